What follows belongs to an exercise in optimizing a design on an open flow for small area, a short achievable clock period and few clock cycles per item; a production flow would make more cautious choices. Where RTL was checked, it was by simulation tests only, not by an equivalence proof against the original. Order is by start time. A run may have started before the one above it ended, and the first run may already hold edits. Not every run is shown, and edits may drop behaviour that the tests do not exercise. Only the layout flow was run in runs 3, 4 and 15; the RTL was not checked for function there. Power and IR drop assume default switching activity.

==> flow/design.v <==
package dcc_pkg;
  localparam logic [31:0] ONE_MIN_RST  = 32'd52;
  localparam logic [31:0] ONE_MAX_RST  = 32'd64;
  localparam logic [30:0] ONE_SKEW_RST = 31'd6;
  localparam logic [31:0] ZERO_MIN_RST = 32'd90;
  localparam logic [31:0] ZERO_MAX_RST = 32'd10000;
  localparam logic [1:0] ST_AWAIT    = 2'd0;
  localparam logic [1:0] ST_COLLECT  = 2'd1;
  localparam logic [1:0] ST_RECEIVED = 2'd2;
  localparam logic [1:0] ST_ERROR    = 2'd3;
  localparam int PKT_EDGES = 54;
  localparam int PRE_ONES  = 10;
endpackage
module dcc_ctrl (
  input  logic       clk,
  input  logic       rst_n,
  input  logic       in_valid,
  output logic       in_ready,
  output logic       acc,         
  input  logic       res_v,       
  input  logic [1:0] res_st,      
  output logic       out_valid,
  input  logic       out_ready,
  output logic [1:0] out_status,
  output logic       out_is_rcv   
);
  logic [1:0] q0_r, q1_r, q2_r;
  logic [1:0] qn_r;
  logic       in_ready_r;
  logic       ov_r;
  logic       q0_rcv_r;
  logic       take;
  logic [1:0] qn_nxt;
  logic [1:0] qm;          
  assign acc  = in_valid & in_ready_r;
  assign take = ov_r & out_ready;
  assign qm   = qn_r - {1'b0, take};
  assign qn_nxt = qm + {1'b0, res_v};
  always_ff @(posedge clk) begin
    if (!rst_n) begin
      qn_r       <= 2'd0;
      in_ready_r <= 1'b1;
      ov_r       <= 1'b0;
    end else begin
      qn_r       <= qn_nxt;
      ov_r       <= qn_nxt != 2'd0;
      in_ready_r <= ({1'b0, qn_nxt} + {2'b0, acc}) <= 3'd2;
    end
  end
  always_ff @(posedge clk) begin
    if (take) begin
      q0_r     <= q1_r;
      q0_rcv_r <= q1_r == dcc_pkg::ST_RECEIVED;
      q1_r     <= q2_r;
    end
    if (res_v) begin
      unique case (qm)
        2'd0: begin q0_r <= res_st; q0_rcv_r <= res_st == dcc_pkg::ST_RECEIVED; end
        2'd1: q1_r <= res_st;
        default: q2_r <= res_st;
      endcase
    end
  end
  assign in_ready   = in_ready_r;
  assign out_valid  = ov_r;
  assign out_status = q0_r;
  assign out_is_rcv = q0_rcv_r;
endmodule
module dcc_dpath (
  input  logic        clk,
  input  logic        rst_n,
  input  logic        acc,
  input  logic        in_operation,
  input  logic [31:0] in_edge_time,
  input  logic        cfg_valid,
  input  logic [2:0]  cfg_index,
  input  logic [31:0] cfg_data,
  output logic        res_v,
  output logic [1:0]  res_st,
  output logic [23:0] pkt
);
  logic [31:0] one_min_r, one_max_r, zero_min_r, zero_max_r;
  logic [30:0] one_skew_r;
  always_ff @(posedge clk) begin
    if (!rst_n) begin
      one_min_r  <= dcc_pkg::ONE_MIN_RST;
      one_max_r  <= dcc_pkg::ONE_MAX_RST;
      one_skew_r <= dcc_pkg::ONE_SKEW_RST;
      zero_min_r <= dcc_pkg::ZERO_MIN_RST;
      zero_max_r <= dcc_pkg::ZERO_MAX_RST;
    end else if (cfg_valid) begin
      case (cfg_index)
        3'd0: one_min_r  <= cfg_data;
        3'd1: one_max_r  <= cfg_data;
        3'd2: one_skew_r <= cfg_data[30:0];
        3'd3: zero_min_r <= cfg_data;
        3'd4: zero_max_r <= cfg_data;
        default: ;
      endcase
    end
  end
  logic [31:0] t_r, d_r;
  logic        gt_r, v_r, op_r;
  logic [32:0] d_sub;
  assign d_sub = {1'b0, in_edge_time} - {1'b0, t_r};
  always_ff @(posedge clk) begin
    if (!rst_n) begin
      t_r <= '0;
      v_r <= 1'b0;
    end else begin
      v_r <= acc;
      if (acc && !in_operation)
        t_r <= in_edge_time;
    end
  end
  always_ff @(posedge clk) begin
    if (acc) begin
      op_r <= in_operation;
      if (!in_operation) begin
        d_r  <= d_sub[31:0];
        gt_r <= !d_sub[32] && d_sub[31:0] != '0;
      end
    end
  end
  logic [31:0] d1_r;
  logic        p1_r, p0_r;    
  logic        in1, in0, skew_ok, is_one, is_zero, is_bad;
  logic [32:0] dd;
  logic [31:0] adiff;
  assign in1 = d_r >= one_min_r  && d_r <= one_max_r;
  assign in0 = d_r >= zero_min_r && d_r <= zero_max_r;
  assign dd  = {1'b0, d1_r} - {1'b0, d_r};
  assign adiff = dd[32] ? (d_r - d1_r) : dd[31:0];
  assign skew_ok = adiff <= {1'b0, one_skew_r};
  assign is_one  = p1_r && gt_r && in1 && skew_ok;
  assign is_zero = !is_one && p0_r && gt_r && in0;
  assign is_bad  = !is_one && !is_zero;
  logic push;
  assign push = v_r && !op_r;
  always_ff @(posedge clk) begin
    if (!rst_n) begin
      p1_r <= 1'b0;
      p0_r <= 1'b0;
    end else if (push) begin
      p1_r <= gt_r && in1;
      p0_r <= gt_r && in0;
    end
  end
  always_ff @(posedge clk) begin
    if (push)
      d1_r <= d_r;
  end
  logic [3:0] run_a_r, run_b_r;
  logic [1:0] st_r, st_nxt;
  logic [5:0] esc_r, esc_nxt;
  logic       fail_r, fail_nxt;
  logic [23:0] sr_r;
  logic       shift;
  always_comb begin
    st_nxt   = st_r;
    esc_nxt  = esc_r;
    fail_nxt = fail_r;
    shift    = 1'b0;
    if (op_r) begin
      st_nxt = dcc_pkg::ST_AWAIT;
    end else if (st_r == dcc_pkg::ST_AWAIT) begin
      if (is_zero && run_a_r == 4'(dcc_pkg::PRE_ONES)) begin
        st_nxt   = dcc_pkg::ST_COLLECT;
        esc_nxt  = '0;
        fail_nxt = 1'b0;
      end
    end else if (st_r == dcc_pkg::ST_COLLECT) begin
      esc_nxt = esc_r + 1'b1;
      if (!esc_nxt[0]) begin
        if (esc_nxt == 6'd18 || esc_nxt == 6'd36) begin
          if (!is_zero) fail_nxt = 1'b1;
        end else if (esc_nxt == 6'(dcc_pkg::PKT_EDGES)) begin
          if (!is_one) fail_nxt = 1'b1;
        end else begin
          if (is_bad) fail_nxt = 1'b1;
          shift = 1'b1;
        end
      end
      if (esc_nxt == 6'(dcc_pkg::PKT_EDGES))
        st_nxt = fail_nxt ? dcc_pkg::ST_ERROR : dcc_pkg::ST_RECEIVED;
    end
  end
  always_ff @(posedge clk) begin
    if (!rst_n) begin
      run_a_r <= '0;
      run_b_r <= '0;
      st_r    <= dcc_pkg::ST_AWAIT;
      esc_r   <= '0;
      fail_r  <= 1'b0;
    end else if (v_r) begin
      st_r   <= st_nxt;
      esc_r  <= esc_nxt;
      fail_r <= fail_nxt;
      if (!op_r) begin
        run_a_r <= run_b_r;
        run_b_r <= !is_one ? 4'd0 :
                   (run_a_r == 4'(dcc_pkg::PRE_ONES)) ? run_a_r : run_a_r + 1'b1;
      end
    end
  end
  always_ff @(posedge clk) begin
    if (v_r && shift)
      sr_r <= {sr_r[22:0], is_one};
  end
  assign res_v  = v_r;
  assign res_st = st_nxt;
  assign pkt    = sr_r;
endmodule
module dcc_packet_decoder (
  input  logic        clk,
  input  logic        rst_n,
  input  logic        in_valid,
  output logic        in_ready,
  input  logic        in_operation,
  input  logic [31:0] in_edge_time,
  output logic        out_valid,
  input  logic        out_ready,
  output logic [1:0]  out_decoder_status,
  output logic [7:0]  out_address_byte,
  output logic [7:0]  out_instruction_byte,
  output logic [7:0]  out_check_byte,
  input  logic        cfg_valid,
  output logic        cfg_ready,
  input  logic [2:0]  cfg_index,
  input  logic [31:0] cfg_data
);
  logic        acc, res_v, out_is_rcv;
  logic [1:0]  res_st;
  logic [23:0] pkt;
  assign cfg_ready = 1'b1;
  dcc_ctrl u_ctrl (
    .clk        (clk),
    .rst_n      (rst_n),
    .in_valid   (in_valid),
    .in_ready   (in_ready),
    .acc        (acc),
    .res_v      (res_v),
    .res_st     (res_st),
    .out_valid  (out_valid),
    .out_ready  (out_ready),
    .out_status (out_decoder_status),
    .out_is_rcv (out_is_rcv)
  );
  dcc_dpath u_dpath (
    .clk          (clk),
    .rst_n        (rst_n),
    .acc          (acc),
    .in_operation (in_operation),
    .in_edge_time (in_edge_time),
    .cfg_valid    (cfg_valid),
    .cfg_index    (cfg_index),
    .cfg_data     (cfg_data),
    .res_v        (res_v),
    .res_st       (res_st),
    .pkt          (pkt)
  );
  assign {out_address_byte, out_instruction_byte, out_check_byte} =
    pkt & {24{out_is_rcv}};
endmodule
==> flow/run.sh <==
#!/bin/bash
# synth_recipe.tcl (not shown) runs the flow's synth.tcl, then flattens the netlist and writes it again
# the make line also repeats each setting of config.mk as NAME=value (left out here)
make -C /OpenROAD-flow-scripts/flow DESIGN_CONFIG=/design/flow/config.mk WORK_HOME=/design/flow/orfs CLKGATE_MAP_FILE= SYNTH_SCRIPT=/design/flow/synth_recipe.tcl finish
==> flow/config.mk <==
export PLATFORM = sky130hd
export DESIGN_NAME = dcc_packet_decoder
export DESIGN_NICKNAME = dcc_packet_decoder
export VERILOG_FILES = /design/flow/design.v
export SDC_FILE = /design/flow/constraint.sdc
export NUM_CORES = 4
export LEC_CHECK = 0
export CAP_MARGIN = 20
export CORE_MARGIN = 2
export CORE_UTILIZATION = 40
export SLEW_MARGIN = 20
==> flow/constraint.sdc <==
create_clock -name core_clock -period 8.0 [get_ports {clk}]
set_input_delay 1.6000 -clock core_clock [delete_from_list [all_inputs] [get_ports {clk}]]
set_output_delay 1.6000 -clock core_clock [all_outputs]
set_load 0.01 [all_outputs]
==> results of run 1 <==
## layout make-up
class,instances,share of cell area
clock buffer,50,0.04648
clock inverter,22,0.007702
inverter,309,0.05015
multi-input combinational,1823,0.5033
sequential,312,0.3085
tap,672,0.03620
timing repair buffer,114,0.04761
## stage by stage
stage	hold WS [ps]	cells	power [mW]	cell area, um^2
2_1_floorplan	418.1	2551	2.761	20400
3_5_place_dp	427.0	3230	3.239	21970
3_3_place_gp	424.9	3230	3.214	21970
5_1_grt	452.9	3302	5.222	23230
4_1_cts	442.2	3302	4.980	23230
6_report	441.4	3302	4.952	23230
## report_power, final
group          switching [mW]  total, mW  internal (mW)
clock                   0.713       1.74           1.02
combinational           0.829       1.40          0.568
sequential             0.0914       1.82           1.73
## per-layer routing
layer  global-route usage  up-vias  wire [um]
met4              0.07802        0       1844
met5                    0        -          0
met1               0.2980     8433      27180
met2               0.3854      405      28770
li1                     -     8879          -
met3              0.02815       94       2946
## Yosys cell counts, types with 4 or more instances
cell type	count	area [um^2]
nand2_1	483	1813
a21oi_1	357	1787
inv_1	309	1160
ha_1	264	3303
dfxtp_1	220	4404
clkbuf_1	92	345.3
edfxtp_1	92	2763
o21ai_0	90	450.4
nor2_1	89	334.1
nand3_1	51	255.2
nand4_1	40	250.2
and2_1	36	225.2
a21o_1	34	255.2
xnor2_1	34	297.8
o211ai_1	30	225.2
nor3_1	28	140.1
a211oi_1	20	150.1
o21bai_1	20	150.1
xor2_1	20	175.2
a31oi_1	16	100.1
mux2i_1	14	140.1
nor2b_1	14	87.58
nor4_1	12	75.07
and3_1	11	68.82
nand2b_1	11	68.82
buf_1	10	37.54
a221oi_1	9	78.83
and4_1	9	78.83
o21a_1	9	67.56
mux2_2	8	90.09
or3_1	8	50.05
a2111oi_0	7	61.31
a211o_1	7	61.31
a21boi_0	6	45.04
o31ai_1	6	45.04
nor3b_1	5	37.54
o31a_1	5	43.79
or2_2	5	31.28
a31o_2	4	35.03
and4b_1	4	40.04
o22ai_1	4	25.02
o311a_1	4	40.04
## kinds of logic (layout without fill, tap and decap cells)
family,after synthesis,count (layout)
mux,22,22
buf+inv,416,495
xor+xnor,54,54
compound gates,660,660
flops,312,312
simple gates,819,819
fa+ha+maj,267,267
other cells,1,1
## critical path, cell delays in order, from the launching register on
cell	delay [ps]
edfxtp_1	500
ha_1	470
a21oi_1	190
nor2_1	60
a211oi_1	330
o221ai_1	310
a21oi_4	550
buf_4	450
mux2i_1	230
a21oi_1	90
o21ai_0	360
a31oi_1	160
xnor2_1	170
ha_1	340
a211o_1	310
a311oi_1	210
nand4_1	110
a21boi_0	580
a311oi_1	280
nor2_1	360
o221a_2	260
## path summary, 6_finish.rpt
| kind | to | depth (start not counted) |
|---|---|---|
| worst min register to register | u_dpath.sr_r[9] | 0 |
| worst max-delay path | u_dpath.esc_r[0] | 20 |
| worst max register to register | u_dpath.esc_r[0] | 20 |
| worst min-delay path | u_dpath.sr_r[9] | 0 |
## flip-flops by register name, summed over array words and instances (netlist names), 2 cells and up
signal and flops:
u_dpath.d_r 32, u_ctrl.qn_r 2, u_dpath.zero_max_r 32, u_dpath.esc_r 6
u_dpath.d1_r 32, u_dpath.zero_min_r 32, u_ctrl.q0_r 2, u_dpath.run_b_r 4
u_ctrl.q1_r 2, u_dpath.one_skew_r 31, u_dpath.one_max_r 32, u_dpath.t_r 32
u_dpath.st_r 2, u_dpath.one_min_r 32, u_ctrl.q2_r 2, u_dpath.sr_r 24
u_dpath.run_a_r 4
==> run notes, run 1 <==
initial antenna violation count 1; crit share post-route 0.8014; cts hold-fix bufs 0; grt total ovfl 0; Setup TNS 0 ps; Static Leakage between 8 and 9 nW; min Tclk post-route about 6400 ps; Compound-Gate Fraction of Synth Area 0.1922; synthesized flop and latch total between 300 and 400; Final Skew between 20 and 30 ps; Layout fillers a little over 5000; GPL Wtd Cong a little over 0.9; Hold Startpoint u_dpath.sr_r[8]; commonest non-fill, non-tap cell in the layout nand2_1; CTS tree built; Vias/cell 5.394; PortBufs 100; postcts setup bufs 0; Worst Path Max Fanout 32; required time worst endpoint around 8500 ps; RSZ-0062 raised after global routing no; CP Launch Point u_dpath.d_r[25]; worst slew pin tran roughly 1000 ps; DP Wirelength 46.37 mm; Worst Setup Start Kind register; r2r startpoint u_dpath.d_r[25]; Ys Warns 2; mux cell area share after synthesis 0.01128; endpoints failing setup 0; largest family of logic cells by synthesized area compound AO/OA/AOI/OAI gates; DR pass1 iterations 5; fraction of registers with async set or reset after synthesis 0; adder-cell area share of the yosys netlist 0.1648; ys flop type dfxtp_1; nets ~2900; XOR/XNOR share of the synthesized area 0.02318; Die Area 52830 um^2; gr usage total 0.2272; Hold Crit Class register to register; final core occ 0.4621; most frequent cells in the layout nand2_1 (482), a21oi_1 (356), inv_1 (307), ha_1 (264), dfxtp_1 (220); syn_nets a little under 3000; Multi-input gate area roughly 12000 um^2; Routed Antenna Nets 0; antenna cells 0; VDD IR max around 0.17 mV; clk latency of the worst-skew pair roughly 570 ps; DRT iter0 DRCs between 1000 and 1500; share of post-route cells with drive strength above 1 0.04183; Syn Area/Cell approximately 8 um^2; Seq/Total Area, Yosys 0.3513; first-pass GRT wire length between 90 and 100 mm; Slew HR 0.3198; CTS clk-pin slew, worst paths about 60 ps; io pins roughly 100; Remaining DRCs 0; Post-synth EDFFs 92; CP arrival 6910 ps; clk sinks 312; Die X between 200 and 250 um; dpl ws approximately 1700 ps; largest net degree at the start of global routing 99; area added between synthesis and finish 13.85%; initial core utilization 0.4058; R2R setup slack ~1600 ps; max-capacitance violation count 0; Total Wirelength 60.74 mm; CP endpoint kind register; clk root buf clkbuf_16; drt wl/cell about 18 um; Max Root-Sink Buffers 3; cts bufs inserted 39; simple-gate portion of the synthesized area 0.1798; total number of vias 17811; FMAX around 160 MHz; hold violation count in the final report 0; status no timing/DRC/antenna violations; post-cts sizing count 0; synthesized area 20400 um^2; CP Class register to register; core area about 50000 um^2; CTS H-tree lvls 2; Worst Slack Setup Final 1589 ps; cell count after synthesis around 2600; Netlist cell types 73; Die Height between 200 and 250 um; Reg area between 7000 and 8000 um^2; vias in the first global route between 15000 and 20000; Max Slew Vio Count 0; Rows 82; P per Cell Area about 210 nW/um^2
Testbench counts, summed over its fixed seeds: cycles 16,443, items 16,427.
==> run 2: changes to the inputs <==
--- a/flow/config.mk
+++ b/flow/config.mk
@@ -5,7 +5,9 @@
 export SDC_FILE = /design/flow/constraint.sdc
 export NUM_CORES = 4
 export LEC_CHECK = 0
+export ABC_CLOCK_PERIOD_IN_PS = 4000
 export CAP_MARGIN = 20
 export CORE_MARGIN = 2
 export CORE_UTILIZATION = 40
+export SETUP_SLACK_MARGIN = 4
 export SLEW_MARGIN = 20
==> run 2 against run 1 <==
  * Non-clock buffer count increased by 110
  * Wire length increased by 7.5%
  * Global-route usage increased by 1.6 points
  * Critical path depth increased by 3
  * First-iteration DRC count decreased by 10%
  * Combinational power increased by 26%
  * Synthesized cell count unchanged
  * Worst hold slack about the same
  * Power increased by 9.7%
  * Largest power group is now the clock network
  * Critical path type unchanged
  * Fmax increased by 28%
==> run notes, run 2 <==
status no timing/DRC/antenna violations; cell count after synthesis 2551; worst slew pin tran approximately 1100 ps; CP endpoint kind register; endpoints failing setup 0; nets approximately 3100; initial antenna violation count 0; DP Wirelength 46.33 mm; commonest non-fill, non-tap cell in the layout nand2_1; Total Wirelength approximately 65 mm; CP Class register to register; Seq/Total Area, Yosys 0.3513; adder-cell area share of the yosys netlist 0.1648; Vias/cell roughly 5.5; combinational group share of total power 0.323; sw power 1.786 mW; antenna cells 0; total number of vias 18765; vias in the first global route ~19000; Worst Slack Setup Final around 3000 ps; Syn Area/Cell roughly 8.0 um^2; Slew HR 0.2631; FMAX roughly 200 MHz; Final Skew 26.12 ps; gr usage total 0.2430; hold path depth 0; grt total ovfl 0; synthesized flop and latch total approximately 310; Netlist cell types 73; fraction of registers with async set or reset after synthesis 0; Die Area approximately 53000 um^2; RSZ-0062 raised after global routing yes; largest family of logic cells by synthesized area compound AO/OA/AOI/OAI gates; initial core utilization 0.4058; Rows between 80 and 90; drt wl/cell around 19 um; clk root buf clkbuf_16; XOR/XNOR share of the synthesized area 0.02318; DR pass1 iterations 5; P per Cell Area about 210 nW/um^2; hold violation count in the final report 0; most frequent cells in the layout nand2_1 (482), a21oi_1 (335), inv_1 (303), dfxtp_1 (220), ha_1 (215); Die Height between 200 and 250 um; Worst Setup Start Kind register; Post-synth EDFFs between 90 and 100; dpl ws roughly 2100 ps; Clock Power Share 0.345; Hold Crit Class register to register; synthesized area 20400 um^2; CP arrival 5300 ps; syn_nets just under 3000; Synth area leader dfxtp_1; simple-gate portion of the synthesized area 0.1798; first-pass GRT wire length slightly above 100 mm; VDD IR max about 0.16 mV; Routed Antenna Nets 0; Ys Warns 2; mux cell area share after synthesis 0.01128; PortBufs 100; io pins roughly 100; switching share of power 0.3286; required time worst endpoint 8310 ps; CTS clk-pin slew, worst paths approximately 60 ps; synth top area cells dfxtp_1 (22%), ha_1 (16%), edfxtp_1 (14%); Reg power frac 0.332; Remaining DRCs 0; commonest cells in the netlist nand2_1 (483), a21oi_1 (357), inv_1 (309), ha_1 (264), dfxtp_1 (220); share of post-route cells with drive strength above 1 0.1339; area added between synthesis and finish 24.57%; min Tclk post-route about 5000 ps; design area between 20000 and 30000 um^2; total power ~5.4 mW; Worst Path Max Fanout 5; Area after DPL 22050 um^2; clk sinks about 310; Setup TNS 0 ps; most frequent cell after synthesis nand2_1; clk latency of the worst-skew pair between 500 and 600 ps; CTS H-tree lvls 2; Pint 3.649 mW; core area 50270 um^2; largest net degree at the start of global routing around 110; Die X roughly 230 um; DRT iter0 DRCs 1017; Max Root-Sink Buffers 3; cts bufs inserted 39; FF-to-FF path depth 23; final core occ 0.5056; Compound-Gate Fraction of Synth Area 0.1922; ys flop type dfxtp_1; worst hold slack about 440 ps; CTS tree built; max-capacitance violation count 0; Final Instance Count excl. Fillers 3413; Placed Instances 3231; Static Leakage around 10 nW; Max Slew Vio Count 0; Yosys top cell area share 0.2159; GPL Wtd Cong ~0.89; crit share post-route 0.6247
==> run 2: cell counts after synthesis <==
No cell type changed its count.
==> run 2: critical path: stages, from the launching register on <==
cell and delay (ps):
edfxtp_1 410, inv_1 60, ha_1 400, nand4_1 220
or2_2 410, o221ai_4 280, a21oi_4 90, buf_4 160
buf_8 130, nor3_2 100, a31oi_1 50, a221o_1 350
a31oi_2 170, xnor2_1 170, ha_1 280, a211o_1 310
a311oi_2 210, nand4_1 150, a21boi_2 190, buf_6 140
buf_4 120, a31oi_4 100, o21bai_4 190, nor2_1 60
==> run 2: worst paths after layout <==
path                      end              from  slack, ps
max            u_ctrl.q2_r[0]   u_dpath.d_r[31]       3000
max reg2reg    u_ctrl.q2_r[0]   u_dpath.d_r[31]       3000
min reg2reg  u_dpath.sr_r[21]  u_dpath.sr_r[20]        440
min          u_dpath.sr_r[21]  u_dpath.sr_r[20]        440
==> run 2: cells by family (layout without fill, tap and decap cells) <==
kind of cell	Yosys count	count (layout)
adders and majority gates	267	267
AOI/OAI and AO/OA	660	661
DFF	312	312
xor gates and xnor gates	54	54
other	1	1
and+or+nand+nor	819	819
buffers and inverters	416	605
muxes	22	22
==> run 2: power groups by stage <==
| stage | combinational [mW] | sequential [mW] | clock [mW] |
|---|---|---|---|
| finish | 1.76 | 1.80 | 1.87 |
| CTS | 1.66 | 1.80 | 1.91 |
| global route | 1.93 | 1.81 | 1.97 |
| global placement | 1.37 | 1.85 | 0 |
| floorplan | 0.968 | 1.82 | 0 |
| detailed placement | 1.39 | 1.85 | 0 |
==> run 2: timing repair <==
action	4_1_cts	5_1_grt
cloned	3	0
hold buffers	0	0
resized for setup	200	71
endpoints found under the setup margin	27	23
pin swaps	62	42
setup buffers	88	19
==> run 2: layer usage <==
metal | global-route usage | routed length (um) | share of wire | vias up
met5 | 0 | 0 | 0 | -
met1 | 0.3109 | 28960 | 0.44 | 9009
li1 | - | - | - | 9115
met4 | 0.1101 | 2883 | 0.044 | 0
met2 | 0.4002 | 30100 | 0.46 | 499
met3 | 0.04167 | 3377 | 0.052 | 142
==> run 2: final cells by class <==
| type | count | area, um^2 |
|---|---|---|
| Clock buffer | 53 | 1121 |
| Tap cell | 672 | 840.8 |
| Timing Repair Buffer | 224 | 2079 |
| Sequential cell | 312 | 7167 |
| Clock inverter | 19 | 239.0 |
| Fill cell | 4748 | 24860 |
| Multi-Input combinational cell | 1824 | 12800 |
| Inverter | 309 | 1167 |
==> run 3: changes to the inputs <==
--- a/flow/design.v
+++ b/flow/design.v
@@ -11,7 +11,9 @@
   localparam int PKT_EDGES = 54;
   localparam int PRE_ONES  = 10;
 endpackage
-module dcc_ctrl (
+module dcc_ctrl #(
+  parameter int STAGES = 3    
+) (
   input  logic       clk,
   input  logic       rst_n,
   input  logic       in_valid,
@@ -24,47 +26,98 @@
   output logic [1:0] out_status,
   output logic       out_is_rcv   
 );
-  logic [1:0] q0_r, q1_r, q2_r;
-  logic [1:0] qn_r;
-  logic       in_ready_r;
-  logic       ov_r;
-  logic       q0_rcv_r;
+  localparam int QN = STAGES + 1;
+  logic [1:0] q_r [QN];
+  logic [2:0] qn_r;           
+  logic [2:0] fl_r;           
+  logic       in_ready_r, ov_r, q0_rcv_r;
   logic       take;
-  logic [1:0] qn_nxt;
-  logic [1:0] qm;          
-  assign acc  = in_valid & in_ready_r;
-  assign take = ov_r & out_ready;
-  assign qm   = qn_r - {1'b0, take};
-  assign qn_nxt = qm + {1'b0, res_v};
+  logic [2:0] qm, fl_nxt;
+  assign acc    = in_valid & in_ready_r;
+  assign take   = ov_r & out_ready;
+  assign qm     = qn_r - {2'b0, take};
+  assign fl_nxt = fl_r - {2'b0, take} + {2'b0, acc};
   always_ff @(posedge clk) begin
     if (!rst_n) begin
-      qn_r       <= 2'd0;
+      qn_r       <= '0;
+      fl_r       <= '0;
       in_ready_r <= 1'b1;
       ov_r       <= 1'b0;
     end else begin
-      qn_r       <= qn_nxt;
-      ov_r       <= qn_nxt != 2'd0;
-      in_ready_r <= ({1'b0, qn_nxt} + {2'b0, acc}) <= 3'd2;
+      qn_r       <= qm + {2'b0, res_v};
+      fl_r       <= fl_nxt;
+      ov_r       <= (qm != '0) || res_v;
+      in_ready_r <= fl_nxt < 3'(QN);
     end
   end
   always_ff @(posedge clk) begin
     if (take) begin
-      q0_r     <= q1_r;
-      q0_rcv_r <= q1_r == dcc_pkg::ST_RECEIVED;
-      q1_r     <= q2_r;
+      for (int i = 0; i < QN - 1; i++)
+        q_r[i] <= q_r[i+1];
+      q0_rcv_r <= q_r[1] == dcc_pkg::ST_RECEIVED;
     end
     if (res_v) begin
-      unique case (qm)
-        2'd0: begin q0_r <= res_st; q0_rcv_r <= res_st == dcc_pkg::ST_RECEIVED; end
-        2'd1: q1_r <= res_st;
-        default: q2_r <= res_st;
-      endcase
+      for (int i = 0; i < QN; i++)
+        if (qm == 3'(i))
+          q_r[i] <= res_st;
+      if (qm == '0)
+        q0_rcv_r <= res_st == dcc_pkg::ST_RECEIVED;
     end
   end
   assign in_ready   = in_ready_r;
   assign out_valid  = ov_r;
-  assign out_status = q0_r;
+  assign out_status = q_r[0];
   assign out_is_rcv = q0_rcv_r;
+endmodule
+module dcc_sub #(
+  parameter int W = 32
+) (
+  input  logic [W-1:0] a,
+  input  logic [W-1:0] b,
+  output logic [W-1:0] d,
+  output logic         nb
+);
+  localparam int L = $clog2(W);
+  logic [W-1:0] p, g, gg, pp;
+  always_comb begin
+    p  = ~(a ^ b);
+    g  = a & ~b;
+    g[0] = a[0] | ~b[0];        
+    gg = g;
+    pp = p;
+    for (int l = 0; l < L; l++)
+      for (int i = 0; i < W; i++)
+        if ((i >> l) & 1) begin
+          gg[i] = gg[i] | (pp[i] & gg[((i >> l) << l) - 1]);
+          pp[i] = pp[i] & pp[((i >> l) << l) - 1];
+        end
+    d[0] = ~p[0];
+    for (int i = 1; i < W; i++)
+      d[i] = p[i] ^ gg[i-1];
+    nb = gg[W-1];
+  end
+endmodule
+module dcc_ge #(
+  parameter int W = 32
+) (
+  input  logic [W-1:0] a,
+  input  logic [W-1:0] b,
+  input  logic         ci,
+  output logic         ge
+);
+  localparam int L = $clog2(W);
+  logic [W-1:0] g, p;
+  always_comb begin
+    g = a & ~b;
+    p = a | ~b;
+    g[0] = g[0] | (p[0] & ci);
+    for (int l = 0; l < L; l++)
+      for (int i = 0; i < (W >> (l + 1)); i++) begin
+        g[i] = g[2*i+1] | (p[2*i+1] & g[2*i]);
+        p[i] = p[2*i+1] & p[2*i];
+      end
+    ge = g[0];
+  end
 endmodule
 module dcc_dpath (
   input  logic        clk,
@@ -81,74 +134,86 @@
 );
   logic [31:0] one_min_r, one_max_r, zero_min_r, zero_max_r;
   logic [30:0] one_skew_r;
+  logic [31:0] wd0, wd1;      
+  logic [4:0]  we;
+  assign wd0 = cfg_data & {32{rst_n}};
+  assign wd1 = cfg_data | {32{!rst_n}};
+  always_comb
+    for (int i = 0; i < 5; i++)
+      we[i] = !rst_n || (cfg_valid && cfg_index == 3'(i));
+  function automatic logic [31:0] cfg_word(input logic [31:0] rv);
+    for (int k = 0; k < 32; k++)
+      cfg_word[k] = rv[k] ? wd1[k] : wd0[k];
+  endfunction
+  logic [31:0] skew_wd;
+  assign skew_wd = cfg_word({1'b0, dcc_pkg::ONE_SKEW_RST});
+  always_ff @(posedge clk) begin
+    if (we[0]) one_min_r  <= cfg_word(dcc_pkg::ONE_MIN_RST);
+    if (we[1]) one_max_r  <= cfg_word(dcc_pkg::ONE_MAX_RST);
+    if (we[2]) one_skew_r <= skew_wd[30:0];
+    if (we[3]) zero_min_r <= cfg_word(dcc_pkg::ZERO_MIN_RST);
+    if (we[4]) zero_max_r <= cfg_word(dcc_pkg::ZERO_MAX_RST);
+  end
+  logic [31:0] t_r, d_r, d_a;
+  logic        gt_r, va_r, opa_r, nb_a;
+  dcc_sub #(.W(32)) u_sub_a (.a(in_edge_time), .b(t_r), .d(d_a), .nb(nb_a));
   always_ff @(posedge clk) begin
     if (!rst_n) begin
-      one_min_r  <= dcc_pkg::ONE_MIN_RST;
-      one_max_r  <= dcc_pkg::ONE_MAX_RST;
-      one_skew_r <= dcc_pkg::ONE_SKEW_RST;
-      zero_min_r <= dcc_pkg::ZERO_MIN_RST;
-      zero_max_r <= dcc_pkg::ZERO_MAX_RST;
-    end else if (cfg_valid) begin
-      case (cfg_index)
-        3'd0: one_min_r  <= cfg_data;
-        3'd1: one_max_r  <= cfg_data;
-        3'd2: one_skew_r <= cfg_data[30:0];
-        3'd3: zero_min_r <= cfg_data;
-        3'd4: zero_max_r <= cfg_data;
-        default: ;
-      endcase
-    end
-  end
-  logic [31:0] t_r, d_r;
-  logic        gt_r, v_r, op_r;
-  logic [32:0] d_sub;
-  assign d_sub = {1'b0, in_edge_time} - {1'b0, t_r};
-  always_ff @(posedge clk) begin
-    if (!rst_n) begin
-      t_r <= '0;
-      v_r <= 1'b0;
+      t_r  <= '0;
+      va_r <= 1'b0;
     end else begin
-      v_r <= acc;
+      va_r <= acc;
       if (acc && !in_operation)
         t_r <= in_edge_time;
     end
   end
   always_ff @(posedge clk) begin
-    if (acc) begin
-      op_r <= in_operation;
-      if (!in_operation) begin
-        d_r  <= d_sub[31:0];
-        gt_r <= !d_sub[32] && d_sub[31:0] != '0;
-      end
-    end
-  end
-  logic [31:0] d1_r;
+    opa_r <= in_operation;
+    d_r   <= d_a;
+    gt_r  <= nb_a && d_a != '0;
+  end
+  logic [31:0] d1_r, x_b, u_r;
+  logic        nb_b, ci_r, vb_r, opb_r, gtb_r, in1_r, in0_r;
+  logic        ge1, le1, ge0, le0;
+  dcc_sub #(.W(32)) u_sub_b (.a(d1_r), .b(d_r), .d(x_b), .nb(nb_b));
+  dcc_ge  #(.W(32)) u_ge1 (.a(d_r), .b(one_min_r),  .ci(1'b1), .ge(ge1));
+  dcc_ge  #(.W(32)) u_le1 (.a(one_max_r), .b(d_r),  .ci(1'b1), .ge(le1));
+  dcc_ge  #(.W(32)) u_ge0 (.a(d_r), .b(zero_min_r), .ci(1'b1), .ge(ge0));
+  dcc_ge  #(.W(32)) u_le0 (.a(zero_max_r), .b(d_r), .ci(1'b1), .ge(le0));
+  always_ff @(posedge clk) begin
+    if (!rst_n)
+      vb_r <= 1'b0;
+    else
+      vb_r <= va_r;
+  end
+  always_ff @(posedge clk) begin
+    if (va_r && !opa_r)
+      d1_r <= d_r;
+  end
+  always_ff @(posedge clk) begin
+    opb_r <= opa_r;
+    u_r   <= x_b ^ {32{!nb_b}};
+    ci_r  <= nb_b;
+    gtb_r <= gt_r;
+    in1_r <= ge1 && le1;
+    in0_r <= ge0 && le0;
+  end
   logic        p1_r, p0_r;    
-  logic        in1, in0, skew_ok, is_one, is_zero, is_bad;
-  logic [32:0] dd;
-  logic [31:0] adiff;
-  assign in1 = d_r >= one_min_r  && d_r <= one_max_r;
-  assign in0 = d_r >= zero_min_r && d_r <= zero_max_r;
-  assign dd  = {1'b0, d1_r} - {1'b0, d_r};
-  assign adiff = dd[32] ? (d_r - d1_r) : dd[31:0];
-  assign skew_ok = adiff <= {1'b0, one_skew_r};
-  assign is_one  = p1_r && gt_r && in1 && skew_ok;
-  assign is_zero = !is_one && p0_r && gt_r && in0;
+  logic        skew_ok, is_one, is_zero, is_bad;
+  dcc_ge #(.W(32)) u_skew (.a({1'b0, one_skew_r}), .b(u_r), .ci(ci_r), .ge(skew_ok));
+  assign is_one  = p1_r && gtb_r && in1_r && skew_ok;
+  assign is_zero = !is_one && p0_r && gtb_r && in0_r;
   assign is_bad  = !is_one && !is_zero;
   logic push;
-  assign push = v_r && !op_r;
+  assign push = vb_r && !opb_r;
   always_ff @(posedge clk) begin
     if (!rst_n) begin
       p1_r <= 1'b0;
       p0_r <= 1'b0;
     end else if (push) begin
-      p1_r <= gt_r && in1;
-      p0_r <= gt_r && in0;
-    end
-  end
-  always_ff @(posedge clk) begin
-    if (push)
-      d1_r <= d_r;
+      p1_r <= gtb_r && in1_r;
+      p0_r <= gtb_r && in0_r;
+    end
   end
   logic [3:0] run_a_r, run_b_r;
   logic [1:0] st_r, st_nxt;
@@ -161,7 +226,7 @@
     esc_nxt  = esc_r;
     fail_nxt = fail_r;
     shift    = 1'b0;
-    if (op_r) begin
+    if (opb_r) begin
       st_nxt = dcc_pkg::ST_AWAIT;
     end else if (st_r == dcc_pkg::ST_AWAIT) begin
       if (is_zero && run_a_r == 4'(dcc_pkg::PRE_ONES)) begin
@@ -192,11 +257,11 @@
       st_r    <= dcc_pkg::ST_AWAIT;
       esc_r   <= '0;
       fail_r  <= 1'b0;
-    end else if (v_r) begin
+    end else if (vb_r) begin
       st_r   <= st_nxt;
       esc_r  <= esc_nxt;
       fail_r <= fail_nxt;
-      if (!op_r) begin
+      if (!opb_r) begin
         run_a_r <= run_b_r;
         run_b_r <= !is_one ? 4'd0 :
                    (run_a_r == 4'(dcc_pkg::PRE_ONES)) ? run_a_r : run_a_r + 1'b1;
@@ -204,10 +269,10 @@
     end
   end
   always_ff @(posedge clk) begin
-    if (v_r && shift)
+    if (vb_r && shift)
       sr_r <= {sr_r[22:0], is_one};
   end
-  assign res_v  = v_r;
+  assign res_v  = vb_r;
   assign res_st = st_nxt;
   assign pkt    = sr_r;
 endmodule
@@ -233,7 +298,9 @@
   logic [1:0]  res_st;
   logic [23:0] pkt;
   assign cfg_ready = 1'b1;
-  dcc_ctrl u_ctrl (
+  dcc_ctrl #(
+    .STAGES (3)
+  ) u_ctrl (
     .clk        (clk),
     .rst_n      (rst_n),
     .in_valid   (in_valid),
--- a/flow/config.mk
+++ b/flow/config.mk
@@ -5,9 +5,9 @@
 export SDC_FILE = /design/flow/constraint.sdc
 export NUM_CORES = 4
 export LEC_CHECK = 0
-export ABC_CLOCK_PERIOD_IN_PS = 4000
+export ABC_CLOCK_PERIOD_IN_PS = 3500
 export CAP_MARGIN = 20
 export CORE_MARGIN = 2
 export CORE_UTILIZATION = 40
-export SETUP_SLACK_MARGIN = 4
+export SETUP_SLACK_MARGIN = 4.5
 export SLEW_MARGIN = 20
==> run 3 against run 2 <==
  * Die area shrank 16%
  * Via count down 36%
  * Clock-buffer cell count down 1
  * Global-route usage fell by 5.7 points
  * Combinational power increased by 5%
  * Clock power fell by 5%
  * First-iteration DRC count is 20% lower
  * Still clean on timing, DRC and antenna
  * Wire length shrank 37%
==> run notes, run 3 <==
core area approximately 42000 um^2; total number of vias roughly 12000; Crit-path slowest cell or4b_4; Worst Path Max Fanout 2; sw power between 1.5 and 2 mW; endpoints failing setup 0; switching share of power 0.3086; CTS clk-pin slew, worst paths 60 ps; CTS tree built; most frequent cells in the layout edfxtp_1 (217), nand2_1 (135), dfxtp_1 (130), inv_1 (129), a21oi_1 (84); largest net degree at the start of global routing 73; FF-to-FF path depth 15; nets 1855; commonest cells in the netlist edfxtp_1 (217), dfxtp_1 (139), nand2_1 (137), inv_1 (132), a21oi_1 (91); adder-cell area share of the yosys netlist 0.09851; gr usage total 0.1861; drt wl/cell 18.21 um; VDD IR max 0.1446 mV; Pint between 4 and 5 mW; DP Wirelength between 20 and 30 mm; synthesized flop and latch total 356; CP delay by family, top simple AND/OR/NAND/NOR gates; Final Skew ~29 ps; first-pass GRT wire length about 64 mm; hold violation count in the final report 0; Hold Startpoint u_dpath.gt_r; crit share post-route 0.6057; Multi-input gate area 7830 um^2; r2r startpoint u_dpath.t_r[0]; Vias/cell about 5.3; initial core utilization 0.4054; Netlist cell types 78; simple-gate portion of the synthesized area 0.1330; CP max stage delay between 500 and 600 ps; fraction of registers with async set or reset after synthesis 0; CP endpoint kind register; io pins between 100 and 150; clk sinks 356; max-capacitance violation count 0; status no timing/DRC/antenna violations; Max Slew Vio Count 0; Clock Power Share 0.292; clk latency of the worst-skew pair 550 ps; total power ~6.1 mW; hold path depth 0; RSZ-0062 raised after global routing yes; R2R setup slack a little under 4000 ps; most frequent cell after synthesis edfxtp_1; Max Root-Sink Buffers 3; Yosys top cell area share 0.3832; Seq/Total Area, Yosys 0.5468; cts hold-fix bufs 0; Worst Path Buf+Inv 5; Total Wirelength roughly 41 mm; mux cell area share after synthesis 0.002943; Routed Antenna Nets 0; CTS H-tree lvls 2; vias in the first global route 11536; combinational group share of total power 0.304; CP arrival between 5000 and 6000 ps; Hold Crit Class register to register; DR pass1 iterations 6; Synth area leader edfxtp_1; DRT iter0 DRCs 817; initial antenna violation count 0; antenna cells 0; Slew HR 0.3629; Compound-Gate Fraction of Synth Area 0.1349; share of post-route cells with drive strength above 1 0.1557; CP cell instances buf_12, inv_12, ha_4, inv_2, fa_2, buf_4, buf_4, a21o_1, a21o_1, fa_1, nor4_1, nand4_1, or4_1, or4b_4, a2111oi_4, o2111ai_1, nor2b_1; Setup TNS 0 ps; largest family of logic cells by synthesized area compound AO/OA/AOI/OAI gates; P per Cell Area ~290 nW/um^2; syn_nets around 1700; RR Endpoint u_dpath.gt_r; area added between synthesis and finish 24.93%; Reg power frac 0.404; Endpoint, Worst Hold u_dpath.gtb_r; clk root buf clkbuf_16; Layout fillers 3613; grt total ovfl 0; Die X approximately 210 um; worst slew pin tran 931.5 ps; ys flop type edfxtp_1; XOR/XNOR share of the synthesized area 0.04275; PortBufs 100; CP Class input pin to register; cts bufs inserted 40; Syn Area/Cell about 11 um^2; synth top area cells edfxtp_1 (38%), dfxtp_1 (16%), ha_1 (5.4%); Reg area roughly 9300 um^2; Die Height 210.2 um; synthesized area ~17000 um^2; Rows 75; GPL Wtd Cong 0.8451; FMAX about 210 MHz; Post-synth EDFFs around 220; commonest non-fill, non-tap cell in the layout edfxtp_1; cell count after synthesis roughly 1500; CP Launch Point in_edge_time[0]; min Tclk post-route between 4000 and 5000 ps; Remaining DRCs 0; Static Leakage a little under 8 nW; Worst Setup Start Kind input pin; Die Area 44180 um^2; required time worst endpoint ~8400 ps; Ys Warns 5
==> run 3: cell count changes in the layout (fill, tap and decap cells not counted), sizes merged, moves of 30 or more <==
cell,previous run,this run
edfxtp,92,217
dfxtp,220,139
and2,37,67
nand2,483,137
maj3,0,53
inv,312,140
ha,264,73
o21ai,91,50
a21oi,358,93
nand2b,11,41
buf,128,55
nor2,89,50
==> run 3: timing repair <==
item,4_1_cts,5_1_grt
cloned,2,1
gates resized for setup,108,85
pin swaps,29,44
endpoints found under the setup margin,85,59
setup buffers,25,13
==> run 3: cells by family (layout without fill, tap and decap cells) <==
| logic type | after synthesis | after routing |
|---|---|---|
| AND/OR/NAND/NOR | 437 | 437 |
| flip-flops | 356 | 356 |
| AO/OA/AOI/OAI | 338 | 338 |
| buffers and inverters | 178 | 371 |
| adder cells (fa/ha/maj) | 137 | 137 |
| XOR/XNOR | 83 | 83 |
| multiplexers | 5 | 5 |
| other | 1 | 1 |
==> run 3: area by class of cell <==
class,instances,share of cell area
Clock inverter,20,0.007126
Clock buffer,52,0.05212
Timing Repair Buffer,151,0.07309
Tap cell,539,0.03174
Inverter,148,0.02833
Multi-Input combinational cell,1001,0.3686
Sequential cell,356,0.4390
==> run 3: worst max-delay path by stage <==
stage / end / cells past startpoint
floorplan: u_dpath.gt_r / 17
global placement: u_dpath.gt_r / 18
detailed placement: u_dpath.gt_r / 18
CTS: u_dpath.gt_r / 17
global route: u_dpath.gt_r / 17
finish: u_dpath.gt_r / 17
==> run 3: through the flow <==
step	std cells	worst slack [ps]	utilization	hold WS [ps]	instance area (um^2)
2_1_floorplan	1535	2925	-	309.6	17100
3_3_place_gp	2152	1931	0.4464	360.3	18720
3_5_place_dp	2153	1875	0.4470	353.0	18750
4_1_cts	2252	3217	0.4918	360.8	20630
5_1_grt	2267	2975	0.5065	362.5	21250
6_report	2267	3155	0.5065	351.0	21250
==> run 3: per-layer routing <==
metal  track usage  vias to the layer above  part of all wire
met1        0.2547                     5738              0.46
met2        0.3075                      282              0.47
met5             0                        -                 0
li1              -                     5862                 -
met4       0.04867                        0             0.020
met3       0.03099                       55             0.051
==> run 3: power groups by stage <==
stage,sequential [mW],clock (mW),combinational (mW)
after CTS,2.45,1.81,1.64
after global placement,2.47,0,1.48
after detailed placement,2.48,0,1.51
final,2.46,1.77,1.85
after floorplan,2.39,0,1.12
after global routing,2.49,1.88,2.02
==> run 4: changes to the inputs <==
--- a/flow/design.v
+++ b/flow/design.v
@@ -70,7 +70,8 @@
   assign out_is_rcv = q0_rcv_r;
 endmodule
 module dcc_sub #(
-  parameter int W = 32
+  parameter int W = 32,
+  parameter bit FAST = 1'b0   
 ) (
   input  logic [W-1:0] a,
   input  logic [W-1:0] b,
@@ -79,6 +80,9 @@
 );
   localparam int L = $clog2(W);
   logic [W-1:0] p, g, gg, pp;
+  if (FAST) begin : g_fast
+    assign {nb, d} = {1'b1, a} - {1'b0, b};
+  end else begin : g_prefix
   always_comb begin
     p  = ~(a ^ b);
     g  = a & ~b;
@@ -96,6 +100,7 @@
       d[i] = p[i] ^ gg[i-1];
     nb = gg[W-1];
   end
+  end
 endmodule
 module dcc_ge #(
   parameter int W = 32
@@ -119,7 +124,9 @@
     ge = g[0];
   end
 endmodule
-module dcc_dpath (
+module dcc_dpath #(
+  parameter bit SUB_FAST = 1'b1
+) (
   input  logic        clk,
   input  logic        rst_n,
   input  logic        acc,
@@ -154,28 +161,40 @@
     if (we[3]) zero_min_r <= cfg_word(dcc_pkg::ZERO_MIN_RST);
     if (we[4]) zero_max_r <= cfg_word(dcc_pkg::ZERO_MAX_RST);
   end
+  logic [31:0] t_in_r;
+  logic        v0_r, op0_r;
+  always_ff @(posedge clk) begin
+    if (!rst_n)
+      v0_r <= 1'b0;
+    else
+      v0_r <= acc;
+  end
+  always_ff @(posedge clk) begin
+    t_in_r <= in_edge_time;
+    op0_r  <= in_operation;
+  end
   logic [31:0] t_r, d_r, d_a;
-  logic        gt_r, va_r, opa_r, nb_a;
-  dcc_sub #(.W(32)) u_sub_a (.a(in_edge_time), .b(t_r), .d(d_a), .nb(nb_a));
+  logic        nb_r, va_r, opa_r, nb_a;
+  dcc_sub #(.W(32), .FAST(SUB_FAST)) u_sub_a (.a(t_in_r), .b(t_r), .d(d_a), .nb(nb_a));
   always_ff @(posedge clk) begin
     if (!rst_n) begin
       t_r  <= '0;
       va_r <= 1'b0;
     end else begin
-      va_r <= acc;
-      if (acc && !in_operation)
-        t_r <= in_edge_time;
+      va_r <= v0_r;
+      if (v0_r && !op0_r)
+        t_r <= t_in_r;
     end
   end
   always_ff @(posedge clk) begin
-    opa_r <= in_operation;
+    opa_r <= op0_r;
     d_r   <= d_a;
-    gt_r  <= nb_a && d_a != '0;
+    nb_r  <= nb_a;
   end
   logic [31:0] d1_r, x_b, u_r;
   logic        nb_b, ci_r, vb_r, opb_r, gtb_r, in1_r, in0_r;
   logic        ge1, le1, ge0, le0;
-  dcc_sub #(.W(32)) u_sub_b (.a(d1_r), .b(d_r), .d(x_b), .nb(nb_b));
+  dcc_sub #(.W(32), .FAST(SUB_FAST)) u_sub_b (.a(d1_r), .b(d_r), .d(x_b), .nb(nb_b));
   dcc_ge  #(.W(32)) u_ge1 (.a(d_r), .b(one_min_r),  .ci(1'b1), .ge(ge1));
   dcc_ge  #(.W(32)) u_le1 (.a(one_max_r), .b(d_r),  .ci(1'b1), .ge(le1));
   dcc_ge  #(.W(32)) u_ge0 (.a(d_r), .b(zero_min_r), .ci(1'b1), .ge(ge0));
@@ -194,7 +213,7 @@
     opb_r <= opa_r;
     u_r   <= x_b ^ {32{!nb_b}};
     ci_r  <= nb_b;
-    gtb_r <= gt_r;
+    gtb_r <= nb_r && d_r != '0;
     in1_r <= ge1 && le1;
     in0_r <= ge0 && le0;
   end
@@ -220,12 +239,13 @@
   logic [5:0] esc_r, esc_nxt;
   logic       fail_r, fail_nxt;
   logic [23:0] sr_r;
-  logic       shift;
+  logic       shift, last;
   always_comb begin
     st_nxt   = st_r;
     esc_nxt  = esc_r;
     fail_nxt = fail_r;
     shift    = 1'b0;
+    last     = 1'b0;
     if (opb_r) begin
       st_nxt = dcc_pkg::ST_AWAIT;
     end else if (st_r == dcc_pkg::ST_AWAIT) begin
@@ -246,8 +266,10 @@
           shift = 1'b1;
         end
       end
-      if (esc_nxt == 6'(dcc_pkg::PKT_EDGES))
+      if (esc_nxt == 6'(dcc_pkg::PKT_EDGES)) begin
+        last   = 1'b1;
         st_nxt = fail_nxt ? dcc_pkg::ST_ERROR : dcc_pkg::ST_RECEIVED;
+      end
     end
   end
   always_ff @(posedge clk) begin
@@ -268,9 +290,12 @@
       end
     end
   end
+  logic pend_r;
   always_ff @(posedge clk) begin
     if (vb_r && shift)
-      sr_r <= {sr_r[22:0], is_one};
+      pend_r <= is_one;
+    if (vb_r && ((shift && esc_nxt != 6'd2) || last))
+      sr_r <= {sr_r[22:0], pend_r};
   end
   assign res_v  = vb_r;
   assign res_st = st_nxt;
@@ -299,7 +324,7 @@
   logic [23:0] pkt;
   assign cfg_ready = 1'b1;
   dcc_ctrl #(
-    .STAGES (3)
+    .STAGES (4)
   ) u_ctrl (
     .clk        (clk),
     .rst_n      (rst_n),
--- a/flow/config.mk
+++ b/flow/config.mk
@@ -5,9 +5,9 @@
 export SDC_FILE = /design/flow/constraint.sdc
 export NUM_CORES = 4
 export LEC_CHECK = 0
-export ABC_CLOCK_PERIOD_IN_PS = 3500
+export ABC_CLOCK_PERIOD_IN_PS = 3000
 export CAP_MARGIN = 20
 export CORE_MARGIN = 2
 export CORE_UTILIZATION = 40
-export SETUP_SLACK_MARGIN = 4.5
+export SETUP_SLACK_MARGIN = 5
 export SLEW_MARGIN = 20
==> run 4 against run 3 <==
  * Sequential share of layout area shrank 0.55 points
  * Power up 5.8%
  * Clock power grew 22%
  * Via count increased by 14%
  * Die area up 9.7%
  * Fmax grew 50%
  * Worst setup slack better by 1600 ps
  * Synthesized cell count is 12% higher
  * Combinational power decreased by 11%
  * Cell count grew 12%
  * Register-to-register slack better by 790 ps
  * Critical path type is now register to register
==> run notes, run 4 <==
status no timing/DRC/antenna violations; VDD IR max between 0.15 and 0.2 mV; Die X about 220 um; top sig layer met5; Final Skew 17.97 ps; Multi-input gate area 8657 um^2; Max Root-Sink Buffers 3; worst hold slack ~380 ps; Vias/cell ~5.4; DRT met1 WL about 21 mm; met3 wire len about 2.7 mm; Worst Setup Start Kind register; DRT iter0 DRCs around 950; commonest cells in the netlist edfxtp_1 (218), dfxtp_1 (175), inv_1 (143), nand2_1 (136), a21oi_1 (90); most frequent cells in the layout edfxtp_1 (218), dfxtp_1 (150), nand2_1 (135), inv_1 (133), a21oi_1 (86); cts hold-fix bufs 0; PortBufs 100; gr usage total 0.1949; CTS clk-pin slew, worst paths ~60 ps; endpoints failing setup 0; io pins between 100 and 150; Final Instance Count excl. Fillers approximately 2500; DR pass1 iterations 7; Post-synth EDFFs approximately 220; Total Wirelength 47.49 mm; RSZ-0062 raised after global routing yes; final core occ 0.5022; initial core utilization 0.4030; Die Area 48450 um^2; ys flop type edfxtp_1; min Tclk post-route between 3000 and 4000 ps; first-pass GRT wire length around 73 mm; Slew HR 0.2826; Static Leakage approximately 8.8 nW; Worst Path Max Fanout 6; Syn Area/Cell 10.85 um^2; met2 wire len approximately 22 mm; DP Wirelength around 33 mm; CTS H-tree lvls 2; CP Class register to register; crit share post-route 0.4051; Placed Instances 2400; Routed Antenna Nets 0; Synth area leader edfxtp_1; Compound-Gate Fraction of Synth Area 0.1611; Max Slew Vio Count 0; Seq/Total Area, Yosys 0.5380; area added between synthesis and finish 24.62%; Rows between 70 and 80; CP endpoint kind register; synthesized flop and latch total 393; adder-cell area share of the yosys netlist 0.07944; mux cell area share after synthesis 0.005023; clk root buf clkbuf_16; share of post-route cells with drive strength above 1 0.1661; Die Height between 200 and 250 um; clk latency of the worst-skew pair between 500 and 600 ps; Netlist cell types between 80 and 90; antenna cells 0; CTS tree built; nets 2038; clk sinks approximately 390; FMAX approximately 310 MHz; CP arrival 3530 ps; total number of vias 13574; synth top area cells edfxtp_1 (35%), dfxtp_1 (19%), ha_1 (5.0%); core area between 40000 and 50000 um^2; Remaining DRCs 0; cts bufs inserted 43; Hold Crit Class register to register; CP cell instances nor2b_1, maj3_1, nor4_4, o21ai_0, a21oi_1, o31ai_2, buf_4, buf_4, buf_4, nor2_2, o21ai_2, buf_12, a41oi_4, clkbuf_16; largest net degree at the start of global routing between 80 and 90; Crit-path slowest cell maj3_1; Layout fillers a little over 4000; XOR/XNOR share of the synthesized area 0.04394; fraction of registers with async set or reset after synthesis 0; CP max stage delay 420 ps; P per Cell Area about 280 nW/um^2; largest family of logic cells by synthesized area compound AO/OA/AOI/OAI gates; synthesized area approximately 19000 um^2; Reg area between 10000 and 15000 um^2; most frequent cell after synthesis edfxtp_1; vias in the first global route between 10000 and 15000; hold violation count in the final report 0; cell count after synthesis between 1500 and 2000; commonest non-fill, non-tap cell in the layout edfxtp_1; initial antenna violation count 1; Yosys top cell area share 0.3504; GPL Wtd Cong about 0.88; Setup TNS 0 ps; Ys Warns 4; syn_nets ~1900; worst slew pin tran roughly 1100 ps; required time worst endpoint between 8000 and 9000 ps; crit-path most repeated cell buf_4; drt wl/cell roughly 19 um; grt total ovfl 0; max-capacitance violation count 0; simple-gate portion of the synthesized area 0.1322
[run 4: cell types whose count changed after synthesis, sizes merged, moves of 12 or more]
cell,previous run,this run
a21o,20,32
nor2,50,68
and3,6,19
nand2b,41,56
dfxtp,139,175
inv,135,147
a21boi,17,39
[run 4: power breakdown]
part,switching [mW],internal [mW],leakage [nW]
Combinational,0.862,0.784,4.54
Clock,0.828,1.33,0.758
Sequential,0.201,2.42,3.55
Total,1.89,4.54,8.85
[run 4: cells by family after synthesis]
kind of cell / count (synthesis)
adder cells (fa/ha/maj): 126
AND/OR/NAND/NOR: 480
multiplexers: 9
flip-flops: 393
other: 1
AO/OA/AOI/OAI: 429
XOR/XNOR: 89
buffers and inverters: 194
[run 4: through the flow]
step	setup slack (ps)	instance area [um^2]	total power [mW]
2_1_floorplan	4902	18850	3.581
3_3_place_gp	4247	20510	3.986
3_5_place_dp	4249	20540	4.019
4_1_cts	4813	22750	6.336
5_1_grt	4669	23280	6.719
6_report	4759	23280	6.426
[run 4: per-layer routing]
metal,vias to the layer above,track usage
met1,6494,0.2569
met2,390,0.3190
met3,112,0.03175
li1,6576,-
met5,-,0
met4,2,0.08098
[run 4: area by class of cell]
cell class / count / area share
Inverter: 156 / 0.02677
Tap cell: 607 / 0.03262
Clock buffer: 58 / 0.05579
Sequential cell: 393 / 0.4336
Clock inverter: 21 / 0.01123
Timing Repair Buffer: 158 / 0.06815
Multi-Input combinational cell: 1135 / 0.3719
[run 4: final timing paths]
check,start,to,slack [ps],cells past startpoint
max,u_dpath.u_r[6],u_dpath.sr_r[18],4760,14
min,u_dpath.op0_r,u_dpath.opa_r,380,0
max reg2reg,u_dpath.u_r[6],u_dpath.sr_r[18],4760,14
min reg2reg,u_dpath.op0_r,u_dpath.opa_r,380,0
[run 4: timing repair]
item | 4_1_cts | 5_1_grt
pin swaps | 23 | 29
setup endpoints to repair | 93 | 76
resized for setup | 198 | 74
gates cloned | 5 | 1
setup buffers | 30 | 13
[run 4: critical path, delay by kind of cell, from the launching register on]
family / cells / cell delay [ps]
AOI/OAI and AO/OA: 5 / 870
adders and majority gates: 1 / 420
buffers and inverters: 5 / 790
DFF: 1 / 300
and+or+nand+nor: 3 / 590
==> run 5: changes to the inputs <==
--- a/flow/design.v
+++ b/flow/design.v
@@ -125,7 +125,7 @@
   end
 endmodule
 module dcc_dpath #(
-  parameter bit SUB_FAST = 1'b1
+  parameter bit SUB_FAST = 1'b0
 ) (
   input  logic        clk,
   input  logic        rst_n,
==> run 5 against run 4 <==
  * Non-clock buffer count up 1
  * Clock skew up 9.4 ps
  * Register-to-register slack better by 80 ps
  * Sequential cell count unchanged
  * Worst setup slack better by 80 ps
  * Sequential power about the same
  * Critical path depth unchanged
  * Die area down 3.6%
  * Via count down 7.8%
  * Worst hold slack worse by 12 ps
  * Design area down 3.7%
  * Critical path type unchanged
  * Critical endpoint is now u_dpath.u_r[10]
==> run notes, run 5 <==
status no timing/DRC/antenna violations; Ys Warns 5; Yosys top cell area share 0.3638; synth top area cells edfxtp_1 (36%), dfxtp_1 (19%), ha_1 (5.1%); Multi-input gate area 8051 um^2; CTS clk-pin slew, worst paths approximately 60 ps; R2R setup slack roughly 4800 ps; CTS H-tree lvls 2; total number of vias about 13000; Netlist cell types 77; Worst Path Max Fanout 9; Syn Area/Cell roughly 11 um^2; cell count after synthesis 1615; most frequent cell after synthesis edfxtp_1; Max Slew Vio Count 0; RSZ-0062 raised after global routing yes; synthesized area between 15000 and 20000 um^2; P per Cell Area 269.8 nW/um^2; simple-gate portion of the synthesized area 0.1291; Setup TNS 0 ps; largest net degree at the start of global routing 59; Vias/cell 5.200; fraction of registers with async set or reset after synthesis 0; Slew HR 0.4781; commonest non-fill, non-tap cell in the layout edfxtp_1; CP Capture Point u_dpath.u_r[10]; Hold Crit Class register to register; clk sinks around 400; Remaining DRCs 0; Rows between 70 and 80; Max Root-Sink Buffers 3; CTS tree built; XOR/XNOR share of the synthesized area 0.03942; Post-synth EDFFs roughly 220; first-pass GRT wire length ~67 mm; hold violation count in the final report 0; most frequent cells in the layout edfxtp_1 (218), dfxtp_1 (161), nand2_1 (140), inv_1 (137), clkdlybuf4s50_1 (71); FF-to-FF path depth 14; initial core utilization 0.4061; VDD IR max ~0.16 mV; CP Launch Point u_dpath.d_r[17]; synthesized flop and latch total about 390; FMAX about 320 MHz; Final Skew around 27 ps; r2r startpoint u_dpath.d_r[17]; PortBufs 100; CP Class register to register; Total Wirelength between 40 and 50 mm; antenna cells 0; GPL Wtd Cong around 0.84; DRT iter0 DRCs 904; cts hold-fix bufs 0; Die Height 216.1 um; CP max stage delay 440 ps; Crit-path slowest cell dfxtp_1; Die Area between 40000 and 50000 um^2; adder-cell area share of the yosys netlist 0.08524; Static Leakage approximately 8.5 nW; grt total ovfl 0; clk latency of the worst-skew pair approximately 570 ps; mux cell area share after synthesis 0.005423; CP arrival around 3600 ps; area added between synthesis and finish 24.51%; Layout fillers approximately 3900; syn_nets ~1800; Synth area leader edfxtp_1; Worst Setup Start Kind register; CP cell instances clkinvlp_4, ha_1, a21o_1, a21o_1, a21oi_1, o21ai_1, nor2b_2, a21oi_4, o21ai_4, a21oi_4, buf_6, o21ba_4, buf_12, xor2_1; required time worst endpoint between 8000 and 9000 ps; max-capacitance violation count 0; Reg area between 10000 and 15000 um^2; nets about 1900; commonest cells in the netlist edfxtp_1 (218), dfxtp_1 (175), inv_1 (144), nand2_1 (141), ha_1 (73); vias in the first global route about 12000; drt wl/cell 18.19 um; Worst Slack Setup Final just under 5000 ps; RR Endpoint u_dpath.u_r[10]; initial antenna violation count 2; endpoints failing setup 0; CP endpoint kind register; dpl ws 4017 ps; DP Wirelength between 30 and 40 mm; io pins approximately 100; min Tclk post-route ~3200 ps; ys flop type edfxtp_1; crit share post-route 0.3951; worst slew pin tran roughly 780 ps; cts bufs inserted between 40 and 50; DR pass1 iterations 6; Die X 216.1 um; gr usage total 0.1855; share of post-route cells with drive strength above 1 0.1713; clk root buf clkbuf_16; Routed Antenna Nets 0; Seq/Total Area, Yosys 0.5584; Hold Startpoint u_dpath.opa_r; Compound-Gate Fraction of Synth Area 0.1402; largest family of logic cells by synthesized area compound AO/OA/AOI/OAI gates; core area 44320 um^2
[run 5: changes by cell type after synthesis, sizes merged, moves of 9 or more]
cell / previous run / this run
a21oi: 91 / 60
and3: 19 / 8
nand2b: 56 / 47
xnor2: 60 / 51
[run 5: through the flow]
stage,std cells,area [um^2],util,hold slack [ps],power (mW)
floorplan,1615,18160,-,331.4,3.481
global placement,2275,19780,0.4463,362.9,3.851
global route,2408,22410,0.5056,377.8,6.357
CTS,2386,21850,0.4930,366.8,5.976
detailed placement,2276,19810,0.4469,363.3,3.881
finish,2408,22410,0.5056,369.3,6.046
[run 5: kinds of logic after synthesis]
logic type | after synthesis
xor gates and xnor gates | 81
DFF | 393
muxes | 9
buffers and inverters | 195
other | 1
AOI/OAI and AO/OA | 354
adders and majority gates | 124
and+or+nand+nor | 458
[run 5: worst min path at each step]
stage	end	slack, ps	depth (start not counted)
final	u_dpath.opb_r	370	0
after global routing	u_dpath.opb_r	380	0
after CTS	u_dpath.opb_r	370	0
after detailed placement	u_dpath.opb_r	360	0
after global placement	u_dpath.opb_r	360	0
after floorplan	u_dpath.opb_r	330	0
[run 5: report_power, final]
| group | switching (mW) | internal [mW] |
|---|---|---|
| combinational | 0.778 | 0.762 |
| clock | 0.797 | 1.10 |
| sequential | 0.196 | 2.41 |
[run 5: cell type report]
cell class,instances,share of cell area
Sequential cell,393,0.4498
Multi-Input combinational cell,1029,0.3593
Clock buffer,60,0.05422
Tap cell,592,0.03306
Clock inverter,18,0.006812
Timing Repair Buffer,159,0.06941
Inverter,157,0.02736
[run 5: layer usage]
layer / routed length (um) / vias up / track usage
met5: 0 / - / 0
met4: 1021 / 0 / 0.05822
met3: 2701 / 78 / 0.02933
met2: 19080 / 374 / 0.2841
met1: 21000 / 5938 / 0.2697
li1: - / 6132 / -
[run 5: critical path, delay by kind of cell (launching register included)]
| family | cells | cell delay (ps) |
|---|---|---|
| AO/OA/AOI/OAI | 8 | 1200 |
| buffers and inverters | 3 | 530 |
| flip-flops | 1 | 440 |
| adder cells (fa/ha/maj) | 1 | 410 |
| AND/OR/NAND/NOR | 1 | 260 |
| XOR/XNOR | 1 | 150 |
[run 5: timing repair]
item | 4_1_cts | 5_1_grt
resized for setup | 193 | 74
setup endpoints to repair | 169 | 206
pin swaps | 44 | 35
gates cloned | 5 | 0
setup buffers | 27 | 20
Testbench counts for the RTL of run 5, summed over its fixed seeds: cycles 16,459, items 16,427.
==> run 6: changes to the inputs <==
--- a/flow/config.mk
+++ b/flow/config.mk
@@ -8,6 +8,8 @@
 export ABC_CLOCK_PERIOD_IN_PS = 3000
 export CAP_MARGIN = 20
 export CORE_MARGIN = 2
-export CORE_UTILIZATION = 40
+export CORE_UTILIZATION = 55
+export CTS_BUF_LIST = sky130_fd_sc_hd__clkbuf_4
+export CTS_CLUSTER_SIZE = 30
 export SETUP_SLACK_MARGIN = 5
 export SLEW_MARGIN = 20
==> run 6 against run 5 <==
  * Utilization increased by 18 points
  * Highest routed layer unchanged
  * Register-to-register slack got worse by 30 ps
  * Non-clock buffer count decreased by 1
  * Fmax decreased by 1.9%
  * Worst setup slack got worse by 61 ps
==> run notes, run 6 <==
status no timing/DRC/antenna violations; min Tclk post-route ~3200 ps; PortBufs 100; Synth area leader edfxtp_1; Rows 66; GPL Wtd Cong slightly below 0.9; Max Root-Sink Buffers 3; synth top area cells edfxtp_1 (36%), dfxtp_1 (19%), ha_1 (5.1%); clk latency of the worst-skew pair 800 ps; crit share post-route 0.4028; Die Area between 30000 and 40000 um^2; VDD IR max 0.2005 mV; CP cell instances clkbuf_16, and2_4, buf_6; CP endpoint kind output pin; syn_nets between 1500 and 2000; cell count after synthesis about 1600; Seq/Total Area, Yosys 0.5584; Die Height about 180 um; commonest cells in the netlist edfxtp_1 (218), dfxtp_1 (175), inv_1 (144), nand2_1 (141), ha_1 (73); max-capacitance violation count 0; Final Skew around 59 ps; hold violation count in the final report 0; total number of vias between 10000 and 15000; CP Class register to output pin; commonest non-fill, non-tap cell in the layout edfxtp_1; vias in the first global route about 12000; core area roughly 32000 um^2; Worst Path Max Fanout 6; Max Slew Vio Count 0; clk sinks between 300 and 400; Slew HR 0.4429; RSZ-0062 raised after global routing yes; clk root buf clkbuf_4; cts bufs inserted 99; endpoints failing setup 0; CTS clk-pin slew, worst paths about 60 ps; worst slew pin tran a little over 800 ps; Worst Path Buf+Inv 2; Remaining DRCs 0; Layout fillers roughly 2600; largest net degree at the start of global routing 62; synthesized area 18000 um^2; share of post-route cells with drive strength above 1 0.2284; fraction of registers with async set or reset after synthesis 0; required time worst endpoint roughly 6400 ps; CTS tree built; Reg area roughly 10000 um^2; Pint around 4.2 mW; io pins just over 100; Multi-input gate area roughly 8000 um^2; initial antenna violation count 5; most frequent cell after synthesis edfxtp_1; Netlist cell types 77; Vias/cell 5.486; gr usage total 0.2554; CTS H-tree lvls 3; Syn Area/Cell between 10 and 15 um^2; Worst Setup Start Kind register; Die X 184.9 um; DP Wirelength 29.05 mm; P per Cell Area 266.6 nW/um^2; Total Wirelength roughly 43 mm; FMAX between 300 and 400 MHz; synthesized flop and latch total about 390; Yosys top cell area share 0.3638; most frequent cells in the layout edfxtp_1 (218), clkbuf_4 (161), dfxtp_1 (154), nand2_1 (140), inv_1 (134); area added between synthesis and finish 24.01%; Clock Power Share 0.296; CP max stage delay 440 ps; Reg power frac 0.439; dpl ws just under 4000 ps; drt wl/cell 18.38 um; CP delay by family, top flip-flops; DRT iter0 DRCs around 860; grt total ovfl 0; cts hold-fix bufs 0; Ys Warns 5; Routed Antenna Nets 0; ys flop type edfxtp_1; nets 1995; Crit-path slowest cell dfxtp_4; sw power 1.781 mW; combinational group share of total power 0.265; switching share of power 0.2993; Post-synth EDFFs 218; first-pass GRT wire length 66.43 mm; Setup TNS 0 ps; initial core utilization 0.5559; Static Leakage roughly 8.6 nW; Hold Crit Class register to register; Worst Slack Setup Final approximately 4800 ps; CP arrival about 1600 ps; DR pass1 iterations 5
[run 6: changes by cell type in the layout (fill, tap and decap cells not counted), sizes merged]
cell           before  now
bufinv              1    2
clkbuf             60  164
buf                84   82
dlygate4sd2         4    0
diode               0    3
clkinvlp            7    4
clkdlybuf4s15       0    2
clkinv             18   22
[run 6: worst paths after layout]
kind | from | to | slack (ps) | cells after the start
min | u_dpath.opa_r | u_dpath.opb_r | 360 | 0
max reg2reg | u_dpath.u_r[11] | u_dpath.sr_r[19] | 4810 | 13
max | u_ctrl.q0_rcv_r | out_check_byte[4] | 4780 | 3
min reg2reg | u_dpath.opa_r | u_dpath.opb_r | 360 | 0
[run 6: layout make-up]
type	instances	share of cell area
antenna	3	0.0003364
clock buffer	161	0.05416
clock inverter	20	0.005887
inverter	157	0.02742
multi-input combinational	1029	0.3602
sequential	393	0.4520
tap	442	0.02478
timing repair buffer	158	0.07524
[run 6: cell families after synthesis]
family / Yosys count / synth area share
multiplexers: 9 / 0.005423
XOR/XNOR: 81 / 0.03942
AND/OR/NAND/NOR: 458 / 0.1291
flip-flops: 393 / 0.5584
buffers and inverters: 195 / 0.04192
other: 1 / 0.0002084
AO/OA/AOI/OAI: 354 / 0.1402
adder cells (fa/ha/maj): 124 / 0.08524
[run 6: metrics by stage]
stage	hold WS (ps)	total power, mW	area (um^2)	util	cells
floorplan	331.4	3.481	18160	-	1615
global placement	364.7	3.867	19610	0.6059	2128
detailed placement	368.2	3.891	19640	0.6068	2129
CTS	362.4	5.768	21560	0.6659	2342
global route	351.5	6.284	22320	0.6894	2363
finish	356.7	5.950	22320	0.6894	2363
[run 6: power by group through the flow]
| stage | sequential [mW] | clock, mW | combinational (mW) |
|---|---|---|---|
| after floorplan | 2.56 | 0 | 0.920 |
| after global placement | 2.64 | 0 | 1.23 |
| after detailed placement | 2.64 | 0 | 1.25 |
| after CTS | 2.60 | 1.81 | 1.36 |
| after global routing | 2.64 | 1.92 | 1.72 |
| final | 2.61 | 1.76 | 1.58 |
[run 6: layer usage]
metal | track usage | up-vias | share of wire
met5 | 0 | - | 0
met4 | 0.1044 | 0 | 0.029
met3 | 0.06528 | 88 | 0.070
met2 | 0.3810 | 437 | 0.43
met1 | 0.3558 | 6123 | 0.47
li1 | - | 6316 | -
[run 6: timing repair]
item	4_1_cts	5_1_grt
resized for setup	187	132
setup endpoints to repair	110	111
cloned	4	2
setup buffers	28	16
pin swaps	35	54
[run 6: worst reg2reg max path, delay by kind of cell, from the launching register on]
family / cells / cell delay [ps]
flip-flops: 1 / 320
AO/OA/AOI/OAI: 8 / 1780
buffers and inverters: 3 / 500
AND/OR/NAND/NOR: 2 / 350
==> run 7: changes to the inputs <==
--- a/flow/config.mk
+++ b/flow/config.mk
@@ -9,7 +9,6 @@
 export CAP_MARGIN = 20
 export CORE_MARGIN = 2
 export CORE_UTILIZATION = 55
-export CTS_BUF_LIST = sky130_fd_sc_hd__clkbuf_4
-export CTS_CLUSTER_SIZE = 30
+export CTS_BUF_LIST = sky130_fd_sc_hd__clkbuf_8
 export SETUP_SLACK_MARGIN = 5
 export SLEW_MARGIN = 20
==> run 7 against run 6 <==
  * Combinational power is essentially flat
  * Via count shrank 1.0%
  * Worst setup slack lost 29 ps
  * Sequential share of layout area grew 0.13 points
  * Register-to-register slack lost 60 ps
  * Synthesized cell count is the same
  * Clock skew shrank 35 ps
  * Clock power is essentially flat
  * Fmax shrank 0.90%
  * Sequential cell count is the same
  * Cell count shrank 2.5%
  * Sequential power is essentially flat
==> run notes, run 7 <==
area added between synthesis and finish 23.54%; max-capacitance violation count 0; VDD IR max 0.1611 mV; RSZ-0062 raised after global routing yes; nets 1967; Area after DPL 19640 um^2; combinational group share of total power 0.264; total number of vias ~13000; drt wl/cell 18.99 um; fraction of registers with async set or reset after synthesis 0; most frequent cells in the layout edfxtp_1 (218), inv_1 (161), dfxtp_1 (157), nand2_1 (140), clkbuf_8 (80); gr usage total 0.2542; sw power between 1.5 and 2 mW; Syn Area/Cell around 11 um^2; io pins roughly 100; CTS H-tree lvls 3; most frequent cell after synthesis edfxtp_1; switching share of power 0.3023; cell count after synthesis around 1600; FF-to-FF path depth 13; crit share post-route 0.4064; CP arrival between 3000 and 4000 ps; dpl ws a little under 4000 ps; final core occ 0.6868; Setup TNS 0 ps; cts bufs inserted 66; design area 22230 um^2; grt total ovfl 0; worst slew pin tran ~800 ps; Die X roughly 180 um; Post-synth EDFFs 218; hold violation count in the final report 0; syn_nets about 1800; P per Cell Area about 270 nW/um^2; CP Class register to register; Worst Setup Start Kind register; Routed Antenna Nets 0; initial core utilization 0.5559; endpoints failing setup 0; Vias/cell between 5 and 6; synthesized flop and latch total 393; DRT iter0 DRCs around 940; Max Root-Sink Buffers 3; DP Wirelength between 20 and 30 mm; synthesized area 18000 um^2; commonest cells in the netlist edfxtp_1 (218), dfxtp_1 (175), inv_1 (144), nand2_1 (141), ha_1 (73); Worst Path Max Fanout 7; Hold Crit Class register to register; Seq/Total Area, Yosys 0.5584; PortBufs 100; hold path depth 0; synth top area cells edfxtp_1 (36%), dfxtp_1 (19%), ha_1 (5.1%); Synth area leader edfxtp_1; clk sinks 393; Ys Warns 5; Layout fillers approximately 2600; min Tclk post-route between 3000 and 4000 ps; first-pass GRT wire length roughly 66 mm; DR pass1 iterations 5; clk root buf clkbuf_8; largest net degree at the start of global routing 62; core area 32370 um^2; required time worst endpoint between 8000 and 9000 ps; Final Skew 23.81 ps; clk latency of the worst-skew pair 590 ps; Static Leakage ~8.6 nW; commonest non-fill, non-tap cell in the layout edfxtp_1; Worst Slack Setup Final around 4700 ps; antenna cells 0; initial antenna violation count 2; FMAX 307.6 MHz; Yosys top cell area share 0.3638; Remaining DRCs 0; Die Height 184.9 um; share of post-route cells with drive strength above 1 0.1852; CP endpoint kind register; Total Wirelength 43.78 mm; Reg power frac 0.441; vias in the first global route roughly 12000; Slew HR 0.4395; CTS tree built; Rows 66; Max Slew Vio Count 0; Pint ~4.1 mW; status no timing/DRC/antenna violations; GPL Wtd Cong approximately 0.9; Clock Power Share 0.295; ys flop type edfxtp_1; CTS clk-pin slew, worst paths 60 ps; Netlist cell types 77; Die Area around 34000 um^2
[run 7: changes by cell type in the layout (fill, tap and decap cells not counted), moves of 6 or more]
cell,change
clkbuf_4,-161
clkbuf_8,+80
inv_1,+27
clkinv_1,-6
xnor2_1,+6
xnor2_2,-6
[run 7: kinds of logic after synthesis]
family / count (synthesis) / synth area share
and+or+nand+nor: 458 / 0.1291
xor gates and xnor gates: 81 / 0.03942
AOI/OAI and AO/OA: 354 / 0.1402
buffers and inverters: 195 / 0.04192
adders and majority gates: 124 / 0.08524
muxes: 9 / 0.005423
other: 1 / 0.0002084
DFF: 393 / 0.5584
[run 7: final cells by class]
class                      count  area, um^2  area share
sequential                   393       10080      0.4533
multi-input combinational   1029        7961      0.3581
timing repair buffer         163        1725     0.07761
clock buffer                  80        1101     0.04952
inverter                     157       605.6     0.02724
tap                          442       553.0     0.02487
clock inverter                41       209.0    0.009398
[run 7: routing by layer]
metal,routed length [um],track usage
met1,20150,0.3602
met2,19220,0.3907
met3,3154,0.05132
met4,1254,0.08698
met5,0,0
[run 7: critical path: stages (launching register included)]
cell and delay, ps:
edfxtp_1 400, nor2b_4 60, a2111oi_4 360, nand4_1 200
a21oi_2 160, a22oi_2 120, o211ai_1 440, a211oi_2 130
buf_4 180, o311a_4 330, a211oi_4 280, buf_6 150
o22ai_4 60, buf_6 160
[run 7: stage by stage]
step	hold WS (ps)	instances	total power [mW]
after floorplan	331.4	1615	3.481
after global placement	364.7	2128	3.867
after detailed placement	368.2	2129	3.891
after CTS	375.7	2284	5.768
after global routing	376.8	2305	6.228
final	372.5	2305	5.930
[run 7: timing repair]
item | 4_1_cts | 5_1_grt
endpoints found under the setup margin | 108 | 125
gates resized for setup | 182 | 106
cloned | 4 | 2
setup buffers | 30 | 19
hold buffers | 0 | 0
pin swaps | 40 | 56
[run 7: path summary, 6_finish.rpt]
kind | start | endpoint | slack, ps
max reg2reg | u_dpath.one_skew_r[11] | u_dpath.sr_r[1] | 4750
min reg2reg | u_dpath.op0_r | u_dpath.opa_r | 370
max | u_dpath.one_skew_r[11] | u_dpath.sr_r[1] | 4750
min | u_dpath.op0_r | u_dpath.opa_r | 370
[run 7: power groups by stage]
| stage | Combinational, mW | Clock [mW] | Sequential [mW] |
|---|---|---|---|
| finish | 1.57 | 1.75 | 2.61 |
| global route | 1.71 | 1.88 | 2.64 |
| CTS | 1.38 | 1.79 | 2.60 |
| detailed placement | 1.25 | 0 | 2.64 |
| global placement | 1.23 | 0 | 2.64 |
| floorplan | 0.920 | 0 | 2.56 |
==> run 8: changes to the inputs <==
==> flow/config.mk (replaced) <==
export PLATFORM = sky130hd
export DESIGN_NAME = dcc_packet_decoder
export DESIGN_NICKNAME = dcc_packet_decoder
export VERILOG_FILES = /design/flow/design.v
export SDC_FILE = /design/flow/constraint.sdc
export NUM_CORES = 4
export LEC_CHECK = 0
export ABC_CLOCK_PERIOD_IN_PS = 3700
export CAP_MARGIN = 20
export CORE_MARGIN = 2
export CORE_UTILIZATION = 40
export SETUP_SLACK_MARGIN = 4.3
export SLEW_MARGIN = 20
==> run 8 against run 7 <==
  * Register-to-register slack got worse by 310 ps
  * Critical path depth fell by 1
  * Combinational power fell by 18%
  * Clock power rose by 11%
  * Design area fell by 4.3%
  * Clock skew fell by 9.9 ps
  * Utilization fell by 21 points
  * Die area rose by 37%
  * Clock-buffer cell count fell by 19
  * Cell count rose by 2.6%
  * Worst setup slack got worse by 310 ps
==> run notes, run 8 <==
Multi-input gate area ~7300 um^2; Synth area leader edfxtp_1; crit share post-route 0.4451; Layout fillers 4067; clk sinks 393; R2R setup slack 4440 ps; min Tclk post-route 3561 ps; CP arrival roughly 3900 ps; DR pass1 iterations 5; hold violation count in the final report 0; DRT iter0 DRCs 998; VDD IR max 0.1579 mV; fraction of registers with async set or reset after synthesis 0; CP cell instances nor2b_1, a2111oi_1, nand4_1, a21oi_1, a22oi_1, o211ai_1, buf_4, a211oi_2, o311a_1, a211oi_2, o22ai_4, buf_6; Netlist cell types 77; Post-synth EDFFs ~220; core area 44320 um^2; final core occ 0.4802; Die Area 46700 um^2; Remaining DRCs 0; RSZ-0062 raised after global routing no; Ys Warns 5; Reg area just over 10000 um^2; first-pass GRT wire length between 60 and 70 mm; commonest cells in the netlist edfxtp_1 (218), dfxtp_1 (175), inv_1 (144), nand2_1 (141), ha_1 (73); P per Cell Area approximately 270 nW/um^2; Worst Slack Setup Final 4439 ps; worst hold slack ~370 ps; most frequent cell after synthesis edfxtp_1; area added between synthesis and finish 18.24%; cts bufs inserted between 40 and 50; DP Wirelength ~30 mm; cell count after synthesis roughly 1600; CP max stage delay 500 ps; Yosys top cell area share 0.3638; CP endpoint kind register; Static Leakage roughly 8 nW; endpoints failing setup 0; share of post-route cells with drive strength above 1 0.07223; Seq/Total Area, Yosys 0.5584; Pint 4.156 mW; CP Class register to register; grt total ovfl 0; GPL Wtd Cong ~0.87; Die Height between 200 and 250 um; crit-path most repeated cell a211oi_2; CTS clk-pin slew, worst paths about 60 ps; combinational group share of total power 0.219; Reg power frac 0.449; Vias/cell about 5.2; Setup TNS 0 ps; Max Slew Vio Count 0; sw power 1.672 mW; Worst Setup Start Kind register; top sig layer met4; DRT met1 WL around 19 mm; PortBufs 100; syn_nets 1772; switching share of power 0.2869; required time worst endpoint a little over 8000 ps; Total Wirelength roughly 42 mm; gr usage total 0.1819; antenna cells 0; status no timing/DRC/antenna violations; worst slew pin tran about 980 ps; clk latency of the worst-skew pair between 500 and 600 ps; Worst Path Max Fanout 16; drt wl/cell between 15 and 20 um; Area after DPL just under 20000 um^2; synthesized area about 18000 um^2; io pins around 100; FMAX between 200 and 300 MHz; ys flop type edfxtp_1; Rows a little under 80; nets approximately 1900; commonest non-fill, non-tap cell in the layout edfxtp_1; dpl ws roughly 3800 ps; Slew HR 0.3416; most frequent cells in the layout edfxtp_1 (218), dfxtp_1 (173), inv_1 (144), nand2_1 (141), clkdlybuf4s50_1 (99); synthesized flop and latch total 393; Crit-path slowest cell a2111oi_1; initial core utilization 0.4061; synth top area cells edfxtp_1 (36%), dfxtp_1 (19%), ha_1 (5.1%); initial antenna violation count 1; Max Root-Sink Buffers 3; design area about 21000 um^2; Clock Power Share 0.332; CTS H-tree lvls 2; Die X about 220 um; Syn Area/Cell about 11 um^2; CTS tree built; clk root buf clkbuf_16; Routed Antenna Nets 0; Hold Crit Class register to register; largest net degree at the start of global routing between 50 and 60; met3 wire len 2.735 mm; max-capacitance violation count 0; met2 wire len about 19 mm; vias in the first global route around 12000; Final Skew 13.87 ps; total number of vias between 10000 and 15000
-- run 8: cell counts after synthesis --
Identical to the previous run, type by type.
-- run 8: per-layer routing --
layer  vias up  GRT usage
met3        74    0.02975
met2       351     0.2957
met5         -          0
met1      5831     0.2454
met4         0    0.06644
li1       6024          -
-- run 8: critical path: cells and delay by family (launching register included) --
family,cells,cell delay (ps)
simple gates,2,400
buf+inv,2,370
flops,1,320
compound gates,8,2210
-- run 8: cell families (layout without fill, tap and decap cells) --
group | Yosys count | count (layout) | share of synthesized area
simple gates | 458 | 458 | 0.1291
flops | 393 | 393 | 0.5584
compound gates | 354 | 355 | 0.1402
buf+inv | 195 | 351 | 0.04192
fa+ha+maj | 124 | 124 | 0.08524
xor+xnor | 81 | 81 | 0.03942
mux | 9 | 9 | 0.005423
other cells | 1 | 1 | 0.0002084
-- run 8: area by class of cell --
| cell class | count | area share |
|---|---|---|
| clock buffer | 61 | 0.05809 |
| clock inverter | 18 | 0.007173 |
| inverter | 157 | 0.02805 |
| multi-input combinational | 1028 | 0.3444 |
| sequential | 393 | 0.4724 |
| tap | 592 | 0.03481 |
| timing repair buffer | 115 | 0.05509 |
-- run 8: repair_timing --
| action | in CTS | in global routing |
|---|---|---|
| gates cloned | 1 | 0 |
| setup buffers | 3 | 2 |
| setup endpoints to repair | 50 | 47 |
| pin swaps | 2 | 1 |
| hold buffers | 0 | 0 |
| resized for setup | 6 | 8 |
-- run 8: through the flow --
| stage | std cells | power [mW] |
|---|---|---|
| finish | 2364 | 5.827 |
| CTS | 2362 | 5.862 |
| detailed placement | 2279 | 3.876 |
| global placement | 2277 | 3.851 |
| global route | 2364 | 6.123 |
| floorplan | 1615 | 3.456 |
-- run 8: power groups by stage --
stage                     clock network, mW  logic, mW  registers, mW
after floorplan                           0      0.896           2.56
after global placement                    0       1.21           2.65
after detailed placement                  0       1.23           2.65
after CTS                              1.99       1.26           2.61
after global routing                   2.07       1.42           2.64
final                                  1.94       1.28           2.61
-- run 8: path summary, 6_finish.rpt --
| check | end | depth (start not counted) | startpoint |
|---|---|---|---|
| max | u_dpath.sr_r[9] | 12 | u_dpath.u_r[11] |
| min | u_dpath.opb_r | 0 | u_dpath.opa_r |
| min reg2reg | u_dpath.opb_r | 0 | u_dpath.opa_r |
| max reg2reg | u_dpath.sr_r[9] | 12 | u_dpath.u_r[11] |
==> run 9: changes to the inputs <==
==> flow/flow/run.sh (new file) <==
#!/bin/bash
# The standard layout, with plain buf_1 cells as the port buffers (the
# standard flow's buffer_ports picks a larger delay buffer); the repair
# steps still size them as timing needs.
set -euo pipefail
export BUFFER_PORTS_ARGS="-buffer_cell sky130_fd_sc_hd__buf_1"
bash standard.sh > standard.log 2>&1
==> flow/standard.sh (new file) <==
#!/bin/bash
# synth_recipe.tcl (not shown) runs the flow's synth.tcl, then flattens the netlist and writes it again
# the make line also repeats each setting of config.mk as NAME=value (left out here)
make -C /OpenROAD-flow-scripts/flow DESIGN_CONFIG=/design/flow/config.mk WORK_HOME=/design/flow/orfs CLKGATE_MAP_FILE= SYNTH_SCRIPT=/design/flow/synth_recipe.tcl "${@:-finish}"
--- a/flow/config.mk
+++ b/flow/config.mk
@@ -5,9 +5,9 @@
 export SDC_FILE = /design/flow/constraint.sdc
 export NUM_CORES = 4
 export LEC_CHECK = 0
-export ABC_CLOCK_PERIOD_IN_PS = 3700
+export ABC_CLOCK_PERIOD_IN_PS = 3000
 export CAP_MARGIN = 20
 export CORE_MARGIN = 2
 export CORE_UTILIZATION = 40
-export SETUP_SLACK_MARGIN = 4.3
+export SETUP_SLACK_MARGIN = 5
 export SLEW_MARGIN = 20
removed: flow/run.sh
==> run 9 against run 8 <==
  * Fmax grew 15%
  * Worst setup slack better by 460 ps
  * Power rose by 1.6%
  * Still clean on timing, DRC and antenna
  * Critical path depth is 1 higher
  * Synthesized cell count unchanged
  * Area after synthesis unchanged
==> run notes, run 9 <==
initial antenna violation count 0; CP Class register to register; Static Leakage 8.027 nW; CP endpoint kind register; Layout fillers slightly below 4000; DR pass1 iterations 7; clk root buf clkbuf_16; DRT iter0 DRCs around 900; required time worst endpoint 8310 ps; grt total ovfl 0; Die Area around 47000 um^2; total number of vias 12348; cell count after synthesis 1615; clk latency of the worst-skew pair around 540 ps; commonest cells in the netlist edfxtp_1 (218), dfxtp_1 (175), inv_1 (144), nand2_1 (141), ha_1 (73); cts hold-fix bufs 0; synthesized area roughly 18000 um^2; CP delay by family, top compound AO/OA/AOI/OAI gates; nets 1932; hold violation count in the final report 0; Area after DPL around 19000 um^2; Post-synth EDFFs roughly 220; most frequent cells in the layout edfxtp_1 (218), dfxtp_1 (161), nand2_1 (140), inv_1 (135), buf_1 (99); Routed Antenna Nets 0; Crit-path slowest cell edfxtp_1; initial core utilization 0.4061; most frequent cell after synthesis edfxtp_1; Max Root-Sink Buffers 3; antenna cells 0; DRT met1 WL 20.91 mm; fraction of registers with async set or reset after synthesis 0; area added between synthesis and finish 19.97%; cts bufs inserted roughly 40; Worst Setup Start Kind register; Total Wirelength around 42 mm; endpoints failing setup 0; io pins around 100; design area approximately 22000 um^2; Placed Instances roughly 2300; Synth area leader edfxtp_1; Worst Slack Setup Final ~5000 ps; CTS tree built; Seq/Total Area, Yosys 0.5584; Rows 77; Max Slew Vio Count 0; DP Wirelength a little over 30 mm; Worst Path Max Fanout 7; synth top area cells edfxtp_1 (36%), dfxtp_1 (19%), ha_1 (5.1%); commonest non-fill, non-tap cell in the layout edfxtp_1; Remaining DRCs 0; core area between 40000 and 50000 um^2; VDD IR max between 0.1 and 0.15 mV; Die X around 220 um; Worst Path Buf+Inv 3; vias in the first global route 12045; total power approximately 5.9 mW; min Tclk post-route roughly 3100 ps; synthesized flop and latch total just under 400; Slew HR 0.2843; Syn Area/Cell ~11 um^2; PortBufs 100; top sig layer met4; met2 wire len ~18 mm; largest net degree at the start of global routing 58; clk sinks between 300 and 400; drt wl/cell ~18 um; Setup TNS 0 ps; crit share post-route 0.3876; FMAX ~320 MHz; dpl ws ~4100 ps; syn_nets 1772; RSZ-0062 raised after global routing yes; CP arrival around 3400 ps; Vias/cell between 5 and 6; CTS clk-pin slew, worst paths ~60 ps; CP cell instances nor2b_4, a2111oi_4, nand4_1, a21oi_2, a22oi_2, o211ai_1, a211oi_2, buf_4, o311a_4, a211oi_4, buf_6, o22ai_4, buf_6; Reg area 10080 um^2; CP max stage delay 400 ps; Netlist cell types between 70 and 80; GPL Wtd Cong ~0.85; Final Instance Count excl. Fillers 2400; Die Height roughly 220 um; Multi-input gate area between 7000 and 8000 um^2; Yosys top cell area share 0.3638; ys flop type edfxtp_1; Final Skew around 17 ps; first-pass GRT wire length roughly 66 mm; worst slew pin tran ~1100 ps; status no timing/DRC/antenna violations; CTS H-tree lvls 2; P per Cell Area around 270 nW/um^2; Hold Crit Class register to register; gr usage total 0.1779; share of post-route cells with drive strength above 1 0.1427; met3 wire len roughly 2.2 mm; Ys Warns 5; max-capacitance violation count 0; crit-path most repeated cell buf_6
run 9: what timing repair did:
item,CTS,global route
gates cloned,4,1
endpoints found under the hold margin,0,0
resized for setup,62,69
setup endpoints to repair,165,84
setup buffers,21,21
pin swaps,26,48
run 9: layout make-up:
type,instances,share of cell area
Clock inverter,17,0.008171
Sequential cell,393,0.4669
Multi-Input combinational cell,1029,0.3621
Tap cell,592,0.03431
Timing Repair Buffer,153,0.04364
Inverter,157,0.02840
Clock buffer,59,0.05656
run 9: where the power goes:
group	switching [mW]	internal (mW)	leakage, nW	total [mW]
clock	0.784	1.16	0.680	1.95
sequential	0.194	2.41	3.55	2.61
combinational	0.715	0.650	3.80	1.37
total	1.69	4.23	8.03	5.92
run 9: cells by family (layout without fill, tap and decap cells):
kind of cell | Yosys count | after routing | synth area share
mux | 9 | 9 | 0.005423
buf+inv | 195 | 386 | 0.04192
fa+ha+maj | 124 | 124 | 0.08524
flops | 393 | 393 | 0.5584
compound gates | 354 | 356 | 0.1402
xor+xnor | 81 | 81 | 0.03942
other cells | 1 | 1 | 0.0002084
simple gates | 458 | 458 | 0.1291
run 9: worst paths after layout:
| kind | from | slack (ps) | cells after the start | endpoint |
|---|---|---|---|---|
| worst max-delay path | u_dpath.one_skew_r[10] | 4900 | 13 | u_dpath.sr_r[15] |
| worst min-delay path | u_dpath.opa_r | 370 | 0 | u_dpath.opb_r |
| worst min register to register | u_dpath.opa_r | 370 | 0 | u_dpath.opb_r |
| worst max register to register | u_dpath.one_skew_r[10] | 4900 | 13 | u_dpath.sr_r[15] |
run 9: per-layer routing:
layer,vias to the layer above,GRT usage
li1,6107,-
met1,5878,0.2669
met2,301,0.2650
met3,62,0.02582
met4,0,0.05502
met5,-,0
run 9: through the flow:
step	utilization	hold WS, ps
finish	0.4872	373.0
global route	0.4872	383.2
CTS	0.4756	379.7
detailed placement	0.4325	368.4
global placement	0.4325	359.2
floorplan	-	331.4
==> run 10: changes to the inputs <==
==> flow/run.sh (new file) <==
#!/bin/bash
# synth_recipe.tcl (not shown) runs the flow's synth.tcl, then flattens the netlist and writes it again
# the make line also repeats each setting of config.mk as NAME=value (left out here)
make -C /OpenROAD-flow-scripts/flow DESIGN_CONFIG=/design/flow/config.mk WORK_HOME=/design/flow/orfs CLKGATE_MAP_FILE= SYNTH_SCRIPT=/design/flow/synth_recipe.tcl finish
--- a/flow/config.mk
+++ b/flow/config.mk
@@ -9,5 +9,8 @@
 export CAP_MARGIN = 20
 export CORE_MARGIN = 2
 export CORE_UTILIZATION = 40
+export CTS_BUF_LIST = sky130_fd_sc_hd__clkbuf_16
+export CTS_CLUSTER_DIAMETER = 80
+export CTS_CLUSTER_SIZE = 24
 export SETUP_SLACK_MARGIN = 5
 export SLEW_MARGIN = 20
removed: flow/flow/run.sh
removed: flow/standard.sh
==> run 10 against run 9 <==
  * Fmax decreased by 1.2%
  * Largest cell class unchanged
  * Synthesized cell count stayed put
  * Critical endpoint is now u_dpath.sr_r[0]
  * Non-clock buffer count is 13 higher
  * Worst setup slack got worse by 38 ps
  * Still clean on timing, DRC and antenna
==> run notes, run 10 <==
clk root buf clkbuf_16; dpl ws 4017 ps; area added between synthesis and finish 20.91%; CTS clk-pin slew, worst paths roughly 100 ps; Final Skew ~26 ps; design area ~22000 um^2; Die Area 46700 um^2; cell count after synthesis around 1600; DRT iter0 DRCs about 1000; crit share post-route 0.3924; simple-gate portion of the synthesized area 0.1291; Die Height between 200 and 250 um; Netlist cell types a little under 80; Yosys top cell area share 0.3638; CP Class register to register; combinational group share of total power 0.291; DP Wirelength roughly 31 mm; sw power 1.625 mW; drt wl/cell between 15 and 20 um; commonest non-fill, non-tap cell in the layout edfxtp_1; most frequent cell after synthesis edfxtp_1; min Tclk post-route around 3100 ps; Post-synth EDFFs between 200 and 250; Seq/Total Area, Yosys 0.5584; Synth area leader edfxtp_1; PortBufs 100; Remaining DRCs 0; synthesized area 18000 um^2; ys flop type edfxtp_1; most frequent cells in the layout edfxtp_1 (218), dfxtp_1 (157), inv_1 (146), nand2_1 (140), clkdlybuf4s50_1 (71); Final Instance Count excl. Fillers between 2000 and 2500; Worst Slack Setup Final 4861 ps; CP endpoint kind register; commonest cells in the netlist edfxtp_1 (218), dfxtp_1 (175), inv_1 (144), nand2_1 (141), ha_1 (73); DR pass1 iterations 5; RSZ-0062 raised after global routing yes; Ys Warns 5; FMAX ~320 MHz; Max Root-Sink Buffers 3; share of post-route cells with drive strength above 1 0.1610; mux cell area share after synthesis 0.005423; Reg power frac 0.490; antenna cells 0; syn_nets between 1500 and 2000; adder-cell area share of the yosys netlist 0.08524; hold violation count in the final report 0; max-capacitance violation count 0; largest net degree at the start of global routing between 50 and 60; Worst Path Max Fanout 8; Worst Setup Start Kind register; initial antenna violation count 2; fraction of registers with async set or reset after synthesis 0; Setup TNS 0 ps; Compound-Gate Fraction of Synth Area 0.1402; Vias/cell roughly 5.2; core area about 44000 um^2; clk latency of the worst-skew pair roughly 550 ps; total power 5.321 mW; worst slew pin tran about 760 ps; Hold Crit Class register to register; Area after DPL 19810 um^2; grt total ovfl 0; cts hold-fix bufs 0; vias in the first global route roughly 12000; CP arrival about 3500 ps; P per Cell Area 244.5 nW/um^2; io pins 102; final core occ 0.4910; CTS H-tree lvls 1; Max Slew Vio Count 0; synth top area cells edfxtp_1 (36%), dfxtp_1 (19%), ha_1 (5.1%); Die X approximately 220 um; XOR/XNOR share of the synthesized area 0.03942; total number of vias ~12000; Placed Instances roughly 2300; synthesized flop and latch total between 300 and 400; nets slightly below 2000; Slew HR 0.4897; endpoints failing setup 0; first-pass GRT wire length 66.56 mm; worst hold slack ~360 ps; GPL Wtd Cong about 0.84; CTS tree built; VDD IR max about 0.15 mV; Clock Power Share 0.219; clk sinks 393; required time worst endpoint between 8000 and 9000 ps; Total Wirelength roughly 43 mm; Pint around 3.7 mW; cts bufs inserted 21; Static Leakage 8.190 nW; switching share of power 0.3053; Syn Area/Cell approximately 11 um^2; largest family of logic cells by synthesized area compound AO/OA/AOI/OAI gates; gr usage total 0.1812; Routed Antenna Nets 0; Rows 77; status no timing/DRC/antenna violations; initial core utilization 0.4061
==> run 10: worst max-delay path, stage by stage, from the launching register on <==
cell       delay [ps]
edfxtp_1          410
nor2b_4            60
a2111oi_4         330
nand4_1           160
a21oi_2           160
a22oi_2           110
o211ai_1          390
a211oi_2          130
buf_4             190
o311a_4           340
a211oi_4          240
buf_4             180
o22ai_4            60
buf_6             150
==> run 10: layout make-up <==
type | count | area (um^2)
clock buffers | 22 | 550.5
clock inverters | 16 | 92.59
fillers | 3918 | 22560
inverters | 157 | 624.3
multi-input cells | 1029 | 8024
flip-flops and latches | 393 | 10090
well taps | 592 | 740.7
repair buffers | 166 | 1639
==> run 10: path summary, 6_finish.rpt <==
path	start	end	slack [ps]	cells past startpoint
worst max-delay path	u_dpath.one_skew_r[10]	u_dpath.sr_r[0]	4860	13
worst min-delay path	u_dpath.op0_r	u_dpath.opa_r	360	0
worst max register to register	u_dpath.one_skew_r[10]	u_dpath.sr_r[0]	4860	13
worst min register to register	u_dpath.op0_r	u_dpath.opa_r	360	0
==> run 10: power groups by stage <==
stage               combinational, mW  clock [mW]  sequential (mW)
finish                           1.55        1.16             2.61
global route                     1.70        1.28             2.64
CTS                              1.43        1.21             2.59
detailed placement               1.24           0             2.64
global placement                 1.22           0             2.63
floorplan                       0.920           0             2.56
==> run 10: what timing repair did <==
action | 4_1_cts | 5_1_grt
cloned | 5 | 1
endpoints found under the hold margin | 0 | 0
setup endpoints to repair | 169 | 210
setup buffers | 30 | 23
pin swaps | 47 | 35
resized for setup | 198 | 79
==> run 10: kinds of logic after synthesis <==
| kind of cell | Yosys count |
|---|---|
| AND/OR/NAND/NOR | 458 |
| flip-flops | 393 |
| adder cells (fa/ha/maj) | 124 |
| XOR/XNOR | 81 |
| multiplexers | 9 |
| buffers and inverters | 195 |
| AO/OA/AOI/OAI | 354 |
| other | 1 |
==> run 10: layer usage <==
metal / part of all wire / vias to the layer above / wire, um / global-route usage
li1: - / 6076 / - / -
met3: 0.054 / 50 / 2339 / 0.02204
met5: 0 / - / 0 / 0
met2: 0.44 / 320 / 19070 / 0.2843
met4: 0.018 / 0 / 784 / 0.04064
met1: 0.49 / 5942 / 21070 / 0.2684
==> run 11: changes to the inputs <==
==> flow/flow/run.sh (new file) <==
#!/bin/bash
# The standard layout, with plain buf_1 cells as the port buffers (the
# standard flow's buffer_ports picks a larger delay buffer); the repair
# steps still size them as timing needs.
set -euo pipefail
export BUFFER_PORTS_ARGS="-buffer_cell sky130_fd_sc_hd__buf_1"
bash standard.sh > standard.log 2>&1
==> flow/standard.sh (new file) <==
#!/bin/bash
# synth_recipe.tcl (not shown) runs the flow's synth.tcl, then flattens the netlist and writes it again
# the make line also repeats each setting of config.mk as NAME=value (left out here)
make -C /OpenROAD-flow-scripts/flow DESIGN_CONFIG=/design/flow/config.mk WORK_HOME=/design/flow/orfs CLKGATE_MAP_FILE= SYNTH_SCRIPT=/design/flow/synth_recipe.tcl "${@:-finish}"
removed: flow/run.sh
==> run 11 against run 10 <==
  * Still clean on timing, DRC and antenna
  * Worst setup slack gained 81 ps
  * Wire length shrank 3.3%
  * Synthesized cell count is the same
  * Sequential share of layout area grew 1.7 points
  * Clock power grew 14%
  * Sequential power is essentially flat
  * Sequential cell count is the same
  * Critical endpoint is now u_dpath.sr_r[17]
  * Largest cell class unchanged
==> run notes, run 11 <==
Die Area 46700 um^2; Ys Warns 5; CP Launch Point u_dpath.one_skew_r[10]; Max Root-Sink Buffers 3; Final Instance Count excl. Fillers 2361; CTS tree built; Reg power frac 0.490; min Tclk post-route between 3000 and 4000 ps; initial core utilization 0.4061; antenna cells 0; RSZ-0062 raised after global routing yes; Setup TNS 0 ps; synth top area cells edfxtp_1 (36%), dfxtp_1 (19%), ha_1 (5.1%); most frequent cell after synthesis edfxtp_1; total number of vias between 10000 and 15000; FF-to-FF path depth 13; clk sinks between 300 and 400; Netlist cell types 77; Synth area leader edfxtp_1; Rows 77; Static Leakage just under 8 nW; Remaining DRCs 0; Seq/Total Area, Yosys 0.5584; Worst Setup Start Kind register; hold violation count in the final report 0; Yosys top cell area share 0.3638; drt wl/cell approximately 18 um; Hold Startpoint u_dpath.op0_r; PortBufs 100; Final Skew between 20 and 25 ps; status no timing/DRC/antenna violations; switching share of power 0.3054; crit share post-route 0.3822; grt total ovfl 0; Post-synth EDFFs 218; clk latency of the worst-skew pair ~560 ps; Total Wirelength between 40 and 50 mm; Endpoint, Worst Hold u_dpath.opa_r; Routed Antenna Nets 0; Reg area around 10000 um^2; synthesized flop and latch total a little under 400; synthesized area roughly 18000 um^2; Placed Instances between 2000 and 2500; required time worst endpoint about 8400 ps; DP Wirelength around 30 mm; area added between synthesis and finish 16.57%; CP Class register to register; cts bufs inserted 23; r2r startpoint u_dpath.one_skew_r[10]; largest net degree at the start of global routing 58; Worst Slack Setup Final about 4900 ps; Pint around 3.7 mW; VDD IR max 0.2068 mV; FMAX about 330 MHz; fraction of registers with async set or reset after synthesis 0; total power between 5 and 6 mW; Slew HR 0.2767; vias in the first global route approximately 12000; Die X 216.1 um; CP arrival approximately 3400 ps; io pins 102; gr usage total 0.1751; commonest cells in the netlist edfxtp_1 (218), dfxtp_1 (175), inv_1 (144), nand2_1 (141), ha_1 (73); Vias/cell approximately 5.2; Hold Crit Class register to register; syn_nets between 1500 and 2000; ys flop type edfxtp_1; clk root buf clkbuf_16; max-capacitance violation count 0; CTS H-tree lvls 1; endpoints failing setup 0; R2R setup slack between 4000 and 5000 ps; cell count after synthesis approximately 1600; Clock Power Share 0.248; Worst Path Max Fanout 6; share of post-route cells with drive strength above 1 0.1334; Die Height 216.1 um; hold path depth 0; worst slew pin tran 1081 ps; Max Slew Vio Count 0; nets 1909; initial antenna violation count 1; cts hold-fix bufs 0; CP endpoint kind register; core area 44320 um^2; dpl ws 4090 ps; sw power 1.619 mW; combinational group share of total power 0.262; DR pass1 iterations 5; CTS clk-pin slew, worst paths around 90 ps; Syn Area/Cell between 10 and 15 um^2; GPL Wtd Cong 0.8467; first-pass GRT wire length 64.98 mm; worst hold slack between 300 and 400 ps; P per Cell Area approximately 250 nW/um^2; DRT iter0 DRCs just under 900; Layout fillers slightly above 4000; most frequent cells in the layout edfxtp_1 (218), dfxtp_1 (157), inv_1 (144), nand2_1 (140), buf_1 (92); commonest non-fill, non-tap cell in the layout edfxtp_1; Multi-input gate area around 7800 um^2; RR Endpoint u_dpath.sr_r[17]
run 11: cell counts after synthesis:
Identical to the previous run, type by type.
run 11: power by group through the flow:
stage                     clock, mW  sequential [mW]  combinational, mW
after global placement            0             2.63               1.14
after global routing           1.42             2.63               1.54
after detailed placement          0             2.64               1.16
final                          1.32             2.60               1.39
after CTS                      1.35             2.60               1.26
after floorplan                   0             2.56              0.920
run 11: worst max-delay path by stage:
stage / endpoint / slack, ps / cells past startpoint
after floorplan: u_dpath.one_skew_r[0] / 4810 / 3
after global placement: u_dpath.u_r[7] / 4220 / 12
after detailed placement: u_dpath.u_r[6] / 4090 / 12
after CTS: u_dpath.sr_r[2] / 4860 / 13
after global routing: u_dpath.sr_r[15] / 4750 / 13
final: u_dpath.sr_r[17] / 4940 / 13
run 11: layout make-up:
class,count,share of cell area
clock buffers,26,0.03102
repair buffers,148,0.04378
multi-input cells,1029,0.3736
well taps,592,0.03531
inverters,157,0.02917
clock inverters,16,0.006263
flip-flops and latches,393,0.4809
run 11: metal layers:
metal,global-route usage,up-vias,share of wire,routed length [um]
met2,0.2626,328,0.43,17790
met1,0.2683,5836,0.50,20930
met3,0.02035,42,0.055,2297
li1,-,6038,-,-
met5,0,-,0,0
met4,0.04452,0,0.019,796
run 11: through the flow:
stage                     area [um^2]    util
final                           20980  0.4733
after floorplan                 18160       -
after CTS                       20520  0.4631
after global placement          19170  0.4325
after detailed placement        19170  0.4325
after global routing            20980  0.4733
run 11: cell families (layout without fill, tap and decap cells):
kind of cell | after synthesis | in the layout | share of synthesized area
other | 1 | 1 | 0.0002084
multiplexers | 9 | 9 | 0.005423
AND/OR/NAND/NOR | 458 | 458 | 0.1291
AO/OA/AOI/OAI | 354 | 356 | 0.1402
buffers and inverters | 195 | 347 | 0.04192
adder cells (fa/ha/maj) | 124 | 124 | 0.08524
XOR/XNOR | 81 | 81 | 0.03942
flip-flops | 393 | 393 | 0.5584
run 11: repair_timing:
action | CTS | global route
setup buffers | 25 | 13
cloned | 4 | 0
pin swaps | 28 | 38
hold endpoints to repair | 0 | 0
resized for setup | 62 | 72
setup endpoints to repair | 165 | 106
run 11: worst max-delay path, cell delays in order, from the launching register on:
cell,delay [ps]
edfxtp_1,420
nor2b_4,60
a2111oi_4,340
nand4_1,170
a21oi_2,160
a22oi_2,110
o211ai_1,350
a211oi_2,120
buf_4,180
o311a_4,320
a211oi_4,180
buf_4,160
o22ai_4,90
buf_12,170
==> run 12: changes to the inputs <==
--- a/flow/config.mk
+++ b/flow/config.mk
@@ -5,7 +5,7 @@
 export SDC_FILE = /design/flow/constraint.sdc
 export NUM_CORES = 4
 export LEC_CHECK = 0
-export ABC_CLOCK_PERIOD_IN_PS = 3000
+export ABC_CLOCK_PERIOD_IN_PS = 8000
 export CAP_MARGIN = 20
 export CORE_MARGIN = 2
 export CORE_UTILIZATION = 40
==> run 12 against run 11 <==
  * Area after synthesis did not move
  * Clock power barely moved
  * Still clean on timing, DRC and antenna
  * Design area did not move
  * Register-to-register slack barely moved
  * Critical path depth did not move
  * Fmax did not move
  * Worst setup slack did not move
  * Critical endpoint unchanged
  * Clock-buffer cell count did not move
  * Power did not move
  * Sequential cell count did not move
  * Die area did not move
==> run notes, run 12 <==
DR pass1 iterations 5; CP Class register to register; FMAX between 300 and 400 MHz; Post-synth EDFFs 218; fraction of registers with async set or reset after synthesis 0; nets 1909; Vias/cell 5.186; core area ~44000 um^2; area added between synthesis and finish 16.57%; Final Skew ~25 ps; synth top area cells edfxtp_1 (36%), dfxtp_1 (19%), ha_1 (5.1%); commonest non-fill, non-tap cell in the layout edfxtp_1; clk latency of the worst-skew pair around 560 ps; share of post-route cells with drive strength above 1 0.1334; Total Wirelength between 40 and 50 mm; Static Leakage 7.784 nW; Worst Setup Start Kind register; DRT iter0 DRCs around 890; Worst Path Max Fanout 6; Synth area leader edfxtp_1; CP arrival ~3400 ps; clk root buf clkbuf_16; Hold Crit Class register to register; grt total ovfl 0; drt wl/cell 17.71 um; vias in the first global route roughly 12000; Placed Instances around 2300; CTS H-tree lvls 1; most frequent cells in the layout edfxtp_1 (218), dfxtp_1 (157), inv_1 (144), nand2_1 (140), buf_1 (92); status no timing/DRC/antenna violations; min Tclk post-route around 3100 ps; Setup TNS 0 ps; most frequent cell after synthesis edfxtp_1; Slew HR 0.2767; Netlist cell types a little under 80; cts hold-fix bufs 0; Yosys top cell area share 0.3638; CTS tree built; Max Root-Sink Buffers 3; first-pass GRT wire length around 65 mm; largest net degree at the start of global routing 58; io pins 102; PortBufs 100; required time worst endpoint 8350 ps; Die X approximately 220 um; worst hold slack roughly 380 ps; Die Height between 200 and 250 um; hold violation count in the final report 0; Seq/Total Area, Yosys 0.5584; synthesized flop and latch total approximately 390; RSZ-0062 raised after global routing yes; Ys Warns 5; Remaining DRCs 0; initial antenna violation count 1; antenna cells 0; Routed Antenna Nets 0; commonest cells in the netlist edfxtp_1 (218), dfxtp_1 (175), inv_1 (144), nand2_1 (141), ha_1 (73); Rows 77; endpoints failing setup 0; Die Area approximately 47000 um^2; clk sinks 393; gr usage total 0.1751; Syn Area/Cell approximately 11 um^2; GPL Wtd Cong 0.8467; total number of vias between 10000 and 15000; cell count after synthesis roughly 1600; CTS clk-pin slew, worst paths 90 ps; DP Wirelength 30.17 mm; ys flop type edfxtp_1; VDD IR max between 0.2 and 0.25 mV; syn_nets around 1800; synthesized area between 15000 and 20000 um^2; Final Instance Count excl. Fillers 2361; initial core utilization 0.4061; CP endpoint kind register; P per Cell Area 252.7 nW/um^2; crit share post-route 0.3822; max-capacitance violation count 0; cts bufs inserted 23; Max Slew Vio Count 0; worst slew pin tran between 1000 and 1500 ps
-- run 12: worst max-delay path, stage by stage (launching register included) --
cell and delay, ps:
edfxtp_1 420, nor2b_4 60, a2111oi_4 340, nand4_1 170, a21oi_2 160, a22oi_2 110
o211ai_1 350, a211oi_2 120, buf_4 180, o311a_4 320, a211oi_4 180, buf_4 160
o22ai_4 90, buf_12 170
-- run 12: kinds of logic after synthesis --
kind of cell               count (synthesis)  synth area share
and+or+nand+nor                          458            0.1291
DFF                                      393            0.5584
AOI/OAI and AO/OA                        354            0.1402
buffers and inverters                    195           0.04192
adders and majority gates                124           0.08524
xor gates and xnor gates                  81           0.03942
muxes                                      9          0.005423
other                                      1         0.0002084
-- run 12: final cells by class --
cell class,count,area [um^2]
well taps,592,740.7
inverters,157,611.8
clock inverters,16,131.4
multi-input cells,1029,7838
flip-flops and latches,393,10090
fillers,4037,23340
repair buffers,148,918.4
clock buffers,26,650.6
-- run 12: per-layer routing --
layer  routed length, um  global-route usage  vias up  share of wire
met5                   0                   0        -              0
li1                    -                   -     6038              -
met3                2297             0.02035       42          0.055
met1               20930              0.2683     5836           0.50
met4                 796             0.04452        0          0.019
met2               17790              0.2626      328           0.43
-- run 12: worst paths after layout --
check / start / endpoint / slack, ps / depth (start not counted)
min: u_dpath.op0_r / u_dpath.opa_r / 380 / 0
max: u_dpath.one_skew_r[10] / u_dpath.sr_r[17] / 4940 / 13
max reg2reg: u_dpath.one_skew_r[10] / u_dpath.sr_r[17] / 4940 / 13
min reg2reg: u_dpath.op0_r / u_dpath.opa_r / 380 / 0
-- run 12: per-stage QoR --
stage,total power [mW],worst slack (ps),cell area [um^2],util
finish,5.301,4942,20980,0.4733
global route,5.590,4749,20980,0.4733
CTS,5.210,4861,20520,0.4631
detailed placement,3.799,4090,19170,0.4325
global placement,3.768,4219,19170,0.4325
floorplan,3.481,4806,18160,-
-- run 12: repair_timing --
item	CTS	global route
setup buffers	25	13
pin swaps	28	38
gates resized for setup	62	72
cloned	4	0
endpoints found under the setup margin	165	106
-- run 12: power breakdown --
part | internal, mW | total, mW | switching (mW)
Clock | 0.610 | 1.32 | 0.705
Sequential | 2.41 | 2.60 | 0.189
Combinational | 0.663 | 1.39 | 0.726
==> run 13: changes to the inputs <==
--- a/flow/config.mk
+++ b/flow/config.mk
@@ -8,7 +8,7 @@
 export ABC_CLOCK_PERIOD_IN_PS = 8000
 export CAP_MARGIN = 20
 export CORE_MARGIN = 2
-export CORE_UTILIZATION = 40
+export CORE_UTILIZATION = 60
 export CTS_BUF_LIST = sky130_fd_sc_hd__clkbuf_16
 export CTS_CLUSTER_DIAMETER = 80
 export CTS_CLUSTER_SIZE = 24
==> run 13 against run 12 <==
  * Clock-buffer cell count is 4 lower
  * Still clean on timing, DRC and antenna
  * Sequential share of layout area up 0.32 points
  * Combinational power increased by 6%
  * Synthesized cell count unchanged
  * Largest power group unchanged
==> run notes, run 13 <==
Max Slew Vio Count 0; worst slew pin tran between 700 and 800 ps; fraction of registers with async set or reset after synthesis 0; crit-path most repeated cell buf_4; design area roughly 21000 um^2; Worst Path Buf+Inv 4; CTS clk-pin slew, worst paths 90 ps; FMAX 310.6 MHz; total number of vias roughly 13000; io pins just over 100; cts hold-fix bufs 0; clk sinks ~390; Yosys top cell area share 0.3638; Post-synth EDFFs 218; CTS H-tree lvls 1; RSZ-0062 raised after global routing yes; Rows 63; cts bufs inserted 20; CP max stage delay between 300 and 400 ps; grt total ovfl 0; clk latency of the worst-skew pair 550 ps; worst hold slack 376.4 ps; largest net degree at the start of global routing 75; CP delay by family, top compound AO/OA/AOI/OAI gates; Routed Antenna Nets 0; Endpoint, Worst Hold u_dpath.opb_r; initial antenna violation count 0; vias in the first global route 11716; Syn Area/Cell about 11 um^2; Crit-path slowest cell a2111oi_4; first-pass GRT wire length between 60 and 70 mm; drt wl/cell roughly 19 um; most frequent cells in the layout edfxtp_1 (218), dfxtp_1 (155), inv_1 (148), nand2_1 (139), buf_1 (98); CP cell instances nor2b_2, a2111oi_4, nand4_1, a21oi_2, a22oi_2, o211ai_1, buf_4, a211oi_2, buf_4, o311a_4, a211oi_4, buf_4, o22ai_4, clkbuf_16; CP arrival roughly 3500 ps; FF-to-FF path depth 14; Seq/Total Area, Yosys 0.5584; clk root buf clkbuf_16; antenna cells 0; DP Wirelength 28.39 mm; most frequent cell after synthesis edfxtp_1; Hold Startpoint u_dpath.opa_r; gr usage total 0.2636; initial core utilization 0.6088; synthesized area 18000 um^2; Die Height about 180 um; total power 5.184 mW; max-capacitance violation count 0; cell count after synthesis 1615; Static Leakage between 7 and 8 nW; nets a little under 2000; Hold Crit Class register to register; Total Wirelength about 42 mm; VDD IR max 0.2242 mV; P per Cell Area approximately 250 nW/um^2; Slew HR 0.5128; synth top area cells edfxtp_1 (36%), dfxtp_1 (19%), ha_1 (5.1%); hold violation count in the final report 0; core area about 30000 um^2; RR Endpoint u_dpath.sr_r[21]; share of post-route cells with drive strength above 1 0.1388; Die X ~180 um; Die Area roughly 31000 um^2; GPL Wtd Cong 0.8757; Area after DPL around 19000 um^2; Max Root-Sink Buffers 3; status no timing/DRC/antenna violations; Vias/cell between 5 and 6; crit share post-route 0.4025; Worst Path Max Fanout 6; DRT iter0 DRCs 1044; syn_nets ~1800; Remaining DRCs 0; CP endpoint kind register; Layout fillers between 2000 and 2500; ys flop type edfxtp_1; R2R setup slack 4780 ps; Synth area leader edfxtp_1; min Tclk post-route 3220 ps; area added between synthesis and finish 15.76%; Final Skew roughly 33 ps; required time worst endpoint 8320 ps; Worst Setup Start Kind register; CTS tree built; commonest non-fill, non-tap cell in the layout edfxtp_1; hold path depth 0; Netlist cell types 77; Setup TNS 0 ps; DR pass1 iterations 5; r2r startpoint u_dpath.u_r[10]; PortBufs 100; CP Class register to register; Ys Warns 5; commonest cells in the netlist edfxtp_1 (218), dfxtp_1 (175), inv_1 (144), nand2_1 (141), ha_1 (73); synthesized flop and latch total 393; endpoints failing setup 0
## run 13: cell counts after synthesis
No cell type changed its count.
## run 13: worst register-to-register path, stage by stage (launching register included)
cell and delay [ps]:
dfxtp_1 310, nor2b_2 170, a2111oi_4 330, nand4_1 240, a21oi_2 240, a22oi_2 140, o211ai_1 190, buf_4 160
a211oi_2 70, buf_4 180, o311a_4 320, a211oi_4 200, buf_4 170, o22ai_4 100, clkbuf_16 190
## run 13: power breakdown
part / leakage, nW / total (mW) / internal [mW] / switching, mW
combinational: 3.90 / 1.47 / 0.686 / 0.781
sequential: 3.55 / 2.60 / 2.41 / 0.189
clock: 0.336 / 1.12 / 0.500 / 0.619
total: 7.78 / 5.18 / 3.60 / 1.59
## run 13: kinds of logic after synthesis
kind of cell,share of synthesized area
AND/OR/NAND/NOR,0.1291
flip-flops,0.5584
AO/OA/AOI/OAI,0.1402
buffers and inverters,0.04192
adder cells (fa/ha/maj),0.08524
XOR/XNOR,0.03942
multiplexers,0.005423
other,0.0002084
## run 13: worst max path at each step
stage / startpoint / to / slack, ps / depth (start not counted)
2_1_floorplan: rst_n / u_dpath.one_skew_r[0] / 4810 / 3
3_3_place_gp: u_dpath.d_r[2] / u_dpath.u_r[11] / 4160 / 12
3_5_place_dp: u_dpath.d_r[2] / u_dpath.u_r[19] / 3990 / 12
4_1_cts: u_dpath.one_skew_r[10] / u_dpath.sr_r[20] / 4760 / 13
5_1_grt: u_dpath.one_skew_r[0] / u_dpath.sr_r[21] / 4640 / 14
6_report: u_dpath.u_r[10] / u_dpath.sr_r[21] / 4780 / 14
## run 13: layout make-up
class / count / area [um^2] / share of cell area
clock buffer: 22 / 550.5 / 0.02643
clock inverter: 13 / 53.80 / 0.002583
inverter: 157 / 614.3 / 0.02949
multi-input combinational: 1029 / 7996 / 0.3838
sequential: 393 / 10080 / 0.4841
tap: 390 / 488.0 / 0.02342
timing repair buffer: 166 / 1045 / 0.05015
## run 13: layer usage
layer  wire [um]  track usage  vias to the layer above
li1            -            -                     6065
met1       20120       0.4011                     6041
met2       18610       0.4082                      371
met3        2422      0.03565                       42
met4         803      0.04787                        0
met5           0            0                        -
## run 13: timing repair
action,4_1_cts,5_1_grt
gates cloned,3,1
gates resized for setup,71,82
endpoints found under the setup margin,108,180
endpoints found under the hold margin,0,0
setup buffers,32,23
pin swaps,30,44
## run 13: per-stage QoR
stage / utilization / setup slack, ps / cells
CTS: 0.6844 / 4758 / 2146
finish: 0.7048 / 4780 / 2170
detailed placement: 0.6404 / 3989 / 2076
global route: 0.7048 / 4642 / 2170
floorplan: - / 4806 / 1615
global placement: 0.6404 / 4163 / 2076
==> run 14: changes to the inputs <==
--- a/flow/design.v
+++ b/flow/design.v
@@ -124,8 +124,47 @@
     ge = g[0];
   end
 endmodule
+module dcc_carries (
+  input  logic [31:0] a,
+  input  logic [31:0] b,
+  output logic [3:0]  c
+);
+  logic [3:0] g, p;
+  always_comb begin
+    for (int k = 0; k < 4; k++) begin
+      logic [7:0] gg, pp;
+      gg = a[8*k +: 8] & ~b[8*k +: 8];
+      pp = a[8*k +: 8] | ~b[8*k +: 8];
+      for (int l = 0; l < 3; l++)
+        for (int i = 0; i < (8 >> (l + 1)); i++) begin
+          gg[i] = gg[2*i+1] | (pp[2*i+1] & gg[2*i]);
+          pp[i] = pp[2*i+1] & pp[2*i];
+        end
+      g[k] = gg[0];
+      p[k] = pp[0];
+    end
+    c[0] = g[0] | p[0];
+    c[1] = g[1] | (p[1] & c[0]);
+    c[2] = g[2] | (p[2] & g[1]) | (p[2] & p[1] & c[0]);
+    c[3] = g[3] | (p[3] & g[2]) | (p[3] & p[2] & g[1]) | (p[3] & p[2] & p[1] & c[0]);
+  end
+endmodule
+module dcc_sub_blk (
+  input  logic [31:0] a,
+  input  logic [31:0] b,
+  input  logic [2:0]  ci,     
+  output logic [31:0] d
+);
+  logic [3:0] cin;
+  assign cin = {ci, 1'b1};
+  for (genvar k = 0; k < 4; k++) begin : g_blk
+    logic [8:0] s;
+    assign s = {1'b0, a[8*k +: 8]} + {1'b0, ~b[8*k +: 8]} + {8'b0, cin[k]};
+    assign d[8*k +: 8] = s[7:0];
+  end
+endmodule
 module dcc_dpath #(
-  parameter bit SUB_FAST = 1'b0
+  parameter bit SUB_FAST = 1'b0   
 ) (
   input  logic        clk,
   input  logic        rst_n,
@@ -161,38 +200,33 @@
     if (we[3]) zero_min_r <= cfg_word(dcc_pkg::ZERO_MIN_RST);
     if (we[4]) zero_max_r <= cfg_word(dcc_pkg::ZERO_MAX_RST);
   end
-  logic [31:0] t_in_r;
-  logic        v0_r, op0_r;
-  always_ff @(posedge clk) begin
-    if (!rst_n)
-      v0_r <= 1'b0;
-    else
-      v0_r <= acc;
-  end
-  always_ff @(posedge clk) begin
-    t_in_r <= in_edge_time;
-    op0_r  <= in_operation;
-  end
-  logic [31:0] t_r, d_r, d_a;
-  logic        nb_r, va_r, opa_r, nb_a;
-  dcc_sub #(.W(32), .FAST(SUB_FAST)) u_sub_a (.a(t_in_r), .b(t_r), .d(d_a), .nb(nb_a));
+  logic [31:0] t_r, t_old_r, d_r, d_a;
+  logic [3:0]  c_r, c_in;
+  logic        nb_r, va_r, opa_r;
+  dcc_carries u_carries (.a(in_edge_time), .b(t_r), .c(c_in));
   always_ff @(posedge clk) begin
     if (!rst_n) begin
       t_r  <= '0;
       va_r <= 1'b0;
     end else begin
-      va_r <= v0_r;
-      if (v0_r && !op0_r)
-        t_r <= t_in_r;
+      va_r <= acc;
+      if (acc && !in_operation)
+        t_r <= in_edge_time;
     end
   end
   always_ff @(posedge clk) begin
-    opa_r <= op0_r;
-    d_r   <= d_a;
-    nb_r  <= nb_a;
+    t_old_r <= t_r;
+    c_r     <= c_in;
+    opa_r   <= in_operation;
+  end
+  dcc_sub_blk u_sub_a (.a(t_r), .b(t_old_r), .ci(c_r[2:0]), .d(d_a));
+  always_ff @(posedge clk) begin
+    opb0_r <= opa_r;
+    d_r    <= d_a;
+    nb_r   <= c_r[3];
   end
-  logic [31:0] d1_r, x_b, u_r;
-  logic        nb_b, ci_r, vb_r, opb_r, gtb_r, in1_r, in0_r;
+  logic [31:0] d1_r, x_b, x_r;
+  logic        nb_b, ci_r, vb_r, opb0_r, opb_r, gtb_r, in1_r, in0_r, vb0_r;
   logic        ge1, le1, ge0, le0;
   dcc_sub #(.W(32), .FAST(SUB_FAST)) u_sub_b (.a(d1_r), .b(d_r), .d(x_b), .nb(nb_b));
   dcc_ge  #(.W(32)) u_ge1 (.a(d_r), .b(one_min_r),  .ci(1'b1), .ge(ge1));
@@ -200,40 +234,55 @@
   dcc_ge  #(.W(32)) u_ge0 (.a(d_r), .b(zero_min_r), .ci(1'b1), .ge(ge0));
   dcc_ge  #(.W(32)) u_le0 (.a(zero_max_r), .b(d_r), .ci(1'b1), .ge(le0));
   always_ff @(posedge clk) begin
-    if (!rst_n)
-      vb_r <= 1'b0;
-    else
-      vb_r <= va_r;
+    if (!rst_n) begin
+      vb0_r <= 1'b0;
+      vb_r  <= 1'b0;
+    end else begin
+      vb0_r <= va_r;
+      vb_r  <= vb0_r;
+    end
   end
   always_ff @(posedge clk) begin
-    if (va_r && !opa_r)
+    if (vb0_r && !opb0_r)
       d1_r <= d_r;
   end
   always_ff @(posedge clk) begin
-    opb_r <= opa_r;
-    u_r   <= x_b ^ {32{!nb_b}};
+    opb_r <= opb0_r;
+    x_r   <= x_b;
     ci_r  <= nb_b;
     gtb_r <= nb_r && d_r != '0;
     in1_r <= ge1 && le1;
     in0_r <= ge0 && le0;
   end
   logic        p1_r, p0_r;    
-  logic        skew_ok, is_one, is_zero, is_bad;
-  dcc_ge #(.W(32)) u_skew (.a({1'b0, one_skew_r}), .b(u_r), .ci(ci_r), .ge(skew_ok));
-  assign is_one  = p1_r && gtb_r && in1_r && skew_ok;
-  assign is_zero = !is_one && p0_r && gtb_r && in0_r;
-  assign is_bad  = !is_one && !is_zero;
-  logic push;
-  assign push = vb_r && !opb_r;
+  logic        skew_ok, one_c, zero_c;
+  logic [31:0] u;
+  assign u = x_r ^ {32{!ci_r}};
+  dcc_ge #(.W(32)) u_skew (.a({1'b0, one_skew_r}), .b(u), .ci(ci_r), .ge(skew_ok));
+  assign one_c  = p1_r && gtb_r && in1_r && skew_ok;
+  assign zero_c = !one_c && p0_r && gtb_r && in0_r;
   always_ff @(posedge clk) begin
     if (!rst_n) begin
       p1_r <= 1'b0;
       p0_r <= 1'b0;
-    end else if (push) begin
+    end else if (vb_r && !opb_r) begin
       p1_r <= gtb_r && in1_r;
       p0_r <= gtb_r && in0_r;
     end
   end
+  logic vc_r, opc_r, is_one, is_zero, is_bad;
+  always_ff @(posedge clk) begin
+    if (!rst_n)
+      vc_r <= 1'b0;
+    else
+      vc_r <= vb_r;
+  end
+  always_ff @(posedge clk) begin
+    opc_r   <= opb_r;
+    is_one  <= one_c;
+    is_zero <= zero_c;
+  end
+  assign is_bad = !is_one && !is_zero;
   logic [3:0] run_a_r, run_b_r;
   logic [1:0] st_r, st_nxt;
   logic [5:0] esc_r, esc_nxt;
@@ -246,7 +295,7 @@
     fail_nxt = fail_r;
     shift    = 1'b0;
     last     = 1'b0;
-    if (opb_r) begin
+    if (opc_r) begin
       st_nxt = dcc_pkg::ST_AWAIT;
     end else if (st_r == dcc_pkg::ST_AWAIT) begin
       if (is_zero && run_a_r == 4'(dcc_pkg::PRE_ONES)) begin
@@ -279,11 +328,11 @@
       st_r    <= dcc_pkg::ST_AWAIT;
       esc_r   <= '0;
       fail_r  <= 1'b0;
-    end else if (vb_r) begin
+    end else if (vc_r) begin
       st_r   <= st_nxt;
       esc_r  <= esc_nxt;
       fail_r <= fail_nxt;
-      if (!opb_r) begin
+      if (!opc_r) begin
         run_a_r <= run_b_r;
         run_b_r <= !is_one ? 4'd0 :
                    (run_a_r == 4'(dcc_pkg::PRE_ONES)) ? run_a_r : run_a_r + 1'b1;
@@ -292,12 +341,12 @@
   end
   logic pend_r;
   always_ff @(posedge clk) begin
-    if (vb_r && shift)
+    if (vc_r && shift)
       pend_r <= is_one;
-    if (vb_r && ((shift && esc_nxt != 6'd2) || last))
+    if (vc_r && ((shift && esc_nxt != 6'd2) || last))
       sr_r <= {sr_r[22:0], pend_r};
   end
-  assign res_v  = vb_r;
+  assign res_v  = vc_r;
   assign res_st = st_nxt;
   assign pkt    = sr_r;
 endmodule
@@ -324,7 +373,7 @@
   logic [23:0] pkt;
   assign cfg_ready = 1'b1;
   dcc_ctrl #(
-    .STAGES (4)
+    .STAGES (5)
   ) u_ctrl (
     .clk        (clk),
     .rst_n      (rst_n),
--- a/flow/config.mk
+++ b/flow/config.mk
@@ -8,7 +8,7 @@
 export ABC_CLOCK_PERIOD_IN_PS = 8000
 export CAP_MARGIN = 20
 export CORE_MARGIN = 2
-export CORE_UTILIZATION = 60
+export CORE_UTILIZATION = 40
 export CTS_BUF_LIST = sky130_fd_sc_hd__clkbuf_16
 export CTS_CLUSTER_DIAMETER = 80
 export CTS_CLUSTER_SIZE = 24
==> run 14 against run 13 <==
  * Still clean
  * Critical path depth fell by 11
  * Sequential power rose by 12%
  * Worst hold slack got worse by 30 ps
  * Global-route usage fell by 8.5 points
  * Clock power rose by 11%
  * Wire length rose by 7.5%
  * Sequential share of layout area rose by 0.11 points
  * Largest power group unchanged
==> run notes, run 14 <==
Final Skew between 15 and 20 ps; VDD IR max around 0.18 mV; R2R setup slack between 5000 and 6000 ps; combinational group share of total power 0.337; most frequent cells in the layout edfxtp_1 (218), inv_1 (169), dfxtp_1 (169), nand2_1 (134), buf_1 (95); largest net degree at the start of global routing 110; max-capacitance violation count 0; Rows a little under 80; Slew HR 0.4454; share of post-route cells with drive strength above 1 0.09984; CTS clk-pin slew, worst paths 90 ps; Seq/Total Area, Yosys 0.5445; most frequent cell after synthesis edfxtp_1; RR Endpoint u_dpath.x_r[26]; CP endpoint kind output pin; CTS tree built; FF-to-FF path depth 13; commonest non-fill, non-tap cell in the layout edfxtp_1; Pint a little over 4 mW; Hold Crit Class register to register; CTS H-tree lvls 1; crit share post-route 0.3677; sw power approximately 2.2 mW; hold violation count in the final report 0; min Tclk post-route 2942 ps; Multi-input gate area approximately 8200 um^2; Total Wirelength 45.09 mm; gr usage total 0.1785; Layout fillers approximately 4300; cts bufs inserted 22; Hold Startpoint u_dpath.opa_r; total power ~6.3 mW; GPL Wtd Cong between 0.8 and 0.9; io pins a little over 100; Max Slew Vio Count 0; Synth area leader edfxtp_1; Ys Warns 6; RSZ-0062 raised after global routing yes; CP Class register to output pin; Max Root-Sink Buffers 3; core area 46460 um^2; Setup TNS 0 ps; clk sinks around 400; clk root buf clkbuf_16; nets 1990; Remaining DRCs 0; synthesized flop and latch total 403; synthesized area about 19000 um^2; switching share of power 0.3566; DRT iter0 DRCs 891; hold path depth 0; synth top area cells edfxtp_1 (35%), dfxtp_1 (20%), ha_1 (4.5%); status no timing/DRC/antenna violations; cts hold-fix bufs 0; drt wl/cell 18.33 um; total number of vias about 13000; Vias/cell 5.366; Worst Setup Start Kind register; Syn Area/Cell around 11 um^2; endpoints failing setup 0; Endpoint, Worst Hold u_dpath.opb0_r; PortBufs 100; Routed Antenna Nets 0; P per Cell Area 295.0 nW/um^2; Die Height 220.9 um; Die X roughly 220 um; grt total ovfl 0; Die Area 48810 um^2; initial antenna violation count 1; Clock Power Share 0.198; Reg power frac 0.465; commonest cells in the netlist edfxtp_1 (218), dfxtp_1 (185), inv_1 (162), nand2_1 (136), a21oi_1 (84); CP arrival roughly 1300 ps; r2r startpoint u_dpath.d1_r[0]; DR pass1 iterations 5; fraction of registers with async set or reset after synthesis 0; vias in the first global route roughly 13000; syn_nets between 1500 and 2000; Yosys top cell area share 0.3478; Worst Path Max Fanout 8; Reg area 10280 um^2; DP Wirelength 33.34 mm; antenna cells 0; FMAX about 340 MHz; cell count after synthesis roughly 1700; Static Leakage about 7.8 nW; ys flop type edfxtp_1; required time worst endpoint roughly 6400 ps; Post-synth EDFFs ~220; area added between synthesis and finish 12.55%; initial core utilization 0.4052; first-pass GRT wire length 69.76 mm; worst slew pin tran between 800 and 900 ps; Netlist cell types ~80; clk latency of the worst-skew pair 560 ps
## run 14: routing by layer
metal / up-vias / global-route usage / routed length (um)
met4: 2 / 0.06235 / 1426
met1: 6377 / 0.2482 / 21290
met3: 72 / 0.02536 / 2163
met2: 297 / 0.2853 / 20200
li1: 6453 / - / -
met5: - / 0 / 16
## run 14: layout make-up
cell class              count  share of cell area
multi-input cells        1106              0.3853
well taps                 607             0.03585
clock inverters            17            0.005728
clock buffers              23             0.02717
repair buffers            121             0.02705
inverters                 183             0.03372
flip-flops and latches    403              0.4852
## run 14: power groups by stage
| stage | registers (mW) | logic (mW) | clock network, mW |
|---|---|---|---|
| global placement | 2.93 | 1.93 | 0 |
| floorplan | 2.78 | 1.53 | 0 |
| CTS | 2.90 | 2.04 | 1.28 |
| detailed placement | 2.94 | 1.98 | 0 |
| finish | 2.91 | 2.11 | 1.24 |
| global route | 2.95 | 2.34 | 1.35 |
## run 14: through the flow
step	utilization	instance area (um^2)	worst slack [ps]	hold slack, ps	std cells
floorplan	-	19010	4790	309.6	1724
global route	0.4560	21190	4924	370.2	2460
detailed placement	0.4319	20070	4218	322.5	2406
finish	0.4560	21190	5058	346.4	2460
global placement	0.4319	20070	4282	313.9	2406
CTS	0.4510	20950	5001	352.0	2449
## run 14: what timing repair did
| item | CTS | global route |
|---|---|---|
| setup buffers | 3 | 9 |
| endpoints found under the setup margin | 104 | 67 |
| gates cloned | 0 | 1 |
| pin swaps | 11 | 14 |
| resized for setup | 43 | 41 |
## run 14: cells by family (layout without fill, tap and decap cells)
group	after synthesis	after routing	synth area share
xor+xnor	64	64	0.02978
mux	11	11	0.006115
fa+ha+maj	128	128	0.08534
flops	403	403	0.5445
buf+inv	216	344	0.04347
other cells	1	1	0.0001992
compound gates	438	439	0.1628
simple gates	463	463	0.1278
## run 14: how the worst max path moves through the flow
stage | startpoint | to | cells past startpoint
final | u_ctrl.q0_rcv_r | out_address_byte[3] | 3
after detailed placement | in_edge_time[1] | u_dpath.c_r[3] | 10
after floorplan | in_edge_time[1] | u_dpath.c_r[3] | 9
after global placement | in_edge_time[1] | u_dpath.c_r[3] | 10
after global routing | u_dpath.d1_r[0] | u_dpath.x_r[26] | 13
after CTS | u_dpath.d1_r[0] | u_dpath.x_r[26] | 13
## run 14: worst max-delay path, stage by stage (launching register included)
cell and delay [ps]:
dfxtp_4 370, buf_4 140, and2_1 130, buf_1 160
Testbench counts for the RTL of run 14, summed over its fixed seeds: cycles 16,467, items 16,427.
==> run 15: changes to the inputs <==
--- a/flow/design.v
+++ b/flow/design.v
@@ -124,12 +124,12 @@
     ge = g[0];
   end
 endmodule
-module dcc_carries (
+module dcc_blk_gp (
   input  logic [31:0] a,
   input  logic [31:0] b,
-  output logic [3:0]  c
+  output logic [3:0]  g,
+  output logic [3:0]  p
 );
-  logic [3:0] g, p;
   always_comb begin
     for (int k = 0; k < 4; k++) begin
       logic [7:0] gg, pp;
@@ -143,10 +143,6 @@
       g[k] = gg[0];
       p[k] = pp[0];
     end
-    c[0] = g[0] | p[0];
-    c[1] = g[1] | (p[1] & c[0]);
-    c[2] = g[2] | (p[2] & g[1]) | (p[2] & p[1] & c[0]);
-    c[3] = g[3] | (p[3] & g[2]) | (p[3] & p[2] & g[1]) | (p[3] & p[2] & p[1] & c[0]);
   end
 endmodule
 module dcc_sub_blk (
@@ -164,7 +160,7 @@
   end
 endmodule
 module dcc_dpath #(
-  parameter bit SUB_FAST = 1'b0   
+  parameter bit SUB_FAST = 1'b0
 ) (
   input  logic        clk,
   input  logic        rst_n,
@@ -201,9 +197,9 @@
     if (we[4]) zero_max_r <= cfg_word(dcc_pkg::ZERO_MAX_RST);
   end
   logic [31:0] t_r, t_old_r, d_r, d_a;
-  logic [3:0]  c_r, c_in;
+  logic [3:0]  g_r, p_r, g_in, p_in, c_a;
   logic        nb_r, va_r, opa_r;
-  dcc_carries u_carries (.a(in_edge_time), .b(t_r), .c(c_in));
+  dcc_blk_gp u_blk_gp (.a(in_edge_time), .b(t_r), .g(g_in), .p(p_in));
   always_ff @(posedge clk) begin
     if (!rst_n) begin
       t_r  <= '0;
@@ -216,19 +212,25 @@
   end
   always_ff @(posedge clk) begin
     t_old_r <= t_r;
-    c_r     <= c_in;
+    g_r     <= g_in;
+    p_r     <= p_in;
     opa_r   <= in_operation;
   end
-  dcc_sub_blk u_sub_a (.a(t_r), .b(t_old_r), .ci(c_r[2:0]), .d(d_a));
+  assign c_a[0] = g_r[0] | p_r[0];
+  assign c_a[1] = g_r[1] | (p_r[1] & c_a[0]);
+  assign c_a[2] = g_r[2] | (p_r[2] & g_r[1]) | (p_r[2] & p_r[1] & c_a[0]);
+  assign c_a[3] = g_r[3] | (p_r[3] & g_r[2]) | (p_r[3] & p_r[2] & g_r[1]) |
+                  (p_r[3] & p_r[2] & p_r[1] & c_a[0]);
+  dcc_sub_blk u_sub_a (.a(t_r), .b(t_old_r), .ci(c_a[2:0]), .d(d_a));
   always_ff @(posedge clk) begin
     opb0_r <= opa_r;
     d_r    <= d_a;
-    nb_r   <= c_r[3];
+    nb_r   <= c_a[3];
   end
   logic [31:0] d1_r, x_b, x_r;
   logic        nb_b, ci_r, vb_r, opb0_r, opb_r, gtb_r, in1_r, in0_r, vb0_r;
   logic        ge1, le1, ge0, le0;
-  dcc_sub #(.W(32), .FAST(SUB_FAST)) u_sub_b (.a(d1_r), .b(d_r), .d(x_b), .nb(nb_b));
+  dcc_sub #(.W(32), .FAST(1'b1)) u_sub_b (.a(d1_r), .b(d_r), .d(x_b), .nb(nb_b));
   dcc_ge  #(.W(32)) u_ge1 (.a(d_r), .b(one_min_r),  .ci(1'b1), .ge(ge1));
   dcc_ge  #(.W(32)) u_le1 (.a(one_max_r), .b(d_r),  .ci(1'b1), .ge(le1));
   dcc_ge  #(.W(32)) u_ge0 (.a(d_r), .b(zero_min_r), .ci(1'b1), .ge(ge0));
==> run 15 against run 14 <==
  * Non-clock buffer count is 1 lower
  * Critical path type is now input pin to register
  * Design area is 1.3% higher
  * Clock power down 9.7%
  * Clock skew fell by 3.5 ps
  * Sequential power is essentially flat
  * Largest power group unchanged
==> run notes, run 15 <==
most frequent cells in the layout edfxtp_1 (218), dfxtp_1 (179), inv_1 (177), nand2_1 (153), buf_1 (95); Max Slew Vio Count 0; Hold Crit Class register to register; CP cell instances buf_1, nor2b_1, maj3_2, maj3_2, maj3_2, maj3_2, maj3_2, maj3_2, maj3_2; synth top area cells edfxtp_1 (34%), dfxtp_1 (19%), ha_1 (4.4%); commonest cells in the netlist edfxtp_1 (218), dfxtp_1 (189), inv_1 (164), nand2_1 (155), a21oi_1 (86); Worst Path Max Fanout 3; synthesized flop and latch total between 400 and 500; Worst Slack Setup Final roughly 4500 ps; gr usage total 0.1711; max-capacitance violation count 0; Clock Power Share 0.181; most frequent cell after synthesis edfxtp_1; Reg area around 10000 um^2; RSZ-0062 raised after global routing yes; Worst Setup Start Kind input pin; Reg power frac 0.469; largest net degree at the start of global routing 65; CP max stage delay 310 ps; CTS tree built; status no timing/DRC/antenna violations; Final Instance Count excl. Fillers between 2000 and 3000; DP Wirelength ~33 mm; core area approximately 48000 um^2; share of post-route cells with drive strength above 1 0.07436; cts hold-fix bufs 0; Synth area leader edfxtp_1; DRT iter0 DRCs ~1100; initial antenna violation count 2; ys flop type edfxtp_1; switching share of power 0.3565; Yosys top cell area share 0.3369; Remaining DRCs 0; Max Root-Sink Buffers 3; Seq/Total Area, Yosys 0.5317; clk root buf clkbuf_16; grt total ovfl 0; fraction of registers with async set or reset after synthesis 0; dpl ws ~4000 ps; combinational group share of total power 0.350; Slew HR 0.3409; io pins slightly above 100; Worst Path Buf+Inv 1; synthesized area ~19000 um^2; Crit-path slowest cell maj3_2; CP Class input pin to register; Pint between 3 and 4 mW; Static Leakage 7.797 nW; DR pass1 iterations 6; clk latency of the worst-skew pair between 500 and 600 ps; nets between 2000 and 2500; Multi-input gate area roughly 8500 um^2; Syn Area/Cell between 10 and 15 um^2; CP arrival 3910 ps; sw power between 2 and 2.5 mW; crit share post-route 0.4355; GPL Wtd Cong ~0.90; first-pass GRT wire length around 70 mm; Rows 80; clk sinks 407; CTS clk-pin slew, worst paths ~100 ps; hold violation count in the final report 0; VDD IR max 0.1337 mV; cts bufs inserted 20; CP endpoint kind register; CTS H-tree lvls 1; Layout fillers between 4000 and 5000; Final Skew around 16 ps; Total Wirelength around 44 mm; Placed Instances between 2000 and 3000; FMAX between 200 and 300 MHz; commonest non-fill, non-tap cell in the layout edfxtp_1; min Tclk post-route between 3000 and 4000 ps; total power between 6 and 7 mW; Setup TNS 0 ps; worst slew pin tran a little under 1000 ps; area added between synthesis and finish 10.47%; Die Area between 50000 and 60000 um^2; Ys Warns 5; PortBufs 100; Post-synth EDFFs 218; cell count after synthesis ~1800; Die X ~220 um; Vias/cell ~5.4; vias in the first global route between 10000 and 15000; endpoints failing setup 0; Routed Antenna Nets 0; crit-path most repeated cell maj3_2; Netlist cell types 70; CP delay by family, top adder cells; syn_nets about 2000; total number of vias about 14000; Die Height around 220 um; initial core utilization 0.4061; required time worst endpoint around 8400 ps; drt wl/cell 17.22 um; P per Cell Area just under 300 nW/um^2
## run 15: per-layer routing
metal	routed length, um	vias up	track usage
li1	-	6821	-
met1	21090	6699	0.2395
met2	20170	333	0.2834
met3	1850	61	0.01515
met4	1081	0	0.04999
met5	0	-	0
## run 15: power groups by stage
| stage | combinational [mW] | sequential (mW) | clock [mW] |
|---|---|---|---|
| floorplan | 1.63 | 2.80 | 0 |
| global placement | 2.03 | 2.92 | 0 |
| detailed placement | 2.07 | 2.94 | 0 |
| CTS | 2.10 | 2.89 | 1.15 |
| global route | 2.42 | 2.95 | 1.23 |
| finish | 2.17 | 2.90 | 1.12 |
## run 15: worst paths after layout
path | from | to | slack (ps) | cells after the start
worst max-delay path | in_edge_time[0] | u_dpath.g_r[0] | 4520 | 9
worst max register to register | u_dpath.d_r[15] | u_dpath.in0_r | 5010 | 9
worst min-delay path | u_dpath.opa_r | u_dpath.opb0_r | 340 | 0
worst min register to register | u_dpath.opa_r | u_dpath.opb0_r | 340 | 0
## run 15: kinds of logic (layout without fill, tap and decap cells)
logic type      count (synthesis)  in the layout  share of synthesized area
simple gates                  519            519                     0.1357
compound gates                460            460                     0.1609
flops                         407            407                     0.5317
buf+inv                       218            334                    0.04231
fa+ha+maj                     148            148                    0.09144
xor+xnor                       71             71                    0.03200
mux                            10             10                   0.005731
other cells                     1              2                  0.0001930
## run 15: final cells by class
cell class / instances / area share
Inverter: 178 / 0.03218
Clock buffer: 21 / 0.02448
Timing Repair Buffer: 120 / 0.02711
Antenna cell: 1 / 0.0001166
Clock inverter: 15 / 0.002623
Tap cell: 615 / 0.03585
Sequential cell: 407 / 0.4820
Multi-Input combinational cell: 1209 / 0.3957
## run 15: stage by stage
| step | instance area [um^2] | utilization | hold WS (ps) |
|---|---|---|---|
| global route | 21460 | 0.4486 | 373.7 |
| floorplan | 19580 | - | 309.6 |
| detailed placement | 20610 | 0.4309 | 312.1 |
| finish | 21460 | 0.4486 | 343.1 |
| CTS | 21230 | 0.4437 | 347.1 |
| global placement | 20610 | 0.4309 | 311.9 |
## run 15: repair_timing
item / 4_1_cts / 5_1_grt
setup endpoints to repair: 64 / 144
pin swaps: 1 / 1
setup buffers: 0 / 12
resized for setup: 14 / 30
==> run 16: changes to the inputs <==
==> flow/design.v: back to that of run 14 <==
--- a/flow/config.mk
+++ b/flow/config.mk
@@ -10,7 +10,7 @@
 export CORE_MARGIN = 2
 export CORE_UTILIZATION = 40
 export CTS_BUF_LIST = sky130_fd_sc_hd__clkbuf_16
-export CTS_CLUSTER_DIAMETER = 80
-export CTS_CLUSTER_SIZE = 24
+export CTS_CLUSTER_DIAMETER = 60
+export CTS_CLUSTER_SIZE = 20
 export SETUP_SLACK_MARGIN = 5
 export SLEW_MARGIN = 20
==> run 16 against run 15 <==
  * Still clean
  * Critical path depth is 6 lower
  * Sequential power hardly changed
  * Worst hold slack worse by 12 ps
  * Sequential cell count is 4 lower
  * Sequential share of layout area is 0.70 points lower
  * Worst setup slack better by 530 ps
  * Combinational power is 2% lower
  * Non-clock buffer count is 6 higher
  * Design area is 0.81% higher
  * Largest cell class unchanged
  * Largest power group unchanged
==> run notes, run 16 <==
drt wl/cell 18.26 um; cts hold-fix bufs 0; synthesized area 18820 um^2; Worst Path Max Fanout 13; Syn Area/Cell roughly 11 um^2; final core occ 0.4658; DP Wirelength ~33 mm; max-capacitance violation count 0; mux cell area share after synthesis 0.006115; Ys Warns 6; cts bufs inserted 30; sw power around 2.3 mW; CTS tree built; Clock Power Share 0.237; Netlist cell types 78; Worst Slack Setup Final 5044 ps; Slew HR 0.4432; required time worst endpoint between 6000 and 7000 ps; clk sinks a little over 400; commonest cells in the netlist edfxtp_1 (218), dfxtp_1 (185), inv_1 (162), nand2_1 (136), a21oi_1 (84); synthesized flop and latch total 403; Synth area leader edfxtp_1; io pins 102; Seq/Total Area, Yosys 0.5445; antenna cells 0; ys flop type edfxtp_1; Placed Instances approximately 2400; CP endpoint kind output pin; CP Class register to output pin; synth top area cells edfxtp_1 (35%), dfxtp_1 (20%), ha_1 (4.5%); CP arrival about 1400 ps; Post-synth EDFFs about 220; core area 46460 um^2; crit share post-route 0.3695; simple-gate portion of the synthesized area 0.1278; Yosys top cell area share 0.3478; Multi-input gate area around 8200 um^2; Die X between 200 and 250 um; Compound-Gate Fraction of Synth Area 0.1628; most frequent cell after synthesis edfxtp_1; DR pass1 iterations 7; syn_nets approximately 1900; area added between synthesis and finish 14.95%; grt total ovfl 0; largest net degree at the start of global routing between 100 and 150; Vias/cell ~5.3; Setup TNS 0 ps; Final Instance Count excl. Fillers approximately 2500; Static Leakage 8.014 nW; commonest non-fill, non-tap cell in the layout edfxtp_1; dpl ws ~4200 ps; Max Slew Vio Count 0; Worst Setup Start Kind register; status no timing/DRC/antenna violations; Routed Antenna Nets 0; largest family of logic cells by synthesized area compound AO/OA/AOI/OAI gates; VDD IR max between 0.15 and 0.2 mV; total number of vias roughly 13000; Hold Crit Class register to register; combinational group share of total power 0.323; gr usage total 0.1796; clk root buf clkbuf_16; vias in the first global route between 10000 and 15000; switching share of power 0.3533; hold violation count in the final report 0; Remaining DRCs 0; Layout fillers between 4000 and 5000; fraction of registers with async set or reset after synthesis 0; Reg area slightly above 10000 um^2; worst slew pin tran 835.2 ps; CTS H-tree lvls 1; XOR/XNOR share of the synthesized area 0.02978; nets 2003; Final Skew 17.12 ps; GPL Wtd Cong between 0.8 and 0.9; Reg power frac 0.440; Rows a little under 80; first-pass GRT wire length 70.15 mm; Max Root-Sink Buffers 3; CTS clk-pin slew, worst paths 80 ps; PortBufs 100; endpoints failing setup 0; P per Cell Area ~310 nW/um^2; clk latency of the worst-skew pair between 500 and 600 ps; Die Height about 220 um; Pint between 4 and 5 mW; initial antenna violation count 1; share of post-route cells with drive strength above 1 0.1233; cell count after synthesis around 1700; Die Area around 50000 um^2; FMAX between 300 and 400 MHz; Total Wirelength approximately 45 mm; initial core utilization 0.4052; most frequent cells in the layout edfxtp_1 (218), dfxtp_1 (171), inv_1 (164), nand2_1 (134), buf_1 (79); RSZ-0062 raised after global routing yes; adder-cell area share of the yosys netlist 0.08534; min Tclk post-route 2956 ps; DRT iter0 DRCs 937
run 16: changes by cell type after synthesis, sizes merged, moves of 7 or more:
cell and delta:
nand2b -7, nor2 -12, xor2 -7, o211ai +7
o22ai -15, maj3 -23, nand2 -19, nor2b -14
a211oi -9, nor3 -10, nor4 -9, clkbuf -11
run 16: worst paths after layout:
kind	from	endpoint	slack (ps)	depth (start not counted)
worst max-delay path	u_ctrl.q0_rcv_r	out_address_byte[4]	5040	3
worst min-delay path	u_dpath.opa_r	u_dpath.opb0_r	330	0
worst max register to register	u_dpath.d1_r[0]	u_dpath.x_r[26]	5100	13
worst min register to register	u_dpath.opa_r	u_dpath.opb0_r	330	0
run 16: per-layer routing:
layer | vias up | wire, um | global-route usage | part of all wire
met5 | - | 16 | 0 | 0.00035
met4 | 2 | 1744 | 0.06841 | 0.039
met1 | 6371 | 21130 | 0.2484 | 0.47
met2 | 316 | 19970 | 0.2841 | 0.44
li1 | 6481 | - | - | -
met3 | 88 | 2443 | 0.02815 | 0.054
run 16: cell families (layout without fill, tap and decap cells):
kind of cell    after synthesis  count (layout)
simple gates                463             463
compound gates              438             439
flops                       403             403
buf+inv                     216             365
fa+ha+maj                   128             128
xor+xnor                     64              64
mux                          11              11
other cells                   1               1
run 16: critical path, cell delays in order (launching register included):
cell     delay (ps)
dfxtp_4         370
buf_12          120
and2_1          110
buf_1           160
run 16: area by class of cell:
type / count / area share
Timing Repair Buffer: 126 / 0.03018
Inverter: 183 / 0.03302
Multi-Input combinational cell: 1106 / 0.3798
Sequential cell: 403 / 0.4750
Clock inverter: 24 / 0.009946
Tap cell: 607 / 0.03510
Clock buffer: 32 / 0.03701
run 16: through the flow:
| stage | cell area [um^2] | power [mW] | hold slack, ps |
|---|---|---|---|
| after floorplan | 19010 | 4.306 | 309.6 |
| after global placement | 20070 | 4.858 | 313.9 |
| after detailed placement | 20070 | 4.915 | 322.5 |
| after CTS | 21280 | 6.558 | 333.9 |
| after global routing | 21640 | 7.014 | 351.2 |
| final | 21640 | 6.606 | 331.3 |
run 16: power by group through the flow:
stage	clock, mW	sequential, mW	combinational [mW]
after floorplan	0	2.78	1.53
after detailed placement	0	2.94	1.98
final	1.57	2.91	2.13
after CTS	1.61	2.89	2.06
after global placement	0	2.93	1.93
after global routing	1.69	2.95	2.37
run 16: repair_timing:
item	CTS	global route
pin swaps	8	21
gates cloned	0	1
resized for setup	38	70
endpoints found under the setup margin	72	68
setup buffers	5	12
Testbench counts for the RTL of run 16, summed over its fixed seeds: cycles 16,467, items 16,427.
==> run 17: changes to the inputs <==
--- a/flow/config.mk
+++ b/flow/config.mk
@@ -8,9 +8,9 @@
 export ABC_CLOCK_PERIOD_IN_PS = 8000
 export CAP_MARGIN = 20
 export CORE_MARGIN = 2
-export CORE_UTILIZATION = 40
+export CORE_UTILIZATION = 47
 export CTS_BUF_LIST = sky130_fd_sc_hd__clkbuf_16
-export CTS_CLUSTER_DIAMETER = 60
-export CTS_CLUSTER_SIZE = 20
+export CTS_CLUSTER_DIAMETER = 80
+export CTS_CLUSTER_SIZE = 24
 export SETUP_SLACK_MARGIN = 5
 export SLEW_MARGIN = 20
==> run 17 against run 16 <==
  * Via count decreased by 1.5%
  * Design area is 2.1% lower
  * Combinational power shrank 2%
  * Critical endpoint is now u_dpath.c_r[3]
  * Worst setup slack got worse by 7.8 ps
  * Clock-buffer cell count is 8 lower
  * Largest power group unchanged
==> run notes, run 17 <==
DRT iter0 DRCs between 1000 and 1500; Max Root-Sink Buffers 3; Setup TNS 0 ps; CTS tree built; synthesized flop and latch total ~400; Hold Crit Class register to register; cts bufs inserted 23; Final Skew 15.47 ps; CP arrival roughly 3400 ps; Yosys top cell area share 0.3478; Slew HR 0.4520; most frequent cell after synthesis edfxtp_1; Rows 73; Reg power frac 0.467; worst hold slack about 330 ps; combinational group share of total power 0.332; Worst Path Max Fanout 3; largest net degree at the start of global routing 87; Syn Area/Cell 10.92 um^2; CP Class input pin to register; clk sinks 403; drt wl/cell approximately 18 um; max-capacitance violation count 0; Remaining DRCs 0; commonest cells in the netlist edfxtp_1 (218), dfxtp_1 (185), inv_1 (162), nand2_1 (136), a21oi_1 (84); initial core utilization 0.4749; clk latency of the worst-skew pair roughly 550 ps; required time worst endpoint around 8500 ps; Routed Antenna Nets 0; share of post-route cells with drive strength above 1 0.1004; cell count after synthesis between 1500 and 2000; ys flop type edfxtp_1; commonest non-fill, non-tap cell in the layout edfxtp_1; Seq/Total Area, Yosys 0.5445; Ys Warns 6; Die Height 204.1 um; area added between synthesis and finish 12.57%; Clock Power Share 0.201; vias in the first global route roughly 12000; Post-synth EDFFs about 220; Die Area 41670 um^2; DP Wirelength ~32 mm; PortBufs 100; core area about 40000 um^2; grt total ovfl 0; GPL Wtd Cong approximately 0.85; switching share of power 0.3569; endpoints failing setup 0; cts hold-fix bufs 0; RSZ-0062 raised after global routing yes; initial antenna violation count 0; clk root buf clkbuf_16; min Tclk post-route ~3000 ps; most frequent cells in the layout edfxtp_1 (218), dfxtp_1 (173), inv_1 (164), nand2_1 (134), buf_1 (96); total number of vias about 13000; synth top area cells edfxtp_1 (35%), dfxtp_1 (20%), ha_1 (4.5%); Total Wirelength around 44 mm; Die X between 200 and 250 um; io pins just over 100; hold violation count in the final report 0; gr usage total 0.2074; P per Cell Area 295.3 nW/um^2; synthesized area ~19000 um^2; nets 1991; worst slew pin tran ~820 ps; Worst Setup Start Kind input pin; Synth area leader edfxtp_1; status no timing/DRC/antenna violations; Pint between 4 and 5 mW; sw power between 2 and 2.5 mW; VDD IR max between 0.15 and 0.2 mV; CTS H-tree lvls 1; DR pass1 iterations 7; CTS clk-pin slew, worst paths 90 ps; Static Leakage ~7.8 nW; CP endpoint kind register; Max Slew Vio Count 0; syn_nets approximately 1900; Vias/cell about 5.5; Netlist cell types a little under 80; first-pass GRT wire length just under 70 mm; crit share post-route 0.3705; FMAX about 340 MHz; fraction of registers with async set or reset after synthesis 0
==> run 17: cell counts after synthesis <==
Identical to the previous run, type by type.
==> run 17: area by class of cell <==
class,instances,area (um^2)
Fill cell,3493,18450
Sequential cell,403,10270
Multi-Input combinational cell,1106,8194
Inverter,183,716.9
Tap cell,525,656.9
Timing Repair Buffer,121,631.9
Clock buffer,24,600.6
Clock inverter,16,112.6
Antenna cell,1,2.502
==> run 17: power groups by stage <==
stage	Sequential, mW	Combinational [mW]	Clock [mW]
finish	2.92	2.08	1.26
global route	2.97	2.32	1.36
CTS	2.90	2.01	1.29
detailed placement	2.95	1.96	0
global placement	2.93	1.93	0
floorplan	2.78	1.53	0
==> run 17: cell families (layout without fill, tap and decap cells) <==
kind of cell	count (synthesis)	in the layout	share of synthesized area
AOI/OAI and AO/OA	438	439	0.1628
xor gates and xnor gates	64	64	0.02978
adders and majority gates	128	128	0.08534
buffers and inverters	216	344	0.04347
DFF	403	403	0.5445
muxes	11	11	0.006115
other	1	2	0.0001992
and+or+nand+nor	463	463	0.1278
==> run 17: what timing repair did <==
action / in CTS / in global routing
pin swaps: 8 / 23
cloned: 0 / 1
setup buffers: 1 / 11
setup endpoints to repair: 72 / 54
resized for setup: 31 / 53
==> run 17: worst max-delay path, cell delays in order <==
cell,delay [ps]
buf_6,80
nor2b_4,140
o2111ai_2,120
a222oi_1,350
buf_4,200
o21ai_4,60
a31oi_4,250
o31ai_2,80
a2bb2oi_1,170
o211ai_1,140
a211oi_1,240
==> run 17: final timing paths <==
check	start	endpoint	slack [ps]	cells past startpoint
max	in_edge_time[1]	u_dpath.c_r[3]	5040	11
min	u_dpath.opa_r	u_dpath.opb0_r	330	0
max reg2reg	u_dpath.d1_r[0]	u_dpath.x_r[26]	5140	13
min reg2reg	u_dpath.opa_r	u_dpath.opb0_r	330	0
==> run 17: per-stage QoR <==
step | total power, mW | cells | cell area, um^2 | worst slack [ps] | util
floorplan | 4.306 | 1724 | 19010 | 4790 | -
global placement | 4.861 | 2322 | 19950 | 4358 | 0.5034
detailed placement | 4.910 | 2324 | 20010 | 4321 | 0.5048
CTS | 6.207 | 2365 | 20830 | 4999 | 0.5254
global route | 6.653 | 2378 | 21190 | 4899 | 0.5345
finish | 6.258 | 2379 | 21190 | 5036 | 0.5346
==> run 17: routing by layer <==
metal,wire length (um),GRT usage,vias up
li1,-,-,6458
met3,2023,0.02184,42
met2,19920,0.3298,284
met4,794,0.04425,0
met1,20900,0.3069,6274
met5,0,0,-

-- re-timing with driven ports --
In the flow no input, the clock included, has a driving cell. The finished layouts below were timed again as built, in two steps. Step 1 assumes that a clkbuf_16 drives the clock port and a buf_2 every other input. Step 2 moves the port delays by t, midway between the first and last clock arrival at a register: inputs arrive t later, outputs are due t later. That takes back most of the time a late clock gives input paths. Three values: ideal ports, drivers, drivers and shift; two values: the first two.
| run | t, ns | setup WS [ns] | hold slack, ns | latest minus earliest clock arrival (ns) |
|---|---|---|---|---|
| run 1 | 0.613 | 1.589 / 1.589 / 1.589 | 0.441 / 0.441 / 0.441 | 0.028 / 0.028 |
| run 2 | 0.617 | 3.003 / 3.003 / 2.819 | 0.441 / 0.441 / 0.441 | 0.028 / 0.028 |
| run 3 | 0.596 | 3.155 / 3.164 / 2.568 | 0.351 / 0.351 / 0.351 | 0.030 / 0.030 |
| run 4 | 0.615 | 4.759 / 4.759 / 4.507 | 0.382 / 0.382 / 0.382 | 0.019 / 0.019 |
| run 5 | 0.605 | 4.839 / 4.839 / 4.480 | 0.369 / 0.369 / 0.369 | 0.031 / 0.030 |
| run 6 | 0.819 | 4.778 / 4.727 / 4.359 | 0.357 / 0.357 / 0.357 | 0.063 / 0.063 |
| run 7 | 0.631 | 4.749 / 4.749 / 4.455 | 0.373 / 0.373 / 0.373 | 0.025 / 0.025 |
| run 8 | 0.605 | 4.439 / 4.439 / 3.979 | 0.369 / 0.369 / 0.369 | 0.016 / 0.015 |
| run 9 | 0.585 | 4.899 / 4.899 / 4.622 | 0.373 / 0.373 / 0.373 | 0.018 / 0.018 |
| run 10 | 0.593 | 4.861 / 4.861 / 4.485 | 0.356 / 0.356 / 0.356 | 0.028 / 0.027 |
| run 11 | 0.601 | 4.942 / 4.942 / 4.624 | 0.382 / 0.382 / 0.382 | 0.033 / 0.033 |
| run 12 | 0.601 | 4.942 / 4.942 / 4.624 | 0.382 / 0.382 / 0.382 | 0.033 / 0.033 |
| run 13 | 0.583 | 4.780 / 4.780 / 4.725 | 0.376 / 0.376 / 0.376 | 0.034 / 0.034 |
| run 14 | 0.607 | 5.058 / 4.998 / 4.506 | 0.346 / 0.346 / 0.346 | 0.021 / 0.021 |
| run 15 | 0.590 | 4.516 / 4.546 / 3.956 | 0.343 / 0.343 / 0.343 | 0.016 / 0.016 |
| run 16 | 0.641 | 5.044 / 4.988 / 4.460 | 0.331 / 0.331 / 0.331 | 0.018 / 0.018 |
| run 17 | 0.593 | 5.036 / 5.043 / 4.451 | 0.335 / 0.335 / 0.335 | 0.019 / 0.019 |
After both steps setup and hold are still met in every run listed. The setup slack of run 3, which loses most, moves by +0.009 ns with the drivers and by -0.587 ns with both steps.
